This is an optimization exercise on Yosys and OpenROAD, whose aim is small area, a short achievable clock period and few clock cycles per item, not a production implementation. RTL that was checked went through simulation tests only; none was proved equivalent to the original. Order is by start time. A run may have started before the one above it ended, and the first run may already hold edits. Not every run is shown, and edits may drop behaviour that the tests do not exercise. The RTL of runs 2 to 8 was laid out without a check of its function.

==> flow/run.sh <==
#!/bin/bash
# synth_recipe.tcl (not shown) runs the flow's synth.tcl, then flattens the netlist and writes it again
# the make line also repeats each setting of config.mk as NAME=value (left out here)
make -C /OpenROAD-flow-scripts/flow DESIGN_CONFIG=/design/flow/config.mk WORK_HOME=/design/flow/orfs CLKGATE_MAP_FILE= SYNTH_SCRIPT=/design/flow/synth_recipe.tcl finish
==> flow/config.mk <==
export PLATFORM = sky130hd
export DESIGN_NAME = xmodem_crc_receiver_page_writer
export DESIGN_NICKNAME = xmodem_crc_receiver_page_writer
export VERILOG_FILES = /design/flow/design.v
export SDC_FILE = /design/flow/constraint.sdc
export NUM_CORES = 4
export LEC_CHECK = 0
export CAP_MARGIN = 20
export CORE_MARGIN = 2
export CORE_UTILIZATION = 40
export PLACE_DENSITY = 0.6
export SLEW_MARGIN = 20
==> flow/constraint.sdc <==
create_clock -name core_clock -period 4.0 [get_ports {clk}]
set_input_delay 0.8000 -clock core_clock [delete_from_list [all_inputs] [get_ports {clk}]]
set_output_delay 0.8000 -clock core_clock [all_outputs]
set_load 0.01 [all_outputs]
==> flow/design.v <==
package xcrc_pkg;
    localparam int PAYLOAD_BYTES  = 128;
    localparam int ADDR_BITS      = 21;
    localparam int WORD_ADDR_BITS = ADDR_BITS - 1;
    localparam int WORDS          = PAYLOAD_BYTES / 2;
    localparam int PIDX_W         = $clog2(PAYLOAD_BYTES);
    localparam int WIDX_W         = $clog2(WORDS);
    localparam int LAST_IDX       = WORDS - 1;
    localparam int POS_PAYLOAD = 3;
    localparam int POS_CRC_HI  = POS_PAYLOAD + PAYLOAD_BYTES;
    localparam int POS_CRC_LO  = POS_CRC_HI + 1;
    localparam int POS_W       = $clog2(POS_CRC_LO + 1);
    localparam logic [7:0]  EOT_BYTE  = 8'h04;
    localparam logic [15:0] CRC_POLY  = 16'h1021;
    localparam logic [1:0] REPLY_NONE = 2'd0;
    localparam logic [1:0] REPLY_ACK  = 2'd1;
    localparam logic [1:0] REPLY_NAK  = 2'd2;
    localparam int CMDQ_DEPTH = 2;
    localparam int CMDQ_PTR_W = $clog2(CMDQ_DEPTH);
    typedef struct packed {
        logic       cmd;
        logic [7:0] rx_byte;
    } in_item_t;
    typedef struct packed {
        logic                      word_valid;
        logic [WORD_ADDR_BITS-1:0] word_address;
        logic [15:0]               word_data;
        logic [1:0]                reply;
        logic                      transfer_done;
        logic                      last;
    } result_t;
    localparam logic [1:0] CMD_EOT  = 2'd0;
    localparam logic [1:0] CMD_NAK  = 2'd1;
    localparam logic [1:0] CMD_GOOD = 2'd2;
    typedef struct packed {
        logic [1:0]                kind;
        logic [WORD_ADDR_BITS-1:0] word_addr;
    } cmd_t;
    typedef struct packed {
        logic              en;
        logic [WIDX_W-1:0] addr;
        logic [15:0]       data;
    } mem_wr_t;
endpackage
import xcrc_pkg::*;
module xcrc_front (
    input  logic                                 clk,
    input  logic                                 rst_n,
    input  logic                                 cfg_wr_en,
    input  logic [xcrc_pkg::ADDR_BITS-1:0]       cfg_wr_data,
    input  logic                                 push,
    output logic                                 full,
    input  xcrc_pkg::in_item_t                   in_item,
    output logic                                 cmd_push,
    output xcrc_pkg::cmd_t                       cmd_data,
    input  logic                                 cmd_full,
    output xcrc_pkg::mem_wr_t                    mem_wr,
    input  logic                                 drain_done
);
    function automatic logic [15:0] crc_byte(input logic [15:0] crc_in,
                                             input logic [7:0]  data);
        logic [15:0] crc;
        crc = crc_in ^ {data, 8'h00};
        for (int b = 0; b < 8; b++) begin
            if (crc[15])
                crc = {crc[14:0], 1'b0} ^ CRC_POLY;
            else
                crc = {crc[14:0], 1'b0};
        end
        crc_byte = crc;
    endfunction
    logic [ADDR_BITS-1:0] start_addr_reg, start_addr_next;
    logic [ADDR_BITS-1:0] addr_reg, addr_next;
    logic [POS_W-1:0]     pos_reg, pos_next;
    logic                 active_reg, active_next;
    logic                 drain_pending_reg, drain_pending_next;
    logic [15:0]          crc_reg, crc_next;
    logic [7:0]           crc_hi_reg, crc_hi_next;
    logic [7:0]           hold_reg, hold_next;
    logic [POS_W-1:0]     offset;
    logic                 accept;
    assign full   = cmd_full || drain_pending_reg;
    assign accept = push && !full;
    assign offset = pos_reg - POS_W'(POS_PAYLOAD);
    always_comb
    begin
        start_addr_next    = start_addr_reg;
        addr_next          = addr_reg;
        pos_next           = pos_reg;
        active_next        = active_reg;
        drain_pending_next = drain_pending_reg;
        crc_next           = crc_reg;
        crc_hi_next        = crc_hi_reg;
        hold_next          = hold_reg;
        cmd_push           = 1'b0;
        cmd_data.kind      = CMD_NAK;
        cmd_data.word_addr = addr_reg[ADDR_BITS-1:1];
        mem_wr.en          = 1'b0;
        mem_wr.addr        = offset[PIDX_W-1:1];
        mem_wr.data        = {hold_reg, in_item.rx_byte};
        if (cfg_wr_en)
            start_addr_next = cfg_wr_data;
        if (drain_done)
            drain_pending_next = 1'b0;
        if (accept)
        begin
            if (in_item.cmd)
            begin
                pos_next    = '0;
                addr_next   = start_addr_reg;
                active_next = 1'b1;
            end
            else if (active_reg)
            begin
                if (pos_reg == '0)
                begin
                    pos_next = POS_W'(1);
                    crc_next = '0;
                    if (in_item.rx_byte == EOT_BYTE)
                    begin
                        active_next   = 1'b0;
                        cmd_push      = 1'b1;
                        cmd_data.kind = CMD_EOT;
                    end
                end
                else if (pos_reg == POS_W'(POS_CRC_HI))
                begin
                    crc_hi_next = in_item.rx_byte;
                    pos_next    = pos_reg + POS_W'(1);
                end
                else if (pos_reg == POS_W'(POS_CRC_LO))
                begin
                    pos_next = '0;
                    cmd_push = 1'b1;
                    if (crc_reg == {crc_hi_reg, in_item.rx_byte})
                    begin
                        cmd_data.kind      = CMD_GOOD;
                        addr_next          = addr_reg + ADDR_BITS'(PAYLOAD_BYTES);
                        drain_pending_next = 1'b1;
                    end
                end
                else
                begin
                    if (pos_reg >= POS_W'(POS_PAYLOAD))
                    begin
                        crc_next = crc_byte(crc_reg, in_item.rx_byte);
                        if (!offset[0])
                            hold_next = in_item.rx_byte;
                        else
                            mem_wr.en = 1'b1;
                    end
                    pos_next = pos_reg + POS_W'(1);
                end
            end
        end
    end
    always_ff @(posedge clk or negedge rst_n)
    begin
        if (!rst_n)
        begin
            start_addr_reg    <= '0;
            addr_reg          <= '0;
            pos_reg           <= '0;
            active_reg        <= 1'b0;
            drain_pending_reg <= 1'b0;
            crc_reg           <= '0;
            crc_hi_reg        <= '0;
        end
        else
        begin
            start_addr_reg    <= start_addr_next;
            addr_reg          <= addr_next;
            pos_reg           <= pos_next;
            active_reg        <= active_next;
            drain_pending_reg <= drain_pending_next;
            crc_reg           <= crc_next;
            crc_hi_reg        <= crc_hi_next;
        end
    end
    always_ff @(posedge clk)
    begin
        hold_reg <= hold_next;
    end
endmodule
import xcrc_pkg::*;
module xcrc_cmd_fifo (
    input  logic           clk,
    input  logic           rst_n,
    input  logic           wr_en,
    input  xcrc_pkg::cmd_t wr_data,
    output logic           q_full,
    input  logic           rd_en,
    output xcrc_pkg::cmd_t rd_data,
    output logic           q_empty
);
    xcrc_pkg::cmd_t        slot0_reg, slot1_reg;
    logic [CMDQ_PTR_W-1:0] wr_ptr_reg, wr_ptr_next;
    logic [CMDQ_PTR_W-1:0] rd_ptr_reg, rd_ptr_next;
    logic [CMDQ_PTR_W:0]   count_reg, count_next;
    assign q_full  = (count_reg == (CMDQ_PTR_W + 1)'(CMDQ_DEPTH));
    assign q_empty = (count_reg == '0);
    assign rd_data = rd_ptr_reg[0] ? slot1_reg : slot0_reg;
    always_comb
    begin
        wr_ptr_next = wr_ptr_reg;
        rd_ptr_next = rd_ptr_reg;
        count_next  = count_reg;
        if (wr_en)
            wr_ptr_next = wr_ptr_reg + CMDQ_PTR_W'(1);
        if (rd_en)
            rd_ptr_next = rd_ptr_reg + CMDQ_PTR_W'(1);
        if (wr_en && !rd_en)
            count_next = count_reg + (CMDQ_PTR_W + 1)'(1);
        else if (!wr_en && rd_en)
            count_next = count_reg - (CMDQ_PTR_W + 1)'(1);
    end
    always_ff @(posedge clk or negedge rst_n)
    begin
        if (!rst_n)
        begin
            wr_ptr_reg <= '0;
            rd_ptr_reg <= '0;
            count_reg  <= '0;
        end
        else
        begin
            wr_ptr_reg <= wr_ptr_next;
            rd_ptr_reg <= rd_ptr_next;
            count_reg  <= count_next;
        end
    end
    always_ff @(posedge clk)
    begin
        if (wr_en && !wr_ptr_reg[0])
            slot0_reg <= wr_data;
        if (wr_en && wr_ptr_reg[0])
            slot1_reg <= wr_data;
    end
endmodule
import xcrc_pkg::*;
module xcrc_back (
    input  logic              clk,
    input  logic              rst_n,
    input  logic              cmd_empty,
    input  xcrc_pkg::cmd_t    cmd_data,
    output logic              cmd_pop,
    input  xcrc_pkg::mem_wr_t mem_wr,
    output logic              drain_done,
    input  logic              pop,
    output logic              empty,
    output xcrc_pkg::result_t result
);
    typedef enum logic [2:0] {
        BK_IDLE = 3'b001,
        BK_RD   = 3'b010,
        BK_LD   = 3'b100
    } bk_state_t;
    bk_state_t                 state_reg, state_next;
    logic [WIDX_W-1:0]         idx_reg, idx_next;
    logic [WORD_ADDR_BITS-1:0] base_reg, base_next;
    logic                      out_valid_reg, out_valid_next;
    xcrc_pkg::result_t                   out_reg, out_next;
    logic [15:0]               mem [WORDS];
    logic [15:0]               rd_data_reg;
    logic                      rd_en;
    logic                      can_load;
    logic                      load_out;
    logic                      idx_last;
    assign empty    = !out_valid_reg;
    assign result   = out_reg;
    assign can_load = !out_valid_reg || pop;
    assign idx_last = (idx_reg == WIDX_W'(LAST_IDX));
    always_comb
    begin
        state_next     = state_reg;
        idx_next       = idx_reg;
        base_next      = base_reg;
        out_valid_next = out_valid_reg;
        out_next       = out_reg;
        cmd_pop        = 1'b0;
        rd_en          = 1'b0;
        drain_done     = 1'b0;
        load_out       = 1'b0;
        if (pop && out_valid_reg)
            out_valid_next = 1'b0;
        unique case (state_reg)
            BK_IDLE:
            begin
                if (!cmd_empty)
                begin
                    if (cmd_data.kind == CMD_GOOD)
                    begin
                        cmd_pop    = 1'b1;
                        base_next  = cmd_data.word_addr;
                        idx_next   = '0;
                        state_next = BK_RD;
                    end
                    else if (can_load)
                    begin
                        cmd_pop                = 1'b1;
                        load_out               = 1'b1;
                        out_next.word_valid    = 1'b0;
                        out_next.word_address  = '0;
                        out_next.word_data     = '0;
                        out_next.last          = 1'b1;
                        out_next.transfer_done = (cmd_data.kind == CMD_EOT);
                        out_next.reply         = (cmd_data.kind == CMD_EOT) ? REPLY_ACK
                                                                            : REPLY_NAK;
                    end
                end
            end
            BK_RD:
            begin
                rd_en      = 1'b1;
                drain_done = idx_last;
                state_next = BK_LD;
            end
            BK_LD:
            begin
                if (can_load)
                begin
                    load_out               = 1'b1;
                    out_next.word_valid    = 1'b1;
                    out_next.word_address  = base_reg + WORD_ADDR_BITS'(idx_reg);
                    out_next.word_data     = rd_data_reg;
                    out_next.reply         = idx_last ? REPLY_ACK : REPLY_NONE;
                    out_next.transfer_done = 1'b0;
                    out_next.last          = idx_last;
                    if (idx_last)
                        state_next = BK_IDLE;
                    else
                    begin
                        idx_next   = idx_reg + WIDX_W'(1);
                        state_next = BK_RD;
                    end
                end
            end
            default:
            begin
                state_next = BK_IDLE;
            end
        endcase
        if (load_out)
            out_valid_next = 1'b1;
    end
    always_ff @(posedge clk or negedge rst_n)
    begin
        if (!rst_n)
        begin
            state_reg     <= BK_IDLE;
            idx_reg       <= '0;
            base_reg      <= '0;
            out_valid_reg <= 1'b0;
        end
        else
        begin
            state_reg     <= state_next;
            idx_reg       <= idx_next;
            base_reg      <= base_next;
            out_valid_reg <= out_valid_next;
        end
    end
    always_ff @(posedge clk)
    begin
        out_reg <= out_next;
    end
    always_ff @(posedge clk)
    begin
        if (mem_wr.en)
            mem[mem_wr.addr] <= mem_wr.data;
        if (rd_en)
            rd_data_reg <= mem[idx_reg];
    end
endmodule
import xcrc_pkg::*;
module xmodem_crc_receiver_page_writer (
    input  logic                                clk,
    input  logic                                rst_n,
    input  logic                                cfg_wr_en,
    input  logic [xcrc_pkg::ADDR_BITS-1:0]      cfg_wr_data,
    input  logic                                push,
    output logic                                full,
    input  logic                                in_cmd,
    input  logic [7:0]                          in_byte,
    input  logic                                pop,
    output logic                                empty,
    output logic                                res_word_valid,
    output logic [xcrc_pkg::WORD_ADDR_BITS-1:0] res_word_address,
    output logic [15:0]                         res_word_data,
    output logic [1:0]                          res_reply,
    output logic                                res_transfer_done,
    output logic                                res_last
);
    logic    cmd_push;
    xcrc_pkg::cmd_t    cmd_wr_data;
    logic    cmd_full;
    logic    cmd_pop;
    xcrc_pkg::cmd_t    cmd_rd_data;
    logic    cmd_empty;
    xcrc_pkg::mem_wr_t mem_wr;
    logic    drain_done;
    xcrc_pkg::in_item_t in_item;
    xcrc_pkg::result_t result;
    assign in_item.cmd       = in_cmd;
    assign in_item.rx_byte   = in_byte;
    assign res_word_valid    = result.word_valid;
    assign res_word_address  = result.word_address;
    assign res_word_data     = result.word_data;
    assign res_reply         = result.reply;
    assign res_transfer_done = result.transfer_done;
    assign res_last          = result.last;
    xcrc_front u_front (
        .clk         (clk),
        .rst_n       (rst_n),
        .cfg_wr_en   (cfg_wr_en),
        .cfg_wr_data (cfg_wr_data),
        .push        (push),
        .full        (full),
        .in_item     (in_item),
        .cmd_push    (cmd_push),
        .cmd_data    (cmd_wr_data),
        .cmd_full    (cmd_full),
        .mem_wr      (mem_wr),
        .drain_done  (drain_done)
    );
    xcrc_cmd_fifo u_cmd_fifo (
        .clk     (clk),
        .rst_n   (rst_n),
        .wr_en   (cmd_push),
        .wr_data (cmd_wr_data),
        .q_full  (cmd_full),
        .rd_en   (cmd_pop),
        .rd_data (cmd_rd_data),
        .q_empty (cmd_empty)
    );
    xcrc_back u_back (
        .clk        (clk),
        .rst_n      (rst_n),
        .cmd_empty  (cmd_empty),
        .cmd_data   (cmd_rd_data),
        .cmd_pop    (cmd_pop),
        .mem_wr     (mem_wr),
        .drain_done (drain_done),
        .pop        (pop),
        .empty      (empty),
        .result     (result)
    );
endmodule
==> flow_summary.ini, run 1 <==
[drt]
wirelength_mm = 114.4
first_pass_iters = 5
via_count = 24440
wire_per_inst_um = 25.70
avgViaCountPerCell = 5.488
ant_nets = 0
drtIter0Drc = 2500
drc = 0

[finish]
fin_cells = 4454
nFillCells = 10220
largest_reg_flops = 1024
seq_area_um2 = 36740
multi_input_area_um2 = 11440
finalNetCount = 2775
drive_gt1_share_pct = 23.04
syn2layout_area_growth_pct = 15.29

[timing]
fin_crit_sh_pct = 82.71
setup-violations-final = 0
period_minus_slack_ns = 3.308
hold_viol_final = 0
max-slew-margin-rel_pct = 34.28
slew_viol_final = 0
tightestPinTransition_ns = 0.9805
rsz0062_at_grt = false
tns_ns = 0
skew_ns = 0.03231
clock.fmax_mhz = 302.3
holdWs_ns = 0.1713
setup_ws_ns = 0.6916

[clock_network]
cts.sinks = 1241
clockBufferDepth = 3
cts_tree = built
clkTransAtPathRegs_ns = 0.06
cts_hold_buf = 0
root_buffer = clkbuf_16
cts_made_buffers = 118
postCtsSetupBuffers = 0
cts_resized = 0
clock_latency_ns = 0.71
htree_levels = 3

[place]
dp.cells = 4233
dpl.hpwl_mm = 71.83
place.gp.congestion = 0.8608
io_buffers = 76
dp_slack_ns = 0.3898

[die]
io_pins = 78
rows = 128
die_x_um = 353.2
die-area_um2 = 124700
die_y_um = 353.2
initial_core_util_pct = 40.18
coreArea_um2 = 121400

[worst_setup_path]
timing_worst_setup_path_type = register to register
worstRegToRegCells = 9
crit_start = u_back.idx_reg[1]
r2r_slack_ns = 0.69
r2r_end = u_back.out_reg[36]
end_kind = register
critical_path_required_ns = 4.42
cp.arrival_ns = 3.73
r2r-start = u_back.idx_reg[1]
worstSetupStartpointType = register
crit_fanout = 48

[global_route]
grt_pass1_vias = 25180
grt_overflow_total = 0
grt_pass1_wl_mm = 169.5
antenna_found_initial = 9
grt_use_total_pct = 18.28
grt_max_degree = 109

[yosys]
ys_warn_count = 3
synth_comb_area_leader = multiplexers
synthMuxAreaShare_pct = 13.93
synthAdderAreaFrac_pct = 0.3232
async_flop_share_pct = 8.703
synth_xor_area_share_pct = 1.383
synth_enable_flop_cells = 1133
yosys.cell_types.count = 68
synth.avg_cell_area_um2 = 19.46
synth_compound_area_share_pct = 3.540
synthFlopType = edfxtp_1
ys_seq_area_share_pct = 75.30
syn_area_um2 = 48780
syn_inst = 2506
yosys.area_share.simple_pct = 4.245
synth_nets = 2553
synth_seq_cells = 1241

[outcome]
status = complete, no violations

[hold_path]
holdCritPathClass = input port to async pin

[job]
drv_cap = 0
[placed cells by master (no fill, tap or decap), types with 18 or more instances in the layout]
| cell | n |
|---|---|
| a211oi_1 | 19 |
| a21oi_1 | 46 |
| a221oi_1 | 32 |
| a22o_1 | 18 |
| and2_1 | 26 |
| and3_1 | 18 |
| buf_4 | 145 |
| clkbuf_1 | 20 |
| clkbuf_16 | 118 |
| clkdlybuf4s50_1 | 67 |
| clkinv_1 | 21 |
| clkinv_2 | 24 |
| dfrtp_1 | 103 |
| edfxtp_1 | 1133 |
| inv_1 | 21 |
| mux2_2 | 37 |
| mux2i_1 | 70 |
| mux4_2 | 252 |
| nand2_1 | 80 |
| nand3_1 | 31 |
| nand4_1 | 21 |
| nor2_1 | 147 |
| nor2b_1 | 18 |
| nor3_1 | 22 |
| o21ai_0 | 57 |
| o22ai_1 | 18 |
| xnor2_1 | 48 |
| xor2_1 | 29 |
[area by class of cell]
type	instances	area share, %
antenna	3	0.01335
clock buffer	139	5.409
clock inverter	79	1.600
inverter	21	0.1402
multi-input combinational	1116	20.35
sequential	1241	65.34
tap	1625	3.616
timing repair buffer	230	3.540
[worst max path at each step]
| stage | to | slack (ns) | cells past startpoint |
|---|---|---|---|
| global route | u_back.out_reg[36] | 0.43 | 9 |
| global placement | u_back.mem[55][6] | 0.46 | 8 |
| finish | u_back.out_reg[36] | 0.69 | 9 |
| detailed placement | u_back.mem[55][3] | 0.39 | 8 |
| floorplan | u_back.out_reg[0] | 0.55 | 6 |
| CTS | u_back.rd_data_reg[11] | 0.66 | 7 |
[worst max-delay path: stages (launching register included)]
cell       delay [ns]
dfrtp_4          0.48
buf_4            0.58
inv_1            0.20
fa_1             0.45
nor2b_1          0.19
o21ai_0          0.14
a21oi_1          0.48
o2111ai_1        0.23
xor2_1           0.19
nor2_1           0.05
[cell families after synthesis]
family	after synthesis
AOI/OAI and AO/OA	252
xor gates and xnor gates	77
adders and majority gates	12
buffers and inverters	149
DFF	1241
muxes	359
and+or+nand+nor	416
[layer usage]
layer	global-route usage, %	up-vias	wire [µm]
met2	30.56	801	56750
met3	2.966	169	7181
met4	5.268	6	3004
met1	24.82	12820	47470
li1	-	10650	-
met5	0	-	40
[synth_stat cells, types with 7 or more instances]
cell | count | area, µm²
and2_1 | 26 | 162.7
nor2b_1 | 20 | 125.1
a21oi_1 | 46 | 230.2
nand2_1 | 80 | 300.3
nand2b_1 | 11 | 68.82
clkbuf_1 | 75 | 281.5
ha_1 | 11 | 137.6
inv_1 | 21 | 78.83
o221ai_1 | 15 | 131.4
xnor2_1 | 48 | 420.4
dfrtp_1 | 107 | 2678
and3_1 | 18 | 112.6
mux4_2 | 252 | 5675
a22o_1 | 18 | 157.7
mux2i_1 | 70 | 700.7
a211oi_1 | 19 | 142.6
edfxtp_1 | 1133 | 34020
o21ai_0 | 57 | 285.3
nand4_1 | 21 | 131.4
o211ai_1 | 12 | 90.09
or3_1 | 7 | 43.79
xor2_1 | 29 | 254.0
nor3_1 | 22 | 110.1
buf_1 | 12 | 45.04
a221oi_1 | 32 | 280.3
buf_2 | 35 | 175.2
nor2_1 | 148 | 555.5
nand3_1 | 31 | 155.2
o22ai_1 | 18 | 112.6
mux2_2 | 37 | 416.7
[stage by stage]
stage / cell area [µm²] / utilization (%)
finish: 56230 / 46.32
CTS: 56220 / 46.31
detailed placement: 52280 / 43.06
global route: 56230 / 46.32
global placement: 52280 / 43.06
floorplan: 48780 / -
Testbench counts, summed over its fixed seeds: cycles 46,093, frames 192.
Power of run 1 is not shown: the default activity estimate is doubtful for this run.
==> run 2: changes to the inputs <==
==> flow/design.v (replaced) <==
package xcrc_pkg;
    localparam int PAYLOAD_BYTES  = 128;
    localparam int ADDR_BITS      = 21;
    localparam int WORD_ADDR_BITS = ADDR_BITS - 1;
    localparam int WORDS          = PAYLOAD_BYTES / 2;
    localparam int POS_PAYLOAD = 3;
    localparam int POS_LAST    = POS_PAYLOAD + PAYLOAD_BYTES - 1;
    localparam int POS_CRC_HI  = POS_PAYLOAD + PAYLOAD_BYTES;
    localparam int POS_CRC_LO  = POS_CRC_HI + 1;
    localparam logic [7:0]  EOT_BYTE = 8'h04;
    localparam logic [15:0] CRC_POLY = 16'h1021;
    localparam logic [1:0] REPLY_NONE = 2'd0;
    localparam logic [1:0] REPLY_ACK  = 2'd1;
    localparam logic [1:0] REPLY_NAK  = 2'd2;
endpackage
import xcrc_pkg::*;
module xcrc_front (
    input  logic        clk,
    input  logic        rst_n,
    input  logic        cfg_wr_en,
    input  logic [19:0] cfg_word_addr,
    input  logic        push,
    output logic        full,
    input  logic        in_cmd,
    input  logic [7:0]  in_byte,
    output logic        word_en,
    output logic [15:0] word_data,
    output logic        good,
    output logic        reply_push,
    output logic        reply_eot,
    output logic [19:0] frame_addr,
    input  logic        drain_busy,
    input  logic        store_near_full,
    input  logic [1:0]  reply_count
);
    function automatic logic [15:0] crc_byte(input logic [15:0] crc_in,
                                             input logic [7:0]  data);
        logic [15:0] crc;
        crc = crc_in ^ {data, 8'h00};
        for (int b = 0; b < 8; b++) begin
            if (crc[15])
                crc = {crc[14:0], 1'b0} ^ CRC_POLY;
            else
                crc = {crc[14:0], 1'b0};
        end
        crc_byte = crc;
    endfunction
    logic        full_q;
    logic        accept;
    logic        in_v_q;
    logic        in_cmd_q;
    logic [7:0]  in_byte_q;
    logic [19:0] start_q;
    logic [19:0] addr_q;
    logic        active_q, active_n;
    logic [7:0]  pos_q, pos_n;
    logic [15:0] crc_q;
    logic        hi_ok_q;
    logic [7:0]  hold_q;
    logic        data_item;
    logic        at_soh, at_hi, at_lo, in_pay;
    logic        crc_ok;
    logic [1:0]  count_after;
    logic        hz_reply, hz_good, hz_store;
    assign full   = full_q;
    assign accept = push && !full_q;
    always_ff @(posedge clk or negedge rst_n)
    begin
        if (!rst_n)
            in_v_q <= 1'b0;
        else
            in_v_q <= accept;
    end
    always_ff @(posedge clk)
    begin
        in_cmd_q  <= in_cmd;
        in_byte_q <= in_byte;
    end
    always_ff @(posedge clk or negedge rst_n)
    begin
        if (!rst_n)
        begin
            start_q <= '0;
            addr_q  <= '0;
        end
        else
        begin
            if (cfg_wr_en)
                start_q <= cfg_word_addr;
            if (accept && in_cmd)
                addr_q <= start_q;
            else if (good)
                addr_q[19:6] <= addr_q[19:6] + 14'd1;
        end
    end
    assign data_item = in_v_q && !in_cmd_q && active_q;
    assign at_soh    = (pos_q == 8'd0);
    assign at_hi     = (pos_q == 8'(POS_CRC_HI));
    assign at_lo     = (pos_q == 8'(POS_CRC_LO));
    assign in_pay    = (pos_q >= 8'(POS_PAYLOAD)) && (pos_q <= 8'(POS_LAST));
    assign crc_ok    = hi_ok_q && (crc_q[7:0] == in_byte_q);
    assign word_en    = data_item && in_pay && !pos_q[0];
    assign word_data  = {hold_q, in_byte_q};
    assign good       = data_item && at_lo && crc_ok;
    assign reply_eot  = data_item && at_soh && (in_byte_q == EOT_BYTE);
    assign reply_push = reply_eot || (data_item && at_lo && !crc_ok);
    assign frame_addr = addr_q;
    always_comb
    begin
        active_n = active_q;
        pos_n    = pos_q;
        if (in_v_q && in_cmd_q)
        begin
            active_n = 1'b1;
            pos_n    = '0;
        end
        else if (data_item)
        begin
            if (reply_eot)
                active_n = 1'b0;
            pos_n = at_lo ? 8'd0 : pos_q + 8'd1;
        end
    end
    always_ff @(posedge clk or negedge rst_n)
    begin
        if (!rst_n)
            active_q <= 1'b0;
        else
            active_q <= active_n;
    end
    always_ff @(posedge clk)
    begin
        pos_q <= pos_n;
        if (data_item && at_soh)
            crc_q <= '0;
        else if (data_item && in_pay)
            crc_q <= crc_byte(crc_q, in_byte_q);
        if (data_item && at_hi)
            hi_ok_q <= (crc_q[15:8] == in_byte_q);
        if (data_item && in_pay && pos_q[0])
            hold_q <= in_byte_q;
    end
    assign count_after = reply_count + {1'b0, reply_push};
    assign hz_reply    = (count_after == 2'd2) || (count_after == 2'd3) ||
                         ((count_after != 2'd0) && active_n && (pos_n == 8'(POS_CRC_LO)));
    assign hz_good     = active_q && (pos_q >= 8'(POS_LAST)) &&
                         (drain_busy || (reply_count != 2'd0));
    assign hz_store    = active_q && (pos_q >= 8'(POS_PAYLOAD - 1)) &&
                         (pos_q <= 8'(POS_LAST)) && store_near_full;
    always_ff @(posedge clk or negedge rst_n)
    begin
        if (!rst_n)
            full_q <= 1'b0;
        else
            full_q <= hz_reply || hz_good || hz_store;
    end
endmodule
module xcrc_cmd_fifo (
    input  logic       clk,
    input  logic       rst_n,
    input  logic       wr_en,
    input  logic       wr_eot,
    input  logic       rd_en,
    output logic       rd_eot,
    output logic [1:0] count
);
    logic [1:0] count_q;
    logic       slot0_q, slot1_q;
    assign count  = count_q;
    assign rd_eot = slot0_q;
    always_ff @(posedge clk or negedge rst_n)
    begin
        if (!rst_n)
            count_q <= '0;
        else
            count_q <= count_q + {1'b0, wr_en} - {1'b0, rd_en};
    end
    always_ff @(posedge clk)
    begin
        if (rd_en)
        begin
            slot0_q <= (wr_en && (count_q == 2'd1)) ? wr_eot : slot1_q;
            if (wr_en)
                slot1_q <= wr_eot;
        end
        else if (wr_en)
        begin
            if (count_q == 2'd0)
                slot0_q <= wr_eot;
            else
                slot1_q <= wr_eot;
        end
    end
endmodule
import xcrc_pkg::*;
module xcrc_back (
    input  logic        clk,
    input  logic        rst_n,
    input  logic        word_en,
    input  logic [15:0] word_data,
    input  logic        good,
    input  logic [19:0] frame_addr,
    input  logic [1:0]  reply_count,
    input  logic        reply_eot,
    output logic        reply_pop,
    output logic        drain_busy,
    output logic        store_near_full,
    input  logic        pop,
    output logic        empty,
    output logic        res_word_valid,
    output logic [19:0] res_word_address,
    output logic [15:0] res_word_data,
    output logic [1:0]  res_reply,
    output logic        res_transfer_done,
    output logic        res_last
);
    logic [WORDS-1:0][15:0] store_q;
    logic        drain_q;
    logic [5:0]  rd_q;
    logic [5:0]  ptr_q;
    logic [19:0] base_q;
    logic        out_v_q;
    logic        o_wv_q, o_td_q, o_last_q;
    logic [1:0]  o_reply_q;
    logic [19:0] o_addr_q;
    logic [15:0] o_data_q;
    logic        can_load;
    logic        rd;
    logic        last_w;
    logic [15:0] rd_word;
    assign can_load        = !out_v_q || pop;
    assign rd              = can_load && drain_q;
    assign reply_pop       = can_load && !drain_q && (reply_count != 2'd0);
    assign last_w          = (rd_q == 6'd63);
    assign drain_busy      = drain_q;
    assign store_near_full = drain_q && (ptr_q >= 6'd61);
    assign rd_word         = store_q[ptr_q];
    assign empty             = !out_v_q;
    assign res_word_valid    = o_wv_q;
    assign res_word_address  = o_addr_q;
    assign res_word_data     = o_data_q;
    assign res_reply         = o_reply_q;
    assign res_transfer_done = o_td_q;
    assign res_last          = o_last_q;
    always_ff @(posedge clk)
    begin
        if (word_en)
            store_q <= {store_q[WORDS-2:0], word_data};
    end
    always_ff @(posedge clk or negedge rst_n)
    begin
        if (!rst_n)
        begin
            drain_q <= 1'b0;
            out_v_q <= 1'b0;
        end
        else
        begin
            if (good)
                drain_q <= 1'b1;
            else if (rd && last_w)
                drain_q <= 1'b0;
            if (can_load)
                out_v_q <= drain_q || (reply_count != 2'd0);
        end
    end
    always_ff @(posedge clk)
    begin
        if (good)
        begin
            rd_q   <= '0;
            ptr_q  <= 6'd63;
            base_q <= frame_addr;
        end
        else
        begin
            if (rd)
            begin
                rd_q   <= rd_q + 6'd1;
                base_q <= base_q + 20'd1;
            end
            ptr_q <= ptr_q + {5'd0, word_en} - {5'd0, rd};
        end
        if (can_load)
        begin
            o_wv_q    <= drain_q;
            o_addr_q  <= drain_q ? base_q : '0;
            o_data_q  <= drain_q ? rd_word : '0;
            o_reply_q <= drain_q ? (last_w ? REPLY_ACK : REPLY_NONE)
                                 : (reply_eot ? REPLY_ACK : REPLY_NAK);
            o_td_q    <= !drain_q && reply_eot;
            o_last_q  <= !drain_q || last_w;
        end
    end
endmodule
import xcrc_pkg::*;
module xmodem_crc_receiver_page_writer (
    input  logic                                clk,
    input  logic                                rst_n,
    input  logic                                cfg_wr_en,
    input  logic [xcrc_pkg::ADDR_BITS-1:0]      cfg_wr_data,
    input  logic                                push,
    output logic                                full,
    input  logic                                in_cmd,
    input  logic [7:0]                          in_byte,
    input  logic                                pop,
    output logic                                empty,
    output logic                                res_word_valid,
    output logic [xcrc_pkg::WORD_ADDR_BITS-1:0] res_word_address,
    output logic [15:0]                         res_word_data,
    output logic [1:0]                          res_reply,
    output logic                                res_transfer_done,
    output logic                                res_last
);
    logic        word_en;
    logic [15:0] word_data;
    logic        good;
    logic        reply_push;
    logic        reply_eot_in;
    logic [19:0] frame_addr;
    logic        drain_busy;
    logic        store_near_full;
    logic [1:0]  reply_count;
    logic        reply_pop;
    logic        reply_eot_out;
    xcrc_front u_front (
        .clk             (clk),
        .rst_n           (rst_n),
        .cfg_wr_en       (cfg_wr_en),
        .cfg_word_addr   (cfg_wr_data[20:1]),
        .push            (push),
        .full            (full),
        .in_cmd          (in_cmd),
        .in_byte         (in_byte),
        .word_en         (word_en),
        .word_data       (word_data),
        .good            (good),
        .reply_push      (reply_push),
        .reply_eot       (reply_eot_in),
        .frame_addr      (frame_addr),
        .drain_busy      (drain_busy),
        .store_near_full (store_near_full),
        .reply_count     (reply_count)
    );
    xcrc_cmd_fifo u_reply_q (
        .clk    (clk),
        .rst_n  (rst_n),
        .wr_en  (reply_push),
        .wr_eot (reply_eot_in),
        .rd_en  (reply_pop),
        .rd_eot (reply_eot_out),
        .count  (reply_count)
    );
    xcrc_back u_back (
        .clk               (clk),
        .rst_n             (rst_n),
        .word_en           (word_en),
        .word_data         (word_data),
        .good              (good),
        .frame_addr        (frame_addr),
        .reply_count       (reply_count),
        .reply_eot         (reply_eot_out),
        .reply_pop         (reply_pop),
        .drain_busy        (drain_busy),
        .store_near_full   (store_near_full),
        .pop               (pop),
        .empty             (empty),
        .res_word_valid    (res_word_valid),
        .res_word_address  (res_word_address),
        .res_word_data     (res_word_data),
        .res_reply         (res_reply),
        .res_transfer_done (res_transfer_done),
        .res_last          (res_last)
    );
endmodule
==> flow_summary.ini, run 2 <==
[worst_setup_path]
r2r_end = u_back.o_data_q[2]
r2r-start = u_back.ptr_q[0]
critical_path_required_ns = 4.40
crit_slowest_cell = dfxtp_4
timing_worst_setup_path_type = register to register
critical_path_depth = 7
r2r_slack_ns = 0.63
worstPathCellList = buf_4 -> mux4_2 -> inv_1 -> o221ai_1 -> a2111oi_0 -> buf_4 -> nor2_1
worstSetupStartpointType = register
crit_fanout = 32
crit_start = u_back.ptr_q[0]
crit_end = u_back.o_data_q[2]
critPathMostFrequentCell = buf_4
critPathTopFamily = compound AO/OA/AOI/OAI gates
worst-path-buf-inv = 3
cp.arrival_ns = 3.77
cp_slowest_stage_delay_ns = 0.78
worstRegToRegCells = 7
end_kind = register

[die]
rows = 124
die_y_um = 343.7
io_pins = 78
die_x_um = 343.7
initial_core_util_pct = 40.36
coreArea_um2 = 114300
die-area_um2 = 118100

[clock_network]
cts_tree = built
postCtsSetupBuffers = 0
cts_hold_buf = 0
cts.sinks = 1188
root_buffer = clkbuf_16
htree_levels = 3
clkTransAtPathRegs_ns = 0.06
clock_latency_ns = 0.67
cts_resized = 0
clockBufferDepth = 3
cts_made_buffers = 114

[finish]
syn2layout_area_growth_pct = 14.38
largest_register = u_back.store_q
most-common-layout-cells = edfxtp_1, mux4_2, clkbuf_16
finalNetCount = 2476
n_antenna_cell = 0
largest_reg_flops = 1024
nFillCells = 9389
post-route-util_pct = 46.16
fin_cells = 4030
drive_gt1_share_pct = 21.29
final_common_cell = edfxtp_1

[drt]
ant_nets = 0
drtIter0Drc = 2028
drc = 0
via_count = 22130
wirelength_mm = 87.46
avgViaCountPerCell = 5.491
first_pass_iters = 8
wire_per_inst_um = 21.70

[global_route]
grt_pass1_wl_mm = 137.5
antenna_found_initial = 0
grt_overflow_total = 0
grt_use_total_pct = 14.78
grt_max_degree = 169
grt_pass1_vias = 23030

[yosys]
async_flop_share_pct = 3.956
syn_area_um2 = 46150
post-synth-top-count-cell = edfxtp_1
synth_seq_cells = 1188
synth_enable_flop_cells = 1096
syn_inst = 2282
synthFlopType = edfxtp_1
ys_warn_count = 3
ys_seq_area_share_pct = 75.82
yosysTopAreaCell = edfxtp_1
synth_top_area_share_pct = 71.32
synth.avg_cell_area_um2 = 20.22
synth_common_cells = edfxtp_1, mux4_2, nand2_1
yosys.cell_types.count = 64
synth_area_leaders = edfxtp_1, mux4_2, dfrtp_1
synth_nets = 2334

[timing]
period_minus_slack_ns = 3.371
max-slew-margin-rel_pct = 39.65
tightestPinTransition_ns = 0.9053
rsz0062_at_grt = false
hold_viol_final = 0
slew_viol_final = 0
holdWs_ns = 0.1319
fin_crit_sh_pct = 84.29
setup-violations-final = 0
tns_ns = 0
clock.fmax_mhz = 296.6
skew_ns = 0.03339

[job]
drv_cap = 0

[place]
place.gp.congestion = 0.7633
dpl.hpwl_mm = 49.62
io_buffers = 76
dp.cells = 3820

[outcome]
status = complete, no violations

[hold_path]
holdCritPathClass = input port to async pin
## run 2: changes by cell type in the layout (fill, tap and decap cells not counted), sizes merged, moves of 23 or more
| cell | before | now |
|---|---|---|
| buf | 163 | 64 |
| dfrtp | 107 | 47 |
| dfxtp | 0 | 45 |
| edfxtp | 1133 | 1096 |
| nand2 | 80 | 107 |
| nor2 | 149 | 88 |
| nor3 | 26 | 3 |
## run 2: per-layer routing
metal | GRT usage [%] | vias up | wire length, µm
met1 | 21.52 | 11810 | 39950
met3 | 2.619 | 117 | 4496
met2 | 23.12 | 587 | 41440
met4 | 3.848 | 0 | 1579
li1 | - | 9610 | -
met5 | 0 | - | 0
## run 2: kinds of logic (layout without fill, tap and decap cells)
family	count (synthesis)	count (layout)	synth area share, %
compound gates	176	176	2.673
xor+xnor	80	80	1.518
fa+ha+maj	17	17	0.4772
buf+inv	139	375	1.223
flops	1188	1188	75.82
mux	358	358	14.92
simple gates	324	324	3.365
## run 2: layout make-up
| class | instances | area, µm² | share of cell area (%) |
|---|---|---|---|
| Clock inverter | 66 | 714.4 | 1.354 |
| Multi-Input combinational cell | 955 | 10600 | 20.09 |
| Inverter | 26 | 102.6 | 0.1944 |
| Timing Repair Buffer | 139 | 1469 | 2.783 |
| Clock buffer | 144 | 2995 | 5.675 |
| Sequential cell | 1188 | 35000 | 66.32 |
| Tap cell | 1512 | 1892 | 3.584 |
## run 2: through the flow
step	area, µm²	setup slack [ns]
6_report	52780	0.6285
4_1_cts	52770	0.5273
2_1_floorplan	46170	-13.58
3_5_place_dp	49060	0.5012
5_1_grt	52780	0.3587
3_3_place_gp	49060	0.4319
## run 2: worst min-delay path by stage
stage / start / endpoint / slack, ns / cells past startpoint
after CTS: rst_n / u_front.start_q[6] / 0.31 / 1
after global routing: rst_n / u_front.start_q[6] / 0.16 / 1
after floorplan: u_front.hold_q[2] / u_back.store_q[10] / 0.40 / 0
after detailed placement: u_front.hold_q[3] / u_back.store_q[11] / 0.41 / 0
after global placement: u_front.hold_q[1] / u_back.store_q[9] / 0.40 / 0
final: rst_n / u_front.start_q[6] / 0.13 / 1
Power of run 2 is not shown: the default activity estimate is doubtful for this run.
==> run 3: changes to the inputs <==
--- a/flow/design.v
+++ b/flow/design.v
@@ -26,10 +26,10 @@
     output logic        word_en,
     output logic [15:0] word_data,
     output logic        good,
+    output logic        frame_restart,
     output logic        reply_push,
     output logic        reply_eot,
     output logic [19:0] frame_addr,
-    input  logic        drain_busy,
     input  logic        store_near_full,
     input  logic [1:0]  reply_count
 );
@@ -105,6 +105,7 @@
     assign reply_eot  = data_item && at_soh && (in_byte_q == EOT_BYTE);
     assign reply_push = reply_eot || (data_item && at_lo && !crc_ok);
     assign frame_addr = addr_q;
+    assign frame_restart = (in_v_q && in_cmd_q) || (data_item && at_lo);
     always_comb
     begin
         active_n = active_q;
@@ -143,8 +144,7 @@
     assign count_after = reply_count + {1'b0, reply_push};
     assign hz_reply    = (count_after == 2'd2) || (count_after == 2'd3) ||
                          ((count_after != 2'd0) && active_n && (pos_n == 8'(POS_CRC_LO)));
-    assign hz_good     = active_q && (pos_q >= 8'(POS_LAST)) &&
-                         (drain_busy || (reply_count != 2'd0));
+    assign hz_good     = active_q && (pos_q >= 8'(POS_LAST)) && (reply_count != 2'd0);
     assign hz_store    = active_q && (pos_q >= 8'(POS_PAYLOAD - 1)) &&
                          (pos_q <= 8'(POS_LAST)) && store_near_full;
     always_ff @(posedge clk or negedge rst_n)
@@ -199,11 +199,11 @@
     input  logic        word_en,
     input  logic [15:0] word_data,
     input  logic        good,
+    input  logic        frame_restart,
     input  logic [19:0] frame_addr,
     input  logic [1:0]  reply_count,
     input  logic        reply_eot,
     output logic        reply_pop,
-    output logic        drain_busy,
     output logic        store_near_full,
     input  logic        pop,
     output logic        empty,
@@ -215,9 +215,8 @@
     output logic        res_last
 );
     logic [WORDS-1:0][15:0] store_q;
-    logic        drain_q;
-    logic [5:0]  rd_q;
-    logic [5:0]  ptr_q;
+    logic [6:0]  vcnt_q;     
+    logic [6:0]  wcnt_q;     
     logic [19:0] base_q;
     logic        out_v_q;
     logic        o_wv_q, o_td_q, o_last_q;
@@ -225,16 +224,16 @@
     logic [19:0] o_addr_q;
     logic [15:0] o_data_q;
     logic        can_load;
-    logic        rd;
+    logic        draining;
+    logic        top;
     logic        last_w;
-    logic [15:0] rd_word;
+    logic [WORDS-1:0] stage_en;
     assign can_load        = !out_v_q || pop;
-    assign rd              = can_load && drain_q;
-    assign reply_pop       = can_load && !drain_q && (reply_count != 2'd0);
-    assign last_w          = (rd_q == 6'd63);
-    assign drain_busy      = drain_q;
-    assign store_near_full = drain_q && (ptr_q >= 6'd61);
-    assign rd_word         = store_q[ptr_q];
+    assign draining        = (vcnt_q != 7'd0);
+    assign top             = can_load && draining;
+    assign reply_pop       = can_load && !draining && (reply_count != 2'd0);
+    assign last_w          = (vcnt_q == 7'd1);
+    assign store_near_full = draining && ((vcnt_q + wcnt_q) >= 7'd62);
     assign empty             = !out_v_q;
     assign res_word_valid    = o_wv_q;
     assign res_word_address  = o_addr_q;
@@ -242,54 +241,55 @@
     assign res_reply         = o_reply_q;
     assign res_transfer_done = o_td_q;
     assign res_last          = o_last_q;
+    always_comb
+    begin
+        for (int i = 0; i < WORDS; i++)
+            stage_en[i] = (7'(i) <= wcnt_q) ? word_en : top;
+    end
     always_ff @(posedge clk)
     begin
-        if (word_en)
-            store_q <= {store_q[WORDS-2:0], word_data};
+        if (stage_en[0])
+            store_q[0] <= word_data;
+        for (int i = 1; i < WORDS; i++)
+            if (stage_en[i])
+                store_q[i] <= store_q[i-1];
     end
     always_ff @(posedge clk or negedge rst_n)
     begin
         if (!rst_n)
         begin
-            drain_q <= 1'b0;
+            vcnt_q  <= '0;
             out_v_q <= 1'b0;
         end
         else
         begin
             if (good)
-                drain_q <= 1'b1;
-            else if (rd && last_w)
-                drain_q <= 1'b0;
+                vcnt_q <= 7'd64;
+            else if (top)
+                vcnt_q <= vcnt_q - 7'd1;
             if (can_load)
-                out_v_q <= drain_q || (reply_count != 2'd0);
+                out_v_q <= draining || (reply_count != 2'd0);
         end
     end
     always_ff @(posedge clk)
     begin
+        if (frame_restart)
+            wcnt_q <= '0;
+        else if (word_en)
+            wcnt_q <= wcnt_q + 7'd1;
         if (good)
-        begin
-            rd_q   <= '0;
-            ptr_q  <= 6'd63;
             base_q <= frame_addr;
-        end
-        else
-        begin
-            if (rd)
-            begin
-                rd_q   <= rd_q + 6'd1;
-                base_q <= base_q + 20'd1;
-            end
-            ptr_q <= ptr_q + {5'd0, word_en} - {5'd0, rd};
-        end
+        else if (top)
+            base_q <= base_q + 20'd1;
         if (can_load)
         begin
-            o_wv_q    <= drain_q;
-            o_addr_q  <= drain_q ? base_q : '0;
-            o_data_q  <= drain_q ? rd_word : '0;
-            o_reply_q <= drain_q ? (last_w ? REPLY_ACK : REPLY_NONE)
-                                 : (reply_eot ? REPLY_ACK : REPLY_NAK);
-            o_td_q    <= !drain_q && reply_eot;
-            o_last_q  <= !drain_q || last_w;
+            o_wv_q    <= draining;
+            o_addr_q  <= draining ? base_q : '0;
+            o_data_q  <= draining ? store_q[WORDS-1] : '0;
+            o_reply_q <= draining ? (last_w ? REPLY_ACK : REPLY_NONE)
+                                  : (reply_eot ? REPLY_ACK : REPLY_NAK);
+            o_td_q    <= !draining && reply_eot;
+            o_last_q  <= !draining || last_w;
         end
     end
 endmodule
@@ -318,7 +318,7 @@
     logic        reply_push;
     logic        reply_eot_in;
     logic [19:0] frame_addr;
-    logic        drain_busy;
+    logic        frame_restart;
     logic        store_near_full;
     logic [1:0]  reply_count;
     logic        reply_pop;
@@ -335,10 +335,10 @@
         .word_en         (word_en),
         .word_data       (word_data),
         .good            (good),
+        .frame_restart   (frame_restart),
         .reply_push      (reply_push),
         .reply_eot       (reply_eot_in),
         .frame_addr      (frame_addr),
-        .drain_busy      (drain_busy),
         .store_near_full (store_near_full),
         .reply_count     (reply_count)
     );
@@ -357,11 +357,11 @@
         .word_en           (word_en),
         .word_data         (word_data),
         .good              (good),
+        .frame_restart     (frame_restart),
         .frame_addr        (frame_addr),
         .reply_count       (reply_count),
         .reply_eot         (reply_eot_out),
         .reply_pop         (reply_pop),
-        .drain_busy        (drain_busy),
         .store_near_full   (store_near_full),
         .pop               (pop),
         .empty             (empty),
==> flow_summary.ini, run 3 <==
[outcome]
status = complete, no violations

[yosys]
yosysTopAreaCell = edfxtp_1
synth_top_area_share_pct = 82.61
synth_enable_flop_cells = 1096
synth_nets = 1978
synth_common_cells = edfxtp_1, nor2_1, a21oi_1
ys_warn_count = 3
syn_inst = 1922
synthFlopType = edfxtp_1
async_flop_share_pct = 4.458
synth.avg_cell_area_um2 = 20.73
syn_area_um2 = 39840
yosys.cell_types.count = 63
post-synth-top-count-cell = edfxtp_1
ys_seq_area_share_pct = 87.94
synth_seq_cells = 1189
synth_area_leaders = edfxtp_1, dfrtp_1, dfxtp_1

[die]
initial_core_util_pct = 40.42
die_x_um = 319.6
die_y_um = 319.6
coreArea_um2 = 98560
io_pins = 78
rows = 115
die-area_um2 = 102100

[worst_setup_path]
end_kind = register
crit_fanout = 19
cp.arrival_ns = 3.71
timing_worst_setup_path_type = register to register
critical_path_required_ns = 4.30
worst-path-buf-inv = 1
crit_slowest_cell = mux2i_2
critPathTopFamily = multiplexers
worstPathCellList = or4_4 -> nand2b_4 -> a2111o_2 -> buf_4 -> mux2i_2
worstSetupStartpointType = register
cp_slowest_stage_delay_ns = 0.80

[finish]
n_antenna_cell = 0
drive_gt1_share_pct = 14.41
nFillCells = 7910
largest_reg_flops = 1024
fin_area_um2 = 46550
final_common_cell = edfxtp_1
largest_register = u_back.store_q
syn2layout_area_growth_pct = 16.85
fin_cells = 3508
finalNetCount = 2180
most-common-layout-cells = edfxtp_1, clkbuf_16, nor2_1

[timing]
tns_ns = 0
fin_crit_sh_pct = 85.22
rsz0062_at_grt = false
hold_viol_final = 0
period_minus_slack_ns = 3.409
slew_viol_final = 0
tightestPinTransition_ns = 0.9902
setup_ws_ns = 0.5914
clock.fmax_mhz = 293.4
max-slew-margin-rel_pct = 32.68
setup-violations-final = 0
skew_ns = 0.03293

[global_route]
grt_use_total_pct = 11.77
grt_pass1_vias = 17170
grt_overflow_total = 0
grt_pass1_wl_mm = 95.16
grt_max_degree = 45
antenna_found_initial = 1

[clock_network]
clock_latency_ns = 0.68
root_buffer = clkbuf_16
htree_levels = 3
cts_resized = 0
cts.sinks = 1189
cts_tree = built
clkTransAtPathRegs_ns = 0.06
cts_hold_buf = 0
cts_made_buffers = 110
clockBufferDepth = 3
postCtsSetupBuffers = 0

[place]
dpl.hpwl_mm = 37.82
dp_slack_ns = 0.4914
place.gp.congestion = 0.8677
dp.cells = 3295
io_buffers = 76
place_area_um2 = 42600

[hold_path]
holdCritPathClass = input port to async pin

[drt]
ant_nets = 0
via_count = 16820
drc = 0
first_pass_iters = 5
drtIter0Drc = 1476
avgViaCountPerCell = 4.794
wire_per_inst_um = 17.22
wirelength_mm = 60.40

[job]
drv_cap = 0
-- run 3: changes by cell type in the layout (fill, tap and decap cells not counted), moves of 14 or more --
cell     previous run  this run
buf_4              45        65
nand4_1            30        10
buf_12             19         1
nand2_1           105        49
mux2i_2             0        21
mux4_2            261         0
a21oi_1            28        79
mux2i_1            68        39
a221o_1            14         0
o21ai_0            35        20
a22oi_1            17         1
-- run 3: area by class of cell --
class / instances / area (µm²) / share of cell area (%)
sequential: 1189 / 35040 / 75.26
clock inverter: 75 / 908.4 / 1.951
inverter: 28 / 105.1 / 0.2258
tap: 1287 / 1610 / 3.459
multi-input combinational: 652 / 4722 / 10.14
timing repair buffer: 143 / 1275 / 2.739
clock buffer: 134 / 2895 / 6.219
-- run 3: stage by stage --
stage / hold slack (ns) / util, %
5_1_grt: 0.3124 / 47.23
6_report: 0.2601 / 47.23
4_1_cts: 0.2477 / 47.08
2_1_floorplan: 0.4003 / -
3_5_place_dp: 0.4045 / 43.22
3_3_place_gp: 0.4002 / 43.21
-- run 3: per-layer routing --
metal | vias up | share of wire (%) | global-route usage (%)
met3 | 114 | 4.9 | 2.299
met5 | - | 0 | 0
met2 | 382 | 47 | 18.58
li1 | 7797 | - | -
met4 | 0 | 2.4 | 4.078
met1 | 8523 | 46 | 16.40
-- run 3: path summary, 6_finish.rpt --
path | slack [ns] | end | cells after the start | startpoint
max | 0.59 | u_back.store_q[397] | 5 | u_front.pos_q[3]
min | 0.26 | u_front.start_q[7] | 1 | rst_n
max reg2reg | 0.59 | u_back.store_q[397] | 5 | u_front.pos_q[3]
min reg2reg | 0.39 | u_back.store_q[340] | 0 | u_back.store_q[324]
max in group asynchronous | 3.00 | u_front.start_q[14] | 2 | rst_n
min in group core_clock | 0.39 | u_back.store_q[340] | 0 | u_back.store_q[324]
-- run 3: cell families (layout without fill, tap and decap cells) --
logic type	after synthesis	in the layout	synth area share [%]
multiplexers	98	98	2.541
buffers and inverters	81	380	0.8259
AND/OR/NAND/NOR	313	313	4.202
XOR/XNOR	79	79	1.737
flip-flops	1189	1189	87.94
AO/OA/AOI/OAI	141	141	2.073
adder cells (fa/ha/maj)	21	21	0.6783
Power of run 3 is not shown: the default activity estimate is doubtful for this run.
==> run 4: changes to the inputs <==
--- a/flow/design.v
+++ b/flow/design.v
@@ -31,6 +31,8 @@
     output logic        reply_eot,
     output logic [19:0] frame_addr,
     input  logic        store_near_full,
+    input  logic        show_busy,
+    input  logic        reply_near_store,
     input  logic [1:0]  reply_count
 );
     function automatic logic [15:0] crc_byte(input logic [15:0] crc_in,
@@ -57,6 +59,10 @@
     logic [15:0] crc_q;
     logic        hi_ok_q;
     logic [7:0]  hold_q;
+    logic        eot_q;
+    logic        we_q;
+    logic        lo_ok_q;
+    logic        c_soh_q, c_hi_q, c_lo_q, c_hold_q;
     logic        data_item;
     logic        at_soh, at_hi, at_lo, in_pay;
     logic        crc_ok;
@@ -67,14 +73,23 @@
     always_ff @(posedge clk or negedge rst_n)
     begin
         if (!rst_n)
+        begin
             in_v_q <= 1'b0;
+            we_q   <= 1'b0;
+        end
         else
+        begin
             in_v_q <= accept;
+            we_q   <= accept && !in_cmd && active_n && (pos_n >= 8'(POS_PAYLOAD)) &&
+                      (pos_n <= 8'(POS_LAST)) && !pos_n[0];
+        end
     end
     always_ff @(posedge clk)
     begin
         in_cmd_q  <= in_cmd;
         in_byte_q <= in_byte;
+        eot_q     <= (in_byte == EOT_BYTE);
+        lo_ok_q   <= (in_byte == crc_q[7:0]);
     end
     always_ff @(posedge clk or negedge rst_n)
     begin
@@ -94,15 +109,15 @@
         end
     end
     assign data_item = in_v_q && !in_cmd_q && active_q;
-    assign at_soh    = (pos_q == 8'd0);
-    assign at_hi     = (pos_q == 8'(POS_CRC_HI));
-    assign at_lo     = (pos_q == 8'(POS_CRC_LO));
-    assign in_pay    = (pos_q >= 8'(POS_PAYLOAD)) && (pos_q <= 8'(POS_LAST));
-    assign crc_ok    = hi_ok_q && (crc_q[7:0] == in_byte_q);
-    assign word_en    = data_item && in_pay && !pos_q[0];
+    assign at_soh    = c_soh_q;
+    assign at_hi     = c_hi_q;
+    assign at_lo     = c_lo_q;
+    assign in_pay    = c_hold_q || we_q;
+    assign crc_ok    = hi_ok_q && lo_ok_q;
+    assign word_en    = we_q;
     assign word_data  = {hold_q, in_byte_q};
     assign good       = data_item && at_lo && crc_ok;
-    assign reply_eot  = data_item && at_soh && (in_byte_q == EOT_BYTE);
+    assign reply_eot  = data_item && at_soh && eot_q;
     assign reply_push = reply_eot || (data_item && at_lo && !crc_ok);
     assign frame_addr = addr_q;
     assign frame_restart = (in_v_q && in_cmd_q) || (data_item && at_lo);
@@ -131,22 +146,27 @@
     end
     always_ff @(posedge clk)
     begin
-        pos_q <= pos_n;
+        pos_q    <= pos_n;
+        c_soh_q  <= (pos_n == 8'd0);
+        c_hi_q   <= (pos_n == 8'(POS_CRC_HI));
+        c_lo_q   <= (pos_n == 8'(POS_CRC_LO));
+        c_hold_q <= (pos_n >= 8'(POS_PAYLOAD)) && (pos_n <= 8'(POS_LAST)) && pos_n[0];
         if (data_item && at_soh)
             crc_q <= '0;
         else if (data_item && in_pay)
             crc_q <= crc_byte(crc_q, in_byte_q);
         if (data_item && at_hi)
             hi_ok_q <= (crc_q[15:8] == in_byte_q);
-        if (data_item && in_pay && pos_q[0])
+        if (data_item && c_hold_q)
             hold_q <= in_byte_q;
     end
     assign count_after = reply_count + {1'b0, reply_push};
     assign hz_reply    = (count_after == 2'd2) || (count_after == 2'd3) ||
                          ((count_after != 2'd0) && active_n && (pos_n == 8'(POS_CRC_LO)));
-    assign hz_good     = active_q && (pos_q >= 8'(POS_LAST)) && (reply_count != 2'd0);
+    assign hz_good     = active_q && (pos_q >= 8'(POS_LAST)) &&
+                         ((reply_count != 2'd0) || show_busy);
     assign hz_store    = active_q && (pos_q >= 8'(POS_PAYLOAD - 1)) &&
-                         (pos_q <= 8'(POS_LAST)) && store_near_full;
+                         (pos_q <= 8'(POS_LAST)) && (store_near_full || reply_near_store);
     always_ff @(posedge clk or negedge rst_n)
     begin
         if (!rst_n)
@@ -205,6 +225,8 @@
     input  logic        reply_eot,
     output logic        reply_pop,
     output logic        store_near_full,
+    output logic        show_busy,
+    output logic        reply_near_store,
     input  logic        pop,
     output logic        empty,
     output logic        res_word_valid,
@@ -216,28 +238,34 @@
 );
     logic [WORDS-1:0][15:0] store_q;
     logic [6:0]  vcnt_q;     
+    logic        drain_q;    
+    logic        last_q;     
     logic [6:0]  wcnt_q;     
-    logic [19:0] base_q;
-    logic        out_v_q;
+    logic        empty_q;
+    logic        sw_q;       
     logic        o_wv_q, o_td_q, o_last_q;
     logic [1:0]  o_reply_q;
     logic [19:0] o_addr_q;
-    logic [15:0] o_data_q;
-    logic        can_load;
-    logic        draining;
+    logic        take;
     logic        top;
-    logic        last_w;
+    logic        next_word;
+    logic        free;
+    logic        load_reply;
     logic [WORDS-1:0] stage_en;
-    assign can_load        = !out_v_q || pop;
-    assign draining        = (vcnt_q != 7'd0);
-    assign top             = can_load && draining;
-    assign reply_pop       = can_load && !draining && (reply_count != 2'd0);
-    assign last_w          = (vcnt_q == 7'd1);
-    assign store_near_full = draining && ((vcnt_q + wcnt_q) >= 7'd62);
-    assign empty             = !out_v_q;
+    assign take       = !empty_q && pop;
+    assign top        = sw_q && pop;
+    assign next_word  = top && !last_q;
+    assign free       = empty_q || (take && (!o_wv_q || last_q));
+    assign load_reply = free && (reply_count != 2'd0);
+    assign reply_pop  = load_reply;
+    assign store_near_full  = drain_q && ((vcnt_q + wcnt_q) >= 7'd62);
+    assign show_busy        = drain_q || !empty_q;
+    assign reply_near_store = ((!empty_q && !o_wv_q) || (reply_count != 2'd0)) &&
+                              (wcnt_q >= 7'd61);
+    assign empty             = empty_q;
     assign res_word_valid    = o_wv_q;
     assign res_word_address  = o_addr_q;
-    assign res_word_data     = o_data_q;
+    assign res_word_data     = store_q[WORDS-1];
     assign res_reply         = o_reply_q;
     assign res_transfer_done = o_td_q;
     assign res_last          = o_last_q;
@@ -250,25 +278,34 @@
     begin
         if (stage_en[0])
             store_q[0] <= word_data;
-        for (int i = 1; i < WORDS; i++)
+        for (int i = 1; i < WORDS - 1; i++)
             if (stage_en[i])
                 store_q[i] <= store_q[i-1];
+        if (stage_en[WORDS-1] || load_reply)
+            store_q[WORDS-1] <= load_reply ? 16'd0 : store_q[WORDS-2];
     end
     always_ff @(posedge clk or negedge rst_n)
     begin
         if (!rst_n)
         begin
-            vcnt_q  <= '0;
-            out_v_q <= 1'b0;
+            drain_q <= 1'b0;
+            empty_q <= 1'b1;
+            sw_q    <= 1'b0;
         end
         else
         begin
             if (good)
-                vcnt_q <= 7'd64;
-            else if (top)
-                vcnt_q <= vcnt_q - 7'd1;
-            if (can_load)
-                out_v_q <= draining || (reply_count != 2'd0);
+                drain_q <= 1'b1;
+            else if (top && last_q)
+                drain_q <= 1'b0;
+            if (good || next_word || load_reply)
+                empty_q <= 1'b0;
+            else if (free)
+                empty_q <= 1'b1;
+            if (good || next_word)
+                sw_q <= 1'b1;
+            else if (free)
+                sw_q <= 1'b0;
         end
     end
     always_ff @(posedge clk)
@@ -278,18 +315,38 @@
         else if (word_en)
             wcnt_q <= wcnt_q + 7'd1;
         if (good)
-            base_q <= frame_addr;
+        begin
+            vcnt_q <= 7'd64;
+            last_q <= 1'b0;
+        end
         else if (top)
-            base_q <= base_q + 20'd1;
-        if (can_load)
         begin
-            o_wv_q    <= draining;
-            o_addr_q  <= draining ? base_q : '0;
-            o_data_q  <= draining ? store_q[WORDS-1] : '0;
-            o_reply_q <= draining ? (last_w ? REPLY_ACK : REPLY_NONE)
-                                  : (reply_eot ? REPLY_ACK : REPLY_NAK);
-            o_td_q    <= !draining && reply_eot;
-            o_last_q  <= !draining || last_w;
+            vcnt_q <= vcnt_q - 7'd1;
+            last_q <= (vcnt_q == 7'd2);
+        end
+        if (good)
+        begin
+            o_wv_q    <= 1'b1;
+            o_addr_q  <= frame_addr;
+            o_reply_q <= REPLY_NONE;
+            o_td_q    <= 1'b0;
+            o_last_q  <= 1'b0;
+        end
+        else if (next_word)
+        begin
+            o_wv_q    <= 1'b1;
+            o_addr_q  <= o_addr_q + 20'd1;
+            o_reply_q <= (vcnt_q == 7'd2) ? REPLY_ACK : REPLY_NONE;
+            o_td_q    <= 1'b0;
+            o_last_q  <= (vcnt_q == 7'd2);
+        end
+        else if (load_reply)
+        begin
+            o_wv_q    <= 1'b0;
+            o_addr_q  <= '0;
+            o_reply_q <= reply_eot ? REPLY_ACK : REPLY_NAK;
+            o_td_q    <= reply_eot;
+            o_last_q  <= 1'b1;
         end
     end
 endmodule
@@ -320,6 +377,8 @@
     logic [19:0] frame_addr;
     logic        frame_restart;
     logic        store_near_full;
+    logic        show_busy;
+    logic        reply_near_store;
     logic [1:0]  reply_count;
     logic        reply_pop;
     logic        reply_eot_out;
@@ -340,6 +399,8 @@
         .reply_eot       (reply_eot_in),
         .frame_addr      (frame_addr),
         .store_near_full (store_near_full),
+        .show_busy       (show_busy),
+        .reply_near_store(reply_near_store),
         .reply_count     (reply_count)
     );
     xcrc_cmd_fifo u_reply_q (
@@ -363,6 +424,8 @@
         .reply_eot         (reply_eot_out),
         .reply_pop         (reply_pop),
         .store_near_full   (store_near_full),
+        .show_busy         (show_busy),
+        .reply_near_store  (reply_near_store),
         .pop               (pop),
         .empty             (empty),
         .res_word_valid    (res_word_valid),
==> flow_summary.ini, run 4 <==
[yosys]
yosysTopAreaCell = edfxtp_1
async_flop_share_pct = 4.213
synth_top_area_share_pct = 81.29
post-synth-top-count-cell = edfxtp_1
synthFlopType = edfxtp_1
yosys.cell_types.count = 65
ys_seq_area_share_pct = 87.47
synth_seq_cells = 1163
synth_nets = 1995
synth.avg_cell_area_um2 = 20.08
syn_area_um2 = 38970
synth_area_leaders = edfxtp_1, dfrtp_1, dfxtp_1
synth_enable_flop_cells = 1055
ys_warn_count = 3
syn_inst = 1941
synth_common_cells = edfxtp_1, nand2_1, nor2_1

[clock_network]
cts_resized = 0
clkTransAtPathRegs_ns = 0.06
htree_levels = 3
cts_tree = built
clockBufferDepth = 3
cts_hold_buf = 0
root_buffer = clkbuf_16
postCtsSetupBuffers = 0
clock_latency_ns = 0.67
cts.sinks = 1163
cts_made_buffers = 103

[global_route]
grt_use_total_pct = 11.84
busiest_layer = met2
grt_overflow_total = 0
grt_use_met3_pct = 2.668
grt_pass1_wl_mm = 92.13
antenna_found_initial = 0
grt_pass1_vias = 16560
grt_max_degree = 57
use_met1_pct = 16.84
use_met2_pct = 18.18

[drt]
wire_per_inst_um = 17.25
drtIter0Drc = 1422
avgViaCountPerCell = 4.782
ant_nets = 0
drc = 0
first_pass_iters = 5
wirelength_mm = 59.47
via_count = 16490

[finish]
finalNetCount = 2141
final_common_cell = edfxtp_1
n_antenna_cell = 0
largest_register = u_back.store_q
largest_reg_flops = 1024
syn2layout_area_growth_pct = 14.83
most-common-layout-cells = edfxtp_1, clkbuf_16, nand2_1
drive_gt1_share_pct = 12.57

[worst_setup_path]
crit_start = u_back.wcnt_q[2]
worstPathCellList = nor3_1 -> nand2b_1 -> a21o_1 -> a21oi_1 -> mux2_2
cp.arrival_ns = 3.18
worstRegToRegCells = 5
r2r-start = u_back.wcnt_q[2]
cp_slowest_stage_delay_ns = 0.59
end_kind = register
timing_worst_setup_path_type = register to register
r2r_slack_ns = 1.18
critical_path_required_ns = 4.36
worstSetupStartpointType = register
crit_fanout = 23
crit_slowest_cell = nor3_1
r2r_end = u_back.store_q[259]

[die]
die-area_um2 = 99940
die_y_um = 316.1
coreArea_um2 = 96570
rows = 114
die_x_um = 316.1
io_pins = 78
initial_core_util_pct = 40.36

[timing]
rsz0062_at_grt = false
fin_crit_sh_pct = 70.57
skew_ns = 0.02427
tns_ns = 0
setup_ws_ns = 1.177
tightestPinTransition_ns = 1.013
period_minus_slack_ns = 2.823
clock.fmax_mhz = 354.2
slew_viol_final = 0
setup-violations-final = 0
hold_viol_final = 0
max-slew-margin-rel_pct = 32.38
holdWs_ns = 0.1598

[place]
dp_slack_ns = 1.059
io_buffers = 76
place.gp.congestion = 0.8365
dpl.hpwl_mm = 36.81

[hold_path]
holdCritPathClass = input port to async pin

[job]
drv_cap = 0

[outcome]
status = complete, no violations
## run 4: cell types whose count changed after synthesis, moves of 10 or more
| cell | previous run | this run |
|---|---|---|
| edfxtp_1 | 1096 | 1055 |
| nor2_1 | 101 | 77 |
| xor2_1 | 19 | 29 |
| mux2_2 | 25 | 61 |
| and2_1 | 38 | 25 |
| dfxtp_1 | 40 | 59 |
| buf_4 | 4 | 17 |
| nand2_1 | 51 | 102 |
| o21ai_0 | 20 | 58 |
| o31ai_1 | 3 | 15 |
| mux2i_1 | 73 | 4 |
## run 4: routing by layer
| metal | vias to the layer above | part of all wire (%) |
|---|---|---|
| met2 | 376 | 46 |
| met3 | 111 | 5.5 |
| met4 | 0 | 2.4 |
| met1 | 8316 | 46 |
| met5 | - | 0 |
| li1 | 7684 | - |
## run 4: cell families (layout without fill, tap and decap cells)
family | count (synthesis) | after routing | synth area share (%)
AO/OA/AOI/OAI | 191 | 191 | 2.893
buffers and inverters | 94 | 325 | 1.120
multiplexers | 65 | 65 | 1.865
AND/OR/NAND/NOR | 324 | 324 | 4.110
flip-flops | 1163 | 1163 | 87.47
XOR/XNOR | 85 | 85 | 1.910
adder cells (fa/ha/maj) | 19 | 19 | 0.6293
## run 4: final cells by class
cell class	instances	area (µm²)
tap	1276	1597
sequential	1163	34090
multi-input combinational	684	4483
clock buffer	125	2681
timing repair buffer	116	1062
fill	7908	51810
clock inverter	65	767.0
inverter	19	71.32
## run 4: how the worst max path moves through the flow
stage / endpoint / slack, ns / cells after the start
global route: u_back.store_q[269] / 1.01 / 5
finish: u_back.store_q[259] / 1.18 / 5
CTS: u_back.store_q[263] / 1.18 / 5
global placement: u_back.o_addr_q[5] / 1.06 / 5
floorplan: u_back.store_q[576] / 1.03 / 6
detailed placement: u_back.o_addr_q[3] / 1.06 / 5
## run 4: worst max-delay path, delay by kind of cell (launching register included)
| family | cells | cell delay [ns] |
|---|---|---|
| flip-flops | 1 | 0.56 |
| multiplexers | 1 | 0.55 |
| AO/OA/AOI/OAI | 2 | 0.53 |
| AND/OR/NAND/NOR | 2 | 0.85 |
## run 4: stage by stage
stage | cell area, µm² | utilization, % | std cells
2_1_floorplan | 38970 | - | 1941
3_3_place_gp | 41290 | 42.76 | 3257
3_5_place_dp | 41300 | 42.77 | 3258
4_1_cts | 44750 | 46.34 | 3448
5_1_grt | 44750 | 46.34 | 3448
6_report | 44750 | 46.34 | 3448
Power of run 4 is not shown: the default activity estimate is doubtful for this run.
==> run 5: changes to the inputs <==
--- a/flow/config.mk
+++ b/flow/config.mk
@@ -9,4 +9,6 @@
 export CORE_MARGIN = 2
 export CORE_UTILIZATION = 40
 export PLACE_DENSITY = 0.6
+export SETUP_SLACK_MARGIN = 1.7
 export SLEW_MARGIN = 20
+export TNS_END_PERCENT = 5
==> flow_summary.ini, run 5 <==
[job]
drv_cap = 0

[finish]
nFillCells = 7838
seq_area_um2 = 34100
final_common_cell = edfxtp_1
finalNetCount = 2150
multi_input_area_um2 = 4583
largest_register = u_back.store_q
most-common-layout-cells = edfxtp_1, clkbuf_16, nand2_1
syn2layout_area_growth_pct = 15.50
fin_area_um2 = 45010
drive_gt1_share_pct = 14.12
n_antenna_cell = 0
largest_reg_flops = 1024

[worst_setup_path]
worst-path-buf-inv = 1
timing_worst_setup_path_type = register to output pin
end_kind = output pin
crit_slowest_cell = clkdlybuf4s50_1
critPathTopFamily = buffers and inverters
worstPathCellList = clkdlybuf4s50_1
cp_slowest_stage_delay_ns = 0.57
worstSetupStartpointType = register
cp.arrival_ns = 1.68
crit_fanout = 5
critical_path_required_ns = 3.20

[yosys]
async_flop_share_pct = 4.213
post-synth-top-count-cell = edfxtp_1
ys_seq_area_share_pct = 87.47
synth_seq_cells = 1163
synth_nets = 1995
syn_area_um2 = 38970
synth_enable_flop_cells = 1055
synthFlopType = edfxtp_1
ys_warn_count = 3
synth_area_leaders = edfxtp_1, dfrtp_1, dfxtp_1
synth_common_cells = edfxtp_1, nand2_1, nor2_1
synth_top_area_share_pct = 81.29
synth.avg_cell_area_um2 = 20.08
yosys.cell_types.count = 65
syn_inst = 1941
yosysTopAreaCell = edfxtp_1

[timing]
fin_crit_sh_pct = 62.05
tns_ns = 0
setup-violations-final = 0
tightestPinTransition_ns = 0.9462
rsz0062_at_grt = true
period_minus_slack_ns = 2.482
max-slew-margin-rel_pct = 36.72
clock.fmax_mhz = 402.9
slew_viol_final = 0
skew_ns = 0.02717
hold_viol_final = 0

[global_route]
grt_use_total_pct = 11.96
grt_max_degree = 50
grt_overflow_total = 0
grt_pass1_wl_mm = 93.38
grt_pass1_vias = 16770
antenna_found_initial = 0

[place]
io_buffers = 76
place_area_um2 = 41290
dpl.hpwl_mm = 36.87
place.gp.congestion = 0.8339

[die]
die_x_um = 316.1
initial_core_util_pct = 40.36
die-area_um2 = 99940
rows = 114
io_pins = 78
die_y_um = 316.1
coreArea_um2 = 96570

[drt]
first_pass_iters = 5
avgViaCountPerCell = 4.803
wirelength_mm = 59.88
drtIter0Drc = 1416
via_count = 16600
drc = 0
ant_nets = 0
wire_per_inst_um = 17.32

[clock_network]
cts_hold_buf = 0
cts_made_buffers = 103
cts.sinks = 1163
clock_latency_ns = 0.68
cts_tree = built
clkTransAtPathRegs_ns = 0.07
clockBufferDepth = 3
htree_levels = 3
root_buffer = clkbuf_16

[hold_path]
holdCritPathClass = input port to async pin

[outcome]
status = complete, no violations
run 5: final timing paths:
| kind | end | depth (start not counted) | slack, ns | start |
|---|---|---|---|---|
| min in group core_clock | u_back.store_q[203] | 0 | 0.41 | u_back.store_q[187] |
| max | res_word_address[3] | 1 | 1.52 | u_back.o_addr_q[3] |
| min reg2reg | u_back.store_q[203] | 0 | 0.41 | u_back.store_q[187] |
| max in group asynchronous | u_front.we_q | 1 | 3.38 | rst_n |
| min | u_front.addr_q[18] | 1 | 0.15 | rst_n |
| max reg2reg | u_back.store_q[292] | 5 | 1.59 | u_back.wcnt_q[2] |
run 5: cells by family after synthesis:
family                   Yosys count  share of synthesized area [%]
flip-flops                      1163                          87.47
XOR/XNOR                          85                          1.910
AND/OR/NAND/NOR                  324                          4.110
AO/OA/AOI/OAI                    191                          2.893
buffers and inverters             94                          1.120
adder cells (fa/ha/maj)           19                         0.6293
multiplexers                      65                          1.865
run 5: stage by stage:
stage / utilization [%] / hold slack [ns] / std cells / worst slack, ns
2_1_floorplan: - / 0.4003 / 1941 / 1.267
3_3_place_gp: 42.76 / 0.4008 / 3255 / 0.8997
3_5_place_dp: 42.76 / 0.4045 / 3255 / 0.8022
4_1_cts: 46.56 / 0.3334 / 3455 / 1.471
5_1_grt: 46.61 / 0.1646 / 3457 / 1.448
6_report: 46.61 / 0.1500 / 3457 / 1.518
run 5: metal layers:
layer	global-route usage (%)	part of all wire (%)
met5	0	0
met3	2.825	5.8
met2	18.34	45
met1	17.06	47
met4	3.684	2.3
run 5: timing repair:
item	in CTS	in global routing
cloned	1	0
setup endpoints to repair	936	922
pin swaps	1	1
setup buffers	9	2
hold endpoints to repair	0	0
resized for setup	23	6
run 5: layout make-up:
class                      count  area share, %
inverter                      19         0.1584
clock buffer                 110          5.784
tap                         1276          3.547
sequential                  1163          75.76
multi-input combinational    685          10.18
clock inverter                80          2.032
timing repair buffer         124          2.535
Power of run 5 is not shown: the default activity estimate is doubtful for this run.
==> run 6: changes to the inputs <==
--- a/flow/design.v
+++ b/flow/design.v
@@ -241,6 +241,10 @@
     logic        drain_q;    
     logic        last_q;     
     logic [6:0]  wcnt_q;     
+    logic [6:0]  wcnt_n;
+    logic [6:0]  bot_q;      
+    logic [6:0]  wcnt_ahead;
+    logic [6:0]  bot_top;    
     logic        empty_q;
     logic        sw_q;       
     logic        o_wv_q, o_td_q, o_last_q;
@@ -258,10 +262,27 @@
     assign free       = empty_q || (take && (!o_wv_q || last_q));
     assign load_reply = free && (reply_count != 2'd0);
     assign reply_pop  = load_reply;
-    assign store_near_full  = drain_q && ((vcnt_q + wcnt_q) >= 7'd62);
+    assign wcnt_ahead = wcnt_q + {6'd0, word_en} + 7'd1;
+    always_comb
+    begin
+        if (wcnt_ahead >= 7'd32)
+            bot_top = 7'd63;
+        else if (wcnt_ahead >= 7'd16)
+            bot_top = 7'd31;
+        else if (wcnt_ahead >= 7'd8)
+            bot_top = 7'd15;
+        else if (wcnt_ahead >= 7'd4)
+            bot_top = 7'd7;
+        else if (wcnt_ahead >= 7'd2)
+            bot_top = 7'd3;
+        else
+            bot_top = 7'd1;
+    end
+    assign store_near_full  = drain_q && ((bot_top + vcnt_q) >= 7'd64);
     assign show_busy        = drain_q || !empty_q;
     assign reply_near_store = ((!empty_q && !o_wv_q) || (reply_count != 2'd0)) &&
-                              (wcnt_q >= 7'd61);
+                              (wcnt_q >= 7'd30);
+    assign wcnt_n = frame_restart ? 7'd0 : word_en ? wcnt_q + 7'd1 : wcnt_q;
     assign empty             = empty_q;
     assign res_word_valid    = o_wv_q;
     assign res_word_address  = o_addr_q;
@@ -271,8 +292,9 @@
     assign res_last          = o_last_q;
     always_comb
     begin
-        for (int i = 0; i < WORDS; i++)
-            stage_en[i] = (7'(i) <= wcnt_q) ? word_en : top;
+        stage_en[0] = bot_q[0] ? word_en : top;
+        for (int i = 1; i < WORDS; i++)
+            stage_en[i] = bot_q[$clog2(i + 1)] ? word_en : top;
     end
     always_ff @(posedge clk)
     begin
@@ -310,10 +332,10 @@
     end
     always_ff @(posedge clk)
     begin
-        if (frame_restart)
-            wcnt_q <= '0;
-        else if (word_en)
-            wcnt_q <= wcnt_q + 7'd1;
+        wcnt_q   <= wcnt_n;
+        bot_q[0] <= 1'b1;
+        for (int j = 1; j < 7; j++)
+            bot_q[j] <= (wcnt_n >= 7'(1 << (j - 1)));
         if (good)
         begin
             vcnt_q <= 7'd64;
==> flow/flow/run.sh (new file) <==
#!/bin/bash
# The standard layout, with plain buffers (sky130_fd_sc_hd__buf_2, resizable within the buf
# footprint) on the ports instead of the default delay-buffer cell.
set -euo pipefail
bash standard.sh finish "BUFFER_PORTS_ARGS=-buffer_cell sky130_fd_sc_hd__buf_2" > standard_finish.log 2>&1
==> flow/standard.sh (new file) <==
#!/bin/bash
# synth_recipe.tcl (not shown) runs the flow's synth.tcl, then flattens the netlist and writes it again
# the make line also repeats each setting of config.mk as NAME=value (left out here)
make -C /OpenROAD-flow-scripts/flow DESIGN_CONFIG=/design/flow/config.mk WORK_HOME=/design/flow/orfs CLKGATE_MAP_FILE= SYNTH_SCRIPT=/design/flow/synth_recipe.tcl "${@:-finish}"
--- a/flow/config.mk
+++ b/flow/config.mk
@@ -9,6 +9,6 @@
 export CORE_MARGIN = 2
 export CORE_UTILIZATION = 40
 export PLACE_DENSITY = 0.6
-export SETUP_SLACK_MARGIN = 1.7
+export SETUP_SLACK_MARGIN = 1.9
 export SLEW_MARGIN = 20
 export TNS_END_PERCENT = 5
removed: flow/run.sh
==> flow_summary.ini, run 6 <==
[yosys]
synth_compound_area_share_pct = 1.494
synthFlopType = edfxtp_1
synth_enable_flop_cells = 1055
async_flop_share_pct = 4.192
synth_seq_cells = 1169
synth_area_leaders = edfxtp_1, dfxtp_1, dfrtp_1
syn_area_um2 = 37780
yosys.cell_types.count = 56
syn_inst = 1749
synth_common_cells = edfxtp_1, nand2_1, nor2_1
synth.avg_cell_area_um2 = 21.60
synth_comb_area_leader = simple AND/OR/NAND/NOR gates
synth_top_area_share_pct = 83.86
synth_xor_area_share_pct = 1.994
synth_nets = 1801
synthAdderAreaFrac_pct = 0.5630
yosys.area_share.simple_pct = 3.700
post-synth-top-count-cell = edfxtp_1
synthMuxAreaShare_pct = 0.8313
yosysTopAreaCell = edfxtp_1
ys_warn_count = 3
ys_seq_area_share_pct = 90.55

[drt]
ant_nets = 0
routed.top_layer = met4
first_pass_iters = 5
wire_per_inst_um = 14.60
drc = 0
avgViaCountPerCell = 4.555
via_count = 14910
wirelength_met1_mm = 22.47
wl_met2_mm = 21.87
dr_wl_met3_mm = 2.216
drtIter0Drc = 1207
wirelength_mm = 47.80

[clock_network]
cts_tree = built
root_buffer = clkbuf_16
cts.sinks = 1169
clock_latency_ns = 0.69
clockBufferDepth = 3
cts_made_buffers = 108
clkTransAtPathRegs_ns = 0.06
htree_levels = 3
cts_hold_buf = 0

[finish]
drive_gt1_share_pct = 16.44
fin_area_um2 = 43640
final_common_cell = edfxtp_1
most-common-layout-cells = edfxtp_1, clkbuf_16, nand2_1
largest_reg_flops = 1024
syn2layout_area_growth_pct = 15.52
finalNetCount = 1980
largest_register = u_back.store_q
n_antenna_cell = 0

[die]
die_x_um = 311.3
io_pins = 78
die_y_um = 311.3
coreArea_um2 = 93470
die-area_um2 = 96920
rows = 112
initial_core_util_pct = 40.42

[timing]
hold_viol_final = 0
max-slew-margin-rel_pct = 28.94
skew_ns = 0.04862
setup-violations-final = 0
rsz0062_at_grt = true
tightestPinTransition_ns = 1.063
clock.fmax_mhz = 377.0
period_minus_slack_ns = 2.653
slew_viol_final = 0
fin_crit_sh_pct = 66.32
holdWs_ns = 0.1260

[place]
place_area_um2 = 39840
place.gp.congestion = 0.8164
io_buffers = 76
dpl.hpwl_mm = 25.43

[worst_setup_path]
end_kind = register
crit_fanout = 4
cp.arrival_ns = 3.27
critical_path_required_ns = 4.62
timing_worst_setup_path_type = register to register
worstSetupStartpointType = register

[global_route]
antenna_found_initial = 1
grt_pass1_vias = 14990
grt_overflow_total = 0
grt_use_total_pct = 9.772
grt_max_degree = 178
grt_pass1_wl_mm = 78.25

[outcome]
status = complete, no violations

[job]
drv_cap = 0

[hold_path]
holdCritPathClass = input port to async pin
## run 6: cell types whose count changed after synthesis, sizes merged, moves of 9 or more
| cell | before | now |
|---|---|---|
| a21oi | 71 | 33 |
| mux2 | 61 | 27 |
| o21ai | 60 | 30 |
| clkbuf | 48 | 21 |
| nand2 | 102 | 91 |
| nand2b | 13 | 4 |
## run 6: metal layers
layer  vias to the layer above  global-route usage [%]
met5                         -                       0
met4                         0                   3.601
met3                       101                   2.815
met2                       275                   14.64
met1                      7496                   13.63
li1                       7038                       -
## run 6: repair_timing
| item | 4_1_cts | 5_1_grt |
|---|---|---|
| pin swaps | 10 | 8 |
| setup endpoints to repair | 428 | 859 |
| setup buffers | 7 | 1 |
| cloned | 0 | 2 |
| gates resized for setup | 23 | 6 |
## run 6: cell type report
type                       count  area [µm²]
timing repair buffer         114       767.0
tap                         1254        1569
multi-input combinational    512        3425
sequential                  1169       34210
fill                        7678       49830
clock inverter                65       724.4
inverter                      23       86.33
clock buffer                 136        2860
## run 6: worst paths after layout
| path | depth (start not counted) | slack (ns) | start | to |
|---|---|---|---|---|
| setup / recovery | 16 | 1.35 | u_front.we_q | u_front.full_q |
| hold / removal | 1 | 0.13 | rst_n | u_front.start_q[16] |
| setup reg to reg | 16 | 1.35 | u_front.we_q | u_front.full_q |
| hold reg to reg | 0 | 0.39 | u_back.store_q[362] | u_back.store_q[378] |
| max in group asynchronous | 1 | 3.45 | rst_n | u_front.addr_q[18] |
| min in group core_clock | 1 | 0.27 | in_cmd | u_front.in_cmd_q |
## run 6: cell families (layout without fill, tap and decap cells)
family                     after synthesis  count (layout)
AOI/OAI and AO/OA                       95              95
xor gates and xnor gates                86              86
adders and majority gates               17              17
buffers and inverters                   68             338
DFF                                   1169            1169
muxes                                   28              28
and+or+nand+nor                        286             286
## run 6: critical path, stage by stage (launching register included)
cell,delay (ns)
dfrtp_1,0.38
inv_1,0.06
ha_2,0.18
inv_2,0.05
ha_4,0.17
xnor2_2,0.13
nand3_2,0.11
o31ai_4,0.10
nand2_2,0.10
or2_4,0.25
ha_4,0.22
a211oi_2,0.23
o21ai_1,0.10
o211ai_1,0.12
xnor2_1,0.17
nand3_1,0.10
nand3_1,0.10
## run 6: through the flow
stage          setup TNS (ns)  utilization [%]  instances  worst slack, ns
2_1_floorplan        -4292.85                -       1749           -5.905
3_3_place_gp                0            42.63       3062            1.027
3_5_place_dp                0            42.63       3062            1.050
4_1_cts                     0            46.64       3270            1.373
5_1_grt                     0            46.69       3273            1.167
6_report                    0            46.69       3273            1.347
Power of run 6 is not shown: the default activity estimate is doubtful for this run.
==> run 7: changes to the inputs <==
==> flow/run.sh (new file) <==
#!/bin/bash
# synth_recipe.tcl (not shown) runs the flow's synth.tcl, then flattens the netlist and writes it again
# the make line also repeats each setting of config.mk as NAME=value (left out here)
make -C /OpenROAD-flow-scripts/flow DESIGN_CONFIG=/design/flow/config.mk WORK_HOME=/design/flow/orfs CLKGATE_MAP_FILE= SYNTH_SCRIPT=/design/flow/synth_recipe.tcl finish
--- a/flow/config.mk
+++ b/flow/config.mk
@@ -9,6 +9,6 @@
 export CORE_MARGIN = 2
 export CORE_UTILIZATION = 40
 export PLACE_DENSITY = 0.6
-export SETUP_SLACK_MARGIN = 1.9
+export SETUP_SLACK_MARGIN = 1.7
 export SLEW_MARGIN = 20
 export TNS_END_PERCENT = 5
removed: flow/flow/run.sh
removed: flow/standard.sh
==> flow_summary.ini, run 7 <==
[outcome]
status = complete, no violations

[clock_network]
htree_levels = 3
clkTransAtPathRegs_ns = 0.06
cts.sinks = 1169
cts_hold_buf = 0
clock_latency_ns = 0.67
cts_made_buffers = 110
clockBufferDepth = 3
cts_tree = built
root_buffer = clkbuf_16

[timing]
holdWs_ns = 0.1378
clock.fmax_mhz = 377.9
max-slew-margin-rel_pct = 42.62
rsz0062_at_grt = true
fin_crit_sh_pct = 66.16
skew_ns = 0.02574
hold_viol_final = 0
setup-violations-final = 0
tightestPinTransition_ns = 0.8580
period_minus_slack_ns = 2.646
slew_viol_final = 0

[drt]
wire_per_inst_um = 14.51
via_count = 14970
dr_wl_met3_mm = 2.143
avgViaCountPerCell = 4.557
routed.top_layer = met4
wl_met2_mm = 21.83
drc = 0
first_pass_iters = 6
wirelength_met1_mm = 22.34
wirelength_mm = 47.65
ant_nets = 0
drtIter0Drc = 1213

[place]
place.gp.congestion = 0.7993
place_area_um2 = 40270
dp.cells = 3062
io_buffers = 76
dpl.hpwl_mm = 24.85

[yosys]
synth_nets = 1801
synth_top_area_share_pct = 83.86
ys_warn_count = 3
syn_inst = 1749
synth_seq_cells = 1169
synthFlopType = edfxtp_1
yosysTopAreaCell = edfxtp_1
ys_seq_area_share_pct = 90.55
post-synth-top-count-cell = edfxtp_1
synth_enable_flop_cells = 1055
synth.avg_cell_area_um2 = 21.60
async_flop_share_pct = 4.192
synth_area_leaders = edfxtp_1, dfxtp_1, dfrtp_1
syn_area_um2 = 37780
yosys.cell_types.count = 56
synth_common_cells = edfxtp_1, nand2_1, nor2_1

[global_route]
grt_max_degree = 139
grt_pass1_vias = 14790
antenna_found_initial = 0
grt_use_total_pct = 9.671
grt_pass1_wl_mm = 77.12
grt_overflow_total = 0

[worst_setup_path]
critical_path_required_ns = 4.61
cp.arrival_ns = 3.26
crit_fanout = 5
end_kind = register
crit_start = u_front.we_q
r2r-start = u_front.we_q
timing_worst_setup_path_type = register to register
worstSetupStartpointType = register

[die]
io_pins = 78
rows = 112
die_y_um = 311.3
die-area_um2 = 96920
die_x_um = 311.3
initial_core_util_pct = 40.42
coreArea_um2 = 93470

[finish]
most-common-layout-cells = edfxtp_1, clkbuf_16, nand2_1
largest_reg_flops = 1024
fin_cells = 3284
syn2layout_area_growth_pct = 16.29
fin_area_um2 = 43930
drive_gt1_share_pct = 12.42
post-route-util_pct = 47.00
largest_register = u_back.store_q
final_common_cell = edfxtp_1
finalNetCount = 1990

[job]
drv_cap = 0

[hold_path]
holdCritPathClass = input port to async pin
-- run 7: worst max-delay path, cell delays in order (launching register included) --
cell      delay (ns)
dfrtp_1         0.38
inv_1           0.06
ha_2            0.17
inv_2           0.05
ha_4            0.17
xnor2_2         0.15
nand3_2         0.13
o31ai_4         0.10
nand2_1         0.11
or2_4           0.25
ha_4            0.21
a211oi_2        0.22
o21ai_1         0.08
o211ai_1        0.13
xnor2_1         0.18
nand3_1         0.10
nand3_1         0.09
-- run 7: worst paths after layout --
| path | end | slack [ns] | cells past startpoint |
|---|---|---|---|
| min in group core_clock | u_back.store_q[335] | 0.40 | 0 |
| worst min-delay path | u_front.start_q[11] | 0.14 | 1 |
| worst max-delay path | u_front.full_q | 1.35 | 16 |
| max in group asynchronous | u_front.addr_q[7] | 3.44 | 1 |
| worst min register to register | u_back.store_q[335] | 0.40 | 0 |
| worst max register to register | u_front.full_q | 1.35 | 16 |
-- run 7: area by class of cell --
class	instances	area, µm²
Timing Repair Buffer	122	1250
Multi-Input combinational cell	512	3386
Antenna cell	1	2.502
Clock inverter	70	569.3
Sequential cell	1169	34210
Clock buffer	133	2859
Tap cell	1254	1569
Fill cell	7708	49540
Inverter	23	86.33
-- run 7: repair_timing --
| action | 4_1_cts | 5_1_grt |
|---|---|---|
| pin swaps | 7 | 3 |
| resized for setup | 19 | 12 |
| setup buffers | 8 | 10 |
| setup endpoints to repair | 44 | 255 |
-- run 7: stage by stage --
stage	setup slack, ns	TNS, ns
2_1_floorplan	-5.905	-4292.85
3_3_place_gp	1.030	0
3_5_place_dp	1.008	0
4_1_cts	1.433	0
5_1_grt	1.171	0
6_report	1.354	0
-- run 7: cells by family after synthesis --
kind of cell	after synthesis	synth area share, %
DFF	1169	90.55
adders and majority gates	17	0.5630
AOI/OAI and AO/OA	95	1.494
xor gates and xnor gates	86	1.994
and+or+nand+nor	286	3.700
muxes	28	0.8313
buffers and inverters	68	0.8644
-- run 7: metal layers --
metal  vias to the layer above  GRT usage [%]
met5                         -              0
met4                         0          3.733
met3                       106          2.828
met2                       255          14.45
met1                      7512          13.43
li1                       7092              -
Power of run 7 is not shown: the default activity estimate is doubtful for this run.
==> run 8: changes to the inputs <==
--- a/flow/design.v
+++ b/flow/design.v
@@ -62,7 +62,7 @@
     logic        eot_q;
     logic        we_q;
     logic        lo_ok_q;
-    logic        c_soh_q, c_hi_q, c_lo_q, c_hold_q;
+    logic        c_soh_q, c_hi_q, c_lo_q, c_hold_q, c_even_q, c_tail_q, c_win_q;
     logic        data_item;
     logic        at_soh, at_hi, at_lo, in_pay;
     logic        crc_ok;
@@ -80,8 +80,8 @@
         else
         begin
             in_v_q <= accept;
-            we_q   <= accept && !in_cmd && active_n && (pos_n >= 8'(POS_PAYLOAD)) &&
-                      (pos_n <= 8'(POS_LAST)) && !pos_n[0];
+            we_q   <= accept && !in_cmd && active_n &&
+                      (data_item ? c_hold_q : (!(in_v_q && in_cmd_q) && c_even_q));
         end
     end
     always_ff @(posedge clk)
@@ -151,6 +151,9 @@
         c_hi_q   <= (pos_n == 8'(POS_CRC_HI));
         c_lo_q   <= (pos_n == 8'(POS_CRC_LO));
         c_hold_q <= (pos_n >= 8'(POS_PAYLOAD)) && (pos_n <= 8'(POS_LAST)) && pos_n[0];
+        c_even_q <= (pos_n >= 8'(POS_PAYLOAD)) && (pos_n <= 8'(POS_LAST)) && !pos_n[0];
+        c_tail_q <= (pos_n >= 8'(POS_LAST));
+        c_win_q  <= (pos_n >= 8'(POS_PAYLOAD - 1)) && (pos_n <= 8'(POS_LAST));
         if (data_item && at_soh)
             crc_q <= '0;
         else if (data_item && in_pay)
@@ -162,11 +165,10 @@
     end
     assign count_after = reply_count + {1'b0, reply_push};
     assign hz_reply    = (count_after == 2'd2) || (count_after == 2'd3) ||
-                         ((count_after != 2'd0) && active_n && (pos_n == 8'(POS_CRC_LO)));
-    assign hz_good     = active_q && (pos_q >= 8'(POS_LAST)) &&
-                         ((reply_count != 2'd0) || show_busy);
-    assign hz_store    = active_q && (pos_q >= 8'(POS_PAYLOAD - 1)) &&
-                         (pos_q <= 8'(POS_LAST)) && (store_near_full || reply_near_store);
+                         ((count_after != 2'd0) && active_q &&
+                          ((c_hi_q && data_item) || (c_lo_q && !in_v_q)));
+    assign hz_good     = active_q && c_tail_q && ((reply_count != 2'd0) || show_busy);
+    assign hz_store    = active_q && c_win_q && (store_near_full || reply_near_store);
     always_ff @(posedge clk or negedge rst_n)
     begin
         if (!rst_n)
@@ -237,14 +239,15 @@
     output logic        res_last
 );
     logic [WORDS-1:0][15:0] store_q;
-    logic [6:0]  vcnt_q;     
+    logic [6:0]  low_q;      
     logic        drain_q;    
     logic        last_q;     
     logic [6:0]  wcnt_q;     
     logic [6:0]  wcnt_n;
     logic [6:0]  bot_q;      
-    logic [6:0]  wcnt_ahead;
-    logic [6:0]  bot_top;    
+    logic [6:1]  low_ge;     
+    logic [6:1]  wr_ge;      
+    logic        wr_ok;
     logic        empty_q;
     logic        sw_q;       
     logic        o_wv_q, o_td_q, o_last_q;
@@ -262,23 +265,18 @@
     assign free       = empty_q || (take && (!o_wv_q || last_q));
     assign load_reply = free && (reply_count != 2'd0);
     assign reply_pop  = load_reply;
-    assign wcnt_ahead = wcnt_q + {6'd0, word_en} + 7'd1;
     always_comb
     begin
-        if (wcnt_ahead >= 7'd32)
-            bot_top = 7'd63;
-        else if (wcnt_ahead >= 7'd16)
-            bot_top = 7'd31;
-        else if (wcnt_ahead >= 7'd8)
-            bot_top = 7'd15;
-        else if (wcnt_ahead >= 7'd4)
-            bot_top = 7'd7;
-        else if (wcnt_ahead >= 7'd2)
-            bot_top = 7'd3;
-        else
-            bot_top = 7'd1;
+        for (int j = 1; j < 7; j++)
+        begin
+            low_ge[j] = (low_q >= 7'(1 << j));
+            wr_ge[j]  = word_en ? (wcnt_q >= 7'((1 << j) - 2)) : (wcnt_q >= 7'((1 << j) - 1));
+        end
+        wr_ok = 1'b0;
+        for (int j = 1; j < 7; j++)
+            wr_ok = wr_ok || (low_ge[j] && !wr_ge[j]);
     end
-    assign store_near_full  = drain_q && ((bot_top + vcnt_q) >= 7'd64);
+    assign store_near_full  = drain_q && !wr_ok;
     assign show_busy        = drain_q || !empty_q;
     assign reply_near_store = ((!empty_q && !o_wv_q) || (reply_count != 2'd0)) &&
                               (wcnt_q >= 7'd30);
@@ -338,13 +336,13 @@
             bot_q[j] <= (wcnt_n >= 7'(1 << (j - 1)));
         if (good)
         begin
-            vcnt_q <= 7'd64;
+            low_q  <= 7'd0;
             last_q <= 1'b0;
         end
         else if (top)
         begin
-            vcnt_q <= vcnt_q - 7'd1;
-            last_q <= (vcnt_q == 7'd2);
+            low_q  <= low_q + 7'd1;
+            last_q <= (low_q == 7'd62);
         end
         if (good)
         begin
@@ -358,9 +356,9 @@
         begin
             o_wv_q    <= 1'b1;
             o_addr_q  <= o_addr_q + 20'd1;
-            o_reply_q <= (vcnt_q == 7'd2) ? REPLY_ACK : REPLY_NONE;
+            o_reply_q <= (low_q == 7'd62) ? REPLY_ACK : REPLY_NONE;
             o_td_q    <= 1'b0;
-            o_last_q  <= (vcnt_q == 7'd2);
+            o_last_q  <= (low_q == 7'd62);
         end
         else if (load_reply)
         begin
==> flow/flow/run.sh (new file) <==
#!/bin/bash
# The standard layout, with plain buffers (sky130_fd_sc_hd__buf_2, resizable within the buf
# footprint) on the ports instead of the default delay-buffer cell.
set -euo pipefail
bash standard.sh finish "BUFFER_PORTS_ARGS=-buffer_cell sky130_fd_sc_hd__buf_2" > standard_finish.log 2>&1
==> flow/standard.sh (new file) <==
#!/bin/bash
# synth_recipe.tcl (not shown) runs the flow's synth.tcl, then flattens the netlist and writes it again
# the make line also repeats each setting of config.mk as NAME=value (left out here)
make -C /OpenROAD-flow-scripts/flow DESIGN_CONFIG=/design/flow/config.mk WORK_HOME=/design/flow/orfs CLKGATE_MAP_FILE= SYNTH_SCRIPT=/design/flow/synth_recipe.tcl "${@:-finish}"
--- a/flow/config.mk
+++ b/flow/config.mk
@@ -9,6 +9,6 @@
 export CORE_MARGIN = 2
 export CORE_UTILIZATION = 40
 export PLACE_DENSITY = 0.6
-export SETUP_SLACK_MARGIN = 1.7
+export SETUP_SLACK_MARGIN = 1.9
 export SLEW_MARGIN = 20
 export TNS_END_PERCENT = 5
removed: flow/run.sh
==> flow_summary.ini, run 8 <==
[worst_setup_path]
timing_worst_setup_path_type = register to register
r2r-start = u_back.sw_q
end_kind = register
worstRegToRegCells = 3
r2r_slack_ns = 1.83
critPathTopFamily = compound AO/OA/AOI/OAI gates
worstPathCellList = nand2_8 -> o21ai_4 -> buf_12
crit_fanout = 105
r2r_end = u_back.store_q[255]
crit_slowest_cell = o21ai_4
worstSetupStartpointType = register
worst-path-buf-inv = 1
critical_path_required_ns = 4.28
cp_slowest_stage_delay_ns = 0.62
cp.arrival_ns = 2.45

[global_route]
grt_pass1_wl_mm = 76.78
grt_use_total_pct = 9.532
antenna_found_initial = 1
grt_pass1_vias = 14770
grt_max_degree = 145
grt_overflow_total = 0

[place]
io_buffers = 76
place.gp.congestion = 0.8219
dpl.hpwl_mm = 24.79
dp_slack_ns = 1.194

[clock_network]
htree_levels = 3
cts_tree = built
cts.sinks = 1172
root_buffer = clkbuf_16
clock_latency_ns = 0.66
clockBufferDepth = 3
clkTransAtPathRegs_ns = 0.06
cts_made_buffers = 108

[drt]
via_count = 14900
drtIter0Drc = 1197
ant_nets = 0
drc = 0
first_pass_iters = 4
wirelength_mm = 47.63
wire_per_inst_um = 14.64
avgViaCountPerCell = 4.581

[job]
drv_cap = 0

[finish]
finalNetCount = 1956
post-route-util_pct = 46.55
largest_reg_flops = 1024
largest_register = u_back.store_q
drive_gt1_share_pct = 16.17
final_common_cell = edfxtp_1
most-common-layout-cells = edfxtp_1, clkbuf_16, nand2_1
syn2layout_area_growth_pct = 15.26

[die]
die-area_um2 = 96850
die_x_um = 311.2
coreArea_um2 = 93470
rows = 112
die_y_um = 311.2
io_pins = 78
initial_core_util_pct = 40.39

[yosys]
synth.avg_cell_area_um2 = 21.78
synth_nets = 1779
ys_warn_count = 3
synth_area_leaders = edfxtp_1, dfxtp_1, dfrtp_1
synth_seq_cells = 1172
post-synth-top-count-cell = edfxtp_1
synth_common_cells = edfxtp_1, nand2_1, dfxtp_1
yosysTopAreaCell = edfxtp_1
synth_enable_flop_cells = 1055
syn_inst = 1733
yosys.cell_types.count = 64
syn_area_um2 = 37750
ys_seq_area_share_pct = 90.78
synthFlopType = edfxtp_1
async_flop_share_pct = 4.181
synth_top_area_share_pct = 83.92

[hold_path]
holdCritPathClass = input port to async pin

[timing]
period_minus_slack_ns = 2.167
tns_ns = 0
rsz0062_at_grt = true
slew_viol_final = 0
skew_ns = 0.01455
hold_viol_final = 0
fin_crit_sh_pct = 54.18
tightestPinTransition_ns = 0.8275
setup-violations-final = 0
max-slew-margin-rel_pct = 44.83
clock.fmax_mhz = 461.4
setup_ws_ns = 1.833

[outcome]
status = complete, no violations
-- run 8: cell type report --
type                    count  area, µm²
repair buffers            107      743.2
clock inverters            69      775.7
clock buffers             129       2791
well taps                1254       1569
flip-flops and latches   1172      34270
diodes                      1      2.502
inverters                  19      71.32
multi-input cells         502       3287
fillers                  7683      49960
-- run 8: layer usage --
metal / up-vias / routed length (µm) / global-route usage, %
met5: - / 0 / 0
met4: 0 / 1522 / 4.040
met3: 110 / 1885 / 2.413
met2: 242 / 21590 / 14.31
met1: 7541 / 22630 / 13.28
li1: 7010 / - / -
-- run 8: metrics by stage --
step / instances / hold slack [ns] / instance area (µm²)
finish: 3253 / 0.1643 / 43510
global route: 3253 / 0.1852 / 43510
CTS: 3245 / 0.2419 / 43420
detailed placement: 3043 / 0.4045 / 39770
global placement: 3043 / 0.4003 / 39770
floorplan: 1733 / 0.4003 / 37780
-- run 8: worst max-delay path by stage --
stage / startpoint / to / cells past startpoint
2_1_floorplan: pop / u_back.store_q[1008] / 3
4_1_cts: u_back.sw_q / u_back.store_q[984] / 3
5_1_grt: u_front.in_v_q / u_front.c_even_q / 6
3_5_place_dp: pop / u_back.store_q[992] / 4
6_report: u_back.sw_q / u_back.store_q[255] / 3
3_3_place_gp: pop / u_back.store_q[992] / 4
-- run 8: timing repair --
| action | in CTS | in global routing |
|---|---|---|
| cloned | 2 | 2 |
| endpoints found under the setup margin | 686 | 869 |
| resized for setup | 9 | 4 |
| pin swaps | 2 | 2 |
| setup buffers | 2 | 5 |
| hold buffers | 0 | 0 |
-- run 8: worst reg2reg max path, cell delays in order, from the launching register on --
cell and delay, ns:
dfrtp_1 0.45, nand2_8 0.16, o21ai_4 0.63, buf_12 0.50
-- run 8: kinds of logic after synthesis --
kind of cell    count (synthesis)  share of synthesized area, %
buf+inv                        61                        0.7954
fa+ha+maj                      11                        0.3646
compound gates                111                         1.790
xor+xnor                       81                         1.899
mux                            31                        0.9181
simple gates                  266                         3.457
flops                        1172                         90.78
Power of run 8 is not shown: the default activity estimate is doubtful for this run.
==> run 9: changes to the inputs <==
--- a/flow/design.v
+++ b/flow/design.v
@@ -55,7 +55,7 @@
     logic [19:0] start_q;
     logic [19:0] addr_q;
     logic        active_q, active_n;
-    logic [7:0]  pos_q, pos_n;
+    logic [7:0]  pos_q, pos_n, pos_inc;
     logic [15:0] crc_q;
     logic        hi_ok_q;
     logic [7:0]  hold_q;
@@ -121,6 +121,7 @@
     assign reply_push = reply_eot || (data_item && at_lo && !crc_ok);
     assign frame_addr = addr_q;
     assign frame_restart = (in_v_q && in_cmd_q) || (data_item && at_lo);
+    assign pos_inc = pos_q + 8'd1;
     always_comb
     begin
         active_n = active_q;
@@ -134,7 +135,7 @@
         begin
             if (reply_eot)
                 active_n = 1'b0;
-            pos_n = at_lo ? 8'd0 : pos_q + 8'd1;
+            pos_n = at_lo ? 8'd0 : pos_inc;
         end
     end
     always_ff @(posedge clk or negedge rst_n)
@@ -147,13 +148,26 @@
     always_ff @(posedge clk)
     begin
         pos_q    <= pos_n;
-        c_soh_q  <= (pos_n == 8'd0);
-        c_hi_q   <= (pos_n == 8'(POS_CRC_HI));
-        c_lo_q   <= (pos_n == 8'(POS_CRC_LO));
-        c_hold_q <= (pos_n >= 8'(POS_PAYLOAD)) && (pos_n <= 8'(POS_LAST)) && pos_n[0];
-        c_even_q <= (pos_n >= 8'(POS_PAYLOAD)) && (pos_n <= 8'(POS_LAST)) && !pos_n[0];
-        c_tail_q <= (pos_n >= 8'(POS_LAST));
-        c_win_q  <= (pos_n >= 8'(POS_PAYLOAD - 1)) && (pos_n <= 8'(POS_LAST));
+        if ((in_v_q && in_cmd_q) || (data_item && at_lo))
+        begin
+            c_soh_q  <= 1'b1;
+            c_hi_q   <= 1'b0;
+            c_lo_q   <= 1'b0;
+            c_hold_q <= 1'b0;
+            c_even_q <= 1'b0;
+            c_tail_q <= 1'b0;
+            c_win_q  <= 1'b0;
+        end
+        else if (data_item)
+        begin
+            c_soh_q  <= 1'b0;
+            c_hi_q   <= (pos_inc == 8'(POS_CRC_HI));
+            c_lo_q   <= (pos_inc == 8'(POS_CRC_LO));
+            c_hold_q <= (pos_inc >= 8'(POS_PAYLOAD)) && (pos_inc <= 8'(POS_LAST)) && pos_inc[0];
+            c_even_q <= (pos_inc >= 8'(POS_PAYLOAD)) && (pos_inc <= 8'(POS_LAST)) && !pos_inc[0];
+            c_tail_q <= (pos_inc >= 8'(POS_LAST));
+            c_win_q  <= (pos_inc >= 8'(POS_PAYLOAD - 1)) && (pos_inc <= 8'(POS_LAST));
+        end
         if (data_item && at_soh)
             crc_q <= '0;
         else if (data_item && in_pay)
--- a/flow/config.mk
+++ b/flow/config.mk
@@ -8,7 +8,9 @@
 export CAP_MARGIN = 20
 export CORE_MARGIN = 2
 export CORE_UTILIZATION = 40
+export CTS_CLUSTER_DIAMETER = 100
+export CTS_CLUSTER_SIZE = 28
 export PLACE_DENSITY = 0.6
-export SETUP_SLACK_MARGIN = 1.9
+export SETUP_SLACK_MARGIN = 2.0
 export SLEW_MARGIN = 20
 export TNS_END_PERCENT = 5
==> flow_summary.ini, run 9 <==
[outcome]
status = complete, no violations

[yosys]
ys_seq_area_share_pct = 90.35
synth_area_leaders = edfxtp_1, dfxtp_1, dfrtp_1
synth_seq_cells = 1172
synth_nets = 1822
synth_top_area_share_pct = 83.53
yosysTopAreaCell = edfxtp_1
synth_enable_flop_cells = 1055
syn_inst = 1773
synthFlopType = edfxtp_1
syn_area_um2 = 37930
synth.avg_cell_area_um2 = 21.39
async_flop_share_pct = 4.181
yosys.cell_types.count = 61
synth_common_cells = edfxtp_1, nand2_1, dfxtp_1
ys_warn_count = 3
post-synth-top-count-cell = edfxtp_1

[global_route]
grt_use_total_pct = 9.127
antenna_found_initial = 0
use_met2_pct = 13.92
grt_pass1_vias = 14220
grt_use_met3_pct = 1.637
grt_overflow_total = 0
use_met1_pct = 13.38
busiest_layer = met2
grt_max_degree = 164
grt_pass1_wl_mm = 74.24

[drt]
wire_per_inst_um = 14.71
wirelength_mm = 46.53
avgViaCountPerCell = 4.691
first_pass_iters = 5
drc = 0
ant_nets = 0
via_count = 14840
drtIter0Drc = 1462

[timing]
rsz0062_at_grt = true
max-slew-margin-rel_pct = 43.29
hold_viol_final = 0
setup-violations-final = 0
clock.fmax_mhz = 460.1
tightestPinTransition_ns = 0.8505
setup_ws_ns = 1.827
skew_ns = 0.04967
fin_crit_sh_pct = 54.33
holdWs_ns = 0.1651
slew_viol_final = 0
period_minus_slack_ns = 2.173

[hold_path]
holdCritPathClass = input port to async pin

[die]
die-area_um2 = 97300
initial_core_util_pct = 40.52
coreArea_um2 = 93610
rows = 112
io_pins = 78
die_x_um = 311.9
die_y_um = 311.9

[place]
place.gp.congestion = 0.8093
dpl.hpwl_mm = 25.10
dp.cells = 3077
dp_slack_ns = 1.250
io_buffers = 76

[worst_setup_path]
critical_path_required_ns = 3.20
cp_slowest_stage_delay_ns = 0.58
crit_fanout = 4
worst-path-buf-inv = 1
end_kind = output pin
timing_worst_setup_path_type = register to output pin
critical_path_depth = 1
worstRegToRegCells = 6
critPathTopFamily = flip-flops
worstSetupStartpointType = register
cp.arrival_ns = 1.37
crit_slowest_cell = dfstp_2
worstPathCellList = buf_2

[clock_network]
cts.sinks = 1172
clockBufferDepth = 3
htree_levels = 2
clkTransAtPathRegs_ns = 0.11
clock_latency_ns = 0.64
cts_tree = built
root_buffer = clkbuf_16
cts_made_buffers = 48
cts_hold_buf = 0

[finish]
syn2layout_area_growth_pct = 9.649
finalNetCount = 1939
seq_area_um2 = 34280
fin_cells = 3163
drive_gt1_share_pct = 11.69
largest_reg_flops = 1024
nFillCells = 7955
final_common_cell = edfxtp_1
multi_input_area_um2 = 3485
most-common-layout-cells = edfxtp_1, nand2_1, buf_2
largest_register = u_back.store_q

[job]
drv_cap = 0
==> run 9: cell types whose count changed after synthesis, sizes merged, moves of 4 or more <==
cell / change
nand3: +11
nand4: +5
nor2: -4
nand2: +7
a21oi: +8
and2: +6
xnor2: -5
clkbuf: +7
==> run 9: cell families (layout without fill, tap and decap cells) <==
group,after synthesis,in the layout,synth area share [%]
DFF,1172,1172,90.35
and+or+nand+nor,289,289,3.724
AOI/OAI and AO/OA,124,126,1.943
xor gates and xnor gates,78,78,1.801
buffers and inverters,67,200,0.8544
muxes,29,29,0.8610
adders and majority gates,14,14,0.4619
other,0,1,0
==> run 9: cell type report <==
cell class	count	area share (%)
Antenna cell	1	0.006017
Clock buffer	62	3.039
Clock inverter	6	0.2648
Inverter	19	0.1715
Multi-Input combinational cell	536	8.379
Sequential cell	1172	82.43
Tap cell	1254	3.773
Timing Repair Buffer	113	1.938
==> run 9: worst paths after layout <==
check                                          from                  end  slack [ns]
worst min-delay path                          rst_n  u_front.start_q[16]        0.17
worst max-delay path                 u_back.empty_q                empty        1.83
worst min register to register  u_back.store_q[286]  u_back.store_q[302]        0.38
max in group asynchronous                     rst_n         u_front.we_q        3.39
min in group core_clock                      in_cmd     u_front.in_cmd_q        0.32
worst max register to register         u_front.we_q       u_front.full_q        1.98
==> run 9: stage by stage <==
stage | cell area (µm²) | util (%) | TNS, ns
6_report | 41590 | 44.43 | 0
3_3_place_gp | 39920 | 42.64 | 0
3_5_place_dp | 39920 | 42.64 | 0
2_1_floorplan | 37960 | - | -4195.37
5_1_grt | 41580 | 44.42 | 0
4_1_cts | 41300 | 44.12 | 0
==> run 9: what timing repair did <==
action | 4_1_cts | 5_1_grt
cloned | 1 | 3
setup buffers | 0 | 13
endpoints found under the hold margin | 0 | 0
resized for setup | 0 | 30
pin swaps | 1 | 5
setup endpoints to repair | 530 | 648
==> run 9: metal layers <==
metal  share of wire, %  up-vias
li1                   -     6970
met1                 48     7530
met2                 46      259
met3                4.1       79
met4                2.4        0
met5                  0        -
Testbench counts for the RTL of run 9, summed over its fixed seeds: cycles 26,118, frames 192.
Power of run 9 is not shown: the default activity estimate is doubtful for this run.
==> run 10: changes to the inputs <==
==> flow/flow/run.sh (replaced) <==
#!/bin/bash
# The standard layout, with plain buffers (sky130_fd_sc_hd__buf_2, resizable within the buf
# footprint) on the ports instead of the default delay-buffer cell, and clock tree synthesis
# without dummy loads and with larger sink clusters.
set -euo pipefail
bash standard.sh finish "BUFFER_PORTS_ARGS=-buffer_cell sky130_fd_sc_hd__buf_2" \
    "CTS_ARGS=-sink_clustering_enable -repair_clock_nets -dont_use_dummy_load -sink_clustering_size 28 -sink_clustering_max_diameter 100" \
    > standard_finish.log 2>&1
--- a/flow/config.mk
+++ b/flow/config.mk
@@ -8,8 +8,6 @@
 export CAP_MARGIN = 20
 export CORE_MARGIN = 2
 export CORE_UTILIZATION = 40
-export CTS_CLUSTER_DIAMETER = 100
-export CTS_CLUSTER_SIZE = 28
 export PLACE_DENSITY = 0.6
 export SETUP_SLACK_MARGIN = 2.0
 export SLEW_MARGIN = 20
==> flow_summary.ini, run 10 <==
[outcome]
status = complete, no violations

[worst_setup_path]
worstSetupStartpointType = register
r2r_slack_ns = 1.98
r2r-start = u_back.sw_q
crit_slowest_cell = dfstp_2
timing_worst_setup_path_type = register to output pin
worstRegToRegCells = 3
r2r_end = u_back.store_q[217]
crit_fanout = 4
cp_slowest_stage_delay_ns = 0.60
worst-path-buf-inv = 1
critPathTopFamily = flip-flops
cp.arrival_ns = 1.38
worstPathCellList = buf_2
end_kind = output pin
critical_path_required_ns = 3.20

[timing]
tightestPinTransition_ns = 0.8391
max-slew-margin-rel_pct = 44.05
clock.fmax_mhz = 459.4
slew_viol_final = 0
period_minus_slack_ns = 2.177
hold_viol_final = 0
setup-violations-final = 0
rsz0062_at_grt = true
fin_crit_sh_pct = 54.41
setup_ws_ns = 1.823
skew_ns = 0.08828

[drt]
ant_nets = 0
drtIter0Drc = 1432
avgViaCountPerCell = 4.701
drc = 0
via_count = 14780
first_pass_iters = 5
wirelength_mm = 47.47
wire_per_inst_um = 15.10

[die]
io_pins = 78
initial_core_util_pct = 40.52
coreArea_um2 = 93610
rows = 112
die_y_um = 311.9
die-area_um2 = 97300
die_x_um = 311.9

[finish]
most-common-layout-cells = edfxtp_1, nand2_1, buf_2
fin_cells = 3144
syn2layout_area_growth_pct = 9.204
final_common_cell = edfxtp_1
finalNetCount = 1940
largest_reg_flops = 1024
largest_register = u_back.store_q
drive_gt1_share_pct = 11.75
post-route-util_pct = 44.25

[yosys]
post-synth-top-count-cell = edfxtp_1
syn_inst = 1773
ys_seq_area_share_pct = 90.35
synth_seq_cells = 1172
ys_warn_count = 3
synth_enable_flop_cells = 1055
synth_top_area_share_pct = 83.53
yosysTopAreaCell = edfxtp_1
synth_common_cells = edfxtp_1, nand2_1, dfxtp_1
synth_area_leaders = edfxtp_1, dfxtp_1, dfrtp_1
async_flop_share_pct = 4.181
yosys.cell_types.count = 61
synth.avg_cell_area_um2 = 21.39
synth_nets = 1822
synthFlopType = edfxtp_1
syn_area_um2 = 37930

[global_route]
grt_pass1_wl_mm = 74.49
grt_use_total_pct = 9.177
grt_pass1_vias = 14200
grt_overflow_total = 0
grt_max_degree = 164
antenna_found_initial = 0

[place]
dpl.hpwl_mm = 25.10
io_buffers = 76
place.gp.congestion = 0.8093
dp.cells = 3077
dp_slack_ns = 1.250

[clock_network]
cts_tree = built
cts.sinks = 1172
clock_latency_ns = 0.64
cts_made_buffers = 48
root_buffer = clkbuf_16
clockBufferDepth = 3
cts_hold_buf = 0
htree_levels = 2
clkTransAtPathRegs_ns = 0.11

[job]
drv_cap = 0

[hold_path]
holdCritPathClass = input port to async pin
==> run 10: cell counts after synthesis <==
No cell type changed its count.
==> run 10: kinds of logic after synthesis <==
kind of cell	share of synthesized area, %
AO/OA/AOI/OAI	1.943
XOR/XNOR	1.801
adder cells (fa/ha/maj)	0.4619
buffers and inverters	0.8544
flip-flops	90.35
multiplexers	0.8610
AND/OR/NAND/NOR	3.724
==> run 10: what timing repair did <==
action	4_1_cts	5_1_grt
pin swaps	2	6
setup buffers	1	12
setup endpoints to repair	528	641
hold endpoints to repair	0	0
resized for setup	5	30
cloned	2	3
==> run 10: worst max path at each step <==
stage	from	endpoint	slack, ns	cells past startpoint
floorplan	pop	u_back.store_q[1008]	-5.92	3
global placement	pop	u_back.store_q[74]	1.28	4
detailed placement	pop	u_back.store_q[92]	1.25	4
CTS	u_back.sw_q	u_back.store_q[631]	1.81	3
global route	u_back.empty_q	empty	1.77	1
finish	u_back.empty_q	empty	1.82	1
==> run 10: layout make-up <==
type                    count  area (µm²)
multi-input cells         537        3511
diodes                      1       2.502
well taps                1254        1569
repair buffers            113       785.8
flip-flops and latches   1172       34280
clock buffers              48        1201
fillers                  7965       52190
inverters                  19       71.32
==> run 10: metal layers <==
metal | vias up | wire (µm) | GRT usage, % | part of all wire, %
met3 | 75 | 1964 | 1.637 | 4.1
met5 | - | 0 | 0 | 0
met4 | 0 | 1087 | 3.016 | 2.3
li1 | 6953 | - | - | -
met2 | 239 | 21710 | 13.95 | 46
met1 | 7513 | 22710 | 13.48 | 48
==> run 10: through the flow <==
stage	cell area [µm²]	hold slack, ns	TNS (ns)
3_5_place_dp	39920	0.4045	0
4_1_cts	41160	0.2996	0
3_3_place_gp	39920	0.4004	0
5_1_grt	41420	0.2124	0
6_report	41420	0.1955	0
2_1_floorplan	37960	0.4003	-4195.37
Power of run 10 is not shown: the default activity estimate is doubtful for this run.
==> run 11: changes to the inputs <==
--- a/flow/config.mk
+++ b/flow/config.mk
@@ -7,8 +7,8 @@
 export LEC_CHECK = 0
 export CAP_MARGIN = 20
 export CORE_MARGIN = 2
-export CORE_UTILIZATION = 40
-export PLACE_DENSITY = 0.6
+export CORE_UTILIZATION = 60
+export PLACE_DENSITY = 0.75
 export SETUP_SLACK_MARGIN = 2.0
 export SLEW_MARGIN = 20
 export TNS_END_PERCENT = 5
==> flow_summary.ini, run 11 <==
[outcome]
status = complete, no violations

[yosys]
synth_top_area_share_pct = 83.53
ys_seq_area_share_pct = 90.35
synth_seq_cells = 1172
synth_enable_flop_cells = 1055
synth.avg_cell_area_um2 = 21.39
syn_area_um2 = 37930
synth_nets = 1822
post-synth-top-count-cell = edfxtp_1
yosysTopAreaCell = edfxtp_1
synth_area_leaders = edfxtp_1, dfxtp_1, dfrtp_1
synthFlopType = edfxtp_1
synth_common_cells = edfxtp_1, nand2_1, dfxtp_1
yosys.cell_types.count = 61
ys_warn_count = 3
async_flop_share_pct = 4.181
syn_inst = 1773

[die]
coreArea_um2 = 62740
die_y_um = 255.4
io_pins = 78
rows = 92
die_x_um = 255.4
die-area_um2 = 65240
initial_core_util_pct = 60.46

[worst_setup_path]
cp.arrival_ns = 1.30
timing_worst_setup_path_type = register to output pin
worstSetupStartpointType = register
critPathTopFamily = flip-flops
crit_fanout = 4
worst-path-buf-inv = 1
cp_slowest_stage_delay_ns = 0.57
crit_slowest_cell = dfstp_2
critical_path_required_ns = 3.20
worstPathCellList = buf_2
end_kind = output pin

[drt]
drtIter0Drc = 1113
avgViaCountPerCell = 5.380
wire_per_inst_um = 18.32
wirelength_mm = 50.04
ant_nets = 0
via_count = 14690
drc = 0
first_pass_iters = 5

[finish]
syn2layout_area_growth_pct = 7.851
drive_gt1_share_pct = 10.83
finalNetCount = 1934
most-common-layout-cells = edfxtp_1, nand2_1, buf_2
largest_register = u_back.store_q
nFillCells = 4015
fin_area_um2 = 40910
largest_reg_flops = 1024
final_common_cell = edfxtp_1

[timing]
period_minus_slack_ns = 2.104
setup_ws_ns = 1.896
rsz0062_at_grt = true
setup-violations-final = 0
fin_crit_sh_pct = 52.60
clock.fmax_mhz = 475.3
slew_viol_final = 0
tns_ns = 0
holdWs_ns = 0.2211
max-slew-margin-rel_pct = 40.19
tightestPinTransition_ns = 0.8972
skew_ns = 0.06092
hold_viol_final = 0

[clock_network]
cts_made_buffers = 47
clkTransAtPathRegs_ns = 0.10
htree_levels = 2
cts_tree = built
cts_hold_buf = 0
root_buffer = clkbuf_16
clock_latency_ns = 0.63
cts.sinks = 1172
clockBufferDepth = 3

[global_route]
grt_pass1_wl_mm = 76.33
antenna_found_initial = 1
grt_max_degree = 95
grt_use_total_pct = 14.58
grt_overflow_total = 0
grt_pass1_vias = 14210

[place]
dpl.hpwl_mm = 25.33
place_area_um2 = 39480
dp_slack_ns = 0.6957
io_buffers = 76
place.gp.congestion = 0.8223

[hold_path]
holdCritPathClass = input port to async pin

[job]
drv_cap = 0
run 11: cell count changes in the layout (fill, tap and decap cells not counted), sizes merged:
cell    previous run  this run
buf              111       106
clkbuf            50        51
diode              1         2
o21ai             38        37
or2                2         1
run 11: final timing paths:
path | from | to | slack, ns | cells after the start
min in group core_clock | in_byte[0] | u_front.in_byte_q[0] | 0.35 | 1
setup reg to reg | u_front.we_q | u_front.full_q | 1.94 | 5
hold reg to reg | u_back.store_q[365] | u_back.store_q[381] | 0.39 | 0
hold / removal | rst_n | u_front.start_q[15] | 0.22 | 1
setup / recovery | u_back.empty_q | empty | 1.90 | 1
max in group asynchronous | rst_n | u_front.we_q | 3.35 | 1
run 11: cells by family (layout without fill, tap and decap cells):
group / count (synthesis) / after routing / share of synthesized area (%)
flops: 1172 / 1172 / 90.35
simple gates: 289 / 289 / 3.724
compound gates: 124 / 125 / 1.943
xor+xnor: 78 / 78 / 1.801
buf+inv: 67 / 176 / 0.8544
mux: 29 / 29 / 0.8610
fa+ha+maj: 14 / 14 / 0.4619
other cells: 0 / 2 / 0
run 11: metal layers:
metal / global-route usage, % / part of all wire (%) / up-vias
met1: 20.82 / 46 / 7495
met5: 0 / 0 / -
met4: 4.216 / 2.1 / 0
met3: 2.113 / 2.9 / 69
li1: - / - / 6931
met2: 23.89 / 49 / 199
run 11: area by class of cell:
cell class	instances	area, µm²	share of cell area [%]
multi-input combinational	535	3438	8.405
sequential	1172	34270	83.79
timing repair buffer	110	882.1	2.156
antenna	2	5.005	0.01224
tap	846	1059	2.588
inverter	19	71.32	0.1743
clock buffer	47	1176	2.875
run 11: per-stage QoR:
stage | instances | utilization [%]
2_1_floorplan | 1773 | -
3_3_place_gp | 2674 | 62.94
3_5_place_dp | 2674 | 62.94
4_1_cts | 2724 | 64.98
5_1_grt | 2730 | 65.20
6_report | 2731 | 65.20
run 11: timing repair:
| action | CTS | global route |
|---|---|---|
| setup endpoints to repair | 786 | 894 |
| cloned | 2 | 5 |
| gates resized for setup | 10 | 11 |
| pin swaps | 1 | 1 |
| setup buffers | 1 | 0 |
| hold endpoints to repair | 0 | 0 |
Power of run 11 is not shown: the default activity estimate is doubtful for this run.
==> run 12: changes to the inputs <==
--- a/flow/design.v
+++ b/flow/design.v
@@ -24,6 +24,7 @@
     input  logic        in_cmd,
     input  logic [7:0]  in_byte,
     output logic        word_en,
+    output logic        word_en_next,
     output logic [15:0] word_data,
     output logic        good,
     output logic        frame_restart,
@@ -49,8 +50,9 @@
     endfunction
     logic        full_q;
     logic        accept;
-    logic        in_v_q;
-    logic        in_cmd_q;
+    logic        di_q;       
+    logic        st_q;       
+    logic        we_n;
     logic [7:0]  in_byte_q;
     logic [19:0] start_q;
     logic [19:0] addr_q;
@@ -74,19 +76,19 @@
     begin
         if (!rst_n)
         begin
-            in_v_q <= 1'b0;
+            di_q   <= 1'b0;
+            st_q   <= 1'b0;
             we_q   <= 1'b0;
         end
         else
         begin
-            in_v_q <= accept;
-            we_q   <= accept && !in_cmd && active_n &&
-                      (data_item ? c_hold_q : (!(in_v_q && in_cmd_q) && c_even_q));
+            di_q   <= accept && !in_cmd && active_n;
+            st_q   <= accept && in_cmd;
+            we_q   <= we_n;
         end
     end
     always_ff @(posedge clk)
     begin
-        in_cmd_q  <= in_cmd;
         in_byte_q <= in_byte;
         eot_q     <= (in_byte == EOT_BYTE);
         lo_ok_q   <= (in_byte == crc_q[7:0]);
@@ -108,7 +110,9 @@
                 addr_q[19:6] <= addr_q[19:6] + 14'd1;
         end
     end
-    assign data_item = in_v_q && !in_cmd_q && active_q;
+    assign data_item = di_q;
+    assign we_n      = accept && !in_cmd && active_n && (data_item ? c_hold_q : (!st_q && c_even_q));
+    assign word_en_next = we_n;
     assign at_soh    = c_soh_q;
     assign at_hi     = c_hi_q;
     assign at_lo     = c_lo_q;
@@ -120,13 +124,13 @@
     assign reply_eot  = data_item && at_soh && eot_q;
     assign reply_push = reply_eot || (data_item && at_lo && !crc_ok);
     assign frame_addr = addr_q;
-    assign frame_restart = (in_v_q && in_cmd_q) || (data_item && at_lo);
+    assign frame_restart = st_q || (data_item && at_lo);
     assign pos_inc = pos_q + 8'd1;
     always_comb
     begin
         active_n = active_q;
         pos_n    = pos_q;
-        if (in_v_q && in_cmd_q)
+        if (st_q)
         begin
             active_n = 1'b1;
             pos_n    = '0;
@@ -148,7 +152,7 @@
     always_ff @(posedge clk)
     begin
         pos_q    <= pos_n;
-        if ((in_v_q && in_cmd_q) || (data_item && at_lo))
+        if (st_q || (data_item && at_lo))
         begin
             c_soh_q  <= 1'b1;
             c_hi_q   <= 1'b0;
@@ -180,7 +184,7 @@
     assign count_after = reply_count + {1'b0, reply_push};
     assign hz_reply    = (count_after == 2'd2) || (count_after == 2'd3) ||
                          ((count_after != 2'd0) && active_q &&
-                          ((c_hi_q && data_item) || (c_lo_q && !in_v_q)));
+                          ((c_hi_q && data_item) || (c_lo_q && !di_q && !st_q)));
     assign hz_good     = active_q && c_tail_q && ((reply_count != 2'd0) || show_busy);
     assign hz_store    = active_q && c_win_q && (store_near_full || reply_near_store);
     always_ff @(posedge clk or negedge rst_n)
@@ -233,6 +237,7 @@
     input  logic        clk,
     input  logic        rst_n,
     input  logic        word_en,
+    input  logic        word_en_next,
     input  logic [15:0] word_data,
     input  logic        good,
     input  logic        frame_restart,
@@ -258,12 +263,20 @@
     logic        last_q;     
     logic [6:0]  wcnt_q;     
     logic [6:0]  wcnt_n;
-    logic [6:0]  bot_q;      
-    logic [6:1]  low_ge;     
+    logic [6:0]  bot_n;      
+    logic [6:0]  wr_grp_q;   
+    logic [6:0]  tk_grp_q;   
+    logic [6:0]  low_n;
+    logic [6:1]  low_ge_q;   
+    logic [6:1]  thr1_q;     
+    logic [6:1]  thr2_q;     
     logic [6:1]  wr_ge;      
     logic        wr_ok;
-    logic        empty_q;
+    logic        empty_q;    
     logic        sw_q;       
+    logic        rs_q;       
+    logic        sw_n;
+    logic        shown;
     logic        o_wv_q, o_td_q, o_last_q;
     logic [1:0]  o_reply_q;
     logic [19:0] o_addr_q;
@@ -273,26 +286,24 @@
     logic        free;
     logic        load_reply;
     logic [WORDS-1:0] stage_en;
-    assign take       = !empty_q && pop;
+    assign shown      = sw_q || rs_q;
+    assign take       = shown && pop;
     assign top        = sw_q && pop;
     assign next_word  = top && !last_q;
-    assign free       = empty_q || (take && (!o_wv_q || last_q));
+    assign free       = !shown || (take && (rs_q || last_q));
     assign load_reply = free && (reply_count != 2'd0);
     assign reply_pop  = load_reply;
     always_comb
     begin
         for (int j = 1; j < 7; j++)
-        begin
-            low_ge[j] = (low_q >= 7'(1 << j));
-            wr_ge[j]  = word_en ? (wcnt_q >= 7'((1 << j) - 2)) : (wcnt_q >= 7'((1 << j) - 1));
-        end
+            wr_ge[j] = word_en ? thr2_q[j] : thr1_q[j];
         wr_ok = 1'b0;
         for (int j = 1; j < 7; j++)
-            wr_ok = wr_ok || (low_ge[j] && !wr_ge[j]);
+            wr_ok = wr_ok || (low_ge_q[j] && !wr_ge[j]);
     end
     assign store_near_full  = drain_q && !wr_ok;
-    assign show_busy        = drain_q || !empty_q;
-    assign reply_near_store = ((!empty_q && !o_wv_q) || (reply_count != 2'd0)) &&
+    assign show_busy        = drain_q || shown;
+    assign reply_near_store = (rs_q || (reply_count != 2'd0)) &&
                               (wcnt_q >= 7'd30);
     assign wcnt_n = frame_restart ? 7'd0 : word_en ? wcnt_q + 7'd1 : wcnt_q;
     assign empty             = empty_q;
@@ -302,11 +313,30 @@
     assign res_reply         = o_reply_q;
     assign res_transfer_done = o_td_q;
     assign res_last          = o_last_q;
+    assign low_n = good ? 7'd0 : top ? low_q + 7'd1 : low_q;
+    assign sw_n  = (good || next_word) ? 1'b1 : free ? 1'b0 : sw_q;
     always_comb
     begin
-        stage_en[0] = bot_q[0] ? word_en : top;
+        bot_n[0] = 1'b1;
+        for (int j = 1; j < 7; j++)
+            bot_n[j] = (wcnt_n >= 7'(1 << (j - 1)));
+    end
+    always_ff @(posedge clk)
+    begin
+        wr_grp_q <= bot_n & {7{word_en_next}};
+        tk_grp_q <= ~bot_n & {7{sw_n}};
+        for (int j = 1; j < 7; j++)
+        begin
+            low_ge_q[j] <= (low_n >= 7'(1 << j));
+            thr1_q[j]   <= (wcnt_n >= 7'((1 << j) - 1));
+            thr2_q[j]   <= (wcnt_n >= 7'((1 << j) - 2));
+        end
+    end
+    always_comb
+    begin
+        stage_en[0] = wr_grp_q[0] || (tk_grp_q[0] && pop);
         for (int i = 1; i < WORDS; i++)
-            stage_en[i] = bot_q[$clog2(i + 1)] ? word_en : top;
+            stage_en[i] = wr_grp_q[$clog2(i + 1)] || (tk_grp_q[$clog2(i + 1)] && pop);
     end
     always_ff @(posedge clk)
     begin
@@ -325,6 +355,7 @@
             drain_q <= 1'b0;
             empty_q <= 1'b1;
             sw_q    <= 1'b0;
+            rs_q    <= 1'b0;
         end
         else
         begin
@@ -336,18 +367,16 @@
                 empty_q <= 1'b0;
             else if (free)
                 empty_q <= 1'b1;
-            if (good || next_word)
-                sw_q <= 1'b1;
+            sw_q <= sw_n;
+            if (load_reply)
+                rs_q <= 1'b1;
             else if (free)
-                sw_q <= 1'b0;
+                rs_q <= 1'b0;
         end
     end
     always_ff @(posedge clk)
     begin
         wcnt_q   <= wcnt_n;
-        bot_q[0] <= 1'b1;
-        for (int j = 1; j < 7; j++)
-            bot_q[j] <= (wcnt_n >= 7'(1 << (j - 1)));
         if (good)
         begin
             low_q  <= 7'd0;
@@ -355,7 +384,7 @@
         end
         else if (top)
         begin
-            low_q  <= low_q + 7'd1;
+            low_q  <= low_n;
             last_q <= (low_q == 7'd62);
         end
         if (good)
@@ -404,6 +433,7 @@
     output logic                                res_last
 );
     logic        word_en;
+    logic        word_en_next;
     logic [15:0] word_data;
     logic        good;
     logic        reply_push;
@@ -426,6 +456,7 @@
         .in_cmd          (in_cmd),
         .in_byte         (in_byte),
         .word_en         (word_en),
+        .word_en_next    (word_en_next),
         .word_data       (word_data),
         .good            (good),
         .frame_restart   (frame_restart),
@@ -450,6 +481,7 @@
         .clk               (clk),
         .rst_n             (rst_n),
         .word_en           (word_en),
+        .word_en_next      (word_en_next),
         .word_data         (word_data),
         .good              (good),
         .frame_restart     (frame_restart),
==> flow/flow/run.sh (replaced) <==
#!/bin/bash
# The standard layout, with plain buffers (sky130_fd_sc_hd__buf_2, resizable within the buf
# footprint) on the ports instead of the default delay-buffer cell, and clock tree synthesis
# without dummy loads, with clkbuf_8 buffers and larger sink clusters.
set -euo pipefail
bash standard.sh finish "BUFFER_PORTS_ARGS=-buffer_cell sky130_fd_sc_hd__buf_2" \
    "CTS_ARGS=-sink_clustering_enable -repair_clock_nets -dont_use_dummy_load -buf_list {sky130_fd_sc_hd__clkbuf_8 sky130_fd_sc_hd__clkbuf_16} -sink_clustering_size 20 -sink_clustering_max_diameter 80" \
    > standard_finish.log 2>&1
--- a/flow/config.mk
+++ b/flow/config.mk
@@ -9,6 +9,6 @@
 export CORE_MARGIN = 2
 export CORE_UTILIZATION = 60
 export PLACE_DENSITY = 0.75
-export SETUP_SLACK_MARGIN = 2.0
+export SETUP_SLACK_MARGIN = 2.1
 export SLEW_MARGIN = 20
 export TNS_END_PERCENT = 5
==> flow_summary.ini, run 12 <==
[die]
die-area_um2 = 66410
io_pins = 78
die_y_um = 257.7
rows = 93
die_x_um = 257.7
initial_core_util_pct = 60.35
coreArea_um2 = 64000

[timing]
tns_ns = 0
rsz0062_at_grt = true
clock.fmax_mhz = 489.0
hold_viol_final = 0
setup-violations-final = 0
skew_ns = 0.05686
setup_ws_ns = 1.955
max-slew-margin-rel_pct = 42.33
tightestPinTransition_ns = 0.8650
slew_viol_final = 0
period_minus_slack_ns = 2.045
fin_crit_sh_pct = 51.13

[place]
dp.cells = 2749
place.gp.congestion = 0.8136
io_buffers = 76
dpl.hpwl_mm = 27.20
dp_slack_ns = 1.205

[drt]
avgViaCountPerCell = 5.406
ant_nets = 0
drc = 0
wirelength_mm = 54.57
drtIter0Drc = 1375
wire_per_inst_um = 19.18
via_count = 15380
first_pass_iters = 5

[yosys]
yosysTopAreaCell = edfxtp_1
synth_seq_cells = 1197
synth.avg_cell_area_um2 = 20.93
ys_warn_count = 3
yosys.cell_types.count = 67
synthFlopType = edfxtp_1
syn_area_um2 = 38620
post-synth-top-count-cell = edfxtp_1
synth_common_cells = edfxtp_1, nand2_1, dfxtp_1
synth_top_area_share_pct = 82.03
ys_seq_area_share_pct = 90.05
async_flop_share_pct = 4.261
syn_inst = 1845
synth_nets = 1892
synth_enable_flop_cells = 1055
synth_area_leaders = edfxtp_1, dfxtp_1, dfrtp_1

[worst_setup_path]
cp.arrival_ns = 1.25
worstSetupStartpointType = register
timing_worst_setup_path_type = register to output pin
critical_path_required_ns = 3.20
worst-path-buf-inv = 1
crit_slowest_cell = edfxtp_1
cp_slowest_stage_delay_ns = 0.49
critPathTopFamily = flip-flops
worstPathCellList = buf_2
crit_fanout = 5
end_kind = output pin

[finish]
largest_reg_flops = 1024
syn2layout_area_growth_pct = 9.304
fin_cells = 2845
final_common_cell = edfxtp_1
finalNetCount = 2038
most-common-layout-cells = edfxtp_1, nand2_1, dfxtp_1
drive_gt1_share_pct = 13.62
largest_register = u_back.store_q

[clock_network]
clkTransAtPathRegs_ns = 0.08
cts.sinks = 1197
cts_made_buffers = 70
cts_tree = built
htree_levels = 3
root_buffer = clkbuf_16
clock_latency_ns = 0.63
clockBufferDepth = 3
cts_hold_buf = 0

[global_route]
antenna_found_initial = 0
grt_max_degree = 187
grt_pass1_vias = 15380
grt_use_total_pct = 16.29
grt_overflow_total = 0
grt_pass1_wl_mm = 84.37

[outcome]
status = complete, no violations

[hold_path]
holdCritPathClass = input port to async pin

[job]
drv_cap = 0
-- run 12: changes by cell type after synthesis, sizes merged, moves of 7 or more --
| cell | before | now |
|---|---|---|
| inv | 19 | 31 |
| mux2 | 29 | 22 |
| o21ai | 36 | 47 |
| xnor2 | 41 | 52 |
| xor2 | 37 | 24 |
| nor2 | 61 | 81 |
| nand2 | 92 | 117 |
| nand3 | 26 | 19 |
| dfxtp | 68 | 91 |
-- run 12: per-stage QoR --
step / hold slack [ns] / cell area, µm² / utilization (%)
5_1_grt: 0.2696 / 42210 / 65.96
4_1_cts: 0.3166 / 41970 / 65.58
3_5_place_dp: 0.4045 / 40040 / 62.57
2_1_floorplan: 0.4003 / 38640 / -
6_report: 0.2372 / 42220 / 65.96
3_3_place_gp: 0.4011 / 40040 / 62.57
-- run 12: path summary, 6_finish.rpt --
path | slack [ns] | cells after the start | endpoint | startpoint
max in group asynchronous | 3.26 | 1 | u_front.di_q | rst_n
setup / recovery | 1.95 | 1 | res_word_address[8] | u_back.o_addr_q[8]
hold / removal | 0.24 | 1 | u_front.addr_q[5] | rst_n
setup reg to reg | 2.07 | 7 | u_back.o_addr_q[17] | u_back.o_addr_q[9]
min in group core_clock | 0.36 | 1 | u_front.in_byte_q[4] | in_byte[4]
hold reg to reg | 0.38 | 0 | u_back.store_q[268] | u_back.store_q[252]
-- run 12: worst register-to-register path, stage by stage (launching register included) --
cell	delay [ns]
edfxtp_1	0.41
buf_4	0.16
nand4_1	0.10
or3_1	0.41
nor3_2	0.22
nand3_1	0.14
xor2_1	0.17
o22ai_1	0.08
-- run 12: logic make-up (layout without fill, tap and decap cells) --
kind of cell	Yosys count	after routing	share of synthesized area, %
flops	1197	1197	90.05
xor+xnor	76	76	1.801
fa+ha+maj	12	12	0.3887
buf+inv	81	225	1.014
compound gates	139	139	2.197
mux	25	25	0.7192
simple gates	315	315	3.829
other cells	0	1	0
-- run 12: timing repair --
item,4_1_cts,5_1_grt
pin swaps,4,9
setup endpoints to repair,650,501
gates cloned,0,2
resized for setup,31,29
setup buffers,10,13
-- run 12: layout make-up --
type	instances	area, µm²
diodes	1	2.502
clock buffers	70	1752
fillers	4042	21780
inverters	32	123.9
multi-input cells	567	3625
flip-flops and latches	1197	34810
well taps	855	1070
repair buffers	122	823.3
repair inverters	1	7.507
-- run 12: routing by layer --
layer	global-route usage (%)	vias up	wire [µm]
met5	0	-	0
met3	2.954	80	1915
met4	4.351	0	1160
li1	-	7189	-
met2	27.78	285	27600
met1	22.00	7826	23890
Testbench counts for the RTL of run 12, summed over its fixed seeds: cycles 26,118, frames 192.
Power of run 12 is not shown: the default activity estimate is doubtful for this run.
==> run 13: changes to the inputs <==
==> flow/flow/run.sh (replaced) <==
#!/bin/bash
# The standard layout, with plain buffers (sky130_fd_sc_hd__buf_2, resizable within the buf
# footprint) on the ports instead of the default delay-buffer cell, and clock tree synthesis
# without dummy loads and with larger sink clusters.
set -euo pipefail
bash standard.sh finish "BUFFER_PORTS_ARGS=-buffer_cell sky130_fd_sc_hd__buf_2" \
    "CTS_ARGS=-sink_clustering_enable -repair_clock_nets -dont_use_dummy_load -sink_clustering_size 28 -sink_clustering_max_diameter 100" \
    > standard_finish.log 2>&1
==> flow_summary.ini, run 13 <==
[outcome]
status = complete, no violations

[die]
die_x_um = 257.7
coreArea_um2 = 64000
io_pins = 78
initial_core_util_pct = 60.35
die-area_um2 = 66410
rows = 93
die_y_um = 257.7

[worst_setup_path]
crit_fanout = 5
end_kind = output pin
crit_slowest_cell = edfxtp_1
timing_worst_setup_path_type = register to output pin
cp.arrival_ns = 1.25
worst-path-buf-inv = 1
cp_slowest_stage_delay_ns = 0.48
worstSetupStartpointType = register
critical_path_required_ns = 3.20
worstPathCellList = buf_2
critPathTopFamily = flip-flops

[global_route]
grt_use_total_pct = 15.50
grt_max_degree = 187
grt_pass1_wl_mm = 81.44
grt_pass1_vias = 14910
grt_overflow_total = 0
antenna_found_initial = 1

[timing]
max-slew-margin-rel_pct = 42.07
period_minus_slack_ns = 2.047
skew_ns = 0.05048
fin_crit_sh_pct = 51.17
tns_ns = 0
slew_viol_final = 0
tightestPinTransition_ns = 0.8690
setup-violations-final = 0
setup_ws_ns = 1.953
hold_viol_final = 0
holdWs_ns = 0.2168
rsz0062_at_grt = true
clock.fmax_mhz = 488.6

[yosys]
synth_seq_cells = 1197
yosys.cell_types.count = 67
ys_warn_count = 3
synth_enable_flop_cells = 1055
async_flop_share_pct = 4.261
synth_area_leaders = edfxtp_1, dfxtp_1, dfrtp_1
ys_seq_area_share_pct = 90.05
synth.avg_cell_area_um2 = 20.93
yosysTopAreaCell = edfxtp_1
syn_area_um2 = 38620
post-synth-top-count-cell = edfxtp_1
synth_common_cells = edfxtp_1, nand2_1, dfxtp_1
synthFlopType = edfxtp_1
syn_inst = 1845
synth_nets = 1892
synth_top_area_share_pct = 82.03

[clock_network]
clock_latency_ns = 0.63
cts.sinks = 1197
htree_levels = 2
cts_hold_buf = 0
clockBufferDepth = 3
clkTransAtPathRegs_ns = 0.10
cts_made_buffers = 48
root_buffer = clkbuf_16
cts_tree = built

[finish]
most-common-layout-cells = edfxtp_1, nand2_1, dfxtp_1
post-route-util_pct = 65.09
final_common_cell = edfxtp_1
finalNetCount = 2015
largest_register = u_back.store_q
drive_gt1_share_pct = 12.21
largest_reg_flops = 1024
syn2layout_area_growth_pct = 7.856

[drt]
drtIter0Drc = 1533
wire_per_inst_um = 18.45
via_count = 15140
avgViaCountPerCell = 5.364
first_pass_iters = 7
wirelength_mm = 52.07
drc = 0
ant_nets = 0

[place]
io_buffers = 76
dp_slack_ns = 1.205
place.gp.congestion = 0.8136
dpl.hpwl_mm = 27.20

[job]
drv_cap = 0

[hold_path]
holdCritPathClass = input port to async pin
## run 13: cell counts after synthesis
No cell type changed its count.
## run 13: layout make-up
type | instances | area (µm²)
timing repair inverter | 1 | 7.507
fill | 4112 | 22340
clock buffer | 48 | 1201
tap | 855 | 1070
antenna | 1 | 2.502
inverter | 32 | 123.9
timing repair buffer | 121 | 829.5
multi-input combinational | 567 | 3613
sequential | 1197 | 34810
## run 13: cells by family (layout without fill, tap and decap cells)
| group | after synthesis | count (layout) | synth area share [%] |
|---|---|---|---|
| buf+inv | 81 | 202 | 1.014 |
| xor+xnor | 76 | 76 | 1.801 |
| other cells | 0 | 1 | 0 |
| simple gates | 315 | 315 | 3.829 |
| fa+ha+maj | 12 | 12 | 0.3887 |
| mux | 25 | 25 | 0.7192 |
| flops | 1197 | 1197 | 90.05 |
| compound gates | 139 | 139 | 2.197 |
## run 13: repair_timing
| action | CTS | global route |
|---|---|---|
| pin swaps | 2 | 4 |
| setup buffers | 11 | 10 |
| cloned | 0 | 3 |
| gates resized for setup | 29 | 24 |
| endpoints found under the setup margin | 452 | 665 |
## run 13: worst paths after layout
kind	startpoint	endpoint	slack, ns	depth (start not counted)
setup / recovery	u_back.o_addr_q[8]	res_word_address[8]	1.95	1
setup reg to reg	u_back.sw_q	u_back.low_ge_q[1]	2.04	6
hold / removal	rst_n	u_front.start_q[2]	0.22	1
min in group core_clock	in_byte[4]	u_front.in_byte_q[4]	0.34	1
max in group asynchronous	rst_n	u_front.di_q	3.28	1
hold reg to reg	u_back.store_q[174]	u_back.store_q[190]	0.38	0
## run 13: metrics by stage
| step | instance area [µm²] | instances |
|---|---|---|
| finish | 41660 | 2822 |
| global route | 41660 | 2822 |
| CTS | 41420 | 2808 |
| detailed placement | 40040 | 2749 |
| global placement | 40040 | 2749 |
| floorplan | 38640 | 1845 |
## run 13: per-layer routing
layer  share of wire, %  GRT usage, %  vias to the layer above
li1                   -             -                     7127
met1                 45         21.54                     7724
met2                 50         26.22                      219
met3                3.1         2.277                       67
met4                1.9         4.062                        0
met5                  0             0                        -
Power of run 13 is not shown: the default activity estimate is doubtful for this run.
==> run 14: changes to the inputs <==
==> flow/flow/run.sh (replaced) <==
#!/bin/bash
# The standard layout, with plain buffers (sky130_fd_sc_hd__buf_2, resizable within the buf
# footprint) on the ports instead of the default delay-buffer cell, and clock tree synthesis
# without dummy loads and with larger sink clusters.
set -euo pipefail
bash standard.sh finish "BUFFER_PORTS_ARGS=-buffer_cell sky130_fd_sc_hd__buf_2" \
    "CTS_ARGS=-sink_clustering_enable -repair_clock_nets -dont_use_dummy_load -sink_clustering_size 36 -sink_clustering_max_diameter 60" \
    > standard_finish.log 2>&1
==> flow_summary.ini, run 14 <==
[worst_setup_path]
cp_slowest_stage_delay_ns = 0.48
crit_slowest_cell = edfxtp_1
critical_path_required_ns = 3.20
worst-path-buf-inv = 1
r2r_end = u_back.o_addr_q[17]
end_kind = output pin
timing_worst_setup_path_type = register to output pin
cp.arrival_ns = 1.27
worstRegToRegCells = 7
crit_start = u_back.o_addr_q[7]
worstSetupStartpointType = register
r2r_slack_ns = 2.01
critPathTopFamily = flip-flops
r2r-start = u_back.o_addr_q[9]
worstPathCellList = buf_2
crit_fanout = 5

[timing]
max-slew-margin-rel_pct = 42.52
tightestPinTransition_ns = 0.8622
clock.fmax_mhz = 482.8
hold_viol_final = 0
skew_ns = 0.07957
setup-violations-final = 0
period_minus_slack_ns = 2.071
setup_ws_ns = 1.929
tns_ns = 0
slew_viol_final = 0
rsz0062_at_grt = true
fin_crit_sh_pct = 51.78

[yosys]
synth_enable_flop_cells = 1055
ys_warn_count = 3
synth_top_area_share_pct = 82.03
syn_area_um2 = 38620
post-synth-top-count-cell = edfxtp_1
syn_inst = 1845
synth.avg_cell_area_um2 = 20.93
ys_seq_area_share_pct = 90.05
synth_seq_cells = 1197
async_flop_share_pct = 4.261
synthFlopType = edfxtp_1
yosysTopAreaCell = edfxtp_1
synth_common_cells = edfxtp_1, nand2_1, dfxtp_1
synth_area_leaders = edfxtp_1, dfxtp_1, dfrtp_1
yosys.cell_types.count = 67
synth_nets = 1892

[clock_network]
clock_latency_ns = 0.64
htree_levels = 2
clockBufferDepth = 3
cts_hold_buf = 0
clkTransAtPathRegs_ns = 0.07
cts_made_buffers = 53
root_buffer = clkbuf_16
cts.sinks = 1197
cts_tree = built

[die]
die-area_um2 = 66410
initial_core_util_pct = 60.35
coreArea_um2 = 64000
io_pins = 78
rows = 93
die_y_um = 257.7
die_x_um = 257.7

[place]
dp.cells = 2749
dp_slack_ns = 1.205
dpl.hpwl_mm = 27.20
io_buffers = 76
place.gp.congestion = 0.8136
place_area_um2 = 40040

[global_route]
grt_use_total_pct = 15.53
grt_max_degree = 187
grt_pass1_vias = 15010
grt_overflow_total = 0
antenna_found_initial = 1
grt_pass1_wl_mm = 81.35

[drt]
wire_per_inst_um = 18.65
drc = 0
wirelength_mm = 52.82
drtIter0Drc = 1423
avgViaCountPerCell = 5.372
ant_nets = 0
via_count = 15210
first_pass_iters = 5

[finish]
final_common_cell = edfxtp_1
largest_register = u_back.store_q
syn2layout_area_growth_pct = 8.417
finalNetCount = 2025
largest_reg_flops = 1024
fin_area_um2 = 41870
drive_gt1_share_pct = 13.16
most-common-layout-cells = edfxtp_1, nand2_1, dfxtp_1
fin_cells = 2832

[hold_path]
holdCritPathClass = input port to async pin

[job]
drv_cap = 0

[outcome]
status = complete, no violations
run 14: changes by cell type in the layout (fill, tap and decap cells not counted), moves of 3 or more:
cell / delta
buf_4: +5
clkbuf_16: +5
dfxtp_1: -4
dfxtp_2: +5
nand2_2: +3
run 14: per-layer routing:
metal	routed length [µm]	global-route usage [%]	up-vias
li1	-	-	7151
met1	22980	21.30	7726
met2	26820	26.38	265
met3	1918	2.375	72
met4	1100	4.351	0
met5	0	0	-
run 14: area by class of cell:
cell class,count,area [µm²]
Antenna cell,1,2.502
Clock buffer,53,1326
Fill cell,4079,22130
Inverter,32,123.9
Multi-Input combinational cell,567,3640
Sequential cell,1197,34810
Tap cell,855,1070
Timing Repair Buffer,127,899.6
run 14: worst max-delay path by stage:
stage | slack (ns) | cells past startpoint | endpoint
after floorplan | -1.19 | 3 | u_back.store_q[1008]
after global placement | 1.30 | 3 | u_back.store_q[851]
after detailed placement | 1.21 | 3 | u_back.store_q[880]
after CTS | 1.90 | 1 | empty
after global routing | 1.82 | 5 | u_back.store_q[1018]
final | 1.93 | 1 | res_word_address[7]
run 14: kinds of logic (layout without fill, tap and decap cells):
logic type	after synthesis	count (layout)	synth area share [%]
multiplexers	25	25	0.7192
AND/OR/NAND/NOR	315	315	3.829
flip-flops	1197	1197	90.05
XOR/XNOR	76	76	1.801
AO/OA/AOI/OAI	139	139	2.197
buffers and inverters	81	212	1.014
adder cells (fa/ha/maj)	12	12	0.3887
other	0	1	0
run 14: what timing repair did:
item	4_1_cts	5_1_grt
pin swaps	2	14
endpoints found under the setup margin	488	682
resized for setup	14	49
setup buffers	6	21
cloned	0	2
hold endpoints to repair	0	0
run 14: through the flow:
step | utilization (%) | hold slack (ns)
floorplan | - | 0.4003
global placement | 62.57 | 0.4011
detailed placement | 62.57 | 0.4045
CTS | 64.80 | 0.2819
global route | 65.43 | 0.2340
finish | 65.43 | 0.2179
run 14: worst reg2reg max path: cells and delay by family, from the launching register on:
kind                   cells  cell delay [ns]
buffers and inverters      1             0.16
XOR/XNOR                   1             0.18
AND/OR/NAND/NOR            4             0.91
flip-flops                 1             0.40
AO/OA/AOI/OAI              1             0.09
Power of run 14 is not shown: the default activity estimate is doubtful for this run.
==> run 15: changes to the inputs <==
==> flow/flow/run.sh (replaced) <==
#!/bin/bash
# The standard layout, with plain buffers (sky130_fd_sc_hd__buf_2, resizable within the buf
# footprint) on the ports instead of the default delay-buffer cell, and clock tree synthesis
# without dummy loads and with larger sink clusters.
set -euo pipefail
bash standard.sh finish "BUFFER_PORTS_ARGS=-buffer_cell sky130_fd_sc_hd__buf_2" \
    "CTS_ARGS=-sink_clustering_enable -repair_clock_nets -dont_use_dummy_load -sink_clustering_size 28 -sink_clustering_max_diameter 100" \
    > standard_finish.log 2>&1
--- a/flow/config.mk
+++ b/flow/config.mk
@@ -7,8 +7,8 @@
 export LEC_CHECK = 0
 export CAP_MARGIN = 20
 export CORE_MARGIN = 2
-export CORE_UTILIZATION = 60
-export PLACE_DENSITY = 0.75
+export CORE_UTILIZATION = 66
+export PLACE_DENSITY = 0.8
 export SETUP_SLACK_MARGIN = 2.1
 export SLEW_MARGIN = 20
 export TNS_END_PERCENT = 5
==> flow_summary.ini, run 15 <==
[outcome]
status = complete, no violations

[clock_network]
root_buffer = clkbuf_16
cts_made_buffers = 48
cts_hold_buf = 0
cts_tree = built
htree_levels = 2
cts.sinks = 1197
clock_latency_ns = 0.66
clkTransAtPathRegs_ns = 0.11
clockBufferDepth = 3

[hold_path]
holdCritPathClass = input port to async pin

[yosys]
yosys.cell_types.count = 67
ys_warn_count = 3
synth.avg_cell_area_um2 = 20.93
syn_inst = 1845
synthFlopType = edfxtp_1
ys_seq_area_share_pct = 90.05
async_flop_share_pct = 4.261
syn_area_um2 = 38620
synth_seq_cells = 1197
synth_top_area_share_pct = 82.03
synth_area_leaders = edfxtp_1, dfxtp_1, dfrtp_1
yosysTopAreaCell = edfxtp_1
post-synth-top-count-cell = edfxtp_1
synth_enable_flop_cells = 1055
synth_common_cells = edfxtp_1, nand2_1, dfxtp_1
synth_nets = 1892

[global_route]
grt_overflow_total = 0
grt_use_total_pct = 19.10
grt_use_met3_pct = 2.619
busiest_layer = met2
grt_pass1_wl_mm = 87.92
use_met2_pct = 33.21
use_met1_pct = 26.27
grt_max_degree = 125
antenna_found_initial = 1
grt_pass1_vias = 15430

[die]
rows = 88
die-area_um2 = 60470
die_x_um = 245.9
io_pins = 78
coreArea_um2 = 57810
initial_core_util_pct = 66.81
die_y_um = 245.9

[worst_setup_path]
critical_path_required_ns = 3.20
end_kind = output pin
crit_fanout = 5
critical_path_depth = 1
worstSetupStartpointType = register
crit_slowest_cell = edfxtp_1
critPathTopFamily = flip-flops
cp.arrival_ns = 1.27
cp_slowest_stage_delay_ns = 0.50
worstRegToRegCells = 7
worst-path-buf-inv = 1
worstPathCellList = buf_2
timing_worst_setup_path_type = register to output pin

[job]
drv_cap = 0

[finish]
final_common_cell = edfxtp_1
drive_gt1_share_pct = 12.49
fin_area_um2 = 41490
n_antenna_cell = 0
largest_register = u_back.store_q
finalNetCount = 2019
most-common-layout-cells = edfxtp_1, nand2_1, dfxtp_1
fin_cells = 2735
largest_reg_flops = 1024
syn2layout_area_growth_pct = 7.428

[timing]
rsz0062_at_grt = true
max-slew-margin-rel_pct = 41.54
setup-violations-final = 0
slew_viol_final = 0
tns_ns = 0
fin_crit_sh_pct = 51.67
clock.fmax_mhz = 483.9
tightestPinTransition_ns = 0.8711
hold_viol_final = 0
skew_ns = 0.09378
period_minus_slack_ns = 2.067
holdWs_ns = 0.2321

[drt]
drtIter0Drc = 1301
ant_nets = 0
avgViaCountPerCell = 5.643
first_pass_iters = 5
drc = 0
wirelength_mm = 57.54
via_count = 15430
wire_per_inst_um = 21.04

[place]
place.gp.congestion = 0.8244
dp.cells = 2659
place_area_um2 = 39930
io_buffers = 76
dpl.hpwl_mm = 29.11
## run 15: path summary, 6_finish.rpt
| kind | slack, ns | to | from |
|---|---|---|---|
| worst max-delay path | 1.93 | res_word_address[8] | u_back.o_addr_q[8] |
| min in group core_clock | 0.36 | u_front.in_byte_q[0] | in_byte[0] |
| max in group asynchronous | 3.29 | u_front.di_q | rst_n |
| worst min-delay path | 0.23 | u_front.start_q[19] | rst_n |
| worst min register to register | 0.37 | u_back.store_q[354] | u_back.store_q[338] |
| worst max register to register | 1.98 | u_back.wr_grp_q[1] | u_back.wcnt_q[1] |
## run 15: what timing repair did
action	4_1_cts	5_1_grt
setup buffers	7	19
gates cloned	0	2
gates resized for setup	17	25
setup endpoints to repair	601	612
pin swaps	2	5
## run 15: layer usage
layer,wire length [µm],up-vias
met4,1090,0
li1,-,7132
met5,0,-
met1,24450,7896
met3,2092,73
met2,29910,333
## run 15: cell type report
cell class / count / area, µm²
Clock buffer: 48 / 1201
Timing Repair Buffer: 125 / 834.6
Tap cell: 765 / 957.2
Sequential cell: 1197 / 34800
Multi-Input combinational cell: 567 / 3563
Fill cell: 3304 / 16310
Inverter: 32 / 123.9
Timing Repair inverter: 1 / 7.507
## run 15: cell families (layout without fill, tap and decap cells)
family                   Yosys count  in the layout  share of synthesized area, %
AND/OR/NAND/NOR                  315            315                         3.829
adder cells (fa/ha/maj)           12             12                        0.3887
XOR/XNOR                          76             76                         1.801
flip-flops                      1197           1197                         90.05
AO/OA/AOI/OAI                    139            139                         2.197
multiplexers                      25             25                        0.7192
buffers and inverters             81            206                         1.014
## run 15: metrics by stage
| step | setup slack, ns | utilization [%] |
|---|---|---|
| floorplan | -1.187 | - |
| global placement | 1.307 | 69.08 |
| finish | 1.933 | 71.78 |
| CTS | 1.815 | 71.33 |
| global route | 1.899 | 71.78 |
| detailed placement | 1.194 | 69.08 |
Power of run 15 is not shown: the default activity estimate is doubtful for this run.
==> run 16: changes to the inputs <==
--- a/flow/config.mk
+++ b/flow/config.mk
@@ -7,8 +7,8 @@
 export LEC_CHECK = 0
 export CAP_MARGIN = 20
 export CORE_MARGIN = 2
-export CORE_UTILIZATION = 66
-export PLACE_DENSITY = 0.8
-export SETUP_SLACK_MARGIN = 2.1
+export CORE_UTILIZATION = 52
+export PLACE_DENSITY = 0.65
+export SETUP_SLACK_MARGIN = 2.3
 export SLEW_MARGIN = 20
-export TNS_END_PERCENT = 5
+export TNS_END_PERCENT = 10
==> flow_summary.ini, run 16 <==
[worst_setup_path]
end_kind = output pin
crit_start = u_back.empty_q
critPathTopFamily = flip-flops
crit_fanout = 2
critical_path_required_ns = 3.20
r2r-start = u_back.o_addr_q[11]
cp_slowest_stage_delay_ns = 0.56
cp.arrival_ns = 1.25
worstPathCellList = buf_6
worstSetupStartpointType = register
worst-path-buf-inv = 1
crit_slowest_cell = dfstp_2
timing_worst_setup_path_type = register to output pin

[die]
coreArea_um2 = 73210
die_y_um = 276.5
initial_core_util_pct = 52.76
rows = 99
io_pins = 78
die_x_um = 276.5
die-area_um2 = 76470

[global_route]
grt_overflow_total = 0
grt_max_degree = 114
use_met1_pct = 18.22
grt_use_total_pct = 12.38
antenna_found_initial = 1
grt_pass1_vias = 14860
busiest_layer = met2
grt_pass1_wl_mm = 78.22
use_met2_pct = 19.33
grt_use_met3_pct = 1.944

[finish]
post-route-util_pct = 58.13
drive_gt1_share_pct = 16.86
multi_input_area_um2 = 3870
syn2layout_area_growth_pct = 10.19
fin_area_um2 = 42560
final_common_cell = edfxtp_1
largest_reg_flops = 1024
most-common-layout-cells = edfxtp_1, nand2_1, buf_4
finalNetCount = 2066
seq_area_um2 = 34820
largest_register = u_back.store_q
nFillCells = 5190

[clock_network]
cts_tree = built
root_buffer = clkbuf_16
cts.sinks = 1197
cts_made_buffers = 48
clkTransAtPathRegs_ns = 0.11
clock_latency_ns = 0.63
htree_levels = 2
clockBufferDepth = 3
cts_hold_buf = 0

[outcome]
status = complete, no violations

[timing]
setup-violations-final = 0
tightestPinTransition_ns = 0.7661
hold_viol_final = 0
holdWs_ns = 0.2307
period_minus_slack_ns = 2.054
skew_ns = 0.06361
fin_crit_sh_pct = 51.35
max-slew-margin-rel_pct = 48.93
clock.fmax_mhz = 486.8
slew_viol_final = 0
rsz0062_at_grt = true

[yosys]
ys_seq_area_share_pct = 90.05
syn_area_um2 = 38620
synth_seq_cells = 1197
synth_nets = 1892
synth_top_area_share_pct = 82.03
synth.avg_cell_area_um2 = 20.93
ys_warn_count = 3
post-synth-top-count-cell = edfxtp_1
synthFlopType = edfxtp_1
synth_enable_flop_cells = 1055
synth_common_cells = edfxtp_1, nand2_1, dfxtp_1
yosysTopAreaCell = edfxtp_1
syn_inst = 1845
synth_area_leaders = edfxtp_1, dfxtp_1, dfrtp_1
async_flop_share_pct = 4.261
yosys.cell_types.count = 67

[drt]
via_count = 15360
wire_per_inst_um = 16.33
wirelength_mm = 48.61
drc = 0
avgViaCountPerCell = 5.159
drtIter0Drc = 1468
first_pass_iters = 5
ant_nets = 0

[place]
place.gp.congestion = 0.8221
dpl.hpwl_mm = 25.89
io_buffers = 76
place_area_um2 = 40220

[job]
drv_cap = 0

[hold_path]
holdCritPathClass = input port to async pin
[run 16: cell counts after synthesis]
No cell type changed its count.
[run 16: metal layers]
metal	up-vias	routed length [µm]
met5	-	0
met4	0	1246
met3	85	1529
met2	211	22680
met1	7831	23150
li1	7232	-
[run 16: worst paths after layout]
check,end,slack (ns),cells past startpoint
max in group asynchronous,u_front.di_q,3.28,1
worst min register to register,u_back.store_q[451],0.37,0
min in group core_clock,u_front.in_byte_q[3],0.35,1
worst max-delay path,empty,1.95,1
worst max register to register,u_back.o_addr_q[17],2.06,7
worst min-delay path,u_front.start_q[4],0.23,1
[run 16: through the flow]
step                setup TNS (ns)  std cells  setup WS, ns
finish                           0       2977         1.946
global route                     0       2977         1.893
CTS                              0       2953         1.914
detailed placement               0       2853         1.217
global placement                 0       2853         1.308
floorplan                  -420.65       1845        -1.187
[run 16: cell type report]
class / count / area share (%)
sequential: 1197 / 81.81
multi-input combinational: 567 / 9.094
tap: 959 / 2.820
inverter: 32 / 0.2911
timing repair buffer: 172 / 3.137
timing repair inverter: 1 / 0.01764
clock buffer: 48 / 2.823
antenna: 1 / 0.005880
[run 16: what timing repair did]
item | in CTS | in global routing
endpoints found under the hold margin | 0 | 0
gates resized for setup | 93 | 35
gates cloned | 2 | 0
pin swaps | 37 | 21
setup buffers | 50 | 23
setup endpoints to repair | 668 | 601
[run 16: cells by family after synthesis]
kind of cell	count (synthesis)	share of synthesized area, %
AO/OA/AOI/OAI	139	2.197
XOR/XNOR	76	1.801
adder cells (fa/ha/maj)	12	0.3887
buffers and inverters	81	1.014
flip-flops	1197	90.05
multiplexers	25	0.7192
AND/OR/NAND/NOR	315	3.829
Power of run 16 is not shown: the default activity estimate is doubtful for this run.
==> run 17: changes to the inputs <==
--- a/flow/config.mk
+++ b/flow/config.mk
@@ -8,7 +8,7 @@
 export CAP_MARGIN = 20
 export CORE_MARGIN = 2
 export CORE_UTILIZATION = 52
-export PLACE_DENSITY = 0.65
-export SETUP_SLACK_MARGIN = 2.3
+export PLACE_DENSITY = 0.7
+export SETUP_SLACK_MARGIN = 2.1
 export SLEW_MARGIN = 20
-export TNS_END_PERCENT = 10
+export TNS_END_PERCENT = 5
==> flow_summary.ini, run 17 <==
[global_route]
antenna_found_initial = 0
grt_pass1_wl_mm = 77.59
grt_use_total_pct = 12.42
grt_overflow_total = 0
grt_max_degree = 98
grt_pass1_vias = 14900

[yosys]
synth_seq_cells = 1197
yosys.cell_types.count = 67
syn_inst = 1845
ys_seq_area_share_pct = 90.05
synth_enable_flop_cells = 1055
syn_area_um2 = 38620
post-synth-top-count-cell = edfxtp_1
synth_area_leaders = edfxtp_1, dfxtp_1, dfrtp_1
async_flop_share_pct = 4.261
synth.avg_cell_area_um2 = 20.93
synth_nets = 1892
synth_top_area_share_pct = 82.03
synth_common_cells = edfxtp_1, nand2_1, dfxtp_1
synthFlopType = edfxtp_1
ys_warn_count = 3
yosysTopAreaCell = edfxtp_1

[timing]
skew_ns = 0.05330
tightestPinTransition_ns = 0.8390
clock.fmax_mhz = 489.3
max-slew-margin-rel_pct = 43.69
hold_viol_final = 0
setup-violations-final = 0
rsz0062_at_grt = true
slew_viol_final = 0
fin_crit_sh_pct = 51.10
period_minus_slack_ns = 2.044

[clock_network]
cts.sinks = 1197
root_buffer = clkbuf_16
clock_latency_ns = 0.63
clkTransAtPathRegs_ns = 0.11
cts_made_buffers = 48
clockBufferDepth = 3
htree_levels = 2
cts_tree = built

[drt]
wire_per_inst_um = 16.46
ant_nets = 0
drc = 0
via_count = 15060
avgViaCountPerCell = 5.137
wirelength_mm = 48.27
first_pass_iters = 5
drtIter0Drc = 1450

[die]
coreArea_um2 = 73210
die_y_um = 276.5
die_x_um = 276.5
die-area_um2 = 76470
rows = 99
initial_core_util_pct = 52.76
io_pins = 78

[worst_setup_path]
cp_slowest_stage_delay_ns = 0.48
cp.arrival_ns = 1.24
crit_slowest_cell = edfxtp_1
critPathTopFamily = flip-flops
worstPathCellList = buf_2
critical_path_required_ns = 3.20
timing_worst_setup_path_type = register to output pin
crit_fanout = 3
worst-path-buf-inv = 1
r2r_slack_ns = 2.02
end_kind = output pin
worstSetupStartpointType = register

[place]
io_buffers = 76
place.gp.congestion = 0.8172
dpl.hpwl_mm = 26.37
place_area_um2 = 40220

[finish]
fin_area_um2 = 41780
final_common_cell = edfxtp_1
largest_reg_flops = 1024
syn2layout_area_growth_pct = 8.180
drive_gt1_share_pct = 12.52
nFillCells = 5236
seq_area_um2 = 34810
most-common-layout-cells = edfxtp_1, nand2_1, dfxtp_1
n_antenna_cell = 0
largest_register = u_back.store_q
post-route-util_pct = 57.07
multi_input_area_um2 = 3566
finalNetCount = 2022

[job]
drv_cap = 0

[hold_path]
holdCritPathClass = input port to async pin

[outcome]
status = complete, no violations
run 17: per-stage QoR:
stage | hold slack [ns] | cells | setup slack [ns] | setup TNS, ns
floorplan | 0.4003 | 1845 | -1.187 | -420.65
global placement | 0.4005 | 2854 | 1.294 | 0
detailed placement | 0.4045 | 2854 | 1.211 | 0
CTS | 0.2303 | 2916 | 1.908 | 0
global route | 0.2715 | 2932 | 1.888 | 0
finish | 0.2424 | 2932 | 1.956 | 0
run 17: cells by family (layout without fill, tap and decap cells):
| kind of cell | after synthesis | in the layout | synth area share, % |
|---|---|---|---|
| DFF | 1197 | 1197 | 90.05 |
| xor gates and xnor gates | 76 | 76 | 1.801 |
| adders and majority gates | 12 | 12 | 0.3887 |
| and+or+nand+nor | 315 | 315 | 3.829 |
| AOI/OAI and AO/OA | 139 | 139 | 2.197 |
| muxes | 25 | 25 | 0.7192 |
| buffers and inverters | 81 | 209 | 1.014 |
run 17: final timing paths:
check                                    start                    to  cells past startpoint
min in group core_clock             in_byte[5]  u_front.in_byte_q[5]                      1
hold / removal                           rst_n    u_front.start_q[4]                      1
max in group asynchronous                rst_n          u_front.di_q                      1
setup reg to reg                  u_front.di_q    u_front.addr_q[19]                      7
setup / recovery           u_back.o_addr_q[14]  res_word_address[14]                      1
hold reg to reg            u_back.store_q[267]   u_back.store_q[283]                      0
run 17: per-layer routing:
metal	vias up	GRT usage [%]	share of wire [%]
met5	-	0	0
met4	0	3.951	2.5
met3	81	1.986	3.3
met2	215	19.62	47
met1	7616	17.98	47
li1	7149	-	-
run 17: final cells by class:
| cell class | count | area share, % |
|---|---|---|
| flip-flops and latches | 1197 | 83.30 |
| multi-input cells | 567 | 8.535 |
| clock buffers | 48 | 2.875 |
| well taps | 959 | 2.872 |
| repair buffers | 128 | 2.099 |
| inverters | 32 | 0.2965 |
| repair inverters | 1 | 0.01797 |
run 17: timing repair:
action                     in CTS  in global routing
pin swaps                       2                  4
gates cloned                    0                  1
setup endpoints to repair     281                254
hold buffers                    0                  0
setup buffers                  14                 15
gates resized for setup        28                 13
Power of run 17 is not shown: the default activity estimate is doubtful for this run.
==> run 18: changes to the inputs <==
--- a/flow/config.mk
+++ b/flow/config.mk
@@ -5,6 +5,7 @@
 export SDC_FILE = /design/flow/constraint.sdc
 export NUM_CORES = 4
 export LEC_CHECK = 0
+export ABC_AREA = 1
 export CAP_MARGIN = 20
 export CORE_MARGIN = 2
 export CORE_UTILIZATION = 52
==> flow_summary.ini, run 18 <==
[outcome]
status = complete, no violations

[global_route]
grt_use_total_pct = 12.17
grt_pass1_wl_mm = 77.30
grt_max_degree = 86
grt_pass1_vias = 15130
antenna_found_initial = 1
grt_overflow_total = 0

[yosys]
post-synth-top-count-cell = edfxtp_1
synth_enable_flop_cells = 1055
synth_xor_area_share_pct = 0.9151
yosys.area_share.simple_pct = 4.713
synthMuxAreaShare_pct = 0.1734
synth_compound_area_share_pct = 2.553
synth.avg_cell_area_um2 = 19.56
synth_area_leaders = edfxtp_1, dfxtp_1, dfrtp_1
ys_seq_area_share_pct = 89.25
async_flop_share_pct = 4.261
ys_warn_count = 3
synthAdderAreaFrac_pct = 0.3853
synth_nets = 2039
synth_top_area_share_pct = 81.30
syn_area_um2 = 38970
synthFlopType = edfxtp_1
syn_inst = 1992
synth_common_cells = edfxtp_1, nand2_1, inv_1
yosys.cell_types.count = 53
synth_comb_area_leader = simple AND/OR/NAND/NOR gates
synth_seq_cells = 1197
yosysTopAreaCell = edfxtp_1

[die]
io_pins = 78
initial_core_util_pct = 52.43
die_y_um = 277.8
rows = 100
coreArea_um2 = 74320
die-area_um2 = 77150
die_x_um = 277.8

[timing]
tightestPinTransition_ns = 0.7999
max-slew-margin-rel_pct = 46.67
slew_viol_final = 0
fin_crit_sh_pct = 52.05
clock.fmax_mhz = 480.3
hold_viol_final = 0
skew_ns = 0.05217
setup-violations-final = 0
period_minus_slack_ns = 2.082
rsz0062_at_grt = true

[worst_setup_path]
cp.arrival_ns = 1.28
worst-path-buf-inv = 1
crit_slowest_cell = edfxtp_1
timing_worst_setup_path_type = register to output pin
worstRegToRegCells = 9
r2r-start = u_back.o_addr_q[2]
critPathTopFamily = flip-flops
worstPathCellList = buf_2
r2r_slack_ns = 2.08
cp_slowest_stage_delay_ns = 0.51
crit_start = u_back.o_addr_q[7]
r2r_end = u_back.o_addr_q[17]
crit_fanout = 6
worstSetupStartpointType = register
critical_path_depth = 1
critical_path_required_ns = 3.20
crit_end = res_word_address[7]
end_kind = output pin

[finish]
fin_cells = 3089
finalNetCount = 2168
syn2layout_area_growth_pct = 7.927
final_common_cell = edfxtp_1
drive_gt1_share_pct = 11.99
most-common-layout-cells = edfxtp_1, nand2_1, inv_1
largest_reg_flops = 1024
largest_register = u_back.store_q

[place]
place.gp.congestion = 0.8201
dp.cells = 3019
io_buffers = 76
dpl.hpwl_mm = 27.24

[drt]
wire_per_inst_um = 15.49
avgViaCountPerCell = 5.047
drtIter0Drc = 1139
ant_nets = 0
drc = 0
via_count = 15590
first_pass_iters = 5
wirelength_mm = 47.84

[clock_network]
clock_latency_ns = 0.63
cts_hold_buf = 0
root_buffer = clkbuf_16
cts.sinks = 1197
cts_tree = built
cts_made_buffers = 48
clkTransAtPathRegs_ns = 0.11
clockBufferDepth = 3
htree_levels = 2

[job]
drv_cap = 0

[hold_path]
holdCritPathClass = input port to async pin
[run 18: logic make-up after synthesis]
group | Yosys count
buffers and inverters | 187
and+or+nand+nor | 383
DFF | 1197
adders and majority gates | 12
AOI/OAI and AO/OA | 168
muxes | 6
xor gates and xnor gates | 39
[run 18: metal layers]
layer	part of all wire [%]	vias to the layer above	GRT usage, %
met4	2.7	2	3.936
met5	0.027	-	0
met1	48	7816	17.72
li1	-	7488	-
met3	3.4	90	2.038
met2	46	193	19.00
[run 18: layout make-up]
type                       instances  area, µm²
timing repair inverter             1      7.507
clock buffer                      48       1201
timing repair buffer             116      787.0
fill                            5512      32260
antenna                            1      2.502
sequential                      1197      34780
tap                              969       1212
inverter                         149      565.5
multi-input combinational        608       3501
[run 18: worst min-delay path by stage]
stage / start / to / slack [ns]
2_1_floorplan: u_back.store_q[984] / u_back.store_q[1000] / 0.40
3_3_place_gp: u_back.store_q[44] / u_back.store_q[60] / 0.40
3_5_place_dp: u_back.store_q[989] / u_back.store_q[1005] / 0.40
4_1_cts: rst_n / u_front.addr_q[17] / 0.12
5_1_grt: rst_n / u_front.addr_q[17] / 0.15
6_report: rst_n / u_front.addr_q[17] / 0.15
[run 18: what timing repair did]
action / 4_1_cts / 5_1_grt
gates cloned: 0 / 1
endpoints found under the setup margin: 431 / 521
setup buffers: 3 / 17
gates resized for setup: 7 / 13
pin swaps: 0 / 4
[run 18: through the flow]
stage / util [%] / TNS, ns / setup slack, ns / hold slack [ns] / area (µm²)
2_1_floorplan: - / -424.26 / -1.120 / 0.4003 / 38980
3_3_place_gp: 54.62 / 0 / 1.249 / 0.4011 / 40590
3_5_place_dp: 54.65 / 0 / 1.226 / 0.4045 / 40620
4_1_cts: 56.34 / 0 / 1.874 / 0.1215 / 41870
5_1_grt: 56.59 / 0 / 1.865 / 0.1457 / 42060
6_report: 56.59 / 0 / 1.918 / 0.1480 / 42060
Power of run 18 is not shown: the default activity estimate is doubtful for this run.
==> run 19: changes to the inputs <==
--- a/flow/config.mk
+++ b/flow/config.mk
@@ -5,7 +5,7 @@
 export SDC_FILE = /design/flow/constraint.sdc
 export NUM_CORES = 4
 export LEC_CHECK = 0
-export ABC_AREA = 1
+export ABC_CLOCK_PERIOD_IN_PS = 1800
 export CAP_MARGIN = 20
 export CORE_MARGIN = 2
 export CORE_UTILIZATION = 52
==> flow_summary.ini, run 19 <==
[outcome]
status = complete, no violations

[yosys]
ys_seq_area_share_pct = 90.05
post-synth-top-count-cell = edfxtp_1
yosysTopAreaCell = edfxtp_1
synth_common_cells = edfxtp_1, nand2_1, dfxtp_1
synth_nets = 1892
syn_inst = 1845
synth_top_area_share_pct = 82.03
async_flop_share_pct = 4.261
synth_seq_cells = 1197
ys_warn_count = 3
syn_area_um2 = 38620
synthFlopType = edfxtp_1
yosys.cell_types.count = 67
synth_area_leaders = edfxtp_1, dfxtp_1, dfrtp_1
synth_enable_flop_cells = 1055
synth.avg_cell_area_um2 = 20.93

[finish]
syn2layout_area_growth_pct = 8.180
most-common-layout-cells = edfxtp_1, nand2_1, dfxtp_1
drive_gt1_share_pct = 12.52
post-route-util_pct = 57.07
nFillCells = 5236
largest_register = u_back.store_q
n_antenna_cell = 0
largest_reg_flops = 1024
finalNetCount = 2022
final_common_cell = edfxtp_1

[worst_setup_path]
timing_worst_setup_path_type = register to output pin
crit_slowest_cell = edfxtp_1
cp.arrival_ns = 1.24
critPathTopFamily = flip-flops
end_kind = output pin
worstSetupStartpointType = register
crit_fanout = 3
worstPathCellList = buf_2
cp_slowest_stage_delay_ns = 0.48
worst-path-buf-inv = 1
critical_path_required_ns = 3.20

[timing]
fin_crit_sh_pct = 51.10
holdWs_ns = 0.2424
hold_viol_final = 0
tightestPinTransition_ns = 0.8390
tns_ns = 0
max-slew-margin-rel_pct = 43.69
clock.fmax_mhz = 489.3
period_minus_slack_ns = 2.044
rsz0062_at_grt = true
setup-violations-final = 0
setup_ws_ns = 1.956
slew_viol_final = 0
skew_ns = 0.05330

[place]
place.gp.congestion = 0.8172
io_buffers = 76
dpl.hpwl_mm = 26.37
dp_slack_ns = 1.211

[global_route]
grt_use_total_pct = 12.42
antenna_found_initial = 0
grt_pass1_wl_mm = 77.59
grt_pass1_vias = 14900
grt_overflow_total = 0
use_met1_pct = 17.98
use_met2_pct = 19.62
grt_max_degree = 98
busiest_layer = met2
grt_use_met3_pct = 1.986

[drt]
drtIter0Drc = 1450
drc = 0
via_count = 15060
wire_per_inst_um = 16.46
ant_nets = 0
first_pass_iters = 5
avgViaCountPerCell = 5.137
wirelength_mm = 48.27

[hold_path]
holdCritPathClass = input port to async pin

[die]
die-area_um2 = 76470
coreArea_um2 = 73210
die_y_um = 276.5
initial_core_util_pct = 52.76
io_pins = 78
die_x_um = 276.5
rows = 99

[job]
drv_cap = 0

[clock_network]
htree_levels = 2
cts_tree = built
cts_made_buffers = 48
root_buffer = clkbuf_16
clkTransAtPathRegs_ns = 0.11
clock_latency_ns = 0.63
clockBufferDepth = 3
cts.sinks = 1197
-- run 19: cell types whose count changed after synthesis, moves of 14 or more --
cell	before	now
nand3_1	33	19
xnor2_1	19	50
o21ai_1	5	35
mux2_2	6	21
inv_1	136	28
o21ai_0	64	12
nand2_1	179	117
and2_1	0	24
-- run 19: per-stage QoR --
step | area, µm² | instances
after floorplan | 38640 | 1845
after global placement | 40220 | 2854
after detailed placement | 40220 | 2854
after CTS | 41620 | 2916
after global routing | 41780 | 2932
final | 41780 | 2932
-- run 19: path summary, 6_finish.rpt --
kind                       depth (start not counted)                   end           startpoint  slack [ns]
setup / recovery                                   1  res_word_address[14]  u_back.o_addr_q[14]        1.96
setup reg to reg                                   7    u_front.addr_q[19]         u_front.di_q        2.02
hold reg to reg                                    0   u_back.store_q[283]  u_back.store_q[267]        0.38
max in group asynchronous                          1          u_front.di_q                rst_n        3.25
hold / removal                                     1    u_front.start_q[4]                rst_n        0.24
min in group core_clock                            1  u_front.in_byte_q[5]           in_byte[5]        0.34
-- run 19: layout make-up --
type                       count  area [µm²]  area share [%]
timing repair inverter         1       7.507         0.01797
clock buffer                  48        1201           2.875
tap                          959        1200           2.872
inverter                      32       123.9          0.2965
timing repair buffer         128       877.1           2.099
multi-input combinational    567        3566           8.535
sequential                  1197       34810           83.30
-- run 19: cells by family after synthesis --
group | count (synthesis) | share of synthesized area [%]
AO/OA/AOI/OAI | 139 | 2.197
XOR/XNOR | 76 | 1.801
adder cells (fa/ha/maj) | 12 | 0.3887
buffers and inverters | 81 | 1.014
flip-flops | 1197 | 90.05
multiplexers | 25 | 0.7192
AND/OR/NAND/NOR | 315 | 3.829
-- run 19: timing repair --
item,in CTS,in global routing
pin swaps,2,4
hold buffers,0,0
gates resized for setup,28,13
setup buffers,14,15
endpoints found under the setup margin,281,254
cloned,0,1
-- run 19: layer usage --
layer	wire length [µm]	vias up
li1	-	7149
met1	22880	7616
met2	22600	215
met3	1591	81
met4	1206	0
met5	0	-
Power of run 19 is not shown: the default activity estimate is doubtful for this run.

==> separate check: timing with driven ports <==
In the flow no input, the clock included, has a driving cell. The finished layouts below were timed again as built, in two steps. Step 1: set_driving_cell puts a clkbuf_16 on clk and a buf_2 on each other input, an assumption about the parent block. Step 2, shift: input delay + t, output delay - t, t = (earliest + latest rising clock arrival at the registers) / 2. This alone moves slack from input paths to output paths. Three values: ideal ports, drivers, drivers and shift; two values: the first two.
| run | t, ns | setup WS [ns] | hold WS [ns] |
|---|---|---|---|
| run 1 | 0.762 | 0.692 / 0.692 / 0.371 | 0.171 / 0.142 / 0.470 |
| run 2 | 0.720 | 0.629 / 0.629 / 0.513 | 0.132 / 0.094 / 0.423 |
| run 3 | 0.729 | 0.591 / 0.591 / 0.591 | 0.260 / 0.220 / 0.394 |
| run 4 | 0.726 | 1.177 / 1.177 / 1.015 | 0.160 / 0.118 / 0.403 |
| run 5 | 0.726 | 1.518 / 1.455 / 1.067 | 0.150 / 0.116 / 0.407 |
| run 6 | 0.720 | 1.347 / 1.347 / 1.264 | 0.126 / 0.090 / 0.385 |
| run 7 | 0.726 | 1.354 / 1.354 / 1.009 | 0.138 / 0.104 / 0.404 |
| run 8 | 0.705 | 1.833 / 1.781 / 1.290 | 0.164 / 0.133 / 0.409 |
| run 9 | 0.678 | 1.827 / 1.765 / 1.538 | 0.165 / 0.129 / 0.382 |
| run 10 | 0.655 | 1.823 / 1.762 / 1.444 | 0.196 / 0.160 / 0.338 |
| run 11 | 0.653 | 1.896 / 1.841 / 1.426 | 0.221 / 0.194 / 0.390 |
| run 12 | 0.653 | 1.955 / 1.895 / 1.332 | 0.237 / 0.206 / 0.379 |
| run 13 | 0.661 | 1.953 / 1.898 / 1.311 | 0.217 / 0.191 / 0.380 |
| run 14 | 0.666 | 1.929 / 1.873 / 1.283 | 0.218 / 0.192 / 0.362 |
| run 15 | 0.667 | 1.933 / 1.877 / 1.385 | 0.232 / 0.200 / 0.371 |
| run 16 | 0.651 | 1.946 / 1.889 / 1.526 | 0.231 / 0.201 / 0.366 |
| run 17 | 0.660 | 1.956 / 1.894 / 1.397 | 0.242 / 0.219 / 0.381 |
| run 18 | 0.660 | 1.918 / 1.859 / 1.315 | 0.148 / 0.120 / 0.401 |
| run 19 | 0.660 | 1.956 / 1.894 / 1.397 | 0.242 / 0.219 / 0.381 |
After both steps every run listed still meets setup and hold. The setup slack of run 14, which loses most, moves by -0.056 ns with the drivers and by -0.646 ns with both steps.
